This design comes from an exercise in tuning for a short achievable clock period and few clock cycles on the open sky130 flow, not from production work.
At most, simulation tests tie the RTL to the original design; equivalence was not proved.
The runs stand in the order in which they began. Some may have run side by side, so a run need not build on the results above it, and the first need not be the original design.
The series may have gaps, and a smaller design here may also do less where the tests do not look.
No functional check of the RTL was part of runs 2, 5 and 7.
Power figures rest on the tool's default switching activity, not on a simulated workload.

<file path="flow/config.mk">
export PLATFORM = sky130hd
export DESIGN_NAME = mips_core
export DESIGN_NICKNAME = mips_core
export VERILOG_FILES = /design/flow/design.v
export SDC_FILE = /design/flow/constraint.sdc
export NUM_CORES = 4
export LEC_CHECK = 0
export CAP_MARGIN = 20
export CORE_MARGIN = 2
export CORE_UTILIZATION = 40
export SLEW_MARGIN = 20
</file>
<file path="flow/design.v">
package mips_pkg;
    typedef logic [32-1:0] word_t;
    typedef logic [4:0]            reg_addr_t;
    typedef enum logic [5:0] {
        OP_RTYPE = 6'h00,
        OP_J     = 6'h02,
        OP_JAL   = 6'h03,
        OP_BEQ   = 6'h04,
        OP_ADDI  = 6'h08,
        OP_LW    = 6'h23,
        OP_SW    = 6'h2b
    } opcode_t;
    typedef enum logic [5:0] {
        FN_JR  = 6'h08,
        FN_ADD = 6'h20,
        FN_SUB = 6'h22,
        FN_AND = 6'h24,
        FN_OR  = 6'h25,
        FN_SLT = 6'h2a
    } funct_t;
    typedef enum logic [2:0] {
        ALU_ADD = 3'd0,
        ALU_SUB = 3'd1,
        ALU_AND = 3'd2,
        ALU_OR  = 3'd3,
        ALU_SLT = 3'd4
    } alu_op_t;
    typedef struct packed {
        opcode_t   opcode;
        reg_addr_t rs;
        reg_addr_t rt;
        reg_addr_t rd;
        logic [4:0] shamt;
        funct_t    funct;
    } r_fmt_t;
    typedef struct packed {
        opcode_t     opcode;
        reg_addr_t   rs;
        reg_addr_t   rt;
        logic [15:0] imm16;
    } i_fmt_t;
    typedef struct packed {
        opcode_t     opcode;
        logic [25:0] target26;
    } j_fmt_t;
    typedef union packed {
        r_fmt_t r_fmt;
        i_fmt_t i_fmt;
        j_fmt_t j_fmt;
    } instr_t;
endpackage
`timescale 1ns/1ps
module instr_decoder (
    input  mips_pkg::instr_t  instr,
    output logic              reg_write,
    output logic              reg_dst,
    output logic              alu_src,
    output logic              mem_to_reg,
    output logic              mem_read,
    output logic              mem_write,
    output logic              branch,
    output logic              jump,
    output logic              link,
    output logic              jump_reg,
    output mips_pkg::alu_op_t alu_op,
    output mips_pkg::word_t   imm_ext
);
    assign imm_ext = {{(32-16){instr.i_fmt.imm16[15]}}, instr.i_fmt.imm16};
    always_comb begin
        reg_write  = 1'b0;
        reg_dst    = 1'b0;
        alu_src    = 1'b0;
        mem_to_reg = 1'b0;
        mem_read   = 1'b0;
        mem_write  = 1'b0;
        branch     = 1'b0;
        jump       = 1'b0;
        link       = 1'b0;
        jump_reg   = 1'b0;
        alu_op     = mips_pkg::ALU_ADD;
        case (instr.r_fmt.opcode)
            mips_pkg::OP_RTYPE: begin
                reg_dst = 1'b1;
                case (instr.r_fmt.funct)
                    mips_pkg::FN_ADD: begin
                        reg_write = 1'b1;
                        alu_op    = mips_pkg::ALU_ADD;
                    end
                    mips_pkg::FN_SUB: begin
                        reg_write = 1'b1;
                        alu_op    = mips_pkg::ALU_SUB;
                    end
                    mips_pkg::FN_AND: begin
                        reg_write = 1'b1;
                        alu_op    = mips_pkg::ALU_AND;
                    end
                    mips_pkg::FN_OR: begin
                        reg_write = 1'b1;
                        alu_op    = mips_pkg::ALU_OR;
                    end
                    mips_pkg::FN_SLT: begin
                        reg_write = 1'b1;
                        alu_op    = mips_pkg::ALU_SLT;
                    end
                    mips_pkg::FN_JR:   jump_reg = 1'b1;
                    default: reg_dst  = 1'b0;
                endcase
            end
            mips_pkg::OP_ADDI: begin
                reg_write = 1'b1;
                alu_src   = 1'b1;
            end
            mips_pkg::OP_LW: begin
                reg_write  = 1'b1;
                alu_src    = 1'b1;
                mem_to_reg = 1'b1;
                mem_read   = 1'b1;
            end
            mips_pkg::OP_SW: begin
                alu_src   = 1'b1;
                mem_write = 1'b1;
            end
            mips_pkg::OP_BEQ: begin
                branch = 1'b1;
                alu_op = mips_pkg::ALU_SUB;
            end
            mips_pkg::OP_J: jump = 1'b1;
            mips_pkg::OP_JAL: begin
                jump      = 1'b1;
                link      = 1'b1;
                reg_write = 1'b1;
            end
            default: ;
        endcase
    end
endmodule
`timescale 1ns/1ps
module register_file (
    input  logic               clk,
    input  logic               rst_n,
    input  logic               we,
    input  mips_pkg::reg_addr_t raddr1,
    input  mips_pkg::reg_addr_t raddr2,
    input  mips_pkg::reg_addr_t waddr,
    input  mips_pkg::word_t    wdata,
    output mips_pkg::word_t    rdata1,
    output mips_pkg::word_t    rdata2
);
    logic [32-1:0] regs [0:32-1];
    always_ff @(posedge clk) begin
        if (rst_n) begin
            for (int i = 0; i < 32; i++) begin
                regs[i] <= '0;
            end
        end else if (we && (waddr != '0)) begin
            regs[waddr] <= wdata;
        end
    end
    assign rdata1 = (raddr1 == '0) ? '0 : regs[raddr1];
    assign rdata2 = (raddr2 == '0) ? '0 : regs[raddr2];
endmodule
`timescale 1ns/1ps
module alu (
    input  mips_pkg::alu_op_t op,
    input  mips_pkg::word_t   a_in,
    input  mips_pkg::word_t   b_in,
    output mips_pkg::word_t   result,
    output logic              zero
);
    logic lt_signed;
    assign lt_signed = $signed(a_in) < $signed(b_in);
    always_comb begin
        case (op)
            mips_pkg::ALU_ADD: result = a_in + b_in;
            mips_pkg::ALU_SUB: result = a_in - b_in;
            mips_pkg::ALU_AND: result = a_in & b_in;
            mips_pkg::ALU_OR:  result = a_in | b_in;
            mips_pkg::ALU_SLT: result = {{(32-1){1'b0}}, lt_signed};
            default: result = '0;
        endcase
    end
    assign zero = (result == '0);
endmodule
`timescale 1ns/1ps
module pc_unit (
    input  logic            clk,
    input  logic            rst_n,
    input  logic            branch,
    input  logic            zero,
    input  logic            jump,
    input  logic            jump_reg,
    input  logic [25:0]     target26,
    input  mips_pkg::word_t imm_ext,
    input  mips_pkg::word_t rs_data,
    output mips_pkg::word_t pc,
    output mips_pkg::word_t pc_plus4
);
    mips_pkg::word_t branch_target;
    mips_pkg::word_t jump_target;
    mips_pkg::word_t pc_next;
    assign pc_plus4      = pc + 32'd4;
    assign branch_target = pc_plus4 + (imm_ext << 2);
    assign jump_target   = {pc_plus4[32-1 -: 4], target26, 2'b00};
    always_comb begin
        if (jump_reg) begin
            pc_next = rs_data;
        end else if (jump) begin
            pc_next = jump_target;
        end else if (branch && zero) begin
            pc_next = branch_target;
        end else begin
            pc_next = pc_plus4;
        end
    end
    always_ff @(posedge clk) begin
        if (rst_n) begin
            pc <= 32'h0000_0000;
        end else begin
            pc <= pc_next;
        end
    end
endmodule
`timescale 1ns/1ps
module mips_core (
    input  logic                     clk,
    input  logic                     rst_n,
    input  mips_pkg::word_t          ir,
    input  mips_pkg::word_t          read_data_mem,
    output mips_pkg::word_t          ir_addr,
    output logic                     cen,
    output logic                     wen,
    output logic                     oen,
    output logic [7-1:0] a,
    output mips_pkg::word_t          mem_wdata
);
    mips_pkg::instr_t    instr;
    logic      reg_write;
    logic      reg_dst;
    logic      alu_src;
    logic      mem_to_reg;
    logic      mem_read;
    logic      mem_write;
    logic      branch;
    logic      jump;
    logic      link;
    logic      jump_reg;
    mips_pkg::alu_op_t   alu_op;
    mips_pkg::word_t     imm_ext;
    mips_pkg::reg_addr_t rf_waddr;
    mips_pkg::word_t     rf_writedata;
    mips_pkg::word_t     rs_data;
    mips_pkg::word_t     rt_data;
    mips_pkg::word_t     alu_b;
    mips_pkg::word_t     alu_result;
    logic      alu_zero;
    mips_pkg::word_t     pc;
    mips_pkg::word_t     pc_plus4;
    assign instr = ir;
    instr_decoder u_instr_decoder (
        .instr      (instr),
        .reg_write  (reg_write),
        .reg_dst    (reg_dst),
        .alu_src    (alu_src),
        .mem_to_reg (mem_to_reg),
        .mem_read   (mem_read),
        .mem_write  (mem_write),
        .branch     (branch),
        .jump       (jump),
        .link       (link),
        .jump_reg   (jump_reg),
        .alu_op     (alu_op),
        .imm_ext    (imm_ext)
    );
    assign rf_waddr     = link ? 5'd31 : (reg_dst ? instr.r_fmt.rd : instr.r_fmt.rt);
    assign rf_writedata = link ? pc_plus4 : (mem_to_reg ? read_data_mem : alu_result);
    register_file u_register_file (
        .clk    (clk),
        .rst_n  (rst_n),
        .we     (reg_write),
        .raddr1 (instr.r_fmt.rs),
        .raddr2 (instr.r_fmt.rt),
        .waddr  (rf_waddr),
        .wdata  (rf_writedata),
        .rdata1 (rs_data),
        .rdata2 (rt_data)
    );
    assign alu_b = alu_src ? imm_ext : rt_data;
    alu u_alu (
        .op     (alu_op),
        .a_in   (rs_data),
        .b_in   (alu_b),
        .result (alu_result),
        .zero   (alu_zero)
    );
    pc_unit u_pc_unit (
        .clk      (clk),
        .rst_n    (rst_n),
        .branch   (branch),
        .zero     (alu_zero),
        .jump     (jump),
        .jump_reg (jump_reg),
        .target26 (instr.j_fmt.target26),
        .imm_ext  (imm_ext),
        .rs_data  (rs_data),
        .pc       (pc),
        .pc_plus4 (pc_plus4)
    );
    assign ir_addr = pc;
    assign cen       = ~((mem_read | mem_write) & ~rst_n);
    assign wen       = ~(mem_write & ~rst_n);
    assign oen       = 1'b0;
    assign a         = alu_result[7+1:2];
    assign mem_wdata = rt_data;
endmodule
</file>
<file path="flow/run.sh">
#!/bin/bash
# synth_recipe.tcl (not shown) runs the flow's synth.tcl, then flattens the netlist and writes it again
# the make line also repeats each setting of config.mk as NAME=value (left out here)
make -C /OpenROAD-flow-scripts/flow DESIGN_CONFIG=/design/flow/config.mk WORK_HOME=/design/flow/orfs CLKGATE_MAP_FILE= SYNTH_SCRIPT=/design/flow/synth_recipe.tcl finish
</file>
<file path="flow/constraint.sdc">
create_clock -name core_clock -period 11.5 [get_ports {clk}]
set_input_delay 2.3000 -clock core_clock [delete_from_list [all_inputs] [get_ports {clk}]]
set_output_delay 2.3000 -clock core_clock [all_outputs]
set_load 0.01 [all_outputs]
</file>
==> metrics.md, run 1 <==
| Metric | Value |
|---|---|
| Reg2Reg Capture Point | `u_pc_unit.pc[6]` |
| Placeable Area | `~150,000 sq um` |
| Fin worst setup slack | `between 1 and 1.5 ns` |
| Total design power | `10.9 mW` |
| Distinct cell type count of the synthesized netlist | `91` |
| # setup viols final | `0` |
| GRT Overall Usage | `28.4%` |
| Final hold vios | `0` |
| TNS Setup | `0 ns` |
| Leading cell types in the layout, fill and taps excluded | `1,188 x sky130_fd_sc_hd__nor2_1, 1,024 x sky130_fd_sc_hd__edfxtp_1, 523 x sky130_fd_sc_hd__mux4_2, 221 x sky130_fd_sc_hd__mux2i_1, 175 x sky130_fd_sc_hd__nand2_1` |
| Worst-Skew Late Latency | `0.76 ns` |
| Vertical die dimension | `between 300 and 400 microns` |
| Initial antenna violation count | `2` |
| Final GP Congestion | `~0.93` |
| Fraction of registers with async set/reset | `0%` |
| Average wire per standard cell | `around 32 microns` |
| Number of diodes added for antenna fixing | `0` |
| Pre-CTS setup slack | `~1.3 ns` |
| Unrepaired setup endpoints after global routing | `no` |
| Part of the cycle the worst path needs | `88.2%` |
| Post-synthesis instance area | `62,000 sq um` |
| Commonest non-fill, non-tap cell in the layout | `sky130_fd_sc_hd__nor2_1` |
| Worst clock skew on the final layout | `0.0334 ns` |
| Finished Core Util | `a little under half` |
| Total number of H-tree levels | `3` |
| Top layer reached by signal wires | `met5` |
| Kind of start point of the critical path | `input pin` |
| Detail Route met3 WL | `roughly 25 mm` |
| Transition time at the pin with the least slew margin | `1.13 ns` |
| Outcome | `no timing/DRC/antenna violations` |
| Overall die area | `158,000 sq um` |
| Wire length of the first global-routing pass | `roughly 320 mm` |
| Largest area contributor in the netlist | `sky130_fd_sc_hd__edfxtp_1` |
| Residual DRC count | `0` |
| Detail-routed via count per cell | `between 6 and 7` |
| Reg2Reg Launch Point | `u_register_file.regs[23][1]` |
| Maximum clock insertion buffer count | `3` |
| Vias in the first global route | `roughly 45,000` |
| Type of the setup path with the least slack | `in -> out` |
| Number of enable flip-flop cells after synthesis | `1,024` |
| Share of final-layout standard cells stronger than drive strength 1 | `20.5%` |
| Number of warning messages in the yosys log | `4` |
| DRT iter0 DRCs | `6,407` |
| Master cell of the clock root buffer | `sky130_fd_sc_hd__clkbuf_16` |
| Power density cells | `around 160 nW/um^2` |
| TritonCTS clock tree | `done` |
| Post-synthesis average cell area | `12.4 sq um` |
| Drt pass-1 iters | `5` |
| DRT Wirelength | `around 230 mm` |
| CTS sink count | `1,056` |
| Count of antenna-violating nets left after detailed routing | `0` |
| Global-route congestion overflow total | `0` |
| Die boundary width | `a little under 400 microns` |
| Wire length on met2 | `107 mm` |
| Hold Crit Start | `u_pc_unit.pc[1]` |
| Total Nets Final | `5,190` |
| Endpoint arrival time on the critical path | `roughly 7.8 ns` |
| Starting density of the core | `40.3%` |
| Setup fix buffers added after clock tree synthesis | `0` |
| CTS Hold Bufs | `0` |
| Kind of end point of the critical path | `primary output` |
| Maximum number of pins on one net before global-route repair | `a little over 100` |
| Max_cap viols | `0` |
| Leading register cell type out of synthesis | `sky130_fd_sc_hd__edfxtp_1` |
| Final HPWL DP | `143 mm` |
| Pins over their slew limit | `0` |
| Number of instances in the synthesized netlist | `4,992` |
| Seq cells post-synth | `1,056` |
| Highest fanout seen on the critical path | `40` |
| Length in cells of the worst reg-to-reg path | `24` |
| Num rows | `approximately 140` |
| Ports placed on the boundary | `between 100 and 150` |
| Hold Crit Endpoint | `u_pc_unit.pc[1]` |
| Cell leakage power | `25.4 nW` |
| Via count of the routed design | `45,800` |
| Share of Yosys cell area claimed by the top area cell type | `49.6%` |
| Clk slew on worst S/H paths | `0.06 ns` |
| Shortest clock period the worst path allows after layout | `just over 10 ns` |
| Remaining max-slew budget at the tightest pin | `23.2%` |
| Worst min path class | `reg -> reg` |
| Cells on Worst Hold Path | `2` |
| Port-buffer cells | `138` |
| Proportion of synthesized chip area in sequential cells | `50.6%` |
| Number of gates resized after CTS | `0` |
| Worst vdd rail ir drop | `0.000114 V` |
| Fmax | `98.6 MHz` |
| FF-to-FF setup slack | `4.02 ns` |
| Required time of the worst setup path | `9.20 ns` |
| Metal1 wirelength | `85.6 mm` |
| Number of buffers created by CTS | `110` |
| Largest cells by area after synthesis | `sky130_fd_sc_hd__edfxtp_1 50%, sky130_fd_sc_hd__mux4_2 19%, sky130_fd_sc_hd__nor2_1 7.2%` |
| Layout area overhead | `12.4%` |
==> cells in the mapped netlist, types with 13 or more instances <==
library cell	instances
sky130_fd_sc_hd__or3_1	19
sky130_fd_sc_hd__a221oi_1	17
sky130_fd_sc_hd__nor4_1	18
sky130_fd_sc_hd__nor3_1	70
sky130_fd_sc_hd__o31ai_1	13
sky130_fd_sc_hd__mux4_2	523
sky130_fd_sc_hd__buf_1	58
sky130_fd_sc_hd__xor2_1	20
sky130_fd_sc_hd__ha_1	134
sky130_fd_sc_hd__and2_1	19
sky130_fd_sc_hd__a21o_1	21
sky130_fd_sc_hd__a22oi_1	49
sky130_fd_sc_hd__o211ai_1	30
sky130_fd_sc_hd__nor2_1	1189
sky130_fd_sc_hd__o221ai_1	19
sky130_fd_sc_hd__dfxtp_1	32
sky130_fd_sc_hd__xnor2_1	60
sky130_fd_sc_hd__o21bai_1	23
sky130_fd_sc_hd__a211oi_1	22
sky130_fd_sc_hd__edfxtp_1	1024
sky130_fd_sc_hd__nand2_1	208
sky130_fd_sc_hd__o22ai_1	55
sky130_fd_sc_hd__a21oi_1	156
sky130_fd_sc_hd__o21ai_0	118
sky130_fd_sc_hd__nand3_1	57
sky130_fd_sc_hd__a31oi_1	17
sky130_fd_sc_hd__mux2_2	38
sky130_fd_sc_hd__and3_1	17
sky130_fd_sc_hd__nand2b_1	62
sky130_fd_sc_hd__mux2i_1	223
sky130_fd_sc_hd__inv_1	105
sky130_fd_sc_hd__clkbuf_1	376
==> registers in the layout (all words and copies together), names as in the netlist <==
signal	count
u_pc_unit.pc	32
u_register_file.regs	1024
==> power by group <==
group	switching, mW	internal [mW]
sequential	0.0711	4.35
clock	1.62	2.04
combinational	1.91	0.888
total	3.60	7.28
==> final cells by class <==
type	count	area [sq um]
fill	13900	84300
sequential	1056	31400
multi-input combinational	3402	28900
clock buffer	129	2850
timing repair buffer	308	2820
tap	2044	2560
clock inverter	77	761
inverter	109	409
==> metal layers <==
layer  global-route usage (%)  vias to the layer above
met3                     5.53                      547
met5                        0                        -
met1                     37.8                    23400
met2                     45.7                     2984
li1                         -                    18800
met4                     11.6                        2
==> worst max path at each step <==
stage / slack (ns) / from / depth (start not counted) / end
2_1_floorplan: 1.22 / ir[21] / 34 / u_pc_unit.pc[6]
3_3_place_gp: 1.08 / ir[18] / 24 / u_pc_unit.pc[6]
3_5_place_dp: 1.29 / ir[18] / 16 / a[6]
4_1_cts: 1.27 / ir[18] / 16 / a[6]
5_1_grt: 1.09 / ir[16] / 17 / a[6]
6_report: 1.36 / ir[18] / 17 / a[6]
==> per-stage QoR <==
step	hold WS, ns	std cells	cell area (sq um)
2_1_floorplan	0.543	5024	62100
3_3_place_gp	0.562	6918	66100
3_5_place_dp	0.580	6918	66100
4_1_cts	0.592	7124	69700
5_1_grt	0.630	7125	69700
6_report	0.568	7125	69700
==> logic make-up after synthesis <==
family | synth area share, %
and+or+nand+nor | 11.6
DFF | 50.6
muxes | 23.3
AOI/OAI and AO/OA | 6.96
buffers and inverters | 3.60
adders and majority gates | 2.80
xor gates and xnor gates | 1.13
other | 0.00605
==> worst max-delay path, cell delays in order <==
cell                              delay, ns
sky130_fd_sc_hd__buf_6                 0.31
sky130_fd_sc_hd__and2_1                0.55
sky130_fd_sc_hd__a22oi_1               0.43
sky130_fd_sc_hd__a21oi_1               0.17
sky130_fd_sc_hd__nor4_2                0.71
sky130_fd_sc_hd__a22o_1                0.35
sky130_fd_sc_hd__inv_2                 0.09
sky130_fd_sc_hd__ha_1                  0.39
sky130_fd_sc_hd__or3_1                 0.37
sky130_fd_sc_hd__o41a_1                0.14
sky130_fd_sc_hd__a211o_1               0.36
sky130_fd_sc_hd__nand2_1               0.12
sky130_fd_sc_hd__a21oi_1               0.08
sky130_fd_sc_hd__o21ai_0               0.23
sky130_fd_sc_hd__xnor2_1               0.09
sky130_fd_sc_hd__o22ai_1               0.46
sky130_fd_sc_hd__clkdlybuf4s50_1       0.65
Testbench counts, summed over its fixed seeds: cycles 28,929.
==> inputs of run 2 (changes only) <==
==> flow/design.v (replaced) <==
package mips_pkg;
    typedef logic [32-1:0] word_t;
    typedef logic [4:0]            reg_addr_t;
    typedef enum logic [5:0] {
        OP_RTYPE = 6'h00,
        OP_J     = 6'h02,
        OP_JAL   = 6'h03,
        OP_BEQ   = 6'h04,
        OP_ADDI  = 6'h08,
        OP_LW    = 6'h23,
        OP_SW    = 6'h2b
    } opcode_t;
    typedef enum logic [5:0] {
        FN_JR  = 6'h08,
        FN_ADD = 6'h20,
        FN_SUB = 6'h22,
        FN_AND = 6'h24,
        FN_OR  = 6'h25,
        FN_SLT = 6'h2a
    } funct_t;
    typedef enum logic [2:0] {
        ALU_ADD = 3'd0,
        ALU_SUB = 3'd1,
        ALU_AND = 3'd2,
        ALU_OR  = 3'd3,
        ALU_SLT = 3'd4
    } alu_op_t;
    typedef struct packed {
        opcode_t   opcode;
        reg_addr_t rs;
        reg_addr_t rt;
        reg_addr_t rd;
        logic [4:0] shamt;
        funct_t    funct;
    } r_fmt_t;
    typedef struct packed {
        opcode_t     opcode;
        reg_addr_t   rs;
        reg_addr_t   rt;
        logic [15:0] imm16;
    } i_fmt_t;
    typedef struct packed {
        opcode_t     opcode;
        logic [25:0] target26;
    } j_fmt_t;
    typedef union packed {
        r_fmt_t r_fmt;
        i_fmt_t i_fmt;
        j_fmt_t j_fmt;
    } instr_t;
endpackage
`timescale 1ns/1ps
module instr_decoder (
    input  mips_pkg::instr_t  instr,
    output logic              reg_write,   
    output logic [4:0]        dst,         
    output logic              alu_src,     
    output logic              mem_read,
    output logic              mem_write,
    output logic              branch,
    output logic              jump,        
    output logic              link,        
    output logic              jump_reg,    
    output logic              sel_sum,     
    output logic              sel_and,
    output logic              sel_or,
    output logic              sel_slt,
    output logic              sel_b,       
    output logic              invert_b,    
    output mips_pkg::word_t   imm_ext
);
    logic [5:0] op;
    logic [5:0] fn;
    logic       rtype;
    logic       r_add, r_sub, r_and, r_or, r_slt, r_jr;
    logic       i_addi, i_lw, i_sw, i_beq, i_j, i_jal;
    assign op = instr.r_fmt.opcode;
    assign fn = instr.r_fmt.funct;
    assign rtype  = (op == mips_pkg::OP_RTYPE);
    assign r_add  = rtype & (fn == mips_pkg::FN_ADD);
    assign r_sub  = rtype & (fn == mips_pkg::FN_SUB);
    assign r_and  = rtype & (fn == mips_pkg::FN_AND);
    assign r_or   = rtype & (fn == mips_pkg::FN_OR);
    assign r_slt  = rtype & (fn == mips_pkg::FN_SLT);
    assign r_jr   = rtype & (fn == mips_pkg::FN_JR);
    assign i_addi = (op == mips_pkg::OP_ADDI);
    assign i_lw   = (op == mips_pkg::OP_LW);
    assign i_sw   = (op == mips_pkg::OP_SW);
    assign i_beq  = (op == mips_pkg::OP_BEQ);
    assign i_j    = (op == mips_pkg::OP_J);
    assign i_jal  = (op == mips_pkg::OP_JAL);
    assign imm_ext = {{(32-16){instr.i_fmt.imm16[15]}}, instr.i_fmt.imm16};
    assign dst = i_jal ? 5'd31 :
                 rtype ? instr.r_fmt.rd : instr.r_fmt.rt;
    assign reg_write = (r_add | r_sub | r_and | r_or | r_slt | i_addi | i_lw | i_jal) & (dst != 5'd0);
    assign alu_src   = i_addi | i_lw | i_sw;
    assign mem_read  = i_lw;
    assign mem_write = i_sw;
    assign branch    = i_beq;
    assign jump      = i_j | i_jal;
    assign link      = i_jal;
    assign jump_reg  = r_jr;
    assign sel_sum   = r_add | r_sub | i_addi;
    assign sel_and   = r_and;
    assign sel_or    = r_or;
    assign sel_slt   = r_slt;
    assign sel_b     = i_jal;
    assign invert_b  = r_sub | r_slt;
endmodule
`timescale 1ns/1ps
module register_file (
    input  logic                clk,
    input  logic                rst_n,
    input  logic                we,
    input  mips_pkg::reg_addr_t raddr1,
    input  mips_pkg::reg_addr_t raddr2,
    input  mips_pkg::reg_addr_t waddr,
    input  mips_pkg::word_t     wdata,
    output mips_pkg::word_t     rdata1,
    output mips_pkg::word_t     rdata2
);
    logic [32-1:0] regs [1:32-1];
    always_ff @(posedge clk) begin
        if (rst_n) begin
            for (int i = 1; i < 32; i++) begin
                regs[i] <= '0;
            end
        end else if (we) begin
            for (int i = 1; i < 32; i++) begin
                if (waddr == 5'(i)) regs[i] <= wdata;
            end
        end
    end
    always_comb begin
        rdata1 = '0;
        rdata2 = '0;
        for (int i = 1; i < 32; i++) begin
            if (raddr1 == 5'(i)) rdata1 = regs[i];
            if (raddr2 == 5'(i)) rdata2 = regs[i];
        end
    end
endmodule
`timescale 1ns/1ps
module alu (
    input  logic              sel_sum,
    input  logic              sel_and,
    input  logic              sel_or,
    input  logic              sel_slt,
    input  logic              sel_b,
    input  logic              cin,
    input  mips_pkg::word_t   a_in,
    input  mips_pkg::word_t   b_in,
    output mips_pkg::word_t   result
);
    mips_pkg::word_t sum;
    logic            lt_signed;
    assign sum = a_in + b_in + {31'd0, cin};
    assign lt_signed = (a_in[31] == b_in[31]) ? a_in[31] : sum[31];
    assign result = ({32{sel_sum}} & sum)
                  | ({32{sel_and}} & (a_in & b_in))
                  | ({32{sel_or}}  & (a_in | b_in))
                  | ({32{sel_b}}   & b_in)
                  | {{(32-1){1'b0}}, sel_slt & lt_signed};
endmodule
`timescale 1ns/1ps
module pc_unit (
    input  logic            clk,
    input  logic            rst_n,
    input  logic            redirect,        
    input  mips_pkg::word_t redirect_pc,
    input  logic            take_branch,     
    input  logic            jump,            
    input  logic            jump_reg,        
    input  logic [25:0]     target26,
    input  mips_pkg::word_t imm_ext,
    input  mips_pkg::word_t rs_data,
    output mips_pkg::word_t pc,
    output mips_pkg::word_t pc_plus4,
    output mips_pkg::word_t branch_target
);
    mips_pkg::word_t jump_target;
    mips_pkg::word_t pc_next;
    assign pc_plus4      = pc + 32'd4;
    assign branch_target = pc_plus4 + {imm_ext[32-3:0], 2'b00};
    assign jump_target   = {pc_plus4[32-1 -: 4], target26, 2'b00};
    always_comb begin
        if (redirect) begin
            pc_next = redirect_pc;
        end else if (jump_reg) begin
            pc_next = rs_data;
        end else if (jump) begin
            pc_next = jump_target;
        end else if (take_branch) begin
            pc_next = branch_target;
        end else begin
            pc_next = pc_plus4;
        end
    end
    always_ff @(posedge clk) begin
        if (rst_n) begin
            pc <= 32'h0000_0000;
        end else begin
            pc <= pc_next;
        end
    end
endmodule
`timescale 1ns/1ps
module mips_core (
    input  logic                     clk,
    input  logic                     rst_n,
    input  mips_pkg::word_t          ir,
    input  mips_pkg::word_t          read_data_mem,
    output mips_pkg::word_t          ir_addr,
    output logic                     cen,
    output logic                     wen,
    output logic                     oen,
    output logic [7-1:0] a,
    output mips_pkg::word_t          mem_wdata
);
    mips_pkg::instr_t    instr;
    logic      f_we;
    logic [4:0] f_dst;
    logic      f_alu_src;
    logic      f_lw;
    logic      f_sw;
    logic      f_beq;
    logic      f_jump;
    logic      f_link;
    logic      f_jr;
    logic      f_sel_sum;
    logic      f_sel_and;
    logic      f_sel_or;
    logic      f_sel_slt;
    logic      f_sel_b;
    logic      f_inv_b;
    mips_pkg::word_t     imm_ext;
    mips_pkg::word_t     rf_rs;
    mips_pkg::word_t     rf_rt;
    mips_pkg::word_t     rs_data;
    mips_pkg::word_t     rt_data;
    mips_pkg::word_t     b_data;
    mips_pkg::word_t     pc;
    mips_pkg::word_t     pc_plus4;
    mips_pkg::word_t     branch_target;
    logic      f_take;
    logic      redirect;
    logic      f_kill;
    logic      x_we;
    logic [4:0] x_dst;
    logic      x_lw;
    logic      x_sw;
    logic      x_sel_sum;
    logic      x_sel_and;
    logic      x_sel_or;
    logic      x_sel_slt;
    logic      x_sel_b;
    logic      x_cin;
    mips_pkg::word_t     x_a;
    mips_pkg::word_t     x_b;
    mips_pkg::word_t     x_st;
    mips_pkg::word_t     x_alu;
    mips_pkg::word_t     x_result;
    logic [8:0]          x_addr;
    assign instr = ir;
    instr_decoder u_instr_decoder (
        .instr     (instr),
        .reg_write (f_we),
        .dst       (f_dst),
        .alu_src   (f_alu_src),
        .mem_read  (f_lw),
        .mem_write (f_sw),
        .branch    (f_beq),
        .jump      (f_jump),
        .link      (f_link),
        .jump_reg  (f_jr),
        .sel_sum   (f_sel_sum),
        .sel_and   (f_sel_and),
        .sel_or    (f_sel_or),
        .sel_slt   (f_sel_slt),
        .sel_b     (f_sel_b),
        .invert_b  (f_inv_b),
        .imm_ext   (imm_ext)
    );
    register_file u_register_file (
        .clk    (clk),
        .rst_n  (rst_n),
        .we     (x_we),
        .raddr1 (instr.r_fmt.rs),
        .raddr2 (instr.r_fmt.rt),
        .waddr  (x_dst),
        .wdata  (x_result),
        .rdata1 (rf_rs),
        .rdata2 (rf_rt)
    );
    assign rs_data = (x_we && x_dst == instr.r_fmt.rs) ? x_result : rf_rs;
    assign rt_data = (x_we && x_dst == instr.r_fmt.rt) ? x_result : rf_rt;
    assign b_data = f_sel_b ? pc_plus4 : (f_alu_src ? imm_ext : rt_data);
    assign f_take   = f_beq && (rs_data == rt_data);
    assign redirect = 1'b0;
    assign f_kill   = 1'b0;
    pc_unit u_pc_unit (
        .clk           (clk),
        .rst_n         (rst_n),
        .redirect      (1'b0),
        .redirect_pc   ('0),
        .take_branch   (f_take),
        .jump          (f_jump),
        .jump_reg      (f_jr),
        .target26      (instr.j_fmt.target26),
        .imm_ext       (imm_ext),
        .rs_data       (rs_data),
        .pc            (pc),
        .pc_plus4      (pc_plus4),
        .branch_target (branch_target)
    );
    assign ir_addr = pc;
    always_ff @(posedge clk) begin
        if (rst_n || f_kill) begin
            x_we <= 1'b0;
            x_lw <= 1'b0;
            x_sw <= 1'b0;
        end else begin
            x_we <= f_we;
            x_lw <= f_lw;
            x_sw <= f_sw;
        end
        x_dst     <= f_dst;
        x_sel_sum <= f_sel_sum;
        x_sel_and <= f_sel_and;
        x_sel_or  <= f_sel_or;
        x_sel_slt <= f_sel_slt;
        x_sel_b   <= f_sel_b;
        x_cin     <= f_inv_b;
        x_a       <= rs_data;
        x_b       <= f_inv_b ? ~b_data : b_data;
        x_st      <= rt_data;
    end
    alu u_alu (
        .sel_sum (x_sel_sum),
        .sel_and (x_sel_and),
        .sel_or  (x_sel_or),
        .sel_slt (x_sel_slt),
        .sel_b   (x_sel_b),
        .cin     (x_cin),
        .a_in    (x_a),
        .b_in    (x_b),
        .result  (x_alu)
    );
    assign x_result = x_lw ? read_data_mem : x_alu;
    assign x_addr    = x_a[8:0] + x_b[8:0];
    assign cen       = ~((x_lw | x_sw) & ~rst_n);
    assign wen       = ~(x_sw & ~rst_n);
    assign oen       = 1'b0;
    assign a         = x_addr[7+1:2];
    assign mem_wdata = x_st;
endmodule
--- a/flow/config.mk
+++ b/flow/config.mk
@@ -7,2 +7,3 @@
 export LEC_CHECK = 0
+export ABC_CLOCK_PERIOD_IN_PS = 4000
 export CAP_MARGIN = 20
@@ -10,2 +11,4 @@
 export CORE_UTILIZATION = 40
+export GPL_TIMING_DRIVEN = 1
+export SETUP_SLACK_MARGIN = 5
 export SLEW_MARGIN = 20
==> run 2 against run 1 <==
Still clean on timing, DRC and antenna. Via count rose by 74%. Critical path depth down 2. Routed wire length up 120%. Maximum frequency up 48%. Critical path type is now in -> reg.
==> metrics.md, run 2 <==
| Metric | Value |
|---|---|
| Drt pass-1 iters | `12 (was 5)` |
| Placeable Area | `154,000 sq um (unchanged)` |
| Type of the setup path with the least slack | `in -> reg (was in -> out)` |
| Most instantiated library cell after synthesis | `sky130_fd_sc_hd__nand2_1 (was sky130_fd_sc_hd__nor2_1)` |
| Total design power | `9.83 mW (was 10.9 mW)` |
| Final HPWL DP | `332 mm (was 143 mm)` |
| Highest fanout seen on the critical path | `23 (was 40)` |
| Number of buffers created by CTS | `135 (was 110)` |
| Num rows | `144 (unchanged)` |
| Wire length of the first global-routing pass | `640 mm (was 324 mm)` |
| Cell leakage power | `25.5 nW (was 25.4 nW)` |
| Remaining max-slew budget at the tightest pin | `13.8% (was 23.2%)` |
| Port-buffer cells | `138 (unchanged)` |
| Worst-Skew Late Latency | `0.86 ns (was 0.76 ns)` |
| DRT Wirelength | `493 mm (was 228 mm)` |
| Fmax | `146 MHz (was 98.6 MHz)` |
| Number of enable flip-flop cells after synthesis | `0 (was 1,024)` |
| Filler Cell Count | `15,200 (was 13,900)` |
| Worst vdd rail ir drop | `0.000154 V (was 0.000114 V)` |
| Transition time at the pin with the least slew margin | `1.29 ns (was 1.13 ns)` |
| # setup viols final | `0 (unchanged)` |
| Ports placed on the boundary | `140 (unchanged)` |
| Worst clock skew on the final layout | `0.0497 ns (was 0.0334 ns)` |
| Part of the cycle the worst path needs | `59.6% (was 88.2%)` |
| Required time of the worst setup path | `12.27 ns (was 9.20 ns)` |
| Post-synthesis average cell area | `7.41 sq um (was 12.4 sq um)` |
| Die boundary width | `398 microns (about the same)` |
| Kind of start point of the critical path | `input pin (unchanged)` |
| Master cell of the clock root buffer | `sky130_fd_sc_hd__clkbuf_16 (unchanged)` |
| Starting density of the core | `40.3% (about the same)` |
| Post-synthesis instance area | `62,100 sq um (was 62,000 sq um)` |
| Seq cells post-synth | `1,134 (was 1,056)` |
| Pins over their slew limit | `0 (unchanged)` |
| Number of warning messages in the yosys log | `4 (unchanged)` |
| Fraction of registers with async set/reset | `0% (unchanged)` |
| Start point of the critical path | `ir[22] (was ir[18])` |
| Count of non-filler cells in the finished layout | `10,600 (was 7,125)` |
| GRT Overall Usage | `59.6% (was 28.4%)` |
| Maximum number of pins on one net before global-route repair | `205 (was 101)` |
| Endpoint arrival time on the critical path | `7.63 ns (was 7.84 ns)` |
| Detail-routed via count per cell | `7.52 (was 6.42)` |
| DRT iter0 DRCs | `17,000 (was 6,407)` |
| Share of final-layout standard cells stronger than drive strength 1 | `13.2% (was 20.5%)` |
| Footprint of the multi-input gates | `38,200 sq um (was 28,900 sq um)` |
| Leading register cell type out of synthesis | `sky130_fd_sc_hd__dfxtp_1 (was sky130_fd_sc_hd__edfxtp_1)` |
| Clk slew on worst S/H paths | `0.06 ns (about the same)` |
| FF-to-FF setup slack | `5.33 ns (was 4.02 ns)` |
| Maximum clock insertion buffer count | `3 (unchanged)` |
| Total Nets Final | `8,546 (was 5,190)` |
| Average wire per standard cell | `46.5 microns (was 31.9 microns)` |
| Total number of H-tree levels | `4 (was 3)` |
| Initial antenna violation count | `55 (was 2)` |
| Count of antenna-violating nets left after detailed routing | `0 (unchanged)` |
| CTS Hold Bufs | `0 (unchanged)` |
| Residual DRC count | `0 (unchanged)` |
| Worst min path class | `reg -> reg (unchanged)` |
| Largest area contributor in the netlist | `sky130_fd_sc_hd__dfxtp_1 (was sky130_fd_sc_hd__edfxtp_1)` |
| Kind of end point of the critical path | `flop (was primary output)` |
| CTS sink count | `1,134 (was 1,056)` |
| Layout area overhead | `20.2% (was 12.4%)` |
| CP endpoint | `u_pc_unit.pc[9] (was a[6])` |
| Max_cap viols | `0 (unchanged)` |
| Leading cell types in the layout, fill and taps excluded | `1,762 x sky130_fd_sc_hd__nand2_1, 1,133 x sky130_fd_sc_hd__dfxtp_1, 1,020 x sky130_fd_sc_hd__a21oi_1, 626 x sky130_fd_sc_hd__nor2_1, 444 x sky130_fd_sc_hd__a22oi_1 (was 1,188 x sky130_fd_sc_hd__nor2_1, 1,024 x sky130_fd_sc_hd__edfxtp_1, 523 x sky130_fd_sc_hd__mux4_2, 221 x sky130_fd_sc_hd__mux2i_1, 175 x sky130_fd_sc_hd__nand2_1)` |
| Final hold vios | `0 (unchanged)` |
| TNS Setup | `0 ns (unchanged)` |
| Final GP Congestion | `1.12 (was 0.930)` |
| Global-route congestion overflow total | `0 (unchanged)` |
| Vertical die dimension | `398 microns (about the same)` |
| Reg2Reg Capture Point | `u_pc_unit.pc[9] (was u_pc_unit.pc[6])` |
| Largest cells by area after synthesis | `sky130_fd_sc_hd__dfxtp_1 37%, sky130_fd_sc_hd__nand2_1 11%, sky130_fd_sc_hd__a21oi_1 8.4% (was sky130_fd_sc_hd__edfxtp_1 50%, sky130_fd_sc_hd__mux4_2 19%, sky130_fd_sc_hd__nor2_1 7.2%)` |
| Share of Yosys cell area claimed by the top area cell type | `36.6% (was 49.6%)` |
| Total area of sequential cells | `22,700 sq um (was 31,400 sq um)` |
| Length in cells of the worst reg-to-reg path | `19 (was 24)` |
| Largest register FFs | `992 (was 1,024)` |
| Number of instances in the synthesized netlist | `8,372 (was 4,992)` |
| TritonCTS clock tree | `done (unchanged)` |
| Outcome | `no timing/DRC/antenna violations (unchanged)` |
| Finished Core Util | `48.4% (was 45.3%)` |
| Proportion of synthesized chip area in sequential cells | `36.6% (was 50.6%)` |
| Commonest non-fill, non-tap cell in the layout | `sky130_fd_sc_hd__nand2_1 (was sky130_fd_sc_hd__nor2_1)` |
| Shortest clock period the worst path allows after layout | `6.86 ns (was 10.14 ns)` |
| Worst hold slack across all endpoints | `0.464 ns (was 0.568 ns)` |
| Reg2Reg Launch Point | `x_b[0] (was u_register_file.regs[23][1])` |
| Distinct cell type count of the synthesized netlist | `101 (was 91)` |
| Synth top cells by count | `1,781 x sky130_fd_sc_hd__nand2_1, 1,134 x sky130_fd_sc_hd__dfxtp_1, 1,040 x sky130_fd_sc_hd__a21oi_1 (was 1,189 x sky130_fd_sc_hd__nor2_1, 1,024 x sky130_fd_sc_hd__edfxtp_1, 523 x sky130_fd_sc_hd__mux4_2)` |
| Reg with most FFs | `u_register_file.regs (unchanged)` |
| Via count of the routed design | `79,600 (was 45,800)` |
| Vias in the first global route | `69,200 (was 44,800)` |
| Power density cells | `132 nW/um^2 (was 156 nW/um^2)` |
| Placed cell count | `10,100 (was 6,918)` |
| Unrepaired setup endpoints after global routing | `yes (was no)` |
| Overall die area | `158,000 sq um (about the same)` |
## run 2: changes by cell type after synthesis, sizes merged, moves of 99 or more
cell and change:
nand2 +1573, nand3 +137, mux2i -142, dfxtp +1102, o21ai +99, nand4 +100
clkbuf +182, a21oi +885, nor2 -468, mux4 -519, a211oi +239, edfxtp -1024
a22oi +409
## run 2: final cells by class
| class | count | area share [%] |
|---|---|---|
| tap | 2044 | 3.43 |
| sequential | 1134 | 30.4 |
| antenna | 55 | 0.185 |
| clock inverter | 61 | 1.37 |
| inverter | 132 | 0.664 |
| multi-input combinational | 6380 | 51.2 |
| clock buffer | 182 | 5.13 |
| timing repair buffer | 600 | 7.62 |
## run 2: routing by layer
layer  wire, microns  global-route usage (%)  share of wire (%)
met1          171000                    69.8                 35
met2          179000                    75.9                 36
met3           89300                    35.6                 18
met4           52100                    48.8                 11
met5            1350                    4.57               0.27
## run 2: cells by family after synthesis
kind of cell,after synthesis,synth area share [%]
and+or+nand+nor,3365,23.8
AOI/OAI and AO/OA,2649,27.9
DFF,1134,36.6
buffers and inverters,863,5.59
xor gates and xnor gates,134,1.89
muxes,129,2.26
adders and majority gates,97,1.99
other,1,0.00604
## run 2: worst min-delay path by stage
stage	endpoint	cells after the start	slack [ns]	startpoint
global placement	u_register_file.regs[5][3]	2	0.44	u_register_file.regs[5][3]
floorplan	u_register_file.regs[24][24]	2	0.44	u_register_file.regs[24][24]
global route	u_register_file.regs[2][27]	2	0.49	u_register_file.regs[2][27]
detailed placement	u_register_file.regs[24][24]	2	0.45	u_register_file.regs[24][24]
CTS	u_register_file.regs[24][24]	2	0.46	u_register_file.regs[24][24]
finish	u_register_file.regs[29][15]	2	0.46	u_register_file.regs[29][15]
## run 2: stage by stage
step	instance area (sq um)	setup WS, ns
2_1_floorplan	62100	5.10
3_3_place_gp	66200	1.99
3_5_place_dp	66300	2.55
4_1_cts	73800	5.00
5_1_grt	74500	4.98
6_report	74600	4.64
## run 2: what timing repair did
| item | 4_1_cts | 5_1_grt |
|---|---|---|
| gates cloned | 12 | 2 |
| endpoints found under the hold margin | 0 | 0 |
| resized for setup | 295 | 102 |
| setup endpoints to repair | 36 | 30 |
| setup buffers | 122 | 15 |
| pin swaps | 53 | 39 |
## run 2: critical path, cell delays in order
cell	delay [ns]
sky130_fd_sc_hd__buf_12	0.17
sky130_fd_sc_hd__nand2_1	0.20
sky130_fd_sc_hd__buf_6	0.34
sky130_fd_sc_hd__nor2_2	0.17
sky130_fd_sc_hd__buf_4	0.28
sky130_fd_sc_hd__a22oi_1	0.98
sky130_fd_sc_hd__nand4_1	0.90
sky130_fd_sc_hd__a211o_1	0.57
sky130_fd_sc_hd__and3_1	0.21
sky130_fd_sc_hd__o21ai_0	0.23
sky130_fd_sc_hd__nand4_1	0.19
sky130_fd_sc_hd__nor4_4	0.27
sky130_fd_sc_hd__buf_6	0.20
sky130_fd_sc_hd__mux2_2	0.33
sky130_fd_sc_hd__o21ai_0	0.16
## run 2: where the power goes
part | switching, mW | leakage, nW | internal [mW]
Combinational | 0.783 | 14.1 | 0.296
Sequential | 0.0279 | 9.14 | 3.95
Clock | 2.07 | 2.33 | 2.70
Total | 2.88 | 25.5 | 6.95
==> inputs of run 3 (changes only) <==
--- a/flow/design.v
+++ b/flow/design.v
@@ -119,3 +119,4 @@
     output mips_pkg::word_t     rdata1,
-    output mips_pkg::word_t     rdata2
+    output mips_pkg::word_t     rdata2,
+    output logic                rzero1    
 );
@@ -136,2 +137,3 @@
         rdata2 = '0;
+        rzero1 = 1'b1;
         for (int i = 1; i < 32; i++) begin
@@ -139,2 +141,3 @@
             if (raddr2 == 5'(i)) rdata2 = regs[i];
+            if (raddr1 == 5'(i)) rzero1 = (regs[i] == '0);
         end
@@ -149,3 +152,3 @@
     input  logic              sel_b,
-    input  logic              cin,
+    input  logic              sub,       
     input  mips_pkg::word_t   a_in,
@@ -154,6 +157,8 @@
 );
+    mips_pkg::word_t b_add;
     mips_pkg::word_t sum;
     logic            lt_signed;
-    assign sum = a_in + b_in + {31'd0, cin};
-    assign lt_signed = (a_in[31] == b_in[31]) ? a_in[31] : sum[31];
+    assign b_add = sub ? ~b_in : b_in;
+    assign sum   = a_in + b_add + {31'd0, sub};
+    assign lt_signed = (a_in[31] != b_in[31]) ? a_in[31] : sum[31];
     assign result = ({32{sel_sum}} & sum)
@@ -172,2 +177,3 @@
     input  logic            jump,            
+    input  logic            link,            
     input  logic            jump_reg,        
@@ -175,8 +181,9 @@
     input  mips_pkg::word_t imm_ext,
-    input  mips_pkg::word_t rs_data,
     output mips_pkg::word_t pc,
     output mips_pkg::word_t pc_plus4,
-    output mips_pkg::word_t branch_target
+    output mips_pkg::word_t branch_target,
+    output mips_pkg::word_t ret_guess        
 );
     mips_pkg::word_t jump_target;
+    mips_pkg::word_t pc_other;
     mips_pkg::word_t pc_next;
@@ -187,13 +194,12 @@
         if (redirect) begin
-            pc_next = redirect_pc;
-        end else if (jump_reg) begin
-            pc_next = rs_data;
+            pc_other = redirect_pc;
         end else if (jump) begin
-            pc_next = jump_target;
-        end else if (take_branch) begin
-            pc_next = branch_target;
+            pc_other = jump_target;
+        end else if (jump_reg) begin
+            pc_other = ret_guess;
         end else begin
-            pc_next = pc_plus4;
+            pc_other = pc_plus4;
         end
     end
+    assign pc_next = (take_branch && !redirect) ? branch_target : pc_other;
     always_ff @(posedge clk) begin
@@ -204,2 +210,5 @@
         end
+        if (link && !redirect) begin
+            ret_guess <= pc_plus4;
+        end
     end
@@ -234,3 +243,3 @@
     logic      f_sel_b;
-    logic      f_inv_b;
+    logic      f_sub;
     mips_pkg::word_t     imm_ext;
@@ -238,4 +247,8 @@
     mips_pkg::word_t     rf_rt;
+    logic                rf_rs_zero;
+    logic                fwd_rs;
+    logic                fwd_rt;
     mips_pkg::word_t     rs_data;
     mips_pkg::word_t     rt_data;
+    logic                rs_zero;
     mips_pkg::word_t     b_data;
@@ -244,5 +257,9 @@
     mips_pkg::word_t     branch_target;
+    mips_pkg::word_t     ret_guess;
+    logic      f_same;
+    logic      f_vs_r0;
     logic      f_take;
+    logic      f_guess;
     logic      redirect;
-    logic      f_kill;
+    mips_pkg::word_t     redirect_pc;
     logic      x_we;
@@ -251,2 +268,4 @@
     logic      x_sw;
+    logic      x_br;
+    logic      x_jr;
     logic      x_sel_sum;
@@ -256,3 +275,3 @@
     logic      x_sel_b;
-    logic      x_cin;
+    logic      x_sub;
     mips_pkg::word_t     x_a;
@@ -260,4 +279,7 @@
     mips_pkg::word_t     x_st;
+    mips_pkg::word_t     x_target;
     mips_pkg::word_t     x_alu;
     mips_pkg::word_t     x_result;
+    logic                x_result_zero;
+    logic                x_eq;
     logic [8:0]          x_addr;
@@ -280,3 +302,3 @@
         .sel_b     (f_sel_b),
-        .invert_b  (f_inv_b),
+        .invert_b  (f_sub),
         .imm_ext   (imm_ext)
@@ -292,10 +314,20 @@
         .rdata1 (rf_rs),
-        .rdata2 (rf_rt)
+        .rdata2 (rf_rt),
+        .rzero1 (rf_rs_zero)
     );
-    assign rs_data = (x_we && x_dst == instr.r_fmt.rs) ? x_result : rf_rs;
-    assign rt_data = (x_we && x_dst == instr.r_fmt.rt) ? x_result : rf_rt;
-    assign b_data = f_sel_b ? pc_plus4 : (f_alu_src ? imm_ext : rt_data);
-    assign f_take   = f_beq && (rs_data == rt_data);
-    assign redirect = 1'b0;
-    assign f_kill   = 1'b0;
+    assign fwd_rs  = x_we && (x_dst == instr.r_fmt.rs);
+    assign fwd_rt  = x_we && (x_dst == instr.r_fmt.rt);
+    assign rs_data = fwd_rs ? x_result : rf_rs;
+    assign rt_data = fwd_rt ? x_result : rf_rt;
+    assign rs_zero = fwd_rs ? x_result_zero : rf_rs_zero;
+    always_comb begin
+        if (f_link)         b_data = pc_plus4;
+        else if (f_jr)      b_data = ret_guess;
+        else if (f_alu_src) b_data = imm_ext;
+        else                b_data = rt_data;
+    end
+    assign f_same  = (instr.r_fmt.rs == instr.r_fmt.rt);
+    assign f_vs_r0 = (instr.r_fmt.rt == 5'd0);
+    assign f_take  = f_beq && (f_same || (f_vs_r0 && rs_zero));
+    assign f_guess = f_beq && !f_same && !f_vs_r0;
     pc_unit u_pc_unit (
@@ -303,6 +335,7 @@
         .rst_n         (rst_n),
-        .redirect      (1'b0),
-        .redirect_pc   ('0),
+        .redirect      (redirect),
+        .redirect_pc   (redirect_pc),
         .take_branch   (f_take),
         .jump          (f_jump),
+        .link          (f_link),
         .jump_reg      (f_jr),
@@ -310,10 +343,13 @@
         .imm_ext       (imm_ext),
-        .rs_data       (rs_data),
         .pc            (pc),
         .pc_plus4      (pc_plus4),
-        .branch_target (branch_target)
+        .branch_target (branch_target),
+        .ret_guess     (ret_guess)
     );
     assign ir_addr = pc;
+    assign x_eq        = (x_a == x_b);
+    assign redirect    = (x_br && x_eq) || (x_jr && !x_eq);
+    assign redirect_pc = x_jr ? x_a : x_target;
     always_ff @(posedge clk) begin
-        if (rst_n || f_kill) begin
+        if (rst_n || redirect) begin
             x_we <= 1'b0;
@@ -321,2 +357,4 @@
             x_sw <= 1'b0;
+            x_br <= 1'b0;
+            x_jr <= 1'b0;
         end else begin
@@ -325,2 +363,4 @@
             x_sw <= f_sw;
+            x_br <= f_guess;
+            x_jr <= f_jr;
         end
@@ -332,6 +372,7 @@
         x_sel_b   <= f_sel_b;
-        x_cin     <= f_inv_b;
+        x_sub     <= f_sub;
         x_a       <= rs_data;
-        x_b       <= f_inv_b ? ~b_data : b_data;
+        x_b       <= b_data;
         x_st      <= rt_data;
+        x_target  <= branch_target;
     end
@@ -343,3 +384,3 @@
         .sel_b   (x_sel_b),
-        .cin     (x_cin),
+        .sub     (x_sub),
         .a_in    (x_a),
@@ -348,3 +389,4 @@
     );
-    assign x_result = x_lw ? read_data_mem : x_alu;
+    assign x_result      = x_lw ? read_data_mem : x_alu;
+    assign x_result_zero = (x_result == '0);
     assign x_addr    = x_a[8:0] + x_b[8:0];
==> flow/flow/run.sh (new file) <==
#!/bin/bash
set -euo pipefail
bash standard.sh SETUP_SLACK_MARGIN=6.6 finish > standard_flow.log 2>&1
==> flow/standard.sh (new file) <==
#!/bin/bash
# synth_recipe.tcl (not shown) runs the flow's synth.tcl, then flattens the netlist and writes it again
# the make line also repeats each setting of config.mk as NAME=value (left out here)
make -C /OpenROAD-flow-scripts/flow DESIGN_CONFIG=/design/flow/config.mk WORK_HOME=/design/flow/orfs CLKGATE_MAP_FILE= SYNTH_SCRIPT=/design/flow/synth_recipe.tcl "${@:-finish}"
--- a/flow/config.mk
+++ b/flow/config.mk
@@ -10,5 +10,4 @@
 export CORE_MARGIN = 2
-export CORE_UTILIZATION = 40
+export CORE_UTILIZATION = 30
 export GPL_TIMING_DRIVEN = 1
-export SETUP_SLACK_MARGIN = 5
 export SLEW_MARGIN = 20
removed: flow/run.sh
==> run 3 against run 2 <==
Final cell count grew 6.2%. Worst setup slack improved by 1.3 ns. Sequential share of layout area increased by 0.24 points. Routed wire length down 9.2%. Clock skew decreased by 0.0057 ns. Synthesized cell count decreased by 1.3%. Largest cell class unchanged. Largest power group unchanged.
==> metrics.md, run 3 <==
| Metric | Value |
|---|---|
| Outcome | `no timing/DRC/antenna violations (unchanged)` |
| Seq cells post-synth | `1,200 (was 1,134)` |
| Remaining max-slew budget at the tightest pin | `17.9% (was 13.8%)` |
| Port-buffer cells | `138 (unchanged)` |
| Layout area overhead | `24.1% (was 20.2%)` |
| # setup viols final | `0 (unchanged)` |
| Number of instances in the synthesized netlist | `8,262 (was 8,372)` |
| Placeable Area | `212,000 sq um (was 154,000 sq um)` |
| Number of enable flip-flop cells after synthesis | `32 (was 0)` |
| Worst-Skew Late Latency | `0.85 ns (was 0.86 ns)` |
| Fraction of power spent switching nets | `29.0% (was 29.3%)` |
| Maximum number of pins on one net before global-route repair | `144 (was 205)` |
| Proportion of synthesized chip area in sequential cells | `38.0% (was 36.6%)` |
| Reg with most FFs | `u_register_file.regs (unchanged)` |
| Final GP Congestion | `1.03 (was 1.12)` |
| Num rows | `169 (was 144)` |
| Shortest clock period the worst path allows after layout | `5.52 ns (was 6.86 ns)` |
| Initial antenna violation count | `20 (was 55)` |
| Distinct cell type count of the synthesized netlist | `101 (unchanged)` |
| Vias in the first global route | `68,200 (was 69,200)` |
| TNS Setup | `0 ns (unchanged)` |
| Post-synthesis average cell area | `7.75 sq um (was 7.41 sq um)` |
| Net Sw Power | `3.03 mW (was 2.88 mW)` |
| Leading cell types in the layout, fill and taps excluded | `1,222 x sky130_fd_sc_hd__nor2_1, 1,154 x sky130_fd_sc_hd__dfxtp_1, 905 x sky130_fd_sc_hd__nand2_1, 709 x sky130_fd_sc_hd__a21oi_1, 612 x sky130_fd_sc_hd__a211oi_1 (was 1,762 x sky130_fd_sc_hd__nand2_1, 1,133 x sky130_fd_sc_hd__dfxtp_1, 1,020 x sky130_fd_sc_hd__a21oi_1, 626 x sky130_fd_sc_hd__nor2_1, 444 x sky130_fd_sc_hd__a22oi_1)` |
| Post-detailed-placement cell area | `68,900 sq um (was 66,300 sq um)` |
| Overall die area | `217,000 sq um (was 158,000 sq um)` |
| Worst clock skew on the final layout | `0.0440 ns (was 0.0497 ns)` |
| Power share of the sequential group | `41.7% (was 40.5%)` |
| Largest register FFs | `992 (unchanged)` |
| Global-route congestion overflow total | `0 (unchanged)` |
| Required time of the worst setup path | `9.20 ns (was 12.27 ns)` |
| Part of the cycle the worst path needs | `48.0% (was 59.6%)` |
| Kind of end point of the critical path | `primary output (was flop)` |
| Fraction of registers with async set/reset | `0% (unchanged)` |
| Final hold vios | `0 (unchanged)` |
| Largest area contributor in the netlist | `sky130_fd_sc_hd__dfxtp_1 (unchanged)` |
| Unrepaired setup endpoints after global routing | `yes (unchanged)` |
| Power Internal | `7.42 mW (was 6.95 mW)` |
| TritonCTS clock tree | `done (unchanged)` |
| Endpoint arrival time on the critical path | `3.22 ns (was 7.63 ns)` |
| Worst min path class | `reg -> reg (unchanged)` |
| Part of the power in combinational logic | `12.4% (was 11.0%)` |
| Max_cap viols | `0 (unchanged)` |
| Share of Yosys cell area claimed by the top area cell type | `36.5% (was 36.6%)` |
| Fmax | `181 MHz (was 146 MHz)` |
| Total number of H-tree levels | `4 (unchanged)` |
| Average wire per standard cell | `39.8 microns (was 46.5 microns)` |
| Pins over their slew limit | `0 (unchanged)` |
| Transition time at the pin with the least slew margin | `1.22 ns (was 1.29 ns)` |
| Number of warning messages in the yosys log | `4 (unchanged)` |
| Clock network fraction of design power | `45.9% (was 48.5%)` |
| Residual DRC count | `0 (unchanged)` |
| CTS Hold Bufs | `0 (unchanged)` |
| Vertical die dimension | `466 microns (was 398 microns)` |
| Number of buffers created by CTS | `144 (was 135)` |
| Wire length of the first global-routing pass | `595 mm (was 640 mm)` |
| CTS sink count | `1,200 (was 1,134)` |
| DRT Wirelength | `447 mm (was 493 mm)` |
| Synth top cells by count | `1,313 x sky130_fd_sc_hd__nor2_1, 1,168 x sky130_fd_sc_hd__dfxtp_1, 931 x sky130_fd_sc_hd__nand2_1 (was 1,781 x sky130_fd_sc_hd__nand2_1, 1,134 x sky130_fd_sc_hd__dfxtp_1, 1,040 x sky130_fd_sc_hd__a21oi_1)` |
| Kind of start point of the critical path | `flop (was input pin)` |
| Clk slew on worst S/H paths | `0.06 ns (about the same)` |
| Post-synthesis instance area | `64,000 sq um (was 62,100 sq um)` |
| Type of the setup path with the least slack | `reg -> out (was in -> reg)` |
| Cell leakage power | `27.0 nW (was 25.5 nW)` |
| DRT iter0 DRCs | `10,900 (was 17,000)` |
| Detail-routed via count per cell | `6.58 (was 7.52)` |
| Count of antenna-violating nets left after detailed routing | `0 (unchanged)` |
| Share of final-layout standard cells stronger than drive strength 1 | `15.5% (was 13.2%)` |
| Filler Cell Count | `21,900 (was 15,200)` |
| Via count of the routed design | `74,000 (was 79,600)` |
| Die boundary width | `466 microns (was 398 microns)` |
| Ports placed on the boundary | `140 (unchanged)` |
| Most instantiated library cell after synthesis | `sky130_fd_sc_hd__nor2_1 (was sky130_fd_sc_hd__nand2_1)` |
| Highest fanout seen on the critical path | `3 (was 23)` |
| Worst vdd rail ir drop | `0.000164 V (was 0.000154 V)` |
| Commonest non-fill, non-tap cell in the layout | `sky130_fd_sc_hd__nor2_1 (was sky130_fd_sc_hd__nand2_1)` |
| Design area | `79,500 sq um (was 74,600 sq um)` |
| GRT Overall Usage | `39.1% (was 59.6%)` |
| Master cell of the clock root buffer | `sky130_fd_sc_hd__clkbuf_16 (unchanged)` |
| Largest cells by area after synthesis | `sky130_fd_sc_hd__dfxtp_1 37%, sky130_fd_sc_hd__nor2_1 7.7%, sky130_fd_sc_hd__a211oi_1 7.4% (was sky130_fd_sc_hd__dfxtp_1 37%, sky130_fd_sc_hd__nand2_1 11%, sky130_fd_sc_hd__a21oi_1 8.4%)` |
| Final HPWL DP | `321 mm (was 332 mm)` |
| Total Nets Final | `8,488 (was 8,546)` |
| Power density cells | `132 nW/um^2 (about the same)` |
| Starting density of the core | `30.2% (was 40.3%)` |
| Maximum clock insertion buffer count | `3 (unchanged)` |
| Leading register cell type out of synthesis | `sky130_fd_sc_hd__dfxtp_1 (unchanged)` |
| Drt pass-1 iters | `12 (unchanged)` |
## run 3: cell types whose count changed after synthesis, sizes merged, moves of 182 or more
| cell | before | now |
|---|---|---|
| a21oi | 1041 | 753 |
| nor2 | 725 | 1313 |
| a211oi | 261 | 634 |
| a22oi | 458 | 276 |
| nand2 | 1781 | 932 |
| nor4 | 34 | 269 |
## run 3: power groups by stage
stage	registers (mW)	clock network, mW	logic, mW
detailed placement	4.45	0	1.04
floorplan	4.37	0	0.557
finish	4.36	4.79	1.29
global placement	4.45	0	1.04
global route	4.35	4.97	1.32
CTS	4.35	4.81	1.16
## run 3: layout make-up
class | instances | area [sq um] | area share (%)
Antenna cell | 13 | 32.5 | 0.0409
Inverter | 137 | 538 | 0.677
Timing Repair Buffer | 586 | 6330 | 7.97
Sequential cell | 1200 | 24400 | 30.7
Multi-Input combinational cell | 6227 | 39900 | 50.2
Clock buffer | 206 | 4130 | 5.20
Clock inverter | 53 | 669 | 0.843
Tap cell | 2821 | 3530 | 4.44
## run 3: timing repair
item | 4_1_cts | 5_1_grt
gates resized for setup | 591 | 286
cloned | 12 | 13
setup buffers | 99 | 78
setup endpoints to repair | 358 | 155
pin swaps | 86 | 119
## run 3: worst paths after layout
path | start | to | slack (ns) | cells past startpoint
min reg2reg | u_pc_unit.pc[1] | x_target[1] | 0.44 | 0
min | u_pc_unit.pc[1] | x_target[1] | 0.44 | 0
max | x_a[1] | a[6] | 5.98 | 12
max reg2reg | x_sub | u_pc_unit.pc[14] | 6.73 | 17
## run 3: worst max-delay path: stages, from the launching register on
cell and delay (ns):
sky130_fd_sc_hd__dfxtp_4 0.43, sky130_fd_sc_hd__inv_4 0.05, sky130_fd_sc_hd__ha_4 0.23, sky130_fd_sc_hd__a21oi_4 0.18, sky130_fd_sc_hd__nor2b_2 0.06, sky130_fd_sc_hd__o21a_1 0.19
sky130_fd_sc_hd__o21a_1 0.20, sky130_fd_sc_hd__o21a_1 0.19, sky130_fd_sc_hd__o21a_1 0.21, sky130_fd_sc_hd__o21a_1 0.20, sky130_fd_sc_hd__nor2_2 0.13, sky130_fd_sc_hd__xnor2_2 0.14
sky130_fd_sc_hd__buf_2 0.16
## run 3: through the flow
step | setup slack, ns | std cells | util [%] | hold slack (ns) | power [mW]
finish | 5.98 | 11200 | 37.5 | 0.441 | 10.5
floorplan | 6.47 | 8262 | - | 0.373 | 4.92
global route | 5.93 | 11200 | 37.5 | 0.454 | 10.6
CTS | 5.97 | 11100 | 36.3 | 0.431 | 10.3
detailed placement | 3.73 | 10800 | 32.5 | 0.420 | 5.49
global placement | 3.45 | 10800 | 32.5 | 0.406 | 5.48
## run 3: cells by family after synthesis
logic type | share of synthesized area (%)
buffers and inverters | 4.99
other | 0.00586
XOR/XNOR | 1.64
flip-flops | 38.0
adder cells (fa/ha/maj) | 2.49
multiplexers | 2.93
AND/OR/NAND/NOR | 20.6
AO/OA/AOI/OAI | 29.3
## run 3: per-layer routing
metal,share of wire [%],vias up,wire length [microns],GRT usage [%]
met4,11,14,48100,33.3
li1,-,30700,-,-
met2,44,5411,198000,62.5
met1,35,36000,159000,44.2
met3,9.4,1893,42000,8.78
met5,0.065,-,291,0
Testbench counts for the RTL of run 3, summed over its fixed seeds: cycles 29,102.
==> inputs of run 4 (changes only) <==
--- a/flow/design.v
+++ b/flow/design.v
@@ -169,2 +169,11 @@
 endmodule
+module addr_adder (
+    input  logic [8:0] base,
+    input  logic [8:0] offset,
+    output logic [6:0] addr
+);
+    logic [8:0] sum;
+    assign sum  = base + offset;
+    assign addr = sum[8:2];
+endmodule
 `timescale 1ns/1ps
@@ -284,3 +293,3 @@
     logic                x_eq;
-    logic [8:0]          x_addr;
+    logic [6:0]          x_addr;
     assign instr = ir;
@@ -391,3 +400,7 @@
     assign x_result_zero = (x_result == '0);
-    assign x_addr    = x_a[8:0] + x_b[8:0];
+    addr_adder u_addr (
+        .base   (x_a[8:0]),
+        .offset (x_b[8:0]),
+        .addr   (x_addr)
+    );
     assign cen       = ~((x_lw | x_sw) & ~rst_n);
@@ -395,3 +408,3 @@
     assign oen       = 1'b0;
-    assign a         = x_addr[7+1:2];
+    assign a         = x_addr;
     assign mem_wdata = x_st;
--- a/flow/config.mk
+++ b/flow/config.mk
@@ -7,3 +7,2 @@
 export LEC_CHECK = 0
-export ABC_CLOCK_PERIOD_IN_PS = 4000
 export CAP_MARGIN = 20
@@ -13 +12,2 @@
 export SLEW_MARGIN = 20
+export SYNTH_HIERARCHICAL = 1
==> run 4 against run 3 <==
Global-route usage is 6.7 points higher. Via count up 14%. Routed wire length up 24%. First-iteration DRC count grew 27%. Critical path type is now in -> reg. Highest routed layer unchanged.
==> metrics.md, run 4 <==
| Metric | Value |
|---|---|
| Kind of start point of the critical path | `input pin (was flop)` |
| Starting density of the core | `30.2% (about the same)` |
| Master cell of the clock root buffer | `sky130_fd_sc_hd__clkbuf_16 (unchanged)` |
| Reg2Reg Capture Point | `u_pc_unit.pc[28] (was u_pc_unit.pc[14])` |
| Count of non-filler cells in the finished layout | `12,600 (was 11,200)` |
| Initial antenna violation count | `50 (was 20)` |
| Largest area contributor in the netlist | `sky130_fd_sc_hd__dfxtp_1 (unchanged)` |
| Maximum clock insertion buffer count | `3 (unchanged)` |
| Reg with most FFs | `u_register_file.regs (unchanged)` |
| Most instantiated library cell after synthesis | `sky130_fd_sc_hd__nand2_1 (was sky130_fd_sc_hd__nor2_1)` |
| Post-synthesis average cell area | `7.31 sq um (was 7.75 sq um)` |
| Type of the setup path with the least slack | `in -> reg (was reg -> out)` |
| Worst-Skew Late Latency | `0.90 ns (was 0.85 ns)` |
| Total number of H-tree levels | `4 (unchanged)` |
| Reg2Reg Launch Point | `x_a[8] (was x_sub)` |
| Kind of end point of the critical path | `flop (was primary output)` |
| Cell leakage power | `29.8 nW (was 27.0 nW)` |
| Overall die area | `233,000 sq um (was 217,000 sq um)` |
| Number of instances in the synthesized netlist | `9,399 (was 8,262)` |
| Drt pass-1 iters | `9 (was 12)` |
| Critical-path cell with the highest stage delay | `sky130_fd_sc_hd__a2111oi_0 (was sky130_fd_sc_hd__dfxtp_4)` |
| Total design power | `11.3 mW (was 10.5 mW)` |
| Number of enable flip-flop cells after synthesis | `32 (unchanged)` |
| Leading register cell type out of synthesis | `sky130_fd_sc_hd__dfxtp_1 (unchanged)` |
| Number of buffers created by CTS | `150 (was 144)` |
| Shortest clock period the worst path allows after layout | `5.29 ns (was 5.52 ns)` |
| Endpoint arrival time on the critical path | `6.01 ns (was 3.22 ns)` |
| Global-route met3 utilization | `15.7% (was 8.78%)` |
| Part of the cycle the worst path needs | `46.0% (was 48.0%)` |
| CTS Hold Bufs | `0 (unchanged)` |
| Final hold vios | `0 (unchanged)` |
| Port-buffer cells | `138 (unchanged)` |
| Placeable Area | `227,000 sq um (was 212,000 sq um)` |
| Worst vdd rail ir drop | `0.000159 V (was 0.000164 V)` |
| Unrepaired setup endpoints after global routing | `yes (unchanged)` |
| Hold Crit Start | `u_pc_unit.pc[0] (was u_pc_unit.pc[1])` |
| Largest cells by area after synthesis | `sky130_fd_sc_hd__dfxtp_1 34%, sky130_fd_sc_hd__nand2_1 13%, sky130_fd_sc_hd__a21oi_1 11% (was sky130_fd_sc_hd__dfxtp_1 37%, sky130_fd_sc_hd__nor2_1 7.7%, sky130_fd_sc_hd__a211oi_1 7.4%)` |
| CP endpoint | `x_a[21] (was a[6])` |
| Required time of the worst setup path | `12.22 ns (was 9.20 ns)` |
| Vertical die dimension | `483 microns (was 466 microns)` |
| Fin worst setup slack | `6.21 ns (was 5.98 ns)` |
| Synth top cells by count | `2,356 x sky130_fd_sc_hd__nand2_1, 1,497 x sky130_fd_sc_hd__a21oi_1, 1,168 x sky130_fd_sc_hd__dfxtp_1 (was 1,313 x sky130_fd_sc_hd__nor2_1, 1,168 x sky130_fd_sc_hd__dfxtp_1, 931 x sky130_fd_sc_hd__nand2_1)` |
| TNS Setup | `0 ns (unchanged)` |
| Worst clock skew on the final layout | `0.0472 ns (was 0.0440 ns)` |
| GRT Overall Usage | `45.8% (was 39.1%)` |
| # setup viols final | `0 (unchanged)` |
| Post-synthesis instance area | `68,700 sq um (was 64,000 sq um)` |
| Num rows | `175 (was 169)` |
| Clk slew on worst S/H paths | `0.06 ns (about the same)` |
| Most Frequent Cell on Critical Path | `sky130_fd_sc_hd__buf_16 (was sky130_fd_sc_hd__o21a_1)` |
| Pins over their slew limit | `0 (unchanged)` |
| Share of final-layout standard cells stronger than drive strength 1 | `17.3% (was 15.5%)` |
| Largest register FFs | `992 (unchanged)` |
| CTS sink count | `1,200 (unchanged)` |
| Via count of the routed design | `84,300 (was 74,000)` |
| Placed cell count | `12,000 (was 10,800)` |
| Layout area overhead | `25.4% (was 24.1%)` |
| Transition time at the pin with the least slew margin | `1.23 ns (was 1.22 ns)` |
| Residual DRC count | `0 (unchanged)` |
| Final GP Congestion | `1.09 (was 1.03)` |
| Critical path cell sequence | `buf_16 -> buf_16 -> or2_4 -> buf_6 -> nor2_4 -> buf_4 -> a22oi_1 -> nand2_1 -> a2111oi_0 -> o21ai_0 -> o22a_1 -> nor2_1 -> a21oi_1 (was inv_4 -> ha_4 -> a21oi_4 -> nor2b_2 -> o21a_1 -> o21a_1 -> o21a_1 -> o21a_1 -> o21a_1 -> nor2_2 -> xnor2_2 -> buf_2)` |
| Fraction of registers with async set/reset | `0% (unchanged)` |
| TritonCTS clock tree | `done (unchanged)` |
| Highest fanout seen on the critical path | `27 (was 3)` |
| Distinct cell type count of the synthesized netlist | `121 (was 101)` |
| Start point of the critical path | `ir[21] (was x_a[1])` |
| Seq cells post-synth | `1,200 (unchanged)` |
| Share of Yosys cell area claimed by the top area cell type | `34.0% (was 36.5%)` |
| Ports placed on the boundary | `140 (unchanged)` |
| Leading cell types in the layout, fill and taps excluded | `2,301 x sky130_fd_sc_hd__nand2_1, 1,430 x sky130_fd_sc_hd__a21oi_1, 1,143 x sky130_fd_sc_hd__dfxtp_1, 414 x sky130_fd_sc_hd__buf_4, 374 x sky130_fd_sc_hd__nor2_1 (was 1,222 x sky130_fd_sc_hd__nor2_1, 1,154 x sky130_fd_sc_hd__dfxtp_1, 905 x sky130_fd_sc_hd__nand2_1, 709 x sky130_fd_sc_hd__a21oi_1, 612 x sky130_fd_sc_hd__a211oi_1)` |
| Fmax | `189 MHz (was 181 MHz)` |
| Count of antenna-violating nets left after detailed routing | `0 (unchanged)` |
| Global-route congestion overflow total | `0 (unchanged)` |
| Final HPWL DP | `386 mm (was 321 mm)` |
| Pre-CTS setup slack | `3.08 ns (was 3.73 ns)` |
| Wire length of the first global-routing pass | `726 mm (was 595 mm)` |
| Die boundary width | `483 microns (was 466 microns)` |
| Proportion of synthesized chip area in sequential cells | `35.4% (was 38.0%)` |
| Met2 Resource Use GR | `64.8% (was 62.5%)` |
| Vias in the first global route | `75,700 (was 68,200)` |
| Remaining max-slew budget at the tightest pin | `17.2% (was 17.9%)` |
| Worst min path class | `reg -> reg (unchanged)` |
| Number of warning messages in the yosys log | `10 (was 4)` |
| Power density cells | `131 nW/um^2 (was 132 nW/um^2)` |
| DRT iter0 DRCs | `13,800 (was 10,900)` |
| Worst hold slack across all endpoints | `0.430 ns (was 0.441 ns)` |
| FF-to-FF setup slack | `6.49 ns (was 6.73 ns)` |
| Total Nets Final | `9,584 (was 8,488)` |
| Maximum number of pins on one net before global-route repair | `189 (was 144)` |
| DRT Wirelength | `556 mm (was 447 mm)` |
| Max_cap viols | `0 (unchanged)` |
| Length in cells of the worst reg-to-reg path | `23 (was 17)` |
| Commonest non-fill, non-tap cell in the layout | `sky130_fd_sc_hd__nand2_1 (was sky130_fd_sc_hd__nor2_1)` |
| Detail-routed via count per cell | `6.70 (was 6.58)` |
| Average wire per standard cell | `44.1 microns (was 39.8 microns)` |
| Biggest cell delay along the critical path | `0.97 ns (was 0.43 ns)` |
| GRT Max-Usage Layer | `met2 (unchanged)` |
| Met1 Track Usage GR | `58.3% (was 44.2%)` |
| Filler Cell Count | `23,400 (was 21,900)` |
| Outcome | `no timing/DRC/antenna violations (unchanged)` |
-- run 4: metrics by stage --
step | cell area, sq um | util (%)
global placement | 72800 | 32.0
detailed placement | 72900 | 32.0
floorplan | 69000 | -
CTS | 83800 | 36.8
finish | 86100 | 37.9
global route | 86100 | 37.8
-- run 4: kinds of logic (layout without fill, tap and decap cells) --
| logic type | after synthesis | after routing | synth area share (%) |
|---|---|---|---|
| AOI/OAI and AO/OA | 2954 | 2954 | 26.0 |
| and+or+nand+nor | 3660 | 3661 | 23.1 |
| adders and majority gates | 85 | 85 | 1.57 |
| other | 1 | 33 | 0.00546 |
| DFF | 1200 | 1200 | 35.4 |
| xor gates and xnor gates | 165 | 165 | 2.11 |
| buffers and inverters | 982 | 1132 | 6.07 |
| muxes | 352 | 352 | 5.67 |
-- run 4: routing by layer --
layer / vias to the layer above / share of wire, %
li1: 33700 / -
met1: 41900 / 39
met2: 6915 / 40
met3: 1743 / 13
met4: 30 / 8.7
met5: - / 0.069
-- run 4: layout make-up --
| class | instances | area, sq um | area share, % |
|---|---|---|---|
| clock buffers | 203 | 4290 | 4.98 |
| repair buffers | 713 | 7740 | 8.99 |
| clock inverters | 66 | 846 | 0.982 |
| well taps | 3009 | 3760 | 4.37 |
| multi-input cells | 7218 | 44400 | 51.5 |
| diodes | 32 | 80.1 | 0.0930 |
| repair inverters | 1 | 11.3 | 0.0131 |
| flip-flops and latches | 1200 | 24400 | 28.3 |
| inverters | 149 | 623 | 0.723 |
-- run 4: modules after synthesis, one instance, submodules excluded --
module / cell area [sq um] / cells / flip-flops and latches / copies in the design
instr_decoder: 573 / 88 / 0 / 1
register_file: 53500 / 7571 / 992 / 1
addr_adder: 313 / 36 / 0 / 1
mips_core: 6090 / 642 / 144 / 1
alu: 2990 / 458 / 0 / 1
pc_unit: 5280 / 604 / 64 / 1
-- run 4: worst min path at each step --
stage,end,cells after the start,slack [ns]
after floorplan,x_target[0],0,0.37
after global placement,x_target[0],0,0.42
after detailed placement,x_target[0],0,0.42
after CTS,x_target[0],0,0.43
after global routing,x_target[0],0,0.45
final,x_target[0],0,0.43
-- run 4: repair_timing --
action	4_1_cts	5_1_grt
setup buffers	163	89
setup endpoints to repair	701	129
pin swaps	110	118
gates cloned	30	6
gates resized for setup	784	282
-- run 4: worst max-delay path: cells and delay by family --
family / cells / cell delay, ns
buf+inv: 4 / 1.00
compound gates: 5 / 1.97
simple gates: 4 / 0.63
-- run 4: where the power goes --
group | total [mW] | internal (mW) | leakage (nW) | switching (mW)
Combinational | 1.87 | 0.599 | 17.6 | 1.27
Clock | 5.08 | 2.91 | 2.49 | 2.17
Sequential | 4.37 | 4.24 | 9.75 | 0.133
Testbench counts for the RTL of run 4, summed over its fixed seeds: cycles 29,102.
==> inputs of run 5 (changes only) <==
==> flow/design.v (replaced) <==
package mips_pkg;
    typedef logic [32-1:0] word_t;
    typedef logic [4:0]            reg_addr_t;
    typedef enum logic [5:0] {
        OP_RTYPE = 6'h00,
        OP_J     = 6'h02,
        OP_JAL   = 6'h03,
        OP_BEQ   = 6'h04,
        OP_ADDI  = 6'h08,
        OP_LW    = 6'h23,
        OP_SW    = 6'h2b
    } opcode_t;
    typedef enum logic [5:0] {
        FN_JR  = 6'h08,
        FN_ADD = 6'h20,
        FN_SUB = 6'h22,
        FN_AND = 6'h24,
        FN_OR  = 6'h25,
        FN_SLT = 6'h2a
    } funct_t;
    typedef enum logic [2:0] {
        ALU_ADD = 3'd0,
        ALU_SUB = 3'd1,
        ALU_AND = 3'd2,
        ALU_OR  = 3'd3,
        ALU_SLT = 3'd4
    } alu_op_t;
    typedef struct packed {
        opcode_t   opcode;
        reg_addr_t rs;
        reg_addr_t rt;
        reg_addr_t rd;
        logic [4:0] shamt;
        funct_t    funct;
    } r_fmt_t;
    typedef struct packed {
        opcode_t     opcode;
        reg_addr_t   rs;
        reg_addr_t   rt;
        logic [15:0] imm16;
    } i_fmt_t;
    typedef struct packed {
        opcode_t     opcode;
        logic [25:0] target26;
    } j_fmt_t;
    typedef union packed {
        r_fmt_t r_fmt;
        i_fmt_t i_fmt;
        j_fmt_t j_fmt;
    } instr_t;
endpackage
`timescale 1ns/1ps
module instr_decoder (
    input  mips_pkg::instr_t  instr,
    output logic              reg_write,   
    output logic [4:0]        dst,         
    output logic              alu_src,     
    output logic              mem_read,
    output logic              mem_write,
    output logic              branch,
    output logic              jump,        
    output logic              link,        
    output logic              jump_reg,    
    output logic              sel_sum,     
    output logic              sel_and,
    output logic              sel_or,
    output logic              sel_slt,
    output logic              sel_b,       
    output logic              invert_b,    
    output mips_pkg::word_t   imm_ext
);
    logic [5:0] op;
    logic [5:0] fn;
    logic       rtype;
    logic       r_add, r_sub, r_and, r_or, r_slt, r_jr;
    logic       i_addi, i_lw, i_sw, i_beq, i_j, i_jal;
    assign op = instr.r_fmt.opcode;
    assign fn = instr.r_fmt.funct;
    assign rtype  = (op == mips_pkg::OP_RTYPE);
    assign r_add  = rtype & (fn == mips_pkg::FN_ADD);
    assign r_sub  = rtype & (fn == mips_pkg::FN_SUB);
    assign r_and  = rtype & (fn == mips_pkg::FN_AND);
    assign r_or   = rtype & (fn == mips_pkg::FN_OR);
    assign r_slt  = rtype & (fn == mips_pkg::FN_SLT);
    assign r_jr   = rtype & (fn == mips_pkg::FN_JR);
    assign i_addi = (op == mips_pkg::OP_ADDI);
    assign i_lw   = (op == mips_pkg::OP_LW);
    assign i_sw   = (op == mips_pkg::OP_SW);
    assign i_beq  = (op == mips_pkg::OP_BEQ);
    assign i_j    = (op == mips_pkg::OP_J);
    assign i_jal  = (op == mips_pkg::OP_JAL);
    assign imm_ext = {{(32-16){instr.i_fmt.imm16[15]}}, instr.i_fmt.imm16};
    assign dst = i_jal ? 5'd31 :
                 rtype ? instr.r_fmt.rd : instr.r_fmt.rt;
    assign reg_write = (r_add | r_sub | r_and | r_or | r_slt | i_addi | i_lw | i_jal) & (dst != 5'd0);
    assign alu_src   = i_addi | i_lw | i_sw;
    assign mem_read  = i_lw;
    assign mem_write = i_sw;
    assign branch    = i_beq;
    assign jump      = i_j | i_jal;
    assign link      = i_jal;
    assign jump_reg  = r_jr;
    assign sel_sum   = r_add | r_sub | i_addi;
    assign sel_and   = r_and;
    assign sel_or    = r_or;
    assign sel_slt   = r_slt;
    assign sel_b     = i_jal;
    assign invert_b  = r_sub | r_slt;
endmodule
`timescale 1ns/1ps
module register_file (
    input  logic                clk,
    input  logic                rst_n,
    input  logic                we0,
    input  mips_pkg::reg_addr_t waddr0,
    input  mips_pkg::word_t     wdata0,
    input  logic                we1,
    input  mips_pkg::reg_addr_t waddr1,
    input  mips_pkg::word_t     wdata1,
    input  mips_pkg::reg_addr_t raddr1,
    input  mips_pkg::reg_addr_t raddr2,
    input  mips_pkg::reg_addr_t raddr3,
    input  mips_pkg::reg_addr_t raddr4,
    output mips_pkg::word_t     rdata1,
    output mips_pkg::word_t     rdata2,
    output mips_pkg::word_t     rdata3,
    output mips_pkg::word_t     rdata4,
    output logic                rzero1,
    output logic                rzero3
);
    logic [32-1:0] regs [1:32-1];
    always_ff @(posedge clk) begin
        for (int i = 1; i < 32; i++) begin
            if (rst_n) begin
                regs[i] <= '0;
            end else if (we1 && waddr1 == 5'(i)) begin
                regs[i] <= wdata1;
            end else if (we0 && waddr0 == 5'(i)) begin
                regs[i] <= wdata0;
            end
        end
    end
    always_comb begin
        rdata1 = '0;
        rdata2 = '0;
        rdata3 = '0;
        rdata4 = '0;
        rzero1 = 1'b1;
        rzero3 = 1'b1;
        for (int i = 1; i < 32; i++) begin
            if (raddr1 == 5'(i)) rdata1 = regs[i];
            if (raddr2 == 5'(i)) rdata2 = regs[i];
            if (raddr3 == 5'(i)) rdata3 = regs[i];
            if (raddr4 == 5'(i)) rdata4 = regs[i];
            if (raddr1 == 5'(i)) rzero1 = (regs[i] == '0);
            if (raddr3 == 5'(i)) rzero3 = (regs[i] == '0);
        end
    end
endmodule
`timescale 1ns/1ps
module alu (
    input  logic              sel_sum,
    input  logic              sel_and,
    input  logic              sel_or,
    input  logic              sel_slt,
    input  logic              sel_b,
    input  logic              sub,       
    input  mips_pkg::word_t   a_in,
    input  mips_pkg::word_t   b_in,
    output mips_pkg::word_t   result,
    output logic              result_zero    
);
    mips_pkg::word_t b_add;
    mips_pkg::word_t sum;
    logic            lt_signed;
    assign b_add = sub ? ~b_in : b_in;
    assign sum   = a_in + b_add + {31'd0, sub};
    assign lt_signed = (a_in[31] != b_in[31]) ? a_in[31] : sum[31];
    mips_pkg::word_t p;
    mips_pkg::word_t o;
    logic            sum_zero;
    logic            lt_fast;
    assign p        = a_in ^ b_add;
    assign o        = a_in | b_add;
    assign sum_zero = (p == {o[32-2:0], sub});
    assign lt_fast  = $signed(a_in) < $signed(b_in);
    assign result_zero = (!sel_sum || sum_zero)
                      && (!sel_and || (a_in & b_in) == '0)
                      && (!sel_or  || (a_in | b_in) == '0)
                      && (!sel_b   || b_in == '0)
                      && (!sel_slt || !lt_fast);
    assign result = ({32{sel_sum}} & sum)
                  | ({32{sel_and}} & (a_in & b_in))
                  | ({32{sel_or}}  & (a_in | b_in))
                  | ({32{sel_b}}   & b_in)
                  | {{(32-1){1'b0}}, sel_slt & lt_signed};
endmodule
module addr_adder (
    input  logic [8:0] base,
    input  logic [8:0] offset,
    output logic [6:0] addr
);
    logic [8:0] sum;
    assign sum  = base + offset;
    assign addr = sum[8:2];
endmodule
`timescale 1ns/1ps
module pc_unit (
    input  logic            clk,
    input  logic            rst_n,
    input  logic            redirect,        
    input  mips_pkg::word_t redirect_pc,
    input  logic            take0,           
    input  logic            cached0,         
    input  logic            jump0,           
    input  logic            link0,           
    input  logic            jr0,             
    input  logic [25:0]     target0,
    input  mips_pkg::word_t branch_target0,  
    input  logic            pair1,           
    input  logic            take1,           
    input  logic            jump1,
    input  logic            link1,
    input  logic            jr1,
    input  logic [25:0]     target1,
    input  mips_pkg::word_t branch_target1,  
    output mips_pkg::word_t pc,
    output mips_pkg::word_t pc_plus4,
    output mips_pkg::word_t pc_plus8,
    output mips_pkg::word_t ret_guess,       
    output logic            next_is_pc4,     
    output logic            next_is_pc8,     
    output logic            next_is_t0,      
    output logic            next_is_t1       
);
    mips_pkg::word_t pc_other;
    mips_pkg::word_t pc_next;
    pc_incr u_incr (
        .pc       (pc),
        .pc_plus4 (pc_plus4),
        .pc_plus8 (pc_plus8)
    );
    always_comb begin
        if (redirect) begin
            pc_other = redirect_pc;
        end else if (jump0) begin
            pc_other = {pc_plus4[32-1 -: 4], target0, 2'b00};
        end else if (jr0) begin
            pc_other = ret_guess;
        end else if (pair1 && jump1) begin
            pc_other = {pc_plus8[32-1 -: 4], target1, 2'b00};
        end else if (pair1 && jr1) begin
            pc_other = ret_guess;
        end else if (pair1) begin
            pc_other = pc_plus8;
        end else begin
            pc_other = pc_plus4;
        end
    end
    always_comb begin
        if (take0 && !redirect) begin
            pc_next = branch_target0;
        end else if (take1 && pair1) begin
            pc_next = branch_target1;
        end else begin
            pc_next = pc_other;
        end
    end
    assign next_is_pc4 = !redirect && !take0 && !jump0 && !jr0 && !pair1;
    assign next_is_pc8 = !redirect && !take0 && !jump0 && !jr0 && pair1 &&
                         !jump1 && !jr1 && !take1;
    assign next_is_t0  = !redirect && ((take0 && cached0) || jump0 || jr0);
    assign next_is_t1  = !redirect && !take0 && !jump0 && !jr0 && pair1 &&
                         (jump1 || jr1 || take1);
    always_ff @(posedge clk) begin
        if (rst_n) begin
            pc        <= 32'h0000_0000;
            ret_guess <= '0;
        end else begin
            pc <= pc_next;
            if (link0 && !redirect) begin
                ret_guess <= pc_plus4;
            end else if (link1 && pair1 && !take0) begin
                ret_guess <= pc_plus8;
            end
        end
    end
endmodule
module target_adder (
    input  mips_pkg::word_t pc,
    input  logic [15:0]     imm,
    output mips_pkg::word_t sum
);
    logic [8:0]  lo;
    logic [8:0]  mid0;
    logic [8:0]  mid1;
    logic        c_mid;
    logic [7:0]  mid;
    logic [13:0] hi;
    logic [13:0] hi_inc;
    logic [13:0] hi_dec;
    assign lo     = {1'b0, pc[9:2]} + {1'b0, imm[7:0]} + 9'd1;
    assign mid0   = {1'b0, pc[17:10]} + {1'b0, imm[15:8]};
    assign mid1   = {1'b0, pc[17:10]} + {1'b0, imm[15:8]} + 9'd1;
    assign mid    = lo[8] ? mid1[7:0] : mid0[7:0];
    assign c_mid  = lo[8] ? mid1[8] : mid0[8];
    assign hi     = pc[31:18];
    assign hi_inc = pc[31:18] + 14'd1;
    assign hi_dec = pc[31:18] - 14'd1;
    assign sum[31:18] = (imm[15] == c_mid) ? hi : (c_mid ? hi_inc : hi_dec);
    assign sum[17:10] = mid;
    assign sum[9:2]   = lo[7:0];
    assign sum[1:0]   = pc[1:0];
endmodule
module pc_incr (
    input  mips_pkg::word_t pc,
    output mips_pkg::word_t pc_plus4,
    output mips_pkg::word_t pc_plus8
);
    assign pc_plus4 = pc + 32'd4;
    assign pc_plus8 = pc + 32'd8;
endmodule
module icache #(
    parameter int IDX_W = 5
) (
    input  logic            clk,
    input  logic            rst_n,
    input  mips_pkg::word_t pc,             
    input  mips_pkg::word_t fetched,        
    input  logic            next_is_pc4,
    input  logic            next_is_pc8,
    input  logic            next_is_t0,
    input  logic            next_is_t1,
    input  mips_pkg::word_t jump_t0,        
    input  mips_pkg::word_t jump_t1,        
    output logic            hit0,           
    output mips_pkg::word_t target0,
    output logic            hit1,           
    output mips_pkg::word_t data1,
    output mips_pkg::word_t target1
);
    localparam int N     = 1 << IDX_W;
    localparam int TAG_W = 32 - 2 - IDX_W + 2;
    logic [TAG_W-1:0] tags     [0:N-1];
    logic             valid0   [0:N-1];
    logic             valid1   [0:N-1];
    mips_pkg::word_t  targets0 [0:N-1];
    mips_pkg::word_t  words1   [0:N-1];
    mips_pkg::word_t  targets1 [0:N-1];
    logic             fill;
    mips_pkg::word_t  fill_pc;
    mips_pkg::word_t  fill_prev;
    mips_pkg::word_t  fill_word;
    mips_pkg::word_t  fill_target;
    logic [IDX_W-1:0] fill_idx0;
    logic [TAG_W-1:0] fill_tag0;
    logic [IDX_W-1:0] fill_idx1;
    logic [TAG_W-1:0] fill_tag1;
    logic [IDX_W-1:0] look_idx;
    logic [IDX_W-1:0] look_idx4;
    logic [IDX_W-1:0] look_idx8;
    logic [TAG_W-1:0] look_tag;
    logic             look_match;
    logic             ahead_hit4;
    mips_pkg::word_t  ahead_word4;
    mips_pkg::word_t  ahead_target4;
    logic             ahead_hit8;
    mips_pkg::word_t  ahead_word8;
    mips_pkg::word_t  ahead_target8;
    logic             ahead_hitt0;
    mips_pkg::word_t  ahead_wordt0;
    mips_pkg::word_t  ahead_targett0;
    logic             ahead_hitt1;
    mips_pkg::word_t  ahead_wordt1;
    mips_pkg::word_t  ahead_targett1;
    logic [IDX_W-1:0] t0_idx;
    logic [TAG_W-1:0] t0_tag;
    logic [IDX_W-1:0] t1_idx;
    logic [TAG_W-1:0] t1_tag;
    logic             selt0;
    logic             selt1;
    logic             hitt0_q;
    mips_pkg::word_t  wordt0_q;
    mips_pkg::word_t  targett0_q;
    logic             hitt1_q;
    mips_pkg::word_t  wordt1_q;
    mips_pkg::word_t  targett1_q;
    logic             sel4;
    logic             sel8;
    logic             hit4_q;
    mips_pkg::word_t  word4_q;
    mips_pkg::word_t  target4_q;
    logic             hit8_q;
    mips_pkg::word_t  word8_q;
    mips_pkg::word_t  target8_q;
    logic             fa;
    mips_pkg::word_t  fa_pc;
    mips_pkg::word_t  fa_word;
    always_ff @(posedge clk) begin
        fa          <= !rst_n;
        fa_pc       <= pc;
        fa_word     <= fetched;
        fill        <= fa && !rst_n;
        fill_pc     <= fa_pc;
        fill_prev   <= fa_pc - 32'd4;
        fill_word   <= fa_word;
        fill_target <= fa_pc + 32'd4 + {{(32-18){fa_word[15]}}, fa_word[15:0], 2'b00};
    end
    assign fill_idx0 = fill_pc[IDX_W+1:2];
    assign fill_tag0 = {fill_pc[32-1:IDX_W+2], fill_pc[1:0]};
    assign fill_idx1 = fill_prev[IDX_W+1:2];
    assign fill_tag1 = {fill_prev[32-1:IDX_W+2], fill_prev[1:0]};
    always_ff @(posedge clk) begin
        for (int i = 0; i < N; i++) begin
            if (rst_n) begin
                valid0[i] <= 1'b0;
                valid1[i] <= 1'b0;
            end else if (fill && fill_idx0 == IDX_W'(i)) begin
                valid0[i] <= 1'b1;
                valid1[i] <= valid1[i] && (tags[i] == fill_tag0);
            end else if (fill && fill_idx1 == IDX_W'(i)) begin
                valid1[i] <= 1'b1;
                valid0[i] <= valid0[i] && (tags[i] == fill_tag1);
            end
            if (fill && fill_idx0 == IDX_W'(i)) begin
                tags[i]     <= fill_tag0;
                targets0[i] <= fill_target;
            end else if (fill && fill_idx1 == IDX_W'(i)) begin
                tags[i]     <= fill_tag1;
                words1[i]   <= fill_word;
                targets1[i] <= fill_target;
            end
        end
    end
    assign look_idx  = pc[IDX_W+1:2];
    assign look_idx4 = look_idx + IDX_W'(1);
    assign look_idx8 = look_idx + IDX_W'(2);
    assign look_tag  = {pc[32-1:IDX_W+2], pc[1:0]};
    assign t0_idx = jump_t0[IDX_W+1:2];
    assign t0_tag = {jump_t0[32-1:IDX_W+2], jump_t0[1:0]};
    assign t1_idx = jump_t1[IDX_W+1:2];
    assign t1_tag = {jump_t1[32-1:IDX_W+2], jump_t1[1:0]};
    always_comb begin
        ahead_hitt0    = 1'b0;
        ahead_wordt0   = '0;
        ahead_targett0 = '0;
        ahead_hitt1    = 1'b0;
        ahead_wordt1   = '0;
        ahead_targett1 = '0;
        for (int i = 0; i < N; i++) begin
            if (t0_idx == IDX_W'(i)) begin
                ahead_hitt0    = valid1[i] && (tags[i] == t0_tag);
                ahead_wordt0   = words1[i];
                ahead_targett0 = targets1[i];
            end
            if (t1_idx == IDX_W'(i)) begin
                ahead_hitt1    = valid1[i] && (tags[i] == t1_tag);
                ahead_wordt1   = words1[i];
                ahead_targett1 = targets1[i];
            end
        end
    end
    always_comb begin
        look_match    = 1'b0;
        hit0          = 1'b0;
        target0       = '0;
        ahead_hit4    = 1'b0;
        ahead_word4   = '0;
        ahead_target4 = '0;
        ahead_hit8    = 1'b0;
        ahead_word8   = '0;
        ahead_target8 = '0;
        for (int i = 0; i < N; i++) begin
            if (look_idx == IDX_W'(i)) begin
                look_match = (tags[i] == look_tag);
                hit0       = valid0[i];
                target0    = targets0[i];
            end
            if (look_idx4 == IDX_W'(i)) begin
                ahead_hit4    = valid1[i] && (tags[i] == look_tag);
                ahead_word4   = words1[i];
                ahead_target4 = targets1[i];
            end
            if (look_idx8 == IDX_W'(i)) begin
                ahead_hit8    = valid1[i] && (tags[i] == look_tag);
                ahead_word8   = words1[i];
                ahead_target8 = targets1[i];
            end
        end
        hit0       = hit0 && look_match;
        ahead_hit4 = ahead_hit4 && (look_idx4 != '0);
        ahead_hit8 = ahead_hit8 && (look_idx8 != '0) && (look_idx8 != IDX_W'(1));
    end
    always_ff @(posedge clk) begin
        if (rst_n) begin
            sel4  <= 1'b0;
            sel8  <= 1'b0;
            selt0 <= 1'b0;
            selt1 <= 1'b0;
        end else begin
            sel4  <= next_is_pc4;
            sel8  <= next_is_pc8;
            selt0 <= next_is_t0;
            selt1 <= next_is_t1;
        end
        hitt0_q    <= ahead_hitt0;
        wordt0_q   <= ahead_wordt0;
        targett0_q <= ahead_targett0;
        hitt1_q    <= ahead_hitt1;
        wordt1_q   <= ahead_wordt1;
        targett1_q <= ahead_targett1;
        hit4_q    <= ahead_hit4;
        word4_q   <= ahead_word4;
        target4_q <= ahead_target4;
        hit8_q    <= ahead_hit8;
        word8_q   <= ahead_word8;
        target8_q <= ahead_target8;
    end
    assign hit1    = (sel4 && hit4_q) || (sel8 && hit8_q) || (selt0 && hitt0_q) || (selt1 && hitt1_q);
    assign data1   = sel4 ? word4_q : sel8 ? word8_q : selt0 ? wordt0_q : wordt1_q;
    assign target1 = sel4 ? target4_q : sel8 ? target8_q : selt0 ? targett0_q : targett1_q;
endmodule
`timescale 1ns/1ps
module mips_core (
    input  logic                     clk,
    input  logic                     rst_n,
    input  mips_pkg::word_t          ir,
    input  mips_pkg::word_t          read_data_mem,
    output mips_pkg::word_t          ir_addr,
    output logic                     cen,
    output logic                     wen,
    output logic                     oen,
    output logic [7-1:0] a,
    output mips_pkg::word_t          mem_wdata
);
    mips_pkg::instr_t    i0;
    mips_pkg::instr_t    i1;
    logic                hit0;
    logic                next_is_pc4;
    logic                next_is_pc8;
    logic                next_is_t0;
    logic                next_is_t1;
    mips_pkg::word_t     jump_t0;
    mips_pkg::word_t     jump_t1;
    mips_pkg::word_t     target0_ir;
    mips_pkg::word_t     target0_eff;
    logic                hit1;
    logic            f0_we,  f1_we;
    logic [4:0]      f0_dst, f1_dst;
    logic            f0_alu_src, f1_alu_src;
    logic            f0_lw,  f1_lw;
    logic            f0_sw,  f1_sw;
    logic            f0_beq, f1_beq;
    logic            f0_jump, f1_jump;
    logic            f0_link, f1_link;
    logic            f0_jr,  f1_jr;
    logic            f0_sel_sum, f1_sel_sum;
    logic            f0_sel_and, f1_sel_and;
    logic            f0_sel_or,  f1_sel_or;
    logic            f0_sel_slt, f1_sel_slt;
    logic            f0_sel_b,   f1_sel_b;
    logic            f0_sub,     f1_sub;
    mips_pkg::word_t imm0, imm1;
    mips_pkg::word_t rf_rs0, rf_rt0, rf_rs1, rf_rt1;
    logic            rf_rs0_zero, rf_rs1_zero;
    mips_pkg::word_t rs0_data, rt0_data, rs1_data, rt1_data;
    logic            rs0_zero, rs1_zero;
    logic            w1_rs0, w0_rs0, w1_rt0, w0_rt0, w1_rs1, w0_rs1, w1_rt1, w0_rt1;
    mips_pkg::word_t b0_data, b1_data;
    mips_pkg::word_t pc;
    mips_pkg::word_t pc_plus4;
    mips_pkg::word_t pc_plus8;
    mips_pkg::word_t branch_target0;
    mips_pkg::word_t branch_target1;
    mips_pkg::word_t ret_guess;
    logic            f0_ctl, f1_ctl;
    logic            f0_mem, f1_mem;
    logic            f0_take, f1_take;
    logic            f0_guess, f1_guess;
    logic            f1_rs_used, f1_rt_used;
    logic            raw01;
    logic            pair1;
    logic            issue1;
    logic            redirect;
    mips_pkg::word_t redirect_pc;
    logic            x0_we,  x1_we;
    logic [4:0]      x0_dst, x1_dst;
    logic            x0_lw,  x1_lw;
    logic            x0_br,  x1_br;
    logic            x0_jr,  x1_jr;
    mips_pkg::word_t x0_pc4;
    logic [15:0]     x0_imm;
    logic            x0_sel_sum, x1_sel_sum;
    logic            x0_sel_and, x1_sel_and;
    logic            x0_sel_or,  x1_sel_or;
    logic            x0_sel_slt, x1_sel_slt;
    logic            x0_sel_b,   x1_sel_b;
    logic            x0_sub,     x1_sub;
    mips_pkg::word_t x0_a, x1_a;
    mips_pkg::word_t x0_b, x1_b;
    mips_pkg::word_t x0_target, x1_target;
    mips_pkg::word_t x0_alu, x1_alu;
    logic            x0_alu_zero, x1_alu_zero;
    mips_pkg::word_t x0_result, x1_result;
    logic            x0_result_zero, x1_result_zero;
    logic            x0_eq, x1_eq;
    logic            x_mem;
    logic            x_sw;
    logic [8:0]      x_ma;
    logic [8:0]      x_mb;
    mips_pkg::word_t x_st;
    logic [6:0]      x_addr;
    assign i0 = ir;
    icache u_icache (
        .clk     (clk),
        .rst_n   (rst_n),
        .pc      (pc),
        .fetched (ir),
        .next_is_pc4 (next_is_pc4),
        .next_is_pc8 (next_is_pc8),
        .next_is_t0  (next_is_t0),
        .next_is_t1  (next_is_t1),
        .jump_t0     (jump_t0),
        .jump_t1     (jump_t1),
        .hit0    (hit0),
        .target0 (branch_target0),
        .hit1    (hit1),
        .data1   (i1),
        .target1 (branch_target1)
    );
    instr_decoder u_dec0 (
        .instr     (i0),
        .reg_write (f0_we),
        .dst       (f0_dst),
        .alu_src   (f0_alu_src),
        .mem_read  (f0_lw),
        .mem_write (f0_sw),
        .branch    (f0_beq),
        .jump      (f0_jump),
        .link      (f0_link),
        .jump_reg  (f0_jr),
        .sel_sum   (f0_sel_sum),
        .sel_and   (f0_sel_and),
        .sel_or    (f0_sel_or),
        .sel_slt   (f0_sel_slt),
        .sel_b     (f0_sel_b),
        .invert_b  (f0_sub),
        .imm_ext   (imm0)
    );
    instr_decoder u_dec1 (
        .instr     (i1),
        .reg_write (f1_we),
        .dst       (f1_dst),
        .alu_src   (f1_alu_src),
        .mem_read  (f1_lw),
        .mem_write (f1_sw),
        .branch    (f1_beq),
        .jump      (f1_jump),
        .link      (f1_link),
        .jump_reg  (f1_jr),
        .sel_sum   (f1_sel_sum),
        .sel_and   (f1_sel_and),
        .sel_or    (f1_sel_or),
        .sel_slt   (f1_sel_slt),
        .sel_b     (f1_sel_b),
        .invert_b  (f1_sub),
        .imm_ext   (imm1)
    );
    register_file u_register_file (
        .clk    (clk),
        .rst_n  (rst_n),
        .we0    (x0_we),
        .waddr0 (x0_dst),
        .wdata0 (x0_result),
        .we1    (x1_we),
        .waddr1 (x1_dst),
        .wdata1 (x1_result),
        .raddr1 (i0.r_fmt.rs),
        .raddr2 (i0.r_fmt.rt),
        .raddr3 (i1.r_fmt.rs),
        .raddr4 (i1.r_fmt.rt),
        .rdata1 (rf_rs0),
        .rdata2 (rf_rt0),
        .rdata3 (rf_rs1),
        .rdata4 (rf_rt1),
        .rzero1 (rf_rs0_zero),
        .rzero3 (rf_rs1_zero)
    );
    assign w1_rs0 = x1_we && (x1_dst == i0.r_fmt.rs);
    assign w0_rs0 = x0_we && (x0_dst == i0.r_fmt.rs);
    assign w1_rt0 = x1_we && (x1_dst == i0.r_fmt.rt);
    assign w0_rt0 = x0_we && (x0_dst == i0.r_fmt.rt);
    assign w1_rs1 = x1_we && (x1_dst == i1.r_fmt.rs);
    assign w0_rs1 = x0_we && (x0_dst == i1.r_fmt.rs);
    assign w1_rt1 = x1_we && (x1_dst == i1.r_fmt.rt);
    assign w0_rt1 = x0_we && (x0_dst == i1.r_fmt.rt);
    assign rs0_data = w1_rs0 ? x1_result      : w0_rs0 ? x0_result      : rf_rs0;
    assign rt0_data = w1_rt0 ? x1_result      : w0_rt0 ? x0_result      : rf_rt0;
    assign rs1_data = w1_rs1 ? x1_result      : w0_rs1 ? x0_result      : rf_rs1;
    assign rt1_data = w1_rt1 ? x1_result      : w0_rt1 ? x0_result      : rf_rt1;
    assign rs0_zero = w1_rs0 ? x1_result_zero : w0_rs0 ? x0_result_zero : rf_rs0_zero;
    assign rs1_zero = w1_rs1 ? x1_result_zero : w0_rs1 ? x0_result_zero : rf_rs1_zero;
    always_comb begin
        if (f0_link)         b0_data = pc_plus4;
        else if (f0_jr)      b0_data = ret_guess;
        else if (f0_alu_src) b0_data = imm0;
        else                 b0_data = rt0_data;
        if (f1_link)         b1_data = pc_plus8;
        else if (f1_jr)      b1_data = ret_guess;
        else if (f1_alu_src) b1_data = imm1;
        else                 b1_data = rt1_data;
    end
    assign f0_take  = f0_beq && ((i0.r_fmt.rs == i0.r_fmt.rt) || (i0.r_fmt.rt == 5'd0 && rs0_zero));
    assign f0_guess = f0_beq && (i0.r_fmt.rs != i0.r_fmt.rt) && (i0.r_fmt.rt != 5'd0);
    assign f1_take  = f1_beq && ((i1.r_fmt.rs == i1.r_fmt.rt) || (i1.r_fmt.rt == 5'd0 && rs1_zero));
    assign f1_guess = f1_beq && (i1.r_fmt.rs != i1.r_fmt.rt) && (i1.r_fmt.rt != 5'd0);
    assign f0_ctl = f0_guess | f0_jump | f0_jr;
    assign f0_mem = f0_lw | f0_sw;
    assign f1_mem = f1_lw | f1_sw;
    assign f1_rs_used = !f1_jump;
    assign f1_rt_used = (i1.r_fmt.opcode == mips_pkg::OP_RTYPE) || f1_sw || f1_beq;
    assign raw01  = f0_we && ((f1_rs_used && f0_dst == i1.r_fmt.rs) ||
                              (f1_rt_used && f0_dst == i1.r_fmt.rt));
    assign pair1  = hit1 && !f0_ctl && !(f0_mem && f1_mem) && !raw01 && !redirect;
    assign issue1 = pair1 && !f0_take;
    pc_unit u_pc_unit (
        .clk            (clk),
        .rst_n          (rst_n),
        .redirect       (redirect),
        .redirect_pc    (redirect_pc),
        .take0          (f0_take),
        .cached0        (hit0),
        .jump0          (f0_jump),
        .link0          (f0_link),
        .jr0            (f0_jr),
        .target0        (i0.j_fmt.target26),
        .branch_target0 (target0_eff),
        .pair1          (pair1),
        .take1          (f1_take),
        .jump1          (f1_jump),
        .link1          (f1_link),
        .jr1            (f1_jr),
        .target1        (i1.j_fmt.target26),
        .branch_target1 (branch_target1),
        .pc             (pc),
        .pc_plus4       (pc_plus4),
        .pc_plus8       (pc_plus8),
        .ret_guess      (ret_guess),
        .next_is_pc4    (next_is_pc4),
        .next_is_pc8    (next_is_pc8),
        .next_is_t0     (next_is_t0),
        .next_is_t1     (next_is_t1)
    );
    target_adder u_target0 (
        .pc   (pc),
        .imm  (imm0[15:0]),
        .sum  (target0_ir)
    );
    assign target0_eff = hit0 ? branch_target0 : target0_ir;
    assign jump_t0 = f0_jump ? {pc_plus4[32-1 -: 4], i0.j_fmt.target26, 2'b00} :
                     f0_jr   ? ret_guess : branch_target0;
    assign jump_t1 = f1_jump ? {pc_plus8[32-1 -: 4], i1.j_fmt.target26, 2'b00} :
                     f1_jr   ? ret_guess : branch_target1;
    assign ir_addr = pc;
    assign x0_eq       = (x0_a == x0_b);
    assign x1_eq       = (x1_a == x1_b);
    assign x0_target   = x0_pc4 + {{(32-18){x0_imm[15]}}, x0_imm, 2'b00};
    assign redirect    = (x0_br && x0_eq) || (x0_jr && !x0_eq) ||
                         (x1_br && x1_eq) || (x1_jr && !x1_eq);
    assign redirect_pc = (x0_br || x0_jr) ? (x0_jr ? x0_a : x0_target) :
                                                       (x1_jr ? x1_a : x1_target);
    always_ff @(posedge clk) begin
        if (rst_n || redirect) begin
            x0_we <= 1'b0;
            x0_lw <= 1'b0;
            x0_br <= 1'b0;
            x0_jr <= 1'b0;
            x_mem <= 1'b0;
            x_sw  <= 1'b0;
        end else begin
            x0_we <= f0_we;
            x0_lw <= f0_lw;
            x0_br <= f0_guess;
            x0_jr <= f0_jr;
            x_mem <= f0_mem || (issue1 && f1_mem);
            x_sw  <= f0_sw || (issue1 && f1_sw);
        end
        if (rst_n || !issue1) begin
            x1_we <= 1'b0;
            x1_lw <= 1'b0;
            x1_br <= 1'b0;
            x1_jr <= 1'b0;
        end else begin
            x1_we <= f1_we;
            x1_lw <= f1_lw;
            x1_br <= f1_guess;
            x1_jr <= f1_jr;
        end
        x0_dst     <= f0_dst;
        x0_sel_sum <= f0_sel_sum;
        x0_sel_and <= f0_sel_and;
        x0_sel_or  <= f0_sel_or;
        x0_sel_slt <= f0_sel_slt;
        x0_sel_b   <= f0_sel_b;
        x0_sub     <= f0_sub;
        x0_a       <= rs0_data;
        x0_b       <= b0_data;
        x0_pc4     <= pc_plus4;
        x0_imm     <= imm0[15:0];
        x1_dst     <= f1_dst;
        x1_sel_sum <= f1_sel_sum;
        x1_sel_and <= f1_sel_and;
        x1_sel_or  <= f1_sel_or;
        x1_sel_slt <= f1_sel_slt;
        x1_sel_b   <= f1_sel_b;
        x1_sub     <= f1_sub;
        x1_a       <= rs1_data;
        x1_b       <= b1_data;
        x1_target  <= branch_target1;
        if (f0_mem) begin
            x_ma <= rs0_data[8:0];
            x_mb <= imm0[8:0];
            x_st <= rt0_data;
        end else begin
            x_ma <= rs1_data[8:0];
            x_mb <= imm1[8:0];
            x_st <= rt1_data;
        end
    end
    alu u_alu0 (
        .sel_sum (x0_sel_sum),
        .sel_and (x0_sel_and),
        .sel_or  (x0_sel_or),
        .sel_slt (x0_sel_slt),
        .sel_b   (x0_sel_b),
        .sub     (x0_sub),
        .a_in    (x0_a),
        .b_in    (x0_b),
        .result      (x0_alu),
        .result_zero (x0_alu_zero)
    );
    alu u_alu1 (
        .sel_sum (x1_sel_sum),
        .sel_and (x1_sel_and),
        .sel_or  (x1_sel_or),
        .sel_slt (x1_sel_slt),
        .sel_b   (x1_sel_b),
        .sub     (x1_sub),
        .a_in    (x1_a),
        .b_in    (x1_b),
        .result      (x1_alu),
        .result_zero (x1_alu_zero)
    );
    assign x0_result      = x0_lw ? read_data_mem : x0_alu;
    assign x1_result      = x1_lw ? read_data_mem : x1_alu;
    assign x0_result_zero = x0_lw ? (read_data_mem == '0) : x0_alu_zero;
    assign x1_result_zero = x1_lw ? (read_data_mem == '0) : x1_alu_zero;
    addr_adder u_addr (
        .base   (x_ma),
        .offset (x_mb),
        .addr   (x_addr)
    );
    assign cen       = ~(x_mem & ~rst_n);
    assign wen       = ~(x_sw & ~rst_n);
    assign oen       = 1'b0;
    assign a         = x_addr;
    assign mem_wdata = x_st;
endmodule
==> flow/flow/run.sh (replaced) <==
#!/bin/bash
set -euo pipefail
bash standard.sh SETUP_SLACK_MARGIN=6.8 finish > standard_flow.log 2>&1
==> run 5 against run 4 <==
The flow now stops in detailed routing. Synthesized cell count rose to 4.1 times the previous value. Global-route usage decreased by 6.5 points. Synthesized area increased to 5.4 times the previous value.
==> metrics.md, run 5 <==
| Metric | Value |
|---|---|
| Leading register cell type out of synthesis | `sky130_fd_sc_hd__edfxtp_1 (was sky130_fd_sc_hd__dfxtp_1)` |
| Die boundary width | `1.12 mm (was 483 microns)` |
| Post-synthesis instance area | `374,000 sq um (was 68,700 sq um)` |
| Total number of H-tree levels | `6 (was 4)` |
| Synth top cells by count | `3,936 x sky130_fd_sc_hd__edfxtp_1, 2,868 x sky130_fd_sc_hd__xnor2_1, 2,831 x sky130_fd_sc_hd__nor2_1 (was 2,356 x sky130_fd_sc_hd__nand2_1, 1,497 x sky130_fd_sc_hd__a21oi_1, 1,168 x sky130_fd_sc_hd__dfxtp_1)` |
| Starting density of the core | `30.1% (was 30.2%)` |
| Post-synthesis average cell area | `9.77 sq um (was 7.31 sq um)` |
| Final HPWL DP | `1650 mm (was 386 mm)` |
| Initial antenna violation count | `377 (was 50)` |
| Step where the flow halted | `detailed routing` |
| Share of Yosys cell area claimed by the top area cell type | `31.6% (was 34.0%)` |
| Fraction of registers with async set/reset | `0% (unchanged)` |
| Maximum clock insertion buffer count | `5 (was 3)` |
| GRT Overall Usage | `39.3% (was 45.8%)` |
| Outcome | `aborted with a tool error (was no timing/DRC/antenna violations)` |
| Wire length of the first global-routing pass | `3400 mm (was 726 mm)` |
| Number of warning messages in the yosys log | `17 (was 10)` |
| Vertical die dimension | `1.12 mm (was 483 microns)` |
| Number of enable flip-flop cells after synthesis | `3,936 (was 32)` |
| Distinct cell type count of the synthesized netlist | `137 (was 121)` |
| Global-route congestion overflow total | `0 (unchanged)` |
| Seq cells post-synth | `5,800 (was 1,200)` |
| Largest cells by area after synthesis | `sky130_fd_sc_hd__edfxtp_1 32%, sky130_fd_sc_hd__dfxtp_1 10%, sky130_fd_sc_hd__xnor2_1 6.7% (was sky130_fd_sc_hd__dfxtp_1 34%, sky130_fd_sc_hd__nand2_1 13%, sky130_fd_sc_hd__a21oi_1 11%)` |
| Maximum number of pins on one net before global-route repair | `97 (was 189)` |
| First reported error | `[ERROR DRT-0218] Guide is not connected to design for net _30044_` |
| GRT worst endpoint | `u_icache.targett0_q[16]$_DFF_P_/D` |
| Final GP Congestion | `1.09 (about the same)` |
| Largest area contributor in the netlist | `sky130_fd_sc_hd__edfxtp_1 (was sky130_fd_sc_hd__dfxtp_1)` |
| Number of instances in the synthesized netlist | `38,300 (was 9,399)` |
| Number of buffers created by CTS | `682 (was 150)` |
| Vias in the first global route | `356,000 (was 75,700)` |
| CTS sink count | `5,800 (was 1,200)` |
| CTS Hold Bufs | `0 (unchanged)` |
| Placed cell count | `52,200 (was 12,000)` |
| Port-buffer cells | `138 (unchanged)` |
| Most instantiated library cell after synthesis | `sky130_fd_sc_hd__edfxtp_1 (was sky130_fd_sc_hd__nand2_1)` |
| Master cell of the clock root buffer | `sky130_fd_sc_hd__clkbuf_16 (unchanged)` |
| Ports placed on the boundary | `140 (unchanged)` |
| Pin type at the end of the worst path | `register data pin` |
| Num rows | `410 (was 175)` |
| Proportion of synthesized chip area in sequential cells | `41.6% (was 35.4%)` |
[run 5: changes by cell type after synthesis, moves of 1034 or more]
| cell | delta |
|---|---|
| sky130_fd_sc_hd__edfxtp_1 | +3904 |
| sky130_fd_sc_hd__xnor2_1 | +2813 |
| sky130_fd_sc_hd__xor2_1 | +1747 |
| sky130_fd_sc_hd__clkbuf_1 | +2214 |
| sky130_fd_sc_hd__a22oi_1 | +1034 |
| sky130_fd_sc_hd__a211oi_1 | +1237 |
| sky130_fd_sc_hd__o21ai_0 | +1181 |
| sky130_fd_sc_hd__mux2i_1 | +1707 |
| sky130_fd_sc_hd__o22ai_1 | +1195 |
| sky130_fd_sc_hd__nor2_1 | +2385 |
[run 5: kinds of logic after synthesis]
| family | Yosys count | synth area share, % |
|---|---|---|
| mux | 3310 | 10.1 |
| buf+inv | 4828 | 5.26 |
| fa+ha+maj | 438 | 1.48 |
| simple gates | 8664 | 11.1 |
| compound gates | 10500 | 19.4 |
| other cells | 1 | 0.00100 |
| flops | 5800 | 41.6 |
| xor+xnor | 4727 | 11.1 |
[run 5: Yosys stat by module (local to each module, per instance)]
module         cells inside  flip-flops and latches  area, sq um
instr_decoder            88                       0          573
register_file         10100                     992        77100
alu                     731                       0         5380
pc_unit                 694                      64         4840
addr_adder               36                       0          313
target_adder            171                       0         1320
pc_incr                 167                       0         1230
mips_core              1965                     290        18100
icache                23500                    4454       259000
[run 5: what timing repair did]
action / CTS / global route
pin swaps: 1153 / 1173
gates cloned: 181 / 42
setup buffers: 1318 / 751
resized for setup: 4440 / 1777
hold endpoints to repair: 0 / 0
setup endpoints to repair: 1265 / 729
[run 5: power by group through the flow]
stage | sequential, mW | combinational [mW] | clock, mW
after floorplan | 26.1 | 33.7 | 0
after global routing | 27.9 | 91.5 | 23.7
after detailed placement | 28.3 | 64.8 | 0
after CTS | 27.7 | 79.3 | 22.9
after global placement | 28.3 | 64.8 | 0
[run 5: worst min-delay path by stage]
stage / startpoint / end / slack (ns)
global route: u_icache.fa_word[21] / u_icache.fill_word[21] / 0.33
floorplan: u_icache.fa_pc[0] / u_icache.fill_target[0] / 0.31
CTS: u_icache.fa_pc[0] / u_icache.fill_target[0] / 0.32
detailed placement: u_icache.fa_pc[0] / u_icache.fill_target[0] / 0.31
global placement: u_icache.fa_word[28] / u_icache.fill_word[28] / 0.31
[run 5: stage by stage]
stage | area, sq um | util (%) | worst slack [ns] | hold slack [ns]
after floorplan | 377000 | - | 5.36 | 0.310
after global placement | 396000 | 31.8 | 1.27 | 0.310
after detailed placement | 396000 | 31.8 | 1.21 | 0.312
after CTS | 457000 | 36.7 | 5.01 | 0.324
after global routing | 474000 | 38.1 | 4.61 | 0.329
[run 5: layer usage]
layer / GRT usage (%)
met1: 44.0
met2: 49.6
met3: 25.3
met4: 35.4
met5: 4.38
==> inputs of run 6 (changes only) <==
==> flow/design.v: back to that of run 4 <==
==> flow/flow/run.sh (replaced) <==
#!/bin/bash
set -euo pipefail
bash standard.sh SETUP_SLACK_MARGIN=7.2 finish > standard_flow.log 2>&1
==> run 6 against run 5 <==
Now clean on timing, DRC and antenna. Global-route usage grew 9.3 points. Synthesized cell count fell by 75%. Synthesized area decreased by 82%.
==> metrics.md, run 6 <==
| Metric | Value |
|---|---|
| Wire length of the first global-routing pass | `765 mm (was 3400 mm)` |
| GRT Overall Usage | `48.6% (was 39.3%)` |
| TritonCTS clock tree | `done` |
| Largest cells by area after synthesis | `sky130_fd_sc_hd__dfxtp_1 34%, sky130_fd_sc_hd__nand2_1 13%, sky130_fd_sc_hd__a21oi_1 11% (was sky130_fd_sc_hd__edfxtp_1 32%, sky130_fd_sc_hd__dfxtp_1 10%, sky130_fd_sc_hd__xnor2_1 6.7%)` |
| Pins over their slew limit | `0` |
| Average wire per standard cell | `~46 microns` |
| Via count of the routed design | `87,300` |
| Vias in the first global route | `78,900 (was 356,000)` |
| Drt pass-1 iters | `9` |
| Number of instances in the synthesized netlist | `9,399 (was 38,300)` |
| Master cell of the clock root buffer | `sky130_fd_sc_hd__clkbuf_16 (unchanged)` |
| Post-detailed-placement cell area | `73,200 sq um (was 396,000 sq um)` |
| Part of the cycle the worst path needs | `44.6%` |
| Worst-Skew Late Latency | `0.88 ns` |
| Total Nets Final | `~9,900` |
| Leading register cell type out of synthesis | `sky130_fd_sc_hd__dfxtp_1 (was sky130_fd_sc_hd__edfxtp_1)` |
| Outcome | `no timing/DRC/antenna violations (was aborted with a tool error)` |
| Ports placed on the boundary | `140 (unchanged)` |
| Leading cell types in the layout, fill and taps excluded | `2,287 x sky130_fd_sc_hd__nand2_1, 1,362 x sky130_fd_sc_hd__a21oi_1, 1,143 x sky130_fd_sc_hd__dfxtp_1, 475 x sky130_fd_sc_hd__buf_4, 345 x sky130_fd_sc_hd__nor2_1` |
| Residual DRC count | `0` |
| Critical path cell sequence | `buf_16 -> buf_16 -> buf_8 -> nor3b_4 -> buf_12 -> nand2_4 -> o211ai_1 -> o2111ai_4 -> a31oi_4 -> a2bb2oi_4 -> o32ai_4 -> mux2i_2 -> a21oi_1` |
| Number of warning messages in the yosys log | `10 (was 17)` |
| Max_cap viols | `0` |
| Placeable Area | `~230,000 sq um` |
| Distinct cell type count of the synthesized netlist | `121 (was 137)` |
| Kind of start point of the critical path | `input pin` |
| Highest fanout seen on the critical path | `7` |
| DRT Wirelength | `591 mm` |
| Worst vdd rail ir drop | `roughly 0.00016 V` |
| Critical-path cell with the highest stage delay | `sky130_fd_sc_hd__o211ai_1` |
| Hold Crit Start | `u_pc_unit.pc[1]` |
| Final hold vios | `0` |
| Most instantiated library cell after synthesis | `sky130_fd_sc_hd__nand2_1 (was sky130_fd_sc_hd__edfxtp_1)` |
| Transition time at the pin with the least slew margin | `1.28 ns` |
| Worst min path class | `reg -> reg` |
| # setup viols final | `0` |
| Share of Yosys cell area claimed by the top area cell type | `34.0% (was 31.6%)` |
| Endpoint arrival time on the critical path | `5.82 ns` |
| Hold Crit Endpoint | `x_target[1]` |
| Cell leakage power | `32.7 nW` |
| Detail-routed via count per cell | `approximately 6.8` |
| Cell class contributing the biggest share of worst-path delay | `compound AO/OA/AOI/OAI gates` |
| Shortest clock period the worst path allows after layout | `5.12 ns` |
| Unrepaired setup endpoints after global routing | `yes` |
| Remaining max-slew budget at the tightest pin | `14.6%` |
| DRT iter0 DRCs | `14,900` |
| Synth top cells by count | `2,356 x sky130_fd_sc_hd__nand2_1, 1,497 x sky130_fd_sc_hd__a21oi_1, 1,168 x sky130_fd_sc_hd__dfxtp_1 (was 3,936 x sky130_fd_sc_hd__edfxtp_1, 2,868 x sky130_fd_sc_hd__xnor2_1, 2,831 x sky130_fd_sc_hd__nor2_1)` |
| Global-route congestion overflow total | `0 (unchanged)` |
| Largest register FFs | `992` |
| Final GP Congestion | `1.07 (was 1.09)` |
| Number of buffers created by CTS | `148 (was 682)` |
| Reg2Reg Launch Point | `x_a[31]` |
| Number of enable flip-flop cells after synthesis | `32 (was 3,936)` |
| Proportion of synthesized chip area in sequential cells | `35.4% (was 41.6%)` |
| Share of final-layout standard cells stronger than drive strength 1 | `23.5%` |
| Die boundary width | `483 microns (was 1.12 mm)` |
| Reg with most FFs | `u_register_file.regs` |
| Most Frequent Cell on Critical Path | `sky130_fd_sc_hd__buf_16` |
| Kind of end point of the critical path | `flop` |
| Maximum clock insertion buffer count | `3 (was 5)` |
| CTS Hold Bufs | `0 (unchanged)` |
| Clk slew on worst S/H paths | `0.06 ns` |
| Layout area overhead | `36.4%` |
| Design area | `93,700 sq um` |
| CTS sink count | `1,200 (was 5,800)` |
| Num rows | `175 (was 410)` |
| Post-synthesis average cell area | `7.31 sq um (was 9.77 sq um)` |
| Fraction of registers with async set/reset | `0% (unchanged)` |
| Reg2Reg Capture Point | `u_pc_unit.pc[19]` |
| Type of the setup path with the least slack | `in -> reg` |
| Count of antenna-violating nets left after detailed routing | `0` |
| Length in cells of the worst reg-to-reg path | `10` |
| Commonest non-fill, non-tap cell in the layout | `sky130_fd_sc_hd__nand2_1` |
| FF-to-FF setup slack | `6.43 ns` |
| TNS Setup | `0 ns` |
| Buffer and inverter count on the worst path | `4` |
| Maximum number of pins on one net before global-route repair | `167 (was 97)` |
| Largest area contributor in the netlist | `sky130_fd_sc_hd__dfxtp_1 (was sky130_fd_sc_hd__edfxtp_1)` |
| Cells on Worst Hold Path | `0` |
| Power density cells | `between 100 and 150 nW/um^2` |
| Worst clock skew on the final layout | `0.0441 ns` |
| Final HPWL DP | `400 mm (was 1650 mm)` |
| Total number of H-tree levels | `4 (was 6)` |
| Port-buffer cells | `138 (unchanged)` |
| Post-synthesis instance area | `68,700 sq um (was 374,000 sq um)` |
| Vertical die dimension | `483 microns (was 1.12 mm)` |
| Initial antenna violation count | `61 (was 377)` |
| Overall die area | `233,000 sq um` |
| Starting density of the core | `30.2% (was 30.1%)` |
| Fmax | `195 MHz` |
| Seq cells post-synth | `1,200 (was 5,800)` |
| Required time of the worst setup path | `12.20 ns` |
| Biggest cell delay along the critical path | `0.83 ns` |
## run 6: cell count changes after synthesis, moves of 1707 or more
cell / previous run / this run
sky130_fd_sc_hd__edfxtp_1: 3936 / 32
sky130_fd_sc_hd__nor2_1: 2831 / 446
sky130_fd_sc_hd__mux2i_1: 1933 / 226
sky130_fd_sc_hd__xnor2_1: 2868 / 55
sky130_fd_sc_hd__clkbuf_1: 2808 / 594
sky130_fd_sc_hd__xor2_1: 1856 / 109
## run 6: cell families after synthesis
group	Yosys count	share of synthesized area, %
AO/OA/AOI/OAI	2954	26.0
XOR/XNOR	165	2.11
adder cells (fa/ha/maj)	85	1.57
buffers and inverters	982	6.07
flip-flops	1200	35.4
multiplexers	352	5.67
other	1	0.00546
AND/OR/NAND/NOR	3660	23.1
## run 6: report_power, final
| part | total (mW) | internal (mW) | switching, mW |
|---|---|---|---|
| registers | 4.36 | 4.24 | 0.125 |
| logic | 2.21 | 0.769 | 1.44 |
| clock network | 4.97 | 2.75 | 2.22 |
## run 6: routing by layer
layer	track usage (%)	share of wire, %
met1	60.0	37
met2	69.2	40
met3	17.5	13
met4	35.6	9.4
met5	0	0.073
## run 6: how the worst max path moves through the flow
stage,from,endpoint,slack (ns),cells past startpoint
floorplan,ir[23],u_pc_unit.pc[19],6.60,18
global placement,ir[16],x_b[31],2.77,12
detailed placement,ir[16],x_b[31],3.27,12
CTS,rst_n,wen,6.42,4
global route,x_sub,u_pc_unit.pc[2],6.37,26
finish,ir[19],x_b[14],6.38,13
## run 6: through the flow
step / power [mW] / hold WS (ns) / worst slack (ns) / util (%) / cells
floorplan: 5.11 / 0.374 / 6.60 / - / 9399
global placement: 5.94 / 0.440 / 2.77 / 32.1 / 12000
detailed placement: 5.94 / 0.451 / 3.27 / 32.2 / 12000
CTS: 11.3 / 0.458 / 6.42 / 39.5 / 12700
global route: 11.7 / 0.462 / 6.37 / 41.2 / 12900
finish: 11.5 / 0.467 / 6.38 / 41.2 / 12900
## run 6: cell type report
class	instances	area [sq um]
antenna	24	60.1
clock buffer	206	4230
clock inverter	64	707
fill	23000	134000
inverter	149	642
multi-input combinational	7219	47700
sequential	1200	24400
tap	3009	3760
timing repair buffer	1009	12200
## run 6: Yosys stat by module (local to each module, per instance)
module         cells inside  times used  flops+latches  area [sq um]
addr_adder               36           1              0           313
alu                     458           1              0          2990
instr_decoder            88           1              0           573
mips_core               642           1            144          6090
pc_unit                 604           1             64          5280
register_file          7571           1            992         53500
## run 6: repair_timing
item / 4_1_cts / 5_1_grt
cloned: 60 / 10
pin swaps: 323 / 355
setup buffers: 335 / 163
resized for setup: 1556 / 468
endpoints found under the setup margin: 1033 / 687
Testbench counts for the RTL of run 6, summed over its fixed seeds: cycles 29,102.
==> inputs of run 7 (changes only) <==
==> flow/design.v (replaced) <==
package mips_pkg;
    typedef logic [32-1:0] word_t;
    typedef logic [4:0]            reg_addr_t;
    typedef enum logic [5:0] {
        OP_RTYPE = 6'h00,
        OP_J     = 6'h02,
        OP_JAL   = 6'h03,
        OP_BEQ   = 6'h04,
        OP_ADDI  = 6'h08,
        OP_LW    = 6'h23,
        OP_SW    = 6'h2b
    } opcode_t;
    typedef enum logic [5:0] {
        FN_JR  = 6'h08,
        FN_ADD = 6'h20,
        FN_SUB = 6'h22,
        FN_AND = 6'h24,
        FN_OR  = 6'h25,
        FN_SLT = 6'h2a
    } funct_t;
    typedef enum logic [2:0] {
        ALU_ADD = 3'd0,
        ALU_SUB = 3'd1,
        ALU_AND = 3'd2,
        ALU_OR  = 3'd3,
        ALU_SLT = 3'd4
    } alu_op_t;
    typedef struct packed {
        opcode_t   opcode;
        reg_addr_t rs;
        reg_addr_t rt;
        reg_addr_t rd;
        logic [4:0] shamt;
        funct_t    funct;
    } r_fmt_t;
    typedef struct packed {
        opcode_t     opcode;
        reg_addr_t   rs;
        reg_addr_t   rt;
        logic [15:0] imm16;
    } i_fmt_t;
    typedef struct packed {
        opcode_t     opcode;
        logic [25:0] target26;
    } j_fmt_t;
    typedef union packed {
        r_fmt_t r_fmt;
        i_fmt_t i_fmt;
        j_fmt_t j_fmt;
    } instr_t;
endpackage
`timescale 1ns/1ps
module instr_decoder (
    input  mips_pkg::instr_t  instr,
    output logic              reg_write,   
    output logic [4:0]        dst,         
    output logic              alu_src,     
    output logic              mem_read,
    output logic              mem_write,
    output logic              branch,
    output logic              jump,        
    output logic              link,        
    output logic              jump_reg,    
    output logic              sel_sum,     
    output logic              sel_and,
    output logic              sel_or,
    output logic              sel_slt,
    output logic              sel_b,       
    output logic              invert_b,    
    output mips_pkg::word_t   imm_ext
);
    logic [5:0] op;
    logic [5:0] fn;
    logic       rtype;
    logic       r_add, r_sub, r_and, r_or, r_slt, r_jr;
    logic       i_addi, i_lw, i_sw, i_beq, i_j, i_jal;
    assign op = instr.r_fmt.opcode;
    assign fn = instr.r_fmt.funct;
    assign rtype  = (op == mips_pkg::OP_RTYPE);
    assign r_add  = rtype & (fn == mips_pkg::FN_ADD);
    assign r_sub  = rtype & (fn == mips_pkg::FN_SUB);
    assign r_and  = rtype & (fn == mips_pkg::FN_AND);
    assign r_or   = rtype & (fn == mips_pkg::FN_OR);
    assign r_slt  = rtype & (fn == mips_pkg::FN_SLT);
    assign r_jr   = rtype & (fn == mips_pkg::FN_JR);
    assign i_addi = (op == mips_pkg::OP_ADDI);
    assign i_lw   = (op == mips_pkg::OP_LW);
    assign i_sw   = (op == mips_pkg::OP_SW);
    assign i_beq  = (op == mips_pkg::OP_BEQ);
    assign i_j    = (op == mips_pkg::OP_J);
    assign i_jal  = (op == mips_pkg::OP_JAL);
    assign imm_ext = {{(32-16){instr.i_fmt.imm16[15]}}, instr.i_fmt.imm16};
    assign dst = i_jal ? 5'd31 :
                 rtype ? instr.r_fmt.rd : instr.r_fmt.rt;
    assign reg_write = (r_add | r_sub | r_and | r_or | r_slt | i_addi | i_lw | i_jal) & (dst != 5'd0);
    assign alu_src   = i_addi | i_lw | i_sw;
    assign mem_read  = i_lw;
    assign mem_write = i_sw;
    assign branch    = i_beq;
    assign jump      = i_j | i_jal;
    assign link      = i_jal;
    assign jump_reg  = r_jr;
    assign sel_sum   = r_add | r_sub | i_addi;
    assign sel_and   = r_and;
    assign sel_or    = r_or;
    assign sel_slt   = r_slt;
    assign sel_b     = i_jal;
    assign invert_b  = r_sub | r_slt;
endmodule
`timescale 1ns/1ps
module register_file (
    input  logic                clk,
    input  logic                rst_n,
    input  logic                we0,
    input  mips_pkg::reg_addr_t waddr0,
    input  mips_pkg::word_t     wdata0,
    input  logic                we1,
    input  mips_pkg::reg_addr_t waddr1,
    input  mips_pkg::word_t     wdata1,
    input  mips_pkg::reg_addr_t raddr1,
    input  mips_pkg::reg_addr_t raddr2,
    input  mips_pkg::reg_addr_t raddr3,
    input  mips_pkg::reg_addr_t raddr4,
    output mips_pkg::word_t     rdata1,
    output mips_pkg::word_t     rdata2,
    output mips_pkg::word_t     rdata3,
    output mips_pkg::word_t     rdata4,
    output logic                rzero1,
    output logic                rzero3
);
    logic [32-1:0] regs [1:32-1];
    always_ff @(posedge clk) begin
        for (int i = 1; i < 32; i++) begin
            if (rst_n) begin
                regs[i] <= '0;
            end else if (we1 && waddr1 == 5'(i)) begin
                regs[i] <= wdata1;
            end else if (we0 && waddr0 == 5'(i)) begin
                regs[i] <= wdata0;
            end
        end
    end
    always_comb begin
        rdata1 = '0;
        rdata2 = '0;
        rdata3 = '0;
        rdata4 = '0;
        rzero1 = 1'b1;
        rzero3 = 1'b1;
        for (int i = 1; i < 32; i++) begin
            if (raddr1 == 5'(i)) rdata1 = regs[i];
            if (raddr2 == 5'(i)) rdata2 = regs[i];
            if (raddr3 == 5'(i)) rdata3 = regs[i];
            if (raddr4 == 5'(i)) rdata4 = regs[i];
            if (raddr1 == 5'(i)) rzero1 = (regs[i] == '0);
            if (raddr3 == 5'(i)) rzero3 = (regs[i] == '0);
        end
    end
endmodule
`timescale 1ns/1ps
module alu (
    input  logic              sel_sum,
    input  logic              sel_and,
    input  logic              sel_or,
    input  logic              sel_slt,
    input  logic              sel_b,
    input  logic              sub,       
    input  mips_pkg::word_t   a_in,
    input  mips_pkg::word_t   b_in,
    output mips_pkg::word_t   result,
    output logic              result_zero    
);
    mips_pkg::word_t b_add;
    mips_pkg::word_t sum;
    logic            lt_signed;
    assign b_add = sub ? ~b_in : b_in;
    assign sum   = a_in + b_add + {31'd0, sub};
    assign lt_signed = (a_in[31] != b_in[31]) ? a_in[31] : sum[31];
    mips_pkg::word_t p;
    mips_pkg::word_t o;
    logic            sum_zero;
    logic            lt_fast;
    assign p        = a_in ^ b_add;
    assign o        = a_in | b_add;
    assign sum_zero = (p == {o[32-2:0], sub});
    assign lt_fast  = $signed(a_in) < $signed(b_in);
    assign result_zero = (!sel_sum || sum_zero)
                      && (!sel_and || (a_in & b_in) == '0)
                      && (!sel_or  || (a_in | b_in) == '0)
                      && (!sel_b   || b_in == '0)
                      && (!sel_slt || !lt_fast);
    assign result = ({32{sel_sum}} & sum)
                  | ({32{sel_and}} & (a_in & b_in))
                  | ({32{sel_or}}  & (a_in | b_in))
                  | ({32{sel_b}}   & b_in)
                  | {{(32-1){1'b0}}, sel_slt & lt_signed};
endmodule
module addr_adder (
    input  logic [8:0] base,
    input  logic [8:0] offset,
    output logic [6:0] addr
);
    logic [8:0] sum;
    assign sum  = base + offset;
    assign addr = sum[8:2];
endmodule
`timescale 1ns/1ps
module pc_unit (
    input  logic            clk,
    input  logic            rst_n,
    input  logic            redirect,        
    input  mips_pkg::word_t redirect_pc,
    input  logic            take0,           
    input  logic            jump0,           
    input  logic            link0,           
    input  logic            jr0,             
    input  logic [25:0]     target0,
    input  mips_pkg::word_t branch_target0,  
    input  logic            pair1,           
    input  logic            take1,           
    input  logic            jump1,
    input  logic            link1,
    input  logic            jr1,
    input  logic [25:0]     target1,
    input  mips_pkg::word_t branch_target1,  
    output mips_pkg::word_t pc,
    output mips_pkg::word_t pc_plus4,
    output mips_pkg::word_t pc_plus8,
    output mips_pkg::word_t ret_guess,       
    output logic            next_is_pc4,     
    output logic            next_is_pc8,     
    output logic            next_is_ret      
);
    mips_pkg::word_t pc_other;
    mips_pkg::word_t pc_next;
    pc_incr u_incr (
        .pc       (pc),
        .pc_plus4 (pc_plus4),
        .pc_plus8 (pc_plus8)
    );
    always_comb begin
        if (redirect) begin
            pc_other = redirect_pc;
        end else if (jump0) begin
            pc_other = {pc_plus4[32-1 -: 4], target0, 2'b00};
        end else if (jr0) begin
            pc_other = ret_guess;
        end else if (pair1 && jump1) begin
            pc_other = {pc_plus8[32-1 -: 4], target1, 2'b00};
        end else if (pair1 && jr1) begin
            pc_other = ret_guess;
        end else if (pair1) begin
            pc_other = pc_plus8;
        end else begin
            pc_other = pc_plus4;
        end
    end
    always_comb begin
        if (take0 && !redirect) begin
            pc_next = branch_target0;
        end else if (take1 && pair1) begin
            pc_next = branch_target1;
        end else begin
            pc_next = pc_other;
        end
    end
    assign next_is_pc4 = !redirect && !take0 && !jump0 && !jr0 && !pair1;
    assign next_is_pc8 = !redirect && !take0 && !jump0 && !jr0 && pair1 &&
                         !jump1 && !jr1 && !take1;
    assign next_is_ret = !redirect && (jr0 || (!take0 && !jump0 && pair1 && jr1));
    always_ff @(posedge clk) begin
        if (rst_n) begin
            pc        <= 32'h0000_0000;
            ret_guess <= '0;
        end else begin
            pc <= pc_next;
            if (link0 && !redirect) begin
                ret_guess <= pc_plus4;
            end else if (link1 && pair1) begin
                ret_guess <= pc_plus8;
            end
        end
    end
endmodule
module target_adder #(
    parameter int STEP = 4
) (
    input  mips_pkg::word_t pc,
    input  logic [15:0]     imm,
    output mips_pkg::word_t sum
);
    assign sum = pc + 32'(STEP) + {{(32-18){imm[15]}}, imm, 2'b00};
endmodule
module pc_incr (
    input  mips_pkg::word_t pc,
    output mips_pkg::word_t pc_plus4,
    output mips_pkg::word_t pc_plus8
);
    assign pc_plus4 = pc + 32'd4;
    assign pc_plus8 = pc + 32'd8;
endmodule
module icache #(
    parameter int IDX_W = 5
) (
    input  logic            clk,
    input  logic            rst_n,
    input  mips_pkg::word_t pc,             
    input  mips_pkg::word_t fetched,        
    input  mips_pkg::word_t ret_guess,
    input  logic            next_is_pc4,
    input  logic            next_is_pc8,
    input  logic            next_is_ret,
    output logic            hit1,           
    output mips_pkg::word_t data1
);
    localparam int N     = 1 << IDX_W;
    localparam int TAG_W = 32 - 2 - IDX_W + 2;
    logic [TAG_W-1:0] tags  [0:N-1];
    logic             valid [0:N-1];
    mips_pkg::word_t  words [0:N-1];
    logic             fill;
    mips_pkg::word_t  fill_pc;
    mips_pkg::word_t  fill_word;
    mips_pkg::word_t  fill_line;
    logic [IDX_W-1:0] fill_idx;
    logic [TAG_W-1:0] fill_tag;
    logic [IDX_W-1:0] look_idx;
    logic [IDX_W-1:0] look_idx4;
    logic [IDX_W-1:0] look_idx8;
    logic [TAG_W-1:0] look_tag;
    logic [IDX_W-1:0] ret_idx;
    logic [TAG_W-1:0] ret_tag;
    logic             ahead_hit4;
    mips_pkg::word_t  ahead_word4;
    logic             ahead_hit8;
    mips_pkg::word_t  ahead_word8;
    logic             ahead_hitr;
    mips_pkg::word_t  ahead_wordr;
    logic             sel4;
    logic             sel8;
    logic             selr;
    logic             hit4_q;
    mips_pkg::word_t  word4_q;
    logic             hit8_q;
    mips_pkg::word_t  word8_q;
    logic             hitr_q;
    mips_pkg::word_t  wordr_q;
    always_ff @(posedge clk) begin
        fill      <= !rst_n;
        fill_pc   <= pc;
        fill_word <= fetched;
    end
    assign fill_line = fill_pc - 32'd4;
    assign fill_idx  = fill_line[IDX_W+1:2];
    assign fill_tag  = {fill_line[32-1:IDX_W+2], fill_line[1:0]};
    always_ff @(posedge clk) begin
        for (int i = 0; i < N; i++) begin
            if (rst_n) begin
                valid[i] <= 1'b0;
            end else if (fill && fill_idx == IDX_W'(i)) begin
                valid[i] <= 1'b1;
            end
            if (fill && fill_idx == IDX_W'(i)) begin
                tags[i]  <= fill_tag;
                words[i] <= fill_word;
            end
        end
    end
    assign look_idx  = pc[IDX_W+1:2];
    assign look_idx4 = look_idx + IDX_W'(1);
    assign look_idx8 = look_idx + IDX_W'(2);
    assign look_tag  = {pc[32-1:IDX_W+2], pc[1:0]};
    assign ret_idx   = ret_guess[IDX_W+1:2];
    assign ret_tag   = {ret_guess[32-1:IDX_W+2], ret_guess[1:0]};
    always_comb begin
        ahead_hit4  = 1'b0;
        ahead_word4 = '0;
        ahead_hit8  = 1'b0;
        ahead_word8 = '0;
        ahead_hitr  = 1'b0;
        ahead_wordr = '0;
        for (int i = 0; i < N; i++) begin
            if (look_idx4 == IDX_W'(i)) begin
                ahead_hit4  = valid[i] && (tags[i] == look_tag);
                ahead_word4 = words[i];
            end
            if (look_idx8 == IDX_W'(i)) begin
                ahead_hit8  = valid[i] && (tags[i] == look_tag);
                ahead_word8 = words[i];
            end
            if (ret_idx == IDX_W'(i)) begin
                ahead_hitr  = valid[i] && (tags[i] == ret_tag);
                ahead_wordr = words[i];
            end
        end
        ahead_hit4 = ahead_hit4 && (look_idx4 != '0);
        ahead_hit8 = ahead_hit8 && (look_idx8 != '0) && (look_idx8 != IDX_W'(1));
    end
    always_ff @(posedge clk) begin
        if (rst_n) begin
            sel4 <= 1'b0;
            sel8 <= 1'b0;
            selr <= 1'b0;
        end else begin
            sel4 <= next_is_pc4;
            sel8 <= next_is_pc8;
            selr <= next_is_ret;
        end
        hit4_q  <= ahead_hit4;
        word4_q <= ahead_word4;
        hit8_q  <= ahead_hit8;
        word8_q <= ahead_word8;
        hitr_q  <= ahead_hitr;
        wordr_q <= ahead_wordr;
    end
    assign hit1  = (sel4 && hit4_q) || (sel8 && hit8_q) || (selr && hitr_q);
    assign data1 = sel4 ? word4_q : sel8 ? word8_q : wordr_q;
endmodule
`timescale 1ns/1ps
module mips_core (
    input  logic                     clk,
    input  logic                     rst_n,
    input  mips_pkg::word_t          ir,
    input  mips_pkg::word_t          read_data_mem,
    output mips_pkg::word_t          ir_addr,
    output logic                     cen,
    output logic                     wen,
    output logic                     oen,
    output logic [7-1:0] a,
    output mips_pkg::word_t          mem_wdata
);
    mips_pkg::instr_t    i0;
    mips_pkg::instr_t    i1;
    logic                next_is_pc4;
    logic                next_is_pc8;
    logic                next_is_ret;
    logic                hit1;
    logic            f0_we,  f1_we;
    logic [4:0]      f0_dst, f1_dst;
    logic            f0_alu_src, f1_alu_src;
    logic            f0_lw,  f1_lw;
    logic            f0_sw,  f1_sw;
    logic            f0_beq, f1_beq;
    logic            f0_jump, f1_jump;
    logic            f0_link, f1_link;
    logic            f0_jr,  f1_jr;
    logic            f0_sel_sum, f1_sel_sum;
    logic            f0_sel_and, f1_sel_and;
    logic            f0_sel_or,  f1_sel_or;
    logic            f0_sel_slt, f1_sel_slt;
    logic            f0_sel_b,   f1_sel_b;
    logic            f0_sub,     f1_sub;
    mips_pkg::word_t imm0, imm1;
    mips_pkg::word_t rf_rs0, rf_rt0, rf_rs1, rf_rt1;
    logic            rf_rs0_zero, rf_rs1_zero;
    mips_pkg::word_t rs0_data, rt0_data, rs1_data, rt1_data;
    logic            rs0_zero, rs1_zero;
    logic            w1_rs0, w0_rs0, w1_rt0, w0_rt0, w1_rs1, w0_rs1, w1_rt1, w0_rt1;
    mips_pkg::word_t b0_data, b1_data;
    mips_pkg::word_t pc;
    mips_pkg::word_t pc_plus4;
    mips_pkg::word_t pc_plus8;
    mips_pkg::word_t branch_target0;
    mips_pkg::word_t branch_target1;
    mips_pkg::word_t ret_guess;
    logic            f0_ctl, f1_ctl;
    logic            f0_mem, f1_mem;
    logic            f0_take, f1_take;
    logic            f0_guess, f1_guess;
    logic            f1_rs_used, f1_rt_used;
    logic            raw01;
    logic            pair1;
    logic            issue1;
    logic            redirect;
    mips_pkg::word_t redirect_pc;
    logic            x0_we,  x1_we;
    logic [4:0]      x0_dst, x1_dst;
    logic            x0_lw,  x1_lw;
    logic            x0_br,  x1_br;
    logic            x0_jr,  x1_jr;
    mips_pkg::word_t x0_pc4;
    logic [15:0]     x0_imm;
    logic            x0_sel_sum, x1_sel_sum;
    logic            x0_sel_and, x1_sel_and;
    logic            x0_sel_or,  x1_sel_or;
    logic            x0_sel_slt, x1_sel_slt;
    logic            x0_sel_b,   x1_sel_b;
    logic            x0_sub,     x1_sub;
    mips_pkg::word_t x0_a, x1_a;
    mips_pkg::word_t x0_b, x1_b;
    mips_pkg::word_t x0_target, x1_target;
    mips_pkg::word_t x0_alu, x1_alu;
    logic            x0_alu_zero, x1_alu_zero;
    mips_pkg::word_t x0_result, x1_result;
    logic            x0_result_zero, x1_result_zero;
    logic            x0_eq, x1_eq;
    logic            x_mem;
    logic            x_sw;
    logic [8:0]      x_ma;
    logic [8:0]      x_mb;
    mips_pkg::word_t x_st;
    logic [6:0]      x_addr;
    assign i0 = ir;
    icache u_icache (
        .clk         (clk),
        .rst_n       (rst_n),
        .pc          (pc),
        .fetched     (ir),
        .ret_guess   (ret_guess),
        .next_is_pc4 (next_is_pc4),
        .next_is_pc8 (next_is_pc8),
        .next_is_ret (next_is_ret),
        .hit1        (hit1),
        .data1       (i1)
    );
    instr_decoder u_dec0 (
        .instr     (i0),
        .reg_write (f0_we),
        .dst       (f0_dst),
        .alu_src   (f0_alu_src),
        .mem_read  (f0_lw),
        .mem_write (f0_sw),
        .branch    (f0_beq),
        .jump      (f0_jump),
        .link      (f0_link),
        .jump_reg  (f0_jr),
        .sel_sum   (f0_sel_sum),
        .sel_and   (f0_sel_and),
        .sel_or    (f0_sel_or),
        .sel_slt   (f0_sel_slt),
        .sel_b     (f0_sel_b),
        .invert_b  (f0_sub),
        .imm_ext   (imm0)
    );
    instr_decoder u_dec1 (
        .instr     (i1),
        .reg_write (f1_we),
        .dst       (f1_dst),
        .alu_src   (f1_alu_src),
        .mem_read  (f1_lw),
        .mem_write (f1_sw),
        .branch    (f1_beq),
        .jump      (f1_jump),
        .link      (f1_link),
        .jump_reg  (f1_jr),
        .sel_sum   (f1_sel_sum),
        .sel_and   (f1_sel_and),
        .sel_or    (f1_sel_or),
        .sel_slt   (f1_sel_slt),
        .sel_b     (f1_sel_b),
        .invert_b  (f1_sub),
        .imm_ext   (imm1)
    );
    register_file u_register_file (
        .clk    (clk),
        .rst_n  (rst_n),
        .we0    (x0_we),
        .waddr0 (x0_dst),
        .wdata0 (x0_result),
        .we1    (x1_we),
        .waddr1 (x1_dst),
        .wdata1 (x1_result),
        .raddr1 (i0.r_fmt.rs),
        .raddr2 (i0.r_fmt.rt),
        .raddr3 (i1.r_fmt.rs),
        .raddr4 (i1.r_fmt.rt),
        .rdata1 (rf_rs0),
        .rdata2 (rf_rt0),
        .rdata3 (rf_rs1),
        .rdata4 (rf_rt1),
        .rzero1 (rf_rs0_zero),
        .rzero3 (rf_rs1_zero)
    );
    assign w1_rs0 = x1_we && (x1_dst == i0.r_fmt.rs);
    assign w0_rs0 = x0_we && (x0_dst == i0.r_fmt.rs);
    assign w1_rt0 = x1_we && (x1_dst == i0.r_fmt.rt);
    assign w0_rt0 = x0_we && (x0_dst == i0.r_fmt.rt);
    assign w1_rs1 = x1_we && (x1_dst == i1.r_fmt.rs);
    assign w0_rs1 = x0_we && (x0_dst == i1.r_fmt.rs);
    assign w1_rt1 = x1_we && (x1_dst == i1.r_fmt.rt);
    assign w0_rt1 = x0_we && (x0_dst == i1.r_fmt.rt);
    assign rs0_data = w1_rs0 ? x1_result      : w0_rs0 ? x0_result      : rf_rs0;
    assign rt0_data = w1_rt0 ? x1_result      : w0_rt0 ? x0_result      : rf_rt0;
    assign rs1_data = w1_rs1 ? x1_result      : w0_rs1 ? x0_result      : rf_rs1;
    assign rt1_data = w1_rt1 ? x1_result      : w0_rt1 ? x0_result      : rf_rt1;
    assign rs0_zero = w1_rs0 ? x1_result_zero : w0_rs0 ? x0_result_zero : rf_rs0_zero;
    assign rs1_zero = w1_rs1 ? x1_result_zero : w0_rs1 ? x0_result_zero : rf_rs1_zero;
    always_comb begin
        if (f0_link)         b0_data = pc_plus4;
        else if (f0_jr)      b0_data = ret_guess;
        else if (f0_alu_src) b0_data = imm0;
        else                 b0_data = rt0_data;
        if (f1_link)         b1_data = pc_plus8;
        else if (f1_jr)      b1_data = ret_guess;
        else if (f1_alu_src) b1_data = imm1;
        else                 b1_data = rt1_data;
    end
    assign f0_take  = f0_beq && ((i0.r_fmt.rs == i0.r_fmt.rt) || (i0.r_fmt.rt == 5'd0 && rs0_zero));
    assign f0_guess = f0_beq && (i0.r_fmt.rs != i0.r_fmt.rt) && (i0.r_fmt.rt != 5'd0);
    assign f1_take  = f1_beq && ((i1.r_fmt.rs == i1.r_fmt.rt) || (i1.r_fmt.rt == 5'd0 && rs1_zero));
    assign f1_guess = f1_beq && (i1.r_fmt.rs != i1.r_fmt.rt) && (i1.r_fmt.rt != 5'd0);
    assign f0_ctl = f0_guess | f0_jump | f0_jr;
    assign f0_mem = f0_lw | f0_sw;
    assign f1_mem = f1_lw | f1_sw;
    assign f1_rs_used = !f1_jump;
    assign f1_rt_used = (i1.r_fmt.opcode == mips_pkg::OP_RTYPE) || f1_sw || f1_beq;
    assign raw01  = f0_we && ((f1_rs_used && f0_dst == i1.r_fmt.rs) ||
                              (f1_rt_used && f0_dst == i1.r_fmt.rt));
    assign pair1  = hit1 && !f0_ctl && !(f0_mem && f1_mem) && !raw01 && !redirect;
    assign issue1 = pair1 && !f0_take;
    pc_unit u_pc_unit (
        .clk            (clk),
        .rst_n          (rst_n),
        .redirect       (redirect),
        .redirect_pc    (redirect_pc),
        .take0          (f0_take),
        .jump0          (f0_jump),
        .link0          (f0_link),
        .jr0            (f0_jr),
        .target0        (i0.j_fmt.target26),
        .branch_target0 (branch_target0),
        .pair1          (pair1),
        .take1          (f1_take),
        .jump1          (f1_jump),
        .link1          (f1_link),
        .jr1            (f1_jr),
        .target1        (i1.j_fmt.target26),
        .branch_target1 (branch_target1),
        .pc             (pc),
        .pc_plus4       (pc_plus4),
        .pc_plus8       (pc_plus8),
        .ret_guess      (ret_guess),
        .next_is_pc4    (next_is_pc4),
        .next_is_pc8    (next_is_pc8),
        .next_is_ret    (next_is_ret)
    );
    target_adder #(.STEP(4)) u_target0 (
        .pc  (pc),
        .imm (imm0[15:0]),
        .sum (branch_target0)
    );
    target_adder #(.STEP(8)) u_target1 (
        .pc  (pc),
        .imm (imm1[15:0]),
        .sum (branch_target1)
    );
    assign ir_addr = pc;
    assign x0_eq       = (x0_a == x0_b);
    assign x1_eq       = (x1_a == x1_b);
    assign x0_target   = x0_pc4 + {{(32-18){x0_imm[15]}}, x0_imm, 2'b00};
    assign redirect    = (x0_br && x0_eq) || (x0_jr && !x0_eq) ||
                         (x1_br && x1_eq) || (x1_jr && !x1_eq);
    assign redirect_pc = (x0_br || x0_jr) ? (x0_jr ? x0_a : x0_target) :
                                                       (x1_jr ? x1_a : x1_target);
    always_ff @(posedge clk) begin
        if (rst_n || redirect) begin
            x0_we <= 1'b0;
            x0_lw <= 1'b0;
            x0_br <= 1'b0;
            x0_jr <= 1'b0;
            x_mem <= 1'b0;
            x_sw  <= 1'b0;
        end else begin
            x0_we <= f0_we;
            x0_lw <= f0_lw;
            x0_br <= f0_guess;
            x0_jr <= f0_jr;
            x_mem <= f0_mem || (issue1 && f1_mem);
            x_sw  <= f0_sw || (issue1 && f1_sw);
        end
        if (rst_n || !issue1) begin
            x1_we <= 1'b0;
            x1_lw <= 1'b0;
            x1_br <= 1'b0;
            x1_jr <= 1'b0;
        end else begin
            x1_we <= f1_we;
            x1_lw <= f1_lw;
            x1_br <= f1_guess;
            x1_jr <= f1_jr;
        end
        x0_dst     <= f0_dst;
        x0_sel_sum <= f0_sel_sum;
        x0_sel_and <= f0_sel_and;
        x0_sel_or  <= f0_sel_or;
        x0_sel_slt <= f0_sel_slt;
        x0_sel_b   <= f0_sel_b;
        x0_sub     <= f0_sub;
        x0_a       <= rs0_data;
        x0_b       <= b0_data;
        x0_pc4     <= pc_plus4;
        x0_imm     <= imm0[15:0];
        x1_dst     <= f1_dst;
        x1_sel_sum <= f1_sel_sum;
        x1_sel_and <= f1_sel_and;
        x1_sel_or  <= f1_sel_or;
        x1_sel_slt <= f1_sel_slt;
        x1_sel_b   <= f1_sel_b;
        x1_sub     <= f1_sub;
        x1_a       <= rs1_data;
        x1_b       <= b1_data;
        x1_target  <= branch_target1;
        if (f0_mem) begin
            x_ma <= rs0_data[8:0];
            x_mb <= imm0[8:0];
            x_st <= rt0_data;
        end else begin
            x_ma <= rs1_data[8:0];
            x_mb <= imm1[8:0];
            x_st <= rt1_data;
        end
    end
    alu u_alu0 (
        .sel_sum (x0_sel_sum),
        .sel_and (x0_sel_and),
        .sel_or  (x0_sel_or),
        .sel_slt (x0_sel_slt),
        .sel_b   (x0_sel_b),
        .sub     (x0_sub),
        .a_in    (x0_a),
        .b_in    (x0_b),
        .result      (x0_alu),
        .result_zero (x0_alu_zero)
    );
    alu u_alu1 (
        .sel_sum (x1_sel_sum),
        .sel_and (x1_sel_and),
        .sel_or  (x1_sel_or),
        .sel_slt (x1_sel_slt),
        .sel_b   (x1_sel_b),
        .sub     (x1_sub),
        .a_in    (x1_a),
        .b_in    (x1_b),
        .result      (x1_alu),
        .result_zero (x1_alu_zero)
    );
    assign x0_result      = x0_lw ? read_data_mem : x0_alu;
    assign x1_result      = x1_lw ? read_data_mem : x1_alu;
    assign x0_result_zero = x0_lw ? (read_data_mem == '0) : x0_alu_zero;
    assign x1_result_zero = x1_lw ? (read_data_mem == '0) : x1_alu_zero;
    addr_adder u_addr (
        .base   (x_ma),
        .offset (x_mb),
        .addr   (x_addr)
    );
    assign cen       = ~(x_mem & ~rst_n);
    assign wen       = ~(x_sw & ~rst_n);
    assign oen       = 1'b0;
    assign a         = x_addr;
    assign mem_wdata = x_st;
endmodule
==> flow/flow/run.sh (replaced) <==
#!/bin/bash
set -euo pipefail
bash standard.sh SETUP_SLACK_MARGIN=6.8 finish > standard_flow.log 2>&1
--- a/flow/config.mk
+++ b/flow/config.mk
@@ -9,3 +9,3 @@
 export CORE_MARGIN = 2
-export CORE_UTILIZATION = 30
+export CORE_UTILIZATION = 40
 export GPL_TIMING_DRIVEN = 1
==> run 7 against run 6 <==
Sequential power increased to 3.3 times the previous value. Routed wire length increased to 2.8 times the previous value. Flip-flop and latch count increased by 2233. Now fails the layout checks on max-capacitance violations, max-slew violations. Critical path depth increased by 4. Non-clock buffer count increased by 1286. Global-route usage increased by 6.3 points. Count of clock-buffer cells in the layout increased by 314. Synthesized cell count increased to 2.5 times the previous value. Largest cell class unchanged. Utilization increased by 8.3 points. Highest routed layer unchanged. Clock power increased to 2.7 times the previous value. Critical path type is now reg -> reg.
==> metrics.md, run 7 <==
| Metric | Value |
|---|---|
| Outcome | `finished with violations (was no timing/DRC/antenna violations)` |
| Set of violated layout checks | `max-capacitance violations, max-slew violations` |
| CTS Hold Bufs | `0 (unchanged)` |
| Total design power | `40.2 mW (was 11.5 mW)` |
| Number of warning messages in the yosys log | `14 (was 10)` |
| CTS sink count | `3,433 (was 1,200)` |
| Endpoint arrival time on the critical path | `6.65 ns (was 5.82 ns)` |
| Starting density of the core | `40.1% (was 30.2%)` |
| Cell class contributing the biggest share of worst-path delay | `simple AND/OR/NAND/NOR gates (was compound AO/OA/AOI/OAI gates)` |
| Global-route congestion overflow total | `0 (unchanged)` |
| Type of the setup path with the least slack | `reg -> reg (was in -> reg)` |
| DRT Wirelength | `1640 mm (was 591 mm)` |
| Maximum clock insertion buffer count | `4 (was 3)` |
| Worst min path class | `reg -> reg (unchanged)` |
| Fraction of power spent switching nets | `38.3% (was 32.8%)` |
| Most instantiated library cell after synthesis | `sky130_fd_sc_hd__nor2_1 (was sky130_fd_sc_hd__nand2_1)` |
| Wire length of the first global-routing pass | `2110 mm (was 765 mm)` |
| Vertical die dimension | `750 microns (was 483 microns)` |
| Worst vdd rail ir drop | `0.000154 V (was 0.000155 V)` |
| Reg with most FFs | `u_icache.words (was u_register_file.regs)` |
| Unrepaired setup endpoints after global routing | `yes (unchanged)` |
| Transition time at the pin with the least slew margin | `1.64 ns (was 1.28 ns)` |
| Share of final-layout standard cells stronger than drive strength 1 | `20.9% (was 23.5%)` |
| Number of enable flip-flop cells after synthesis | `1,888 (was 32)` |
| Number of buffers created by CTS | `394 (was 148)` |
| Clk slew on worst S/H paths | `0.06 ns (about the same)` |
| Power share of the sequential group | `35.9% (was 37.8%)` |
| Leading cell types in the layout, fill and taps excluded | `2,070 x sky130_fd_sc_hd__nor2_1, 1,888 x sky130_fd_sc_hd__edfxtp_1, 1,746 x sky130_fd_sc_hd__mux2i_1, 1,535 x sky130_fd_sc_hd__buf_4, 1,420 x sky130_fd_sc_hd__xnor2_1 (was 2,287 x sky130_fd_sc_hd__nand2_1, 1,362 x sky130_fd_sc_hd__a21oi_1, 1,143 x sky130_fd_sc_hd__dfxtp_1, 475 x sky130_fd_sc_hd__buf_4, 345 x sky130_fd_sc_hd__nor2_1)` |
| Shortest clock period the worst path allows after layout | `5.61 ns (was 5.12 ns)` |
| Proportion of synthesized chip area in sequential cells | `39.3% (was 35.4%)` |
| TNS Setup | `0 ns (unchanged)` |
| TritonCTS clock tree | `done (unchanged)` |
| GRT Overall Usage | `54.9% (was 48.6%)` |
| Net Sw Power | `15.4 mW (was 3.78 mW)` |
| Layout area overhead | `23.4% (was 36.4%)` |
| Critical path cell sequence | `nor4_2 -> nand4_1 -> nor2_1 -> o21ai_1 -> or4_4 -> a2111oi_4 -> buf_4 -> nor2_4 -> o21ai_4 -> nor2_2 -> a211oi_2 -> a21oi_4 -> nor3_2 -> o21a_2 -> and2_4 -> nand2_4 -> o221a_2 (was buf_16 -> buf_16 -> buf_8 -> nor3b_4 -> buf_12 -> nand2_4 -> o211ai_1 -> o2111ai_4 -> a31oi_4 -> a2bb2oi_4 -> o32ai_4 -> mux2i_2 -> a21oi_1)` |
| Part of the power in combinational logic | `31.0% (was 19.1%)` |
| Biggest cell delay along the critical path | `0.73 ns (was 0.83 ns)` |
| Clock network fraction of design power | `33.1% (was 43.1%)` |
| Total Nets Final | `24,900 (was 9,878)` |
| Placeable Area | `556,000 sq um (was 227,000 sq um)` |
| Required time of the worst setup path | `12.54 ns (was 12.20 ns)` |
| Footprint of the multi-input gates | `138,000 sq um (was 47,700 sq um)` |
| Commonest non-fill, non-tap cell in the layout | `sky130_fd_sc_hd__nor2_1 (was sky130_fd_sc_hd__nand2_1)` |
| Detail-routed via count per cell | `7.66 (was 6.78)` |
| Final HPWL DP | `1080 mm (was 400 mm)` |
| Via count of the routed design | `247,000 (was 87,300)` |
| Average wire per standard cell | `50.8 microns (was 45.9 microns)` |
| Synth top cells by count | `2,340 x sky130_fd_sc_hd__nor2_1, 1,888 x sky130_fd_sc_hd__edfxtp_1, 1,821 x sky130_fd_sc_hd__mux2i_1 (was 2,356 x sky130_fd_sc_hd__nand2_1, 1,497 x sky130_fd_sc_hd__a21oi_1, 1,168 x sky130_fd_sc_hd__dfxtp_1)` |
| Num rows | `274 (was 175)` |
| Leading register cell type out of synthesis | `sky130_fd_sc_hd__edfxtp_1 (was sky130_fd_sc_hd__dfxtp_1)` |
| Kind of start point of the critical path | `flop (was input pin)` |
| Remaining max-slew budget at the tightest pin | `-10.8% (was 14.6%)` |
| Filler Cell Count | `51,200 (was 23,000)` |
| Vias in the first global route | `222,000 (was 78,900)` |
| Share of Yosys cell area claimed by the top area cell type | `25.5% (was 34.0%)` |
| # setup viols final | `0 (unchanged)` |
| Master cell of the clock root buffer | `sky130_fd_sc_hd__clkbuf_16 (unchanged)` |
| Largest registers | `u_icache.words x1024, u_register_file.regs x992, u_icache.tags x864` |
| Residual DRC count | `0 (unchanged)` |
| Start point of the critical path | `u_register_file.regs[6][21] (was ir[19])` |
| Power density cells | `146 nW/um^2 (was 123 nW/um^2)` |
| Final hold vios | `0 (unchanged)` |
| Post-synthesis average cell area | `9.37 sq um (was 7.31 sq um)` |
| Reg2Reg Launch Point | `u_register_file.regs[6][21] (was x_a[31])` |
| Fmax | `178 MHz (was 195 MHz)` |
| Fraction of registers with async set/reset | `0% (unchanged)` |
| Largest area contributor in the netlist | `sky130_fd_sc_hd__edfxtp_1 (was sky130_fd_sc_hd__dfxtp_1)` |
| Worst-Skew Late Latency | `1.19 ns (was 0.88 ns)` |
| Drt pass-1 iters | `22 (was 9)` |
| Cell leakage power | `99.0 nW (was 32.7 nW)` |
| Total area of sequential cells | `88,000 sq um (was 24,400 sq um)` |
| Worst clock skew on the final layout | `0.124 ns (was 0.0441 ns)` |
| Die boundary width | `750 microns (was 483 microns)` |
| Initial antenna violation count | `176 (was 61)` |
| Ports placed on the boundary | `140 (unchanged)` |
| Part of the cycle the worst path needs | `48.8% (was 44.6%)` |
| Largest register FFs | `1,024 (was 992)` |
| Overall die area | `563,000 sq um (was 233,000 sq um)` |
| Critical-path cell with the highest stage delay | `sky130_fd_sc_hd__nand4_1 (was sky130_fd_sc_hd__o211ai_1)` |
| Final GP Congestion | `1.10 (was 1.07)` |
| Kind of end point of the critical path | `flop (unchanged)` |
| Hold Crit Start | `u_icache.valid[15] (was u_pc_unit.pc[1])` |
| Highest fanout seen on the critical path | `14 (was 7)` |
| Buffer and inverter count on the worst path | `1 (was 4)` |
| Finished Core Util | `49.5% (was 41.2%)` |
| Port-buffer cells | `138 (unchanged)` |
| Distinct cell type count of the synthesized netlist | `137 (was 121)` |
| Max_cap viols | `1 (was 0)` |
| Largest cells by area after synthesis | `sky130_fd_sc_hd__edfxtp_1 25%, sky130_fd_sc_hd__dfxtp_1 14%, sky130_fd_sc_hd__mux2i_1 8.2% (was sky130_fd_sc_hd__dfxtp_1 34%, sky130_fd_sc_hd__nand2_1 13%, sky130_fd_sc_hd__a21oi_1 11%)` |
| Seq cells post-synth | `3,433 (was 1,200)` |
| Post-synthesis instance area | `223,000 sq um (was 68,700 sq um)` |
| Maximum number of pins on one net before global-route repair | `180 (was 167)` |
| DRT iter0 DRCs | `51,300 (was 14,900)` |
| Number of instances in the synthesized netlist | `23,800 (was 9,399)` |
| Power Internal | `24.8 mW (was 7.76 mW)` |
| Count of antenna-violating nets left after detailed routing | `0 (unchanged)` |
| Pins over their slew limit | `3 (was 0)` |
| Total number of H-tree levels | `5 (was 4)` |
==> run 7: changes by cell type in the layout (fill, tap and decap cells not counted), moves of 454 or more <==
cell and delta:
sky130_fd_sc_hd__a211oi_1 +1046, sky130_fd_sc_hd__o21ai_0 +712, sky130_fd_sc_hd__buf_4 +1060, sky130_fd_sc_hd__a22oi_1 +454, sky130_fd_sc_hd__o22ai_1 +518, sky130_fd_sc_hd__nand4_1 +481, sky130_fd_sc_hd__xnor2_1 +1371, sky130_fd_sc_hd__mux2i_1 +1569
sky130_fd_sc_hd__edfxtp_1 +1856, sky130_fd_sc_hd__xor2_1 +587, sky130_fd_sc_hd__nor2_1 +1725, sky130_fd_sc_hd__nand2_1 -1214
==> run 7: worst paths after layout <==
check | endpoint | cells past startpoint | slack [ns]
setup / recovery | u_pc_unit.pc[3] | 17 | 5.89
hold / removal | u_icache.valid[15] | 1 | 0.50
setup reg to reg | u_pc_unit.pc[3] | 17 | 5.89
hold reg to reg | u_icache.valid[15] | 1 | 0.50
==> run 7: power groups by stage <==
stage	logic, mW	registers (mW)	clock network, mW
after global routing	12.3	14.4	13.7
after detailed placement	9.41	14.6	0
after floorplan	4.61	14.2	0
final	12.5	14.4	13.3
after CTS	10.8	14.3	13.2
after global placement	9.45	14.6	0
==> run 7: modules after synthesis, one instance, submodules excluded, a selection <==
module         cells inside  copies in the design  flops+latches
addr_adder               36                     1              0
pc_unit                 546                     1             64
alu                     731                     2              0
mips_core              1623                     1            290
instr_decoder            88                     2              0
icache                 9093                     1           2087
pc_incr                 160                     1              0
register_file         10200                     1            992
==> run 7: per-layer routing <==
metal | wire (microns) | GRT usage (%)
met5 | 2600 | 1.09
met4 | 197000 | 48.5
met3 | 255000 | 24.3
met2 | 620000 | 73.6
met1 | 566000 | 65.8
==> run 7: cell families after synthesis <==
group	after synthesis	share of synthesized area [%]
AOI/OAI and AO/OA	7047	21.5
and+or+nand+nor	5929	12.5
DFF	3433	39.3
adders and majority gates	472	2.67
buffers and inverters	2488	4.66
muxes	2218	10.6
xor gates and xnor gates	2192	8.62
other	1	0.00168
==> run 7: stage by stage <==
stage | std cells | setup slack (ns) | hold slack, ns | cell area (sq um)
floorplan | 23800 | 5.95 | 0.432 | 223000
global placement | 30400 | 3.06 | 0.475 | 236000
detailed placement | 30400 | 3.20 | 0.487 | 236000
CTS | 31800 | 6.22 | 0.488 | 266000
global route | 32200 | 6.11 | 0.516 | 275000
finish | 32300 | 5.89 | 0.500 | 275000
==> run 7: final cells by class <==
cell class / count / area share, %
Multi-Input combinational cell: 17900 / 50.1
Sequential cell: 3433 / 32.0
Timing Repair Buffer: 2295 / 9.06
Clock buffer: 520 / 3.91
Tap cell: 7452 / 3.39
Clock inverter: 207 / 0.892
Inverter: 363 / 0.539
Antenna cell: 128 / 0.117
==> run 7: repair_timing <==
action                                  4_1_cts  5_1_grt
endpoints found under the hold margin         0        0
pin swaps                                   301      606
gates resized for setup                    1963     1209
gates cloned                                 70       37
setup buffers                               571      298
endpoints found under the setup margin     1176      763
==> inputs of run 8 (changes only) <==
--- a/flow/design.v
+++ b/flow/design.v
@@ -472,3 +472,2 @@
     logic            pair1;
-    logic            issue1;
     logic            redirect;
@@ -498,2 +497,5 @@
     logic            x_sw;
+    logic            x0_mem, x0_sw;
+    logic            x1_we_p, x1_lw_p, x1_br_p, x1_jr_p, x1_mem_p, x1_sw_p;
+    logic            x1_live;
     logic [8:0]      x_ma;
@@ -609,3 +611,2 @@
     assign pair1  = hit1 && !f0_ctl && !(f0_mem && f1_mem) && !raw01 && !redirect;
-    assign issue1 = pair1 && !f0_take;
     pc_unit u_pc_unit (
@@ -660,4 +661,4 @@
             x0_jr <= 1'b0;
-            x_mem <= 1'b0;
-            x_sw  <= 1'b0;
+            x0_mem <= 1'b0;
+            x0_sw  <= 1'b0;
         end else begin
@@ -667,16 +668,21 @@
             x0_jr <= f0_jr;
-            x_mem <= f0_mem || (issue1 && f1_mem);
-            x_sw  <= f0_sw || (issue1 && f1_sw);
+            x0_mem <= f0_mem;
+            x0_sw  <= f0_sw;
         end
-        if (rst_n || !issue1) begin
-            x1_we <= 1'b0;
-            x1_lw <= 1'b0;
-            x1_br <= 1'b0;
-            x1_jr <= 1'b0;
+        if (rst_n || !pair1) begin
+            x1_we_p  <= 1'b0;
+            x1_lw_p  <= 1'b0;
+            x1_br_p  <= 1'b0;
+            x1_jr_p  <= 1'b0;
+            x1_mem_p <= 1'b0;
+            x1_sw_p  <= 1'b0;
         end else begin
-            x1_we <= f1_we;
-            x1_lw <= f1_lw;
-            x1_br <= f1_guess;
-            x1_jr <= f1_jr;
+            x1_we_p  <= f1_we;
+            x1_lw_p  <= f1_lw;
+            x1_br_p  <= f1_guess;
+            x1_jr_p  <= f1_jr;
+            x1_mem_p <= f1_mem;
+            x1_sw_p  <= f1_sw;
         end
+        x1_live <= !f0_take;
         x0_dst     <= f0_dst;
@@ -712,2 +718,8 @@
     end
+    assign x1_we = x1_we_p && x1_live;
+    assign x1_lw = x1_lw_p && x1_live;
+    assign x1_br = x1_br_p && x1_live;
+    assign x1_jr = x1_jr_p && x1_live;
+    assign x_mem = x0_mem || (x1_mem_p && x1_live);
+    assign x_sw  = x0_sw || (x1_sw_p && x1_live);
     alu u_alu0 (
==> run 8 against run 7 <==
Now clean on timing, DRC and antenna. Sequential power barely moved. Sequential share of layout area increased by 0.35 points. Clock power about the same. Flip-flop and latch count grew 3. Global-route usage up 1.6 points. Register-to-register slack lost 0.15 ns. Worst hold slack better by 0.0038 ns. Clock skew fell by 0.0050 ns. Maximum frequency down 2.6%. Largest cell class unchanged. Combinational power about the same. Utilization shrank 0.30 points. Power increased by 0.70%. Critical path type unchanged.
==> metrics.md, run 8 <==
| Metric | Value |
|---|---|
| Die boundary width | `750 microns (about the same)` |
| Num rows | `273 (was 274)` |
| Required time of the worst setup path | `12.50 ns (was 12.54 ns)` |
| Ports placed on the boundary | `140 (unchanged)` |
| Share of Yosys cell area claimed by the top area cell type | `25.5% (about the same)` |
| Fmax | `174 MHz (was 178 MHz)` |
| Reg with most FFs | `u_icache.words (unchanged)` |
| TritonCTS clock tree | `done (unchanged)` |
| Count of antenna-violating nets left after detailed routing | `0 (unchanged)` |
| Dominant combinational cell family by area after synthesis | `compound AO/OA/AOI/OAI gates (unchanged)` |
| Largest area contributor in the netlist | `sky130_fd_sc_hd__edfxtp_1 (unchanged)` |
| Endpoint arrival time on the critical path | `6.76 ns (was 6.65 ns)` |
| Number of instances in the synthesized netlist | `24,000 (was 23,800)` |
| Fraction of registers with async set/reset | `0% (unchanged)` |
| Worst vdd rail ir drop | `0.000139 V (was 0.000154 V)` |
| Number of warning messages in the yosys log | `14 (unchanged)` |
| Outcome | `no timing/DRC/antenna violations (was finished with violations)` |
| Worst clock skew on the final layout | `0.119 ns (was 0.124 ns)` |
| Kind of end point of the critical path | `flop (unchanged)` |
| Initial antenna violation count | `215 (was 176)` |
| Synth top cells by count | `2,321 x sky130_fd_sc_hd__nor2_1, 1,888 x sky130_fd_sc_hd__edfxtp_1, 1,629 x sky130_fd_sc_hd__mux2i_1 (was 2,340 x sky130_fd_sc_hd__nor2_1, 1,888 x sky130_fd_sc_hd__edfxtp_1, 1,821 x sky130_fd_sc_hd__mux2i_1)` |
| Shortest clock period the worst path allows after layout | `5.76 ns (was 5.61 ns)` |
| Pins over their slew limit | `0 (was 3)` |
| Area fraction in compound gates after synthesis | `22.3% (was 21.5%)` |
| Share of final-layout standard cells stronger than drive strength 1 | `19.6% (was 20.9%)` |
| Most Frequent Cell on Critical Path | `sky130_fd_sc_hd__a221oi_1` |
| Simple-gate portion of the synthesized area | `12.9% (was 12.5%)` |
| Highest fanout seen on the critical path | `28 (was 14)` |
| DRT Wirelength | `1680 mm (was 1640 mm)` |
| Port-buffer cells | `138 (unchanged)` |
| Type of the setup path with the least slack | `reg -> reg (unchanged)` |
| Total number of H-tree levels | `5 (unchanged)` |
| Post-synthesis instance area | `223,000 sq um (about the same)` |
| GRT Overall Usage | `56.5% (was 54.9%)` |
| Distinct cell type count of the synthesized netlist | `141 (was 137)` |
| Final GP Congestion | `1.11 (was 1.10)` |
| Global-route congestion overflow total | `0 (unchanged)` |
| Overall die area | `562,000 sq um (was 563,000 sq um)` |
| Largest register FFs | `1,024 (unchanged)` |
| Master cell of the clock root buffer | `sky130_fd_sc_hd__clkbuf_16 (unchanged)` |
| CTS Hold Bufs | `0 (unchanged)` |
| Post-synthesis share of cell area spent on xor and xnor gates | `8.63% (was 8.62%)` |
| Layout area overhead | `22.2% (was 23.4%)` |
| Most instantiated library cell after synthesis | `sky130_fd_sc_hd__nor2_1 (unchanged)` |
| Leading cell types in the layout, fill and taps excluded | `2,116 x sky130_fd_sc_hd__nor2_1, 1,888 x sky130_fd_sc_hd__edfxtp_1, 1,552 x sky130_fd_sc_hd__mux2i_1, 1,477 x sky130_fd_sc_hd__buf_4, 1,436 x sky130_fd_sc_hd__xnor2_1 (was 2,070 x sky130_fd_sc_hd__nor2_1, 1,888 x sky130_fd_sc_hd__edfxtp_1, 1,746 x sky130_fd_sc_hd__mux2i_1, 1,535 x sky130_fd_sc_hd__buf_4, 1,420 x sky130_fd_sc_hd__xnor2_1)` |
| Clk slew on worst S/H paths | `0.06 ns (about the same)` |
| CTS sink count | `3,436 (was 3,433)` |
| Maximum number of pins on one net before global-route repair | `182 (was 180)` |
| Worst hold slack across all endpoints | `0.504 ns (was 0.500 ns)` |
| Detail-routed via count per cell | `7.82 (was 7.66)` |
| Unrepaired setup endpoints after global routing | `yes (unchanged)` |
| Leading register cell type out of synthesis | `sky130_fd_sc_hd__edfxtp_1 (unchanged)` |
| Transition time at the pin with the least slew margin | `1.44 ns (was 1.64 ns)` |
| Critical-path cell with the highest stage delay | `sky130_fd_sc_hd__a221oi_1 (was sky130_fd_sc_hd__nand4_1)` |
| Arithmetic-cell share of the synthesized area counting full adders, half adders and majority gates | `2.67% (about the same)` |
| Cell leakage power | `98.4 nW (was 99.0 nW)` |
| Placeable Area | `553,000 sq um (was 556,000 sq um)` |
| Max_cap viols | `0 (was 1)` |
| TNS Setup | `0 ns (unchanged)` |
| Final HPWL DP | `1130 mm (was 1080 mm)` |
| Average wire per standard cell | `52.3 microns (was 50.8 microns)` |
| Proportion of synthesized chip area in sequential cells | `39.4% (was 39.3%)` |
| Design area | `272,000 sq um (was 275,000 sq um)` |
| Vias in the first global route | `225,000 (was 222,000)` |
| Vertical die dimension | `750 microns (about the same)` |
| Commonest non-fill, non-tap cell in the layout | `sky130_fd_sc_hd__nor2_1 (unchanged)` |
| Kind of start point of the critical path | `flop (unchanged)` |
| Worst-Skew Late Latency | `1.21 ns (was 1.19 ns)` |
| Wire length of the first global-routing pass | `2160 mm (was 2110 mm)` |
| Number of buffers created by CTS | `395 (was 394)` |
| Number of enable flip-flop cells after synthesis | `1,888 (unchanged)` |
| Residual DRC count | `0 (unchanged)` |
| Critical path cell sequence | `buf_4 -> buf_6 -> nor3_1 -> nand2_2 -> nor2_1 -> a31oi_1 -> a221oi_1 -> a21oi_1 -> a221oi_1 -> nand4_1 -> nand2_1 -> a41oi_1 (was nor4_2 -> nand4_1 -> nor2_1 -> o21ai_1 -> or4_4 -> a2111oi_4 -> buf_4 -> nor2_4 -> o21ai_4 -> nor2_2 -> a211oi_2 -> a21oi_4 -> nor3_2 -> o21a_2 -> and2_4 -> nand2_4 -> o221a_2)` |
| Largest registers | `u_icache.words x1024, u_register_file.regs x992, u_icache.tags x864 (unchanged)` |
| Remaining max-slew budget at the tightest pin | `3.68% (was -10.8%)` |
| DRT iter0 DRCs | `52,100 (was 51,300)` |
| # setup viols final | `0 (unchanged)` |
| Worst min path class | `reg -> reg (unchanged)` |
| Post-synthesis average cell area | `9.29 sq um (was 9.37 sq um)` |
| Seq cells post-synth | `3,436 (was 3,433)` |
| Largest cells by area after synthesis | `sky130_fd_sc_hd__edfxtp_1 25%, sky130_fd_sc_hd__dfxtp_1 14%, sky130_fd_sc_hd__mux2i_1 7.3% (was sky130_fd_sc_hd__edfxtp_1 25%, sky130_fd_sc_hd__dfxtp_1 14%, sky130_fd_sc_hd__mux2i_1 8.2%)` |
| Starting density of the core | `40.2% (was 40.1%)` |
| Biggest cell delay along the critical path | `0.96 ns (was 0.73 ns)` |
| Part of the cycle the worst path needs | `50.1% (was 48.8%)` |
| Final hold vios | `0 (unchanged)` |
| Maximum clock insertion buffer count | `4 (unchanged)` |
| Total Nets Final | `24,900 (about the same)` |
| Filler Cell Count | `51,400 (was 51,200)` |
| Drt pass-1 iters | `20 (was 22)` |
| Post-detailed-placement cell area | `236,000 sq um (about the same)` |
| Multiplexer fraction of the synthesized cell area | `9.40% (was 10.6%)` |
| Power density cells | `149 nW/um^2 (was 146 nW/um^2)` |
| Via count of the routed design | `252,000 (was 247,000)` |
## run 8: kinds of logic after synthesis
| family | count (synthesis) |
|---|---|
| mux | 1951 |
| compound gates | 7280 |
| flops | 3436 |
| other cells | 1 |
| xor+xnor | 2192 |
| simple gates | 6086 |
| fa+ha+maj | 472 |
| buf+inv | 2540 |
## run 8: final cells by class
cell class | count | area [sq um] | share of cell area, %
well taps | 7287 | 9120 | 3.35
repair inverters | 1 | 6.26 | 0.00230
clock inverters | 184 | 2100 | 0.774
diodes | 165 | 413 | 0.152
inverters | 391 | 1610 | 0.591
flip-flops and latches | 3436 | 88000 | 32.4
repair buffers | 2178 | 22900 | 8.40
clock buffers | 555 | 11400 | 4.20
multi-input cells | 18000 | 136000 | 50.2
## run 8: where the power goes
part / total (mW) / switching (mW) / internal, mW / leakage (nW)
clock network: 13.6 / 6.05 / 7.54 / 6.62
registers: 14.4 / 0.878 / 13.6 / 29.7
logic: 12.5 / 8.68 / 3.77 / 62.1
## run 8: modules after synthesis, one instance, submodules excluded, a selection
module | copies in the design | cell area, sq um
icache | 1 | 107000
register_file | 1 | 78100
mips_core | 1 | 16000
alu | 2 | 5380
pc_unit | 1 | 4130
pc_incr | 1 | 1070
instr_decoder | 2 | 573
addr_adder | 1 | 313
## run 8: final timing paths
kind,from,endpoint,slack [ns],depth (start not counted)
max,u_pc_unit.pc[5],u_icache.word4_q[4],5.74,12
max reg2reg,u_pc_unit.pc[5],u_icache.word4_q[4],5.74,12
min reg2reg,u_icache.valid[2],u_icache.valid[2],0.50,2
min,u_icache.valid[2],u_icache.valid[2],0.50,2
## run 8: worst max-delay path, delay by kind of cell (launching register included)
kind	cells	cell delay, ns
AO/OA/AOI/OAI	5	1.58
buffers and inverters	2	0.46
flip-flops	1	0.38
AND/OR/NAND/NOR	5	3.14
## run 8: stage by stage
stage	instances	worst slack (ns)	util [%]	power, mW
finish	32200	5.74	49.2	40.5
global route	32100	6.06	49.1	40.5
CTS	31700	6.16	47.5	38.5
detailed placement	30500	2.58	42.6	24.1
global placement	30500	2.59	42.6	24.1
floorplan	24000	5.85	-	18.8
## run 8: timing repair
action | 4_1_cts | 5_1_grt
pin swaps | 278 | 458
gates cloned | 54 | 31
setup buffers | 417 | 314
setup endpoints to repair | 1210 | 905
resized for setup | 1821 | 1056
## run 8: metal layers
layer  GRT usage, %  part of all wire [%]  wire [microns]
met1           65.0                    33          563000
met2           77.1                    38          643000
met3           24.5                    15          256000
met4           54.8                    13          219000
met5           1.54                  0.14            2330
Testbench counts for the RTL of run 8, summed over its fixed seeds: cycles 24,047.
==> inputs of run 9 (changes only) <==
--- a/flow/config.mk
+++ b/flow/config.mk
@@ -7,3 +7,3 @@
 export LEC_CHECK = 0
-export CAP_MARGIN = 20
+export CAP_MARGIN = 40
 export CORE_MARGIN = 2
@@ -11,3 +11,3 @@
 export GPL_TIMING_DRIVEN = 1
-export SLEW_MARGIN = 20
+export SLEW_MARGIN = 40
 export SYNTH_HIERARCHICAL = 1
==> run 9 against run 8 <==
Synthesized cell count unchanged. First-iteration DRC count increased by 0.14%. Utilization about the same. Global-route usage decreased by 0.056 points. Critical path type unchanged. Critical endpoint is now u_pc_unit.pc[25]. Largest cell class unchanged.
==> metrics.md, run 9 <==
| Metric | Value |
|---|---|
| Outcome | `no timing/DRC/antenna violations (unchanged)` |
| Critical path cell sequence | `buf_12 -> mux2i_1 -> o21ai_4 -> buf_8 -> nor3b_4 -> buf_4 -> nand2_1 -> o21ai_0 -> a2111oi_4 -> nor2_4 -> o21ai_4 -> mux2_4 -> mux2i_4 -> o21ai_2 -> buf_4 -> buf_4 -> nand2_4 -> nand2_8 -> buf_12 -> a211o_1 -> o221a_1 (was buf_4 -> buf_6 -> nor3_1 -> nand2_2 -> nor2_1 -> a31oi_1 -> a221oi_1 -> a21oi_1 -> a221oi_1 -> nand4_1 -> nand2_1 -> a41oi_1)` |
| Final HPWL DP | `1130 mm (about the same)` |
| Power density cells | `148 nW/um^2 (was 149 nW/um^2)` |
| Placeable Area | `553,000 sq um (unchanged)` |
| Via count of the routed design | `252,000 (about the same)` |
| Fraction of registers with async set/reset | `0% (unchanged)` |
| Shortest clock period the worst path allows after layout | `5.50 ns (was 5.76 ns)` |
| Net Sw Power | `15.6 mW (about the same)` |
| Start point of the critical path | `u_icache.sel8 (was u_pc_unit.pc[5])` |
| Placed cell count | `30,500 (about the same)` |
| Post-synthesis average cell area | `9.29 sq um (unchanged)` |
| Residual DRC count | `0 (unchanged)` |
| Ports placed on the boundary | `140 (unchanged)` |
| Part of the cycle the worst path needs | `47.9% (was 50.1%)` |
| Reg2Reg Launch Point | `u_icache.sel8 (was u_pc_unit.pc[5])` |
| Most Frequent Cell on Critical Path | `sky130_fd_sc_hd__buf_4 (was sky130_fd_sc_hd__a221oi_1)` |
| Cell class contributing the biggest share of worst-path delay | `compound AO/OA/AOI/OAI gates (was simple AND/OR/NAND/NOR gates)` |
| Fraction of power spent switching nets | `38.7% (was 38.5%)` |
| DRT iter0 DRCs | `52,200 (was 52,100)` |
| Count of non-filler cells in the finished layout | `32,200 (about the same)` |
| Remaining max-slew budget at the tightest pin | `27.0% (was 3.68%)` |
| Buffer and inverter count on the worst path | `6 (was 2)` |
| Power Internal | `24.7 mW (was 24.9 mW)` |
| Vertical die dimension | `750 microns (unchanged)` |
| Synth top cells by count | `2,321 x sky130_fd_sc_hd__nor2_1, 1,888 x sky130_fd_sc_hd__edfxtp_1, 1,629 x sky130_fd_sc_hd__mux2i_1 (unchanged)` |
| Largest cells by area after synthesis | `sky130_fd_sc_hd__edfxtp_1 25%, sky130_fd_sc_hd__dfxtp_1 14%, sky130_fd_sc_hd__mux2i_1 7.3% (unchanged)` |
| Initial antenna violation count | `194 (was 215)` |
| Maximum clock insertion buffer count | `4 (unchanged)` |
| TNS Setup | `0 ns (unchanged)` |
| Master cell of the clock root buffer | `sky130_fd_sc_hd__clkbuf_16 (unchanged)` |
| Number of warning messages in the yosys log | `14 (unchanged)` |
| Hold Crit Start | `u_icache.valid[11] (was u_icache.valid[2])` |
| Part of the power in combinational logic | `30.8% (about the same)` |
| Final GP Congestion | `1.11 (unchanged)` |
| Worst min path class | `reg -> reg (unchanged)` |
| Kind of end point of the critical path | `flop (unchanged)` |
| GRT Overall Usage | `56.5% (about the same)` |
| Wire length of the first global-routing pass | `2160 mm (about the same)` |
| Endpoint arrival time on the critical path | `6.57 ns (was 6.76 ns)` |
| Average wire per standard cell | `52.1 microns (was 52.3 microns)` |
| Fmax | `182 MHz (was 174 MHz)` |
| Layout area overhead | `22.1% (was 22.2%)` |
| Most instantiated library cell after synthesis | `sky130_fd_sc_hd__nor2_1 (unchanged)` |
| Worst-Skew Late Latency | `1.20 ns (was 1.21 ns)` |
| Port-buffer cells | `138 (unchanged)` |
| Share of final-layout standard cells stronger than drive strength 1 | `19.7% (was 19.6%)` |
| Global-route congestion overflow total | `0 (unchanged)` |
| Unrepaired setup endpoints after global routing | `yes (unchanged)` |
| Type of the setup path with the least slack | `reg -> reg (unchanged)` |
| Share of Yosys cell area claimed by the top area cell type | `25.5% (unchanged)` |
| Seq cells post-synth | `3,436 (unchanged)` |
| Largest register FFs | `1,024 (unchanged)` |
| Highest fanout seen on the critical path | `19 (was 28)` |
| Largest area contributor in the netlist | `sky130_fd_sc_hd__edfxtp_1 (unchanged)` |
| Post-synthesis instance area | `223,000 sq um (unchanged)` |
| Pins over their slew limit | `0 (unchanged)` |
| Required time of the worst setup path | `12.56 ns (was 12.50 ns)` |
| Number of instances in the synthesized netlist | `24,000 (unchanged)` |
| Pre-CTS setup slack | `2.56 ns (was 2.58 ns)` |
| Maximum number of pins on one net before global-route repair | `182 (unchanged)` |
| Biggest cell delay along the critical path | `0.50 ns (was 0.96 ns)` |
| Count of antenna-violating nets left after detailed routing | `0 (unchanged)` |
| CTS sink count | `3,436 (unchanged)` |
| Overall die area | `562,000 sq um (unchanged)` |
| Num rows | `273 (unchanged)` |
| Distinct cell type count of the synthesized netlist | `141 (unchanged)` |
| Transition time at the pin with the least slew margin | `1.09 ns (was 1.44 ns)` |
| Total number of H-tree levels | `5 (unchanged)` |
| Drt pass-1 iters | `17 (was 20)` |
| Commonest non-fill, non-tap cell in the layout | `sky130_fd_sc_hd__nor2_1 (unchanged)` |
| Max_cap viols | `0 (unchanged)` |
| Total Nets Final | `24,900 (about the same)` |
| Total design power | `40.3 mW (was 40.5 mW)` |
| Number of buffers created by CTS | `390 (was 395)` |
| Worst hold slack across all endpoints | `0.511 ns (was 0.504 ns)` |
| Clk slew on worst S/H paths | `0.06 ns (about the same)` |
| Critical-path cell with the highest stage delay | `sky130_fd_sc_hd__o21ai_0 (was sky130_fd_sc_hd__a221oi_1)` |
| Clock network fraction of design power | `33.3% (was 33.6%)` |
| Detail-routed via count per cell | `7.83 (was 7.82)` |
| Power share of the sequential group | `35.9% (was 35.7%)` |
| Leading cell types in the layout, fill and taps excluded | `2,124 x sky130_fd_sc_hd__nor2_1, 1,888 x sky130_fd_sc_hd__edfxtp_1, 1,558 x sky130_fd_sc_hd__mux2i_1, 1,436 x sky130_fd_sc_hd__dfxtp_1, 1,427 x sky130_fd_sc_hd__xnor2_1 (was 2,116 x sky130_fd_sc_hd__nor2_1, 1,888 x sky130_fd_sc_hd__edfxtp_1, 1,552 x sky130_fd_sc_hd__mux2i_1, 1,477 x sky130_fd_sc_hd__buf_4, 1,436 x sky130_fd_sc_hd__xnor2_1)` |
| DRT Wirelength | `1680 mm (about the same)` |
| Largest registers | `u_icache.words x1024, u_register_file.regs x992, u_icache.tags x864 (unchanged)` |
| Leading register cell type out of synthesis | `sky130_fd_sc_hd__edfxtp_1 (unchanged)` |
| Proportion of synthesized chip area in sequential cells | `39.4% (unchanged)` |
| # setup viols final | `0 (unchanged)` |
| Kind of start point of the critical path | `flop (unchanged)` |
| CTS Hold Bufs | `0 (unchanged)` |
| Worst clock skew on the final layout | `0.144 ns (was 0.119 ns)` |
| TritonCTS clock tree | `done (unchanged)` |
| Die boundary width | `750 microns (unchanged)` |
| Vias in the first global route | `225,000 (about the same)` |
| Worst vdd rail ir drop | `0.000149 V (was 0.000139 V)` |
| Number of enable flip-flop cells after synthesis | `1,888 (unchanged)` |
| Final hold vios | `0 (unchanged)` |
| Cell leakage power | `98.3 nW (was 98.4 nW)` |
| Reg with most FFs | `u_icache.words (unchanged)` |
| Starting density of the core | `40.2% (unchanged)` |
| Fin worst setup slack | `6.00 ns (was 5.74 ns)` |
-- run 9: changes by cell type in the layout (fill, tap and decap cells not counted), sizes merged, moves of 3 or more --
cell / delta
diode: +12
clkinv: +19
clkbuf: -41
nor2: -4
dlygate4sd2: -3
clkinvlp: +10
buf: -9
inv: +6
-- run 9: final timing paths --
check        cells after the start  slack (ns)                  to
max reg2reg                     21        6.00    u_pc_unit.pc[25]
min reg2reg                      2        0.51  u_icache.valid[11]
min                              2        0.51  u_icache.valid[11]
max                             21        6.00    u_pc_unit.pc[25]
-- run 9: layout make-up --
cell class,count,area (sq um)
multi-input combinational,18000,136000
timing repair buffer,2167,23100
antenna,177,443
clock buffer,511,10900
inverter,391,1630
timing repair inverter,1,6.26
clock inverter,221,2390
tap,7287,9120
sequential,3436,88000
fill,51300,282000
-- run 9: power groups by stage --
stage | registers (mW) | clock network [mW] | logic (mW)
after floorplan | 14.2 | 0 | 4.60
final | 14.4 | 13.4 | 12.4
after CTS | 14.3 | 13.2 | 10.8
after detailed placement | 14.6 | 0 | 9.61
after global placement | 14.6 | 0 | 9.50
after global routing | 14.4 | 13.7 | 12.2
-- run 9: logic make-up (layout without fill, tap and decap cells) --
group                    after synthesis  in the layout  share of synthesized area [%]
AO/OA/AOI/OAI                       7280           7280                           22.3
AND/OR/NAND/NOR                     6086           6091                           12.9
flip-flops                          3436           3436                           39.4
buffers and inverters               2540           3291                           4.76
XOR/XNOR                            2192           2192                           8.63
multiplexers                        1951           1951                           9.40
adder cells (fa/ha/maj)              472            472                           2.67
other                                  1            178                        0.00168
-- run 9: repair_timing --
item / in CTS / in global routing
gates cloned: 52 / 25
hold endpoints to repair: 0 / 0
setup buffers: 396 / 247
gates resized for setup: 1721 / 877
pin swaps: 262 / 401
setup endpoints to repair: 1103 / 1005
-- run 9: through the flow --
| step | area, sq um | util, % |
|---|---|---|
| 2_1_floorplan | 223000 | - |
| 3_3_place_gp | 236000 | 42.6 |
| 3_5_place_dp | 237000 | 42.9 |
| 4_1_cts | 264000 | 47.6 |
| 5_1_grt | 271000 | 49.1 |
| 6_report | 272000 | 49.1 |
-- run 9: worst min-delay path, cell delays in order, from the launching register on --
cell                      delay, ns
sky130_fd_sc_hd__dfxtp_1       0.32
sky130_fd_sc_hd__nor2_1        0.10
sky130_fd_sc_hd__nor2_1        0.04
-- run 9: modules after synthesis, one instance, submodules excluded, a selection --
module	flip-flops and latches	cells
icache	2087	9093
register_file	992	10200
mips_core	293	1801
alu	0	731
pc_unit	64	546
pc_incr	0	160
instr_decoder	0	88
addr_adder	0	36
-- run 9: per-layer routing --
layer / wire length [microns] / part of all wire, % / global-route usage [%]
met4: 219000 / 13 / 54.3
met2: 643000 / 38 / 77.2
met1: 559000 / 33 / 65.2
met5: 1840 / 0.11 / 1.73
met3: 255000 / 15 / 24.1

[what the ideal ports hide]
In the flow no input, the clock included, has a driving cell. The finished layouts below were timed again as built, in two steps.
Step 1 assumes that a clkbuf_16 drives the clock port and a buf_2 every other input.
Step 2 moves the port delays by t, midway between the first and last clock arrival at a register: inputs arrive t later, outputs are due t later. That takes back most of the time a late clock gives input paths.
Slacks: ideal / step 1 / step 2; pairs: ideal / step 1.
run | shift t [ns] | slack for setup (ns) | hold WS [ns]
run 1 | 0.825 | 1.357 / 1.324 / 1.213 | 0.568 / 0.568 / 0.568
run 2 | 0.930 | 4.642 / 4.640 / 3.710 | 0.464 / 0.464 / 0.464
run 3 | 0.927 | 5.984 / 5.881 / 5.437 | 0.441 / 0.441 / 0.441
run 4 | 0.965 | 6.209 / 6.032 / 5.068 | 0.430 / 0.430 / 0.430
run 6 | 0.964 | 6.376 / 5.956 / 5.050 | 0.467 / 0.467 / 0.467
run 7 | 1.248 | 5.892 / 5.741 / 4.493 | 0.500 / 0.500 / 0.500
run 8 | 1.287 | 5.741 / 5.741 / 4.526 | 0.504 / 0.504 / 0.504
run 9 | 1.282 | 5.996 / 5.808 / 4.526 | 0.511 / 0.511 / 0.511
For run 9, which loses most, drivers alone change the setup slack by -0.188 ns; drivers and shift together by -1.470 ns.
